Source: an optimization exercise on an open RTL-to-GDS flow (aim: small area, a short achievable clock period and few clock cycles per item). Production flows keep margins and buffers that such runs may drop.
RTL that was checked went through simulation tests only; none was proved equivalent to the original.
Runs are listed by start time; runs that overlapped did not see each other's results, and the first one shown may already differ from the original design.
Some runs may be left out. An edit can pass the tests and still lose a function that they never use.
Only the layout flow was run in runs 3 to 6, 11, 12 and 14; the RTL was not checked for function there.
Power and IR drop assume default switching activity.

File: design.v
`default_nettype none
package pfr_pkg;
  localparam int Frames = 16;
  localparam int PageShift = 12;
  localparam int StampBits = 32;
  localparam int AddrBits = 32;
  localparam int PageBits = AddrBits - PageShift;
  localparam int IdxBits = $clog2(Frames);
  localparam int CntBits = $clog2(Frames + 1);
  localparam int FrameOutBits = 4;
  localparam int VictimBits = 20;
  localparam int CfgBits = 5;
  localparam logic CfgPolicy = 1'b0;
  localparam logic CfgFrames = 1'b1;
  localparam logic PolLru = 1'b0;
  localparam logic PolClock = 1'b1;
  typedef struct packed {
    logic [PageBits-1:0]  page;
    logic [IdxBits-1:0]   sel;
    logic                 wr_en;    
    logic                 touch;    
    logic                 set_dirty;
    logic                 clr_ref;   
    logic [StampBits-1:0] stamp;
  } cell_ctl_t;
  typedef struct packed {
    logic                 valid;
    logic                 match;
    logic                 refd;
    logic                 dirty;
    logic [PageBits-1:0]  page;
    logic [StampBits-1:0] stamp;
  } cell_stat_t;
endpackage
`default_nettype wire
`default_nettype none
import pfr_pkg::*;
module pfr_cell (
  input  wire                      clk,
  input  wire                      rst_n,
  input  wire  [pfr_pkg::IdxBits-1:0] my_idx,
  input  wire  [pfr_pkg::PageBits-1:0] ctl_page,
  input  wire  [pfr_pkg::IdxBits-1:0] ctl_sel,
  input  wire                      ctl_wr_en,
  input  wire                      ctl_touch,
  input  wire                      ctl_set_dirty,
  input  wire                      ctl_clr_ref,
  input  wire  [pfr_pkg::StampBits-1:0] ctl_stamp,
  output logic                     stat_valid,
  output logic                     stat_match,
  output logic                     stat_refd,
  output logic                     stat_dirty,
  output logic [pfr_pkg::PageBits-1:0] stat_page,
  output logic [pfr_pkg::StampBits-1:0] stat_stamp
);
  logic                 valid_r, dirty_r, ref_r;
  logic [PageBits-1:0]  page_r;
  logic [StampBits-1:0] stamp_r;
  logic                 me;
  assign me = (ctl_sel == my_idx);
  always_ff @(posedge clk) begin
    if (!rst_n) begin
      valid_r <= 1'b0;
      dirty_r <= 1'b0;
      ref_r   <= 1'b0;
    end else if (me) begin
      if (ctl_wr_en) begin
        valid_r <= 1'b1;
        dirty_r <= ctl_set_dirty;
        ref_r   <= 1'b1;
      end else if (ctl_touch) begin
        ref_r <= 1'b1;
        if (ctl_set_dirty) dirty_r <= 1'b1;
      end else if (ctl_clr_ref) begin
        ref_r <= 1'b0;
      end
    end
  end
  always_ff @(posedge clk) begin
    if (me && ctl_wr_en) page_r <= ctl_page;
    if (me && (ctl_wr_en || ctl_touch)) stamp_r <= ctl_stamp;
  end
  assign stat_valid = valid_r;
  assign stat_match = valid_r && (page_r == ctl_page);
  assign stat_refd  = ref_r;
  assign stat_dirty = dirty_r;
  assign stat_page  = page_r;
  assign stat_stamp = stamp_r;
endmodule
`default_nettype wire
`default_nettype none
import pfr_pkg::*;
module page_frame_replacement (
  input  wire                          clk,
  input  wire                          rst_n,
  input  wire                          start,
  output logic                         busy,
  input  wire  [pfr_pkg::AddrBits-1:0] in_virtual_address,
  input  wire                          in_is_write,
  output logic                         out_valid,
  output logic                         out_hit,
  output logic [3:0]                   out_frame,
  output logic                         out_evicted,
  output logic [19:0]                  out_victim_page,
  output logic                         out_victim_dirty,
  input  wire                          cfg_we,
  input  wire                          cfg_index,
  input  wire  [pfr_pkg::CfgBits-1:0]  cfg_data
);
  typedef enum logic [3:0] {
    S_IDLE = 4'b0001, S_LOOK = 4'b0010, S_WALK = 4'b0100, S_DONE = 4'b1000
  } state_t;
  state_t state_r, state_nxt;
  logic policy_r;
  logic [CntBits-1:0] nfr_r;
  logic [StampBits-1:0] acc_r;
  logic [IdxBits-1:0] hand_r, cur_r, best_r;
  logic [PageBits-1:0] page_r;
  logic wr_r;
  logic [StampBits-1:0] best_stamp_r;
  pfr_pkg::cell_ctl_t ctl;
  logic [Frames-1:0] st_valid, st_match, st_refd, st_dirty;
  logic [PageBits-1:0] st_page [Frames];
  logic [StampBits-1:0] st_stamp [Frames];
  logic [CntBits-1:0] n;
  always_comb begin
    if (nfr_r == '0) n = CntBits'(1);
    else if (nfr_r > CntBits'(Frames)) n = CntBits'(Frames);
    else n = nfr_r;
  end
  for (genvar g = 0; g < Frames; g++) begin : g_cell
    pfr_cell u_cell (.clk(clk), .rst_n(rst_n), .my_idx(IdxBits'(g)),
                     .ctl_page(ctl.page), .ctl_sel(ctl.sel), .ctl_wr_en(ctl.wr_en),
                     .ctl_touch(ctl.touch), .ctl_set_dirty(ctl.set_dirty),
                     .ctl_clr_ref(ctl.clr_ref), .ctl_stamp(ctl.stamp),
                     .stat_valid(st_valid[g]), .stat_match(st_match[g]),
                     .stat_refd(st_refd[g]), .stat_dirty(st_dirty[g]),
                     .stat_page(st_page[g]), .stat_stamp(st_stamp[g]));
  end
  logic hit_f, free_f;
  logic [IdxBits-1:0] hit_i, free_i;
  always_comb begin
    hit_f = 1'b0; free_f = 1'b0; hit_i = '0; free_i = '0;
    for (int i = Frames - 1; i >= 0; i--) begin
      if (CntBits'(i) < n) begin
        if (st_match[i]) begin hit_f = 1'b1; hit_i = IdxBits'(i); end
        if (!st_valid[i]) begin free_f = 1'b1; free_i = IdxBits'(i); end
      end
    end
  end
  logic [IdxBits-1:0] cur_inc, last;
  logic cur_last;
  assign last = IdxBits'(n - CntBits'(1));
  assign cur_last = (cur_r == last);
  assign cur_inc = cur_last ? '0 : cur_r + IdxBits'(1);
  logic [StampBits-1:0] acc_inc;
  assign acc_inc = (acc_r == '1) ? acc_r : acc_r + StampBits'(1);
  assign busy = (state_r != S_IDLE);
  always_comb begin
    state_nxt = state_r;
    ctl = '0;
    ctl.page = page_r;
    ctl.stamp = acc_r;
    ctl.set_dirty = wr_r;
    ctl.sel = cur_r;
    unique case (state_r)
      S_IDLE: if (start) state_nxt = S_LOOK;
      S_LOOK: begin
        if (hit_f) begin
          ctl.sel = hit_i; ctl.touch = 1'b1; state_nxt = S_DONE;
        end else if (free_f) begin
          ctl.sel = free_i; ctl.wr_en = 1'b1; state_nxt = S_DONE;
        end else begin
          state_nxt = S_WALK;
        end
      end
      S_WALK: begin
        if (policy_r == PolClock) begin
          if (st_refd[cur_r]) ctl.clr_ref = 1'b1;
          else begin ctl.wr_en = 1'b1; state_nxt = S_DONE; end
        end else if (cur_last) begin
          ctl.wr_en = 1'b1; state_nxt = S_DONE;
          if (st_stamp[cur_r] >= best_stamp_r && cur_r != '0) ctl.sel = best_r;
        end
      end
      S_DONE: state_nxt = S_IDLE;
      default: state_nxt = S_IDLE;
    endcase
  end
  always_ff @(posedge clk) begin
    if (!rst_n) begin
      state_r <= S_IDLE; policy_r <= PolLru; nfr_r <= CntBits'(Frames);
      acc_r <= '0; hand_r <= '0; out_valid <= 1'b0;
    end else begin
      state_r <= state_nxt;
      out_valid <= (state_r == S_DONE);
      if (cfg_we && state_r == S_IDLE) begin
        if (cfg_index == CfgPolicy) policy_r <= cfg_data[0];
        else nfr_r <= cfg_data;
      end
      if (ctl.wr_en || ctl.touch) acc_r <= acc_inc;
      if (state_r == S_LOOK && !hit_f && !free_f)
        cur_r <= (policy_r == PolClock) ? ((CntBits'(hand_r) >= n) ? '0 : hand_r) : '0;
      if (state_r == S_WALK) begin
        if (policy_r == PolClock) begin
          cur_r <= cur_inc;
          if (ctl.wr_en) hand_r <= cur_inc;
        end else begin
          cur_r <= cur_inc;
          if (cur_r == '0 || st_stamp[cur_r] < best_stamp_r) begin
            best_r <= cur_r; best_stamp_r <= st_stamp[cur_r];
          end
        end
      end
    end
  end
  always_ff @(posedge clk) begin
    if (state_r == S_IDLE && start) begin
      page_r <= in_virtual_address[AddrBits-1:PageShift];
      wr_r <= in_is_write;
    end
    if (ctl.wr_en || ctl.touch) begin
      out_hit <= ctl.touch;
      out_frame <= FrameOutBits'(ctl.sel);
      out_evicted <= (state_r == S_WALK);
      out_victim_page <= (state_r == S_WALK) ? VictimBits'(st_page[ctl.sel]) : '0;
      out_victim_dirty <= (state_r == S_WALK) && st_dirty[ctl.sel];
    end
  end
endmodule
`default_nettype wire
File: run.sh
#!/bin/bash
# synth_recipe.tcl (not shown) runs the flow's synth.tcl, then flattens the netlist and writes it again
# the make line also repeats each setting of config.mk as NAME=value (left out here)
make -C /OpenROAD-flow-scripts/flow DESIGN_CONFIG=/design/flow/config.mk WORK_HOME=/design/flow/orfs CLKGATE_MAP_FILE= SYNTH_SCRIPT=/design/flow/synth_recipe.tcl finish
File: config.mk
export PLATFORM = sky130hd
export DESIGN_NAME = page_frame_replacement
export DESIGN_NICKNAME = page_frame_replacement
export VERILOG_FILES = /design/flow/design.v
export SDC_FILE = /design/flow/constraint.sdc
export NUM_CORES = 4
export LEC_CHECK = 0
export CAP_MARGIN = 20
export CORE_MARGIN = 2
export CORE_UTILIZATION = 40
export SLEW_MARGIN = 20
File: constraint.sdc
create_clock -name core_clock -period 8.0 [get_ports {clk}]
set_input_delay 1.6000 -clock core_clock [delete_from_list [all_inputs] [get_ports {clk}]]
set_output_delay 1.6000 -clock core_clock [all_outputs]
set_load 0.01 [all_outputs]
==> results of run 1 <==
state kept, by name, indices dropped and copies added (netlist names):
signal	flops
wr_r	1
out_hit	1
g_cell.u_cell.dirty_r	16
out_victim_dirty	1
g_cell.u_cell.page_r	320
g_cell.u_cell.ref_r	16
g_cell.u_cell.valid_r	16
hand_r	4
best_stamp_r	32
acc_r	32
out_evicted	1
page_r	20
best_r	4
policy_r	1
cur_r	4
out_valid	1
out_victim_page	20
g_cell.u_cell.stamp_r	512
out_frame	4
nfr_r	5
state_r	4
layout by cell type (no fill, tap or decap), types with 30 or more instances in the layout:
cell | synthesis | routed
nand3_1 | 69 | 69
mux2i_1 | 49 | 49
a22oi_1 | 119 | 119
o21ai_0 | 71 | 71
and2_1 | 47 | 38
ha_1 | 42 | 42
buf_4 | 15 | 150
a21boi_0 | 32 | 32
nand2_1 | 178 | 177
nor3_1 | 39 | 37
edfxtp_1 | 920 | 920
inv_1 | 68 | 63
nor4_1 | 72 | 72
a22o_1 | 68 | 68
nand4_1 | 80 | 80
and3_1 | 49 | 35
dfxtp_1 | 95 | 95
xor2_1 | 187 | 187
o21a_1 | 30 | 30
nor2_1 | 131 | 117
clkdlybuf4s50_1 | 0 | 58
clkbuf_16 | 0 | 108
xnor2_1 | 166 | 166
a21oi_1 | 79 | 78
a221oi_1 | 57 | 57
power by group through the flow:
| stage | Combinational [mW] | Sequential [mW] | Clock, mW |
|---|---|---|---|
| after floorplan | 0.281 | 5.90 | 0 |
| after global placement | 0.469 | 5.92 | 0 |
| after detailed placement | 0.468 | 5.92 | 0 |
| after CTS | 0.470 | 5.80 | 5.09 |
| after global routing | 0.499 | 5.80 | 5.29 |
| final | 0.481 | 5.80 | 5.04 |
metrics by stage:
step           setup WS [ns]  area [µm²]  utilization
2_1_floorplan          0.750       44400            -
4_1_cts                0.254       51300        0.465
3_3_place_gp           0.405       47700        0.432
5_1_grt                0.240       51300        0.465
3_5_place_dp           0.313       47700        0.432
6_report               0.518       51300        0.465
path summary, 6_finish.rpt:
| check | startpoint | end | slack (ns) | cells after the start |
|---|---|---|---|---|
| min reg2reg | g_cell[4].u_cell.ref_r$_SDFFE_PN0P_ | g_cell[4].u_cell.ref_r$_SDFFE_PN0P_ | 0.48 | 2 |
| max | cur_r[0]$_DFFE_PP_ | g_cell[8].u_cell.stamp_r[10]$_DFFE_PP_ | 0.52 | 23 |
| max reg2reg | cur_r[0]$_DFFE_PP_ | g_cell[8].u_cell.stamp_r[10]$_DFFE_PP_ | 0.52 | 23 |
| min | g_cell[4].u_cell.ref_r$_SDFFE_PN0P_ | g_cell[4].u_cell.ref_r$_SDFFE_PN0P_ | 0.48 | 2 |
what timing repair did:
action,4_1_cts,5_1_grt
resized for setup,0,5
endpoints found under the hold margin,0,0
endpoints found under the setup margin,0,22
layer usage:
metal  vias up  routed length (µm)
met5         -                  41
met4         6                7870
met3       348               14000
met2      1612               68100
met1     15100               61100
li1      12700                   -
worst reg2reg max path: cells and delay by family (launching register included):
| family | cells | cell delay (ns) |
|---|---|---|
| adders and majority gates | 2 | 0.74 |
| DFF | 1 | 0.39 |
| and+or+nand+nor | 9 | 2.51 |
| AOI/OAI and AO/OA | 6 | 1.84 |
| buffers and inverters | 6 | 1.68 |
final cells by class:
| cell class | count | area (µm²) | area share |
|---|---|---|---|
| multi-input cells | 1922 | 13800 | 0.270 |
| repair buffers | 236 | 2250 | 0.0439 |
| inverters | 72 | 270 | 0.00527 |
| well taps | 1488 | 1860 | 0.0363 |
| clock inverters | 56 | 667 | 0.0130 |
| clock buffers | 142 | 2900 | 0.0565 |
| flip-flops and latches | 1015 | 29500 | 0.575 |
cell families after synthesis:
group	count (synthesis)
AOI/OAI and AO/OA	648
buffers and inverters	253
and+or+nand+nor	805
adders and majority gates	42
muxes	74
xor gates and xnor gates	353
DFF	1015
==> reports/qor.log, run 1 <==
qor: run_status.run_status timing/DRC/antenna clean
qor: setup_path.category_of_cells_accounting_for_the_largest_share_of_critical_path_delay simple AND/OR/NAND/NOR gates
qor: yosys.asyncSetResetFlopFracSynth 0
qor: pwr.switching_power 2.52 mW
qor: sta.achievable-frequency 134 MHz
qor: yosys.synthDominantAreaCellType edfxtp_1
qor: placement.count_of_port_buffers_added_during_placement 59
qor: yosys.post-synth-top-count-cell edfxtp_1
qor: cts.cts-buffers-inserted 105
qor: pwr.cellPowerDensity 221 nW/µm²
qor: cells_and_area.synthToLayoutAreaGrowth 15.5%
qor: yosys.synthTopCellsByCount edfxtp_1, xor2_1, nand2_1
qor: cts.clock_tree.buffer_depth 3
qor: yosys.fraction_of_synthesized_area_in_multiplexers 0.0202
qor: global_routing.met1_track_demand_over_resource 0.357
qor: cells_and_area.post_route_cells_drive_above_1_share 0.130
qor: sta.period_needed 7.48 ns
qor: route.antenna_left 0
qor: die.initial_cell_density_of_the_core 0.403
qor: cts.ctsHtreeMaxLevel 3
qor: cts.cts_tree done
qor: sta.max_slew.worst_pin.slew 1.36 ns
qor: global_routing.via_count_of_the_first_global_routing_pass 28200
qor: cells_and_area.antenna_cells_inserted 0
qor: setup_path.critPathArrivalTime 7.90 ns
qor: pwr.p_comb_frac 0.043
qor: placement.place_hpwl 101 mm
qor: setup_path.crit_path_top_delay_cell nor3_1
qor: yosys.synth_fp_nets 3275
qor: yosys.most_instantiated_flip_flop_cell_in_the_synthesis_netlist edfxtp_1
qor: setup_path.cp_cell_sequence buf_4 > ha_1 > and3_2 > a222oi_1 > and3_1 > a41oi_1 > ha_1 > nand4_1 > nor3_1 > nand2_1 > o311ai_0 > buf_4 > nor2_1 > o21a_1 > a31oi_1 > o2111ai_4 > buf_4 > nand2b_1 > nor3_2 > buf_4 > nand2_1 > inv_2 > buf_12
qor: yosys.synth_compound_gate_area_share 0.109
qor: sta.slew_headroom 0.0838
qor: sta.grt_setup_unrepaired no
qor: yosys.yosys_warnings 4
qor: setup_path.critPathRequiredTime 8.42 ns
qor: cells_and_area.design.final.nets 3437
qor: sta.worst_hold_slack 0.484 ns
qor: cts.cts.hold.buffers_added 0
qor: setup_path.setup.worst_path.start_class flop
qor: job.max_cap_viol_count 0
qor: die.die_area 114000 µm²
qor: die.standard_cell_rows 122
qor: global_routing.groute.layer.met3.usage 0.0498
qor: setup_path.worst-setup-path-type reg -> reg
qor: die.die_h 337 µm
qor: placement.gpl.final_weighted_congestion 1.00
qor: cts.cts.sink_count 1015
qor: route.via_count 29800
qor: sta.final_hold_viol_count 0
qor: cells_and_area.post_layout_nonfiller_instances 4931
qor: cts.clk_pin_slew_worst_paths 0.06 ns
qor: die.floorplan.core_area 110000 µm²
qor: cts.cts-root-buf clkbuf_16
qor: pwr.p_clk_frac 0.445
qor: yosys.synth-seq-cells 1015
qor: yosys.post_synth_num_cell_types 96
qor: sta.worst_clk_skew 0.0370 ns
qor: route.vias_per_cell 6.05
qor: pwr.internal_power 8.81 mW
qor: route.drtIter0Drc 3887
qor: cells_and_area.final.fill_count 9730
qor: die.floorplan.die.width 337 µm
qor: global_routing.grt-ovfl-total 0
qor: min_path.hold_class reg -> reg
qor: placement.dp_cells 4732
qor: cts.setup_buffers_after_cts 0
qor: global_routing.groute.usage.overall 0.262
qor: yosys.synth_edf_count 920
qor: yosys.synth_sequential_area_ratio 0.664
qor: yosys.adder_cell_fraction_of_synth_area 0.0118
qor: sta.period_share 0.935
qor: setup_path.path_buf_inv 6
qor: pwr.p_total 11.3 mW
qor: global_routing.grtUsageMet2 0.408
qor: pwr.peakVddDrop 180 µV
qor: pwr.switching_share 0.222
qor: yosys.synthTopCellsByArea edfxtp_1, dfxtp_1, xor2_1
qor: route.remaining_drc_errors 0
qor: pwr.cell_leakage_power 16.5 nW
qor: route.drt-total-wl 151 mm
qor: setup_path.cp-end-kind flop
qor: route.drt-pass1-iter-count 6
qor: yosys.synth.top_cell.area_share 0.622
qor: yosys.synthXorXnorAreaFrac 0.0696
qor: yosys.synth_simple_gate_area_frac 0.0974
qor: sta.setup_violations 0
qor: global_routing.grt_pass1_wl 212 mm
qor: route.route.detailed.wl_per_inst 30.7 µm
qor: pwr.power.share.sequential 0.513
qor: setup_path.path_common_cell buf_4
qor: die.num_io_pins 72
qor: setup_path.path_max_fanout 17
qor: global_routing.grt_antenna_before_repair 6
qor: global_routing.grt_max_degree 49
qor: sta.fin_tns_setup 0 ns
qor: yosys.syn_avg_cell_area 13.9 µm²
qor: global_routing.busiest_layer met2
qor: cts.worst_skew_pair.late_latency 0.73 ns
qor: sta.timing.final.max_slew_violations 0
qor: yosys.synth.cell_area 44400 µm²
qor: yosys.dominant_combinational_cell_family_by_area_after_synthesis compound AO/OA/AOI/OAI gates
qor: setup_path.crit_path_max_incr_delay 0.55 ns
qor: yosys.synthesis.instances 3190
Testbench counts, summed over its fixed seeds: cycles 262,111, items 48,000.
==> run 2, diff against run 1 <==
==> design.v (replaced) <==
`default_nettype none
package pfr_pkg;
  localparam int Frames = 16;
  localparam int PageShift = 12;
  localparam int AddrBits = 32;
  localparam int PageBits = AddrBits - PageShift;
  localparam int IdxBits = $clog2(Frames);
  localparam int CntBits = $clog2(Frames + 1);
  localparam int CfgBits = 5;
  localparam logic CfgPolicy = 1'b0;
  localparam logic CfgFrames = 1'b1;
  localparam logic PolLru = 1'b0;
  localparam logic PolClock = 1'b1;
endpackage
`default_nettype wire
`default_nettype none
import pfr_pkg::*;
module pfr_cell (
  input  wire                          clk,
  input  wire                          rst_n,
  input  wire  [pfr_pkg::PageBits-1:0] cmp_page,   
  input  wire  [pfr_pkg::PageBits-1:0] wr_page,    
  input  wire                          act,        
  input  wire                          ld,         
  input  wire                          touch,      
  input  wire                          wr,         
  input  wire                          clr_ref,    
  output logic                         valid,
  output logic                         dirty,
  output logic                         refd,
  output logic                         match,
  output logic [pfr_pkg::PageBits-1:0] page
);
  always_ff @(posedge clk) begin
    if (!rst_n) valid <= 1'b0;
    else if (ld) valid <= 1'b1;
  end
  always_ff @(posedge clk) begin
    if (ld) page <= wr_page;
    if (ld) dirty <= wr;
    else if (touch && wr) dirty <= 1'b1;
    if (ld || touch) refd <= 1'b1;
    else if (clr_ref) refd <= 1'b0;
  end
  assign match = valid && act && (page == cmp_page);
endmodule
`default_nettype wire
`default_nettype none
import pfr_pkg::*;
module page_frame_replacement (
  input  wire                          clk,
  input  wire                          rst_n,
  input  wire                          start,
  output logic                         busy,
  input  wire  [pfr_pkg::AddrBits-1:0] in_virtual_address,
  input  wire                          in_is_write,
  output logic                         out_valid,
  output logic                         out_hit,
  output logic [3:0]                   out_frame,
  output logic                         out_evicted,
  output logic [19:0]                  out_victim_page,
  output logic                         out_victim_dirty,
  input  wire                          cfg_we,
  input  wire                          cfg_index,
  input  wire  [pfr_pkg::CfgBits-1:0]  cfg_data
);
  localparam int F = Frames;
  logic               busy_r;
  logic               policy_r;
  logic [CfgBits-1:0] nfr_r;
  logic [IdxBits-1:0] hand_r;
  logic [PageBits-1:0] page_r;
  logic               wr_r;
  logic [F-1:0]       match_r;
  logic [F-1:0] act, st_valid, st_dirty, st_refd, st_match;
  logic [F-1:0] ld, touch, clr;
  logic [PageBits-1:0] st_page [F];
  always_comb begin
    for (int i = 0; i < F; i++) act[i] = (i == 0) || (nfr_r > CfgBits'(i));
  end
  for (genvar g = 0; g < F; g++) begin : g_cell
    pfr_cell u_cell (.clk(clk), .rst_n(rst_n),
                     .cmp_page(in_virtual_address[AddrBits-1:PageShift]),
                     .wr_page(page_r), .act(act[g]), .ld(ld[g]), .touch(touch[g]),
                     .wr(wr_r), .clr_ref(clr[g]),
                     .valid(st_valid[g]), .dirty(st_dirty[g]), .refd(st_refd[g]),
                     .match(st_match[g]), .page(st_page[g]));
  end
  logic accept;
  assign accept = start && !busy_r;
  assign busy = busy_r;
  always_ff @(posedge clk) begin
    match_r <= st_match;
    page_r <= in_virtual_address[AddrBits-1:PageShift];
    wr_r <= in_is_write;
  end
  function automatic logic [F-1:0] lowest(input logic [F-1:0] x);
    logic seen;
    seen = 1'b0;
    for (int i = 0; i < F; i++) begin
      lowest[i] = x[i] && !seen;
      seen = seen || x[i];
    end
  endfunction
  logic [F-1:0] hs, free, fs;
  logic hit, fill, evict;
  assign hs = lowest(match_r);
  assign hit = |match_r;
  assign free = act & ~st_valid;
  assign fs = lowest(free);
  assign fill = |free;
  assign evict = !hit && !fill;
  logic [F-1:0] r [F];
  logic [F-1:0] lv;
  always_comb begin
    for (int i = 0; i < F; i++) begin
      lv[i] = act[i];
      for (int j = 0; j < F; j++) begin
        if (j < i) lv[i] = lv[i] && (!act[j] || r[j][i]);
        else if (j > i) lv[i] = lv[i] && (!act[j] || !r[i][j]);
      end
    end
  end
  for (genvar i = 0; i < F; i++) begin : g_ri
    for (genvar j = i + 1; j < F; j++) begin : g_rj
      always_ff @(posedge clk) begin
        if (touch[i] || ld[i]) r[i][j] <= 1'b1;
        else if (touch[j] || ld[j]) r[i][j] <= 1'b0;
      end
    end
  end
  logic [F-1:0] hdec, h1, ge, cand, chi, cv, ltv, pass;
  logic [IdxBits-1:0] cv_next;
  always_comb begin
    for (int i = 0; i < F; i++) hdec[i] = (hand_r == IdxBits'(i)) && act[i];
    h1 = hdec;
    h1[0] = !(|hdec[F-1:1]);
  end
  always_comb begin
    logic s;
    s = 1'b0;
    for (int i = 0; i < F; i++) begin
      s = s || h1[i];
      ge[i] = s;
    end
    cand = act & ~st_refd;
    chi = cand & ge;
    if (|chi) cv = lowest(chi);
    else if (|cand) cv = lowest(cand);
    else cv = h1;
    s = 1'b0;
    for (int i = 0; i < F; i++) begin
      s = s || cv[i];
      ltv[i] = !s;
    end
    if (|chi) pass = ge & ltv;
    else if (|cand) pass = act & (ge | ltv);
    else pass = act;
    cv_next = '0;
    for (int i = 0; i < F - 1; i++)
      if (cv[i] && act[i + 1]) cv_next = IdxBits'(i + 1);
  end
  logic [F-1:0] vs, sel;
  assign vs = (policy_r == PolClock) ? cv : lv;
  assign sel = hit ? hs : fill ? fs : vs;
  assign touch = busy_r ? hs : '0;
  assign ld = (busy_r && !hit) ? (fill ? fs : vs) : '0;
  assign clr = (busy_r && evict && policy_r == PolClock) ? pass : '0;
  logic [3:0] sel_idx;
  logic [PageBits-1:0] vpage;
  logic vdirty;
  always_comb begin
    sel_idx = '0;
    vpage = '0;
    for (int i = 0; i < F; i++) begin
      if (sel[i]) sel_idx = sel_idx | 4'(i);
      if (vs[i]) vpage = vpage | st_page[i];
    end
    vdirty = |(vs & st_dirty);
  end
  always_ff @(posedge clk) begin
    if (!rst_n) begin
      busy_r <= 1'b0; out_valid <= 1'b0;
      policy_r <= PolLru; nfr_r <= CfgBits'(F); hand_r <= '0;
    end else begin
      busy_r <= accept;
      out_valid <= busy_r;
      if (cfg_we && !busy_r) begin
        if (cfg_index == CfgPolicy) policy_r <= cfg_data[0];
        else nfr_r <= cfg_data;
      end
      if (busy_r && evict && policy_r == PolClock) hand_r <= cv_next;
    end
  end
  always_ff @(posedge clk) begin
    out_hit <= hit;
    out_frame <= sel_idx;
    out_evicted <= evict;
    out_victim_page <= evict ? vpage : '0;
    out_victim_dirty <= evict && vdirty;
  end
endmodule
`default_nettype wire
==> run 2 against run 1 <==
Sequential share of layout area decreased by 14 points; non-clock buffer count decreased by 59; highest routed layer unchanged; global-route usage increased by 13 points; utilization decreased by 0.44 points; sequential cell count decreased by 451; clock skew decreased by 0.011 ns; worst setup slack improved by 1.2 ns.
==> reports/qor.log, run 2 <==
qor: run_status.run_status timing/DRC/antenna clean
qor: yosys.synth.cell_area 29200 µm² [-34%]
qor: yosys.synthesis.instances 2839 [-11%]
qor: die.standard_cell_rows 99 [-19%]
qor: sta.final_hold_viol_count 0 [unchanged]
qor: cts.cts.hold.buffers_added 0 [unchanged]
qor: route.antenna_left 0 [unchanged]
qor: cells_and_area.post_layout_nonfiller_instances 3903 [-21%]
qor: cts.cts-buffers-inserted 67 [-36%]
qor: setup_path.critPathRequiredTime 8.33 ns [-0.09 ns]
qor: setup_path.path_max_fanout 34 [+17]
qor: route.remaining_drc_errors 0 [unchanged]
qor: cells_and_area.layout_commonest_cell edfxtp_1
qor: sta.setup_violations 0 [unchanged]
qor: yosys.most_instantiated_flip_flop_cell_in_the_synthesis_netlist edfxtp_1
qor: cts.clk_pin_slew_worst_paths 0.06 ns [about the same]
qor: setup_path.timing.reg2reg.setup_slack 1.75 ns [+1.23 ns]
qor: sta.grt_setup_unrepaired no
qor: die.floorplan.core_area 72600 µm² [-34%]
qor: route.wl_met2 63.3 mm [-7.1%]
qor: route.top_signal_layer_used met5
qor: yosys.synthTopCellsByArea edfxtp_1, dfxtp_1, xor2_1
qor: route.routed-wl-met3 17.4 mm [+24%]
qor: sta.period_share 0.781 [-0.154]
qor: cells_and_area.largest-register g_cell.u_cell.page
qor: sta.achievable-frequency 160 MHz [+20%]
qor: setup_path.crit_path_top_delay_cell o211a_1
qor: route.drt-pass1-iter-count 9 [+3]
qor: pwr.cellPowerDensity 205 nW/µm² [-7.2%]
qor: placement.gpl.final_weighted_congestion 1.04 [+4.0%]
qor: cells_and_area.design.final.nets 2931 [-15%]
qor: die.initial_cell_density_of_the_core 0.402 [-0.000848]
qor: cts.ctsHtreeMaxLevel 3 [unchanged]
qor: sta.timing.final.max_slew_violations 0 [unchanged]
qor: cells_and_area.postLayoutCoreUtil 0.461 [-0.00444]
qor: cts.cts_resized 0 [unchanged]
qor: sta.max_slew.worst_pin.slew 1.23 ns [-0.135 ns]
qor: setup_path.cp_cell_sequence o21ai_1 > a21oi_1 > nor4b_2 > nand3_1 > o21ai_1 > nand2_1 > o21bai_4 > o211a_1 > buf_4 > nor2_1 > nor2_1
qor: global_routing.grt_max_degree 35 [-29%]
qor: pwr.cell_leakage_power 12.0 nW [-27%]
qor: setup_path.critPathArrivalTime 6.58 ns [-1.32 ns]
qor: yosys.asyncSetResetFlopFracSynth 0 [unchanged]
qor: placement.place_hpwl 104 mm [+3.9%]
qor: yosys.synth_fp_nets 2882 [-12%]
qor: sta.fin_tns_setup 0 ns [unchanged]
qor: global_routing.groute.usage.overall 0.388 [+0.126]
qor: global_routing.grt_antenna_before_repair 6 [unchanged]
qor: yosys.synthDominantAreaCellType edfxtp_1
qor: setup_path.crit_path_max_incr_delay 0.83 ns [+0.28 ns]
qor: placement.dp_cells 3777 [-20%]
qor: yosys.synth_sequential_area_ratio 0.502 [-0.162]
qor: cells_and_area.final_cell_mix edfxtp_1, nand2_1, dfxtp_1, xor2_1, xnor2_1
qor: setup_path.setup.worst_path.start_class flop
qor: sta.slew_headroom 0.175 [+0.0908]
qor: global_routing.grt-ovfl-total 0 [unchanged]
qor: cts.cts-root-buf clkbuf_16
qor: sta.period_needed 6.25 ns [-1.23 ns]
qor: cts.clock_tree.buffer_depth 3 [unchanged]
qor: route.vias_per_cell 6.90 [+14%]
qor: yosys.post_synth_num_cell_types 101 [+5.2%]
qor: sta.worst_clk_skew 0.0262 ns [-0.0108 ns]
qor: placement.count_of_port_buffers_added_during_placement 59 [unchanged]
qor: pwr.peakVddDrop 164 µV [-8.5%]
qor: placement.pre_cts_ws 1.95 ns [+1.64 ns]
qor: yosys.yosys_warnings 5 [+1]
qor: sta.final_critical_path_setup_slack 1.75 ns [+1.23 ns]
qor: yosys.synth-seq-cells 564 [-44%]
qor: die.floorplan.die.width 274 µm [-19%]
qor: route.via_count 26900 [-9.8%]
qor: min_path.hold_class reg -> reg
qor: route.drtIter0Drc 4581 [+18%]
qor: cts.worst_skew_pair.late_latency 0.62 ns [-0.11 ns]
qor: yosys.post-synth-top-count-cell edfxtp_1
qor: yosys.syn_avg_cell_area 10.3 µm² [-26%]
qor: setup_path.cp-end-kind flop
qor: cells_and_area.largest_register_ffs 320 [-38%]
qor: die.num_io_pins 72 [unchanged]
qor: route.drt-total-wl 147 mm [-2.4%]
qor: yosys.synthTopCellsByCount edfxtp_1, nand2_1, dfxtp_1
qor: die.die_area 75100 µm² [-34%]
qor: route.routedLengthMet1 54.1 mm [-11%]
qor: global_routing.grt_pass1_wl 203 mm [-4.4%]
qor: job.max_cap_viol_count 0 [unchanged]
qor: cells_and_area.post_route_cells_drive_above_1_share 0.108 [-0.0220]
qor: yosys.synth_edf_count 336 [-63%]
qor: global_routing.via_count_of_the_first_global_routing_pass 24900 [-12%]
qor: setup_path.worst-setup-path-type reg -> reg
qor: yosys.synth.top_cell.area_share 0.346 [-0.276]
qor: cts.cts_tree done
qor: route.route.detailed.wl_per_inst 37.8 µm [+23%]
qor: cells_and_area.largest_registers g_cell.u_cell.page (320), r (120)
qor: cts.setup_buffers_after_cts 0 [unchanged]
qor: pwr.p_total 6.85 mW [-40%]
qor: cts.cts.sink_count 564 [-44%]
qor: cells_and_area.synthToLayoutAreaGrowth 14.6%
qor: die.die_h 274 µm [-19%]
-- run 2: routing by layer --
metal / track usage / up-vias
met3: 0.0880 / 541
met5: 0 / -
met2: 0.584 / 2177
met4: 0.267 / 6
met1: 0.496 / 13200
li1: - / 11000
-- run 2: kinds of logic (layout without fill, tap and decap cells) --
family                    Yosys count  in the layout  share of synthesized area
xor gates and xnor gates          320            320                     0.0961
DFF                               564            564                      0.502
muxes                               5              5                    0.00172
AOI/OAI and AO/OA                 804            804                      0.207
and+or+nand+nor                   900            900                      0.157
other                               0              4                          0
buffers and inverters             246            347                     0.0358
-- run 2: final timing paths --
check | start | to | depth (start not counted)
hold / removal | r[0][12]$_SDFFE_PP1P_ | r[0][12]$_SDFFE_PP1P_ | 2
setup reg to reg | nfr_r[2]$_SDFFE_PN0P_ | g_cell[0].u_cell.dirty$_SDFFCE_PN1P_ | 11
hold reg to reg | r[0][12]$_SDFFE_PP1P_ | r[0][12]$_SDFFE_PP1P_ | 2
setup / recovery | nfr_r[2]$_SDFFE_PN0P_ | g_cell[0].u_cell.dirty$_SDFFCE_PN1P_ | 11
-- run 2: power by group --
group	switching [mW]	internal, mW
logic	0.366	0.162
clock network	1.30	1.83
registers	0.0741	3.12
total	1.74	5.11
-- run 2: critical path, delay by kind of cell, from the launching register on --
family / cells / cell delay (ns)
DFF: 1 / 0.58
AOI/OAI and AO/OA: 5 / 3.44
and+or+nand+nor: 5 / 1.52
buffers and inverters: 1 / 0.38
-- run 2: final cells by class --
type,instances,area [µm²]
Fill cell,6848,39200
Sequential cell,564,14700
Multi-Input combinational cell,2029,13700
Clock buffer,93,1900
Timing Repair Buffer,177,1470
Tap cell,959,1200
Clock inverter,28,313
Inverter,49,184
Antenna cell,4,10.0
-- run 2: per-stage QoR --
| step | hold slack (ns) | instance area (µm²) |
|---|---|---|
| after detailed placement | 0.441 | 31200 |
| after floorplan | 0.417 | 29200 |
| after global placement | 0.426 | 31200 |
| after CTS | 0.452 | 33400 |
| after global routing | 0.473 | 33400 |
| final | 0.460 | 33400 |
Testbench counts for the RTL of run 2, summed over its fixed seeds: cycles 96,048, items 48,000.
==> run 3, diff against run 2 <==
--- a/design.v
+++ b/design.v
@@ -89,11 +89,6 @@
   logic accept;
   assign accept = start && !busy_r;
   assign busy = busy_r;
-  always_ff @(posedge clk) begin
-    match_r <= st_match;
-    page_r <= in_virtual_address[AddrBits-1:PageShift];
-    wr_r <= in_is_write;
-  end
   function automatic logic [F-1:0] lowest(input logic [F-1:0] x);
     logic seen;
     seen = 1'b0;
@@ -102,14 +97,11 @@
       seen = seen || x[i];
     end
   endfunction
-  logic [F-1:0] hs, free, fs;
-  logic hit, fill, evict;
-  assign hs = lowest(match_r);
-  assign hit = |match_r;
+  logic [F-1:0] free, fs;
+  logic fill;
   assign free = act & ~st_valid;
   assign fs = lowest(free);
   assign fill = |free;
-  assign evict = !hit && !fill;
   logic [F-1:0] r [F];
   logic [F-1:0] lv;
   always_comb begin
@@ -121,6 +113,51 @@
       end
     end
   end
+  logic [F-1:0] hdec, h1, ge, cand, chi, cv, ltv, pass;
+  logic [IdxBits-1:0] cv_next;
+  always_comb begin
+    logic s;
+    for (int i = 0; i < F; i++) hdec[i] = (hand_r == IdxBits'(i)) && act[i];
+    h1 = hdec;
+    h1[0] = !(|hdec[F-1:1]);
+    s = 1'b0;
+    for (int i = 0; i < F; i++) begin
+      s = s || h1[i];
+      ge[i] = s;
+    end
+    cand = act & ~st_refd;
+    chi = cand & ge;
+    if (|chi) cv = lowest(chi);
+    else if (|cand) cv = lowest(cand);
+    else cv = h1;
+    s = 1'b0;
+    for (int i = 0; i < F; i++) begin
+      s = s || cv[i];
+      ltv[i] = !s;
+    end
+    if (|chi) pass = ge & ltv;
+    else if (|cand) pass = act & (ge | ltv);
+    else pass = act;
+    cv_next = '0;
+    for (int i = 0; i < F - 1; i++)
+      if (cv[i] && act[i + 1]) cv_next = IdxBits'(i + 1);
+  end
+  logic [F-1:0] ldt_r;
+  logic evict_r;
+  always_ff @(posedge clk) begin
+    match_r <= st_match;
+    ldt_r <= fill ? fs : (policy_r == PolClock) ? cv : lv;
+    evict_r <= !fill;
+  end
+  logic [F-1:0] hs, sel;
+  logic hit, evict;
+  assign hs = lowest(match_r);
+  assign hit = |match_r;
+  assign evict = !hit && evict_r;
+  assign sel = hit ? hs : ldt_r;
+  assign touch = busy_r ? hs : '0;
+  assign ld = (busy_r && !hit) ? ldt_r : '0;
+  assign clr = (busy_r && evict && policy_r == PolClock) ? pass : '0;
   for (genvar i = 0; i < F; i++) begin : g_ri
     for (genvar j = i + 1; j < F; j++) begin : g_rj
       always_ff @(posedge clk) begin
@@ -129,43 +166,6 @@
       end
     end
   end
-  logic [F-1:0] hdec, h1, ge, cand, chi, cv, ltv, pass;
-  logic [IdxBits-1:0] cv_next;
-  always_comb begin
-    for (int i = 0; i < F; i++) hdec[i] = (hand_r == IdxBits'(i)) && act[i];
-    h1 = hdec;
-    h1[0] = !(|hdec[F-1:1]);
-  end
-  always_comb begin
-    logic s;
-    s = 1'b0;
-    for (int i = 0; i < F; i++) begin
-      s = s || h1[i];
-      ge[i] = s;
-    end
-    cand = act & ~st_refd;
-    chi = cand & ge;
-    if (|chi) cv = lowest(chi);
-    else if (|cand) cv = lowest(cand);
-    else cv = h1;
-    s = 1'b0;
-    for (int i = 0; i < F; i++) begin
-      s = s || cv[i];
-      ltv[i] = !s;
-    end
-    if (|chi) pass = ge & ltv;
-    else if (|cand) pass = act & (ge | ltv);
-    else pass = act;
-    cv_next = '0;
-    for (int i = 0; i < F - 1; i++)
-      if (cv[i] && act[i + 1]) cv_next = IdxBits'(i + 1);
-  end
-  logic [F-1:0] vs, sel;
-  assign vs = (policy_r == PolClock) ? cv : lv;
-  assign sel = hit ? hs : fill ? fs : vs;
-  assign touch = busy_r ? hs : '0;
-  assign ld = (busy_r && !hit) ? (fill ? fs : vs) : '0;
-  assign clr = (busy_r && evict && policy_r == PolClock) ? pass : '0;
   logic [3:0] sel_idx;
   logic [PageBits-1:0] vpage;
   logic vdirty;
@@ -174,10 +174,21 @@
     vpage = '0;
     for (int i = 0; i < F; i++) begin
       if (sel[i]) sel_idx = sel_idx | 4'(i);
-      if (vs[i]) vpage = vpage | st_page[i];
-    end
-    vdirty = |(vs & st_dirty);
-  end
+      if (ldt_r[i]) vpage = vpage | st_page[i];
+    end
+    vdirty = |(ldt_r & st_dirty);
+  end
+  always_ff @(posedge clk) begin
+    if (busy_r) begin
+      page_r <= evict ? vpage : '0;
+      wr_r <= evict && vdirty;
+    end else begin
+      page_r <= in_virtual_address[AddrBits-1:PageShift];
+      wr_r <= in_is_write;
+    end
+  end
+  assign out_victim_page = page_r;
+  assign out_victim_dirty = wr_r;
   always_ff @(posedge clk) begin
     if (!rst_n) begin
       busy_r <= 1'b0; out_valid <= 1'b0;
@@ -196,8 +207,6 @@
     out_hit <= hit;
     out_frame <= sel_idx;
     out_evicted <= evict;
-    out_victim_page <= evict ? vpage : '0;
-    out_victim_dirty <= evict && vdirty;
   end
 endmodule
 `default_nettype wire
==> run 3 against run 2 <==
Still clean; non-clock buffer count decreased by 51; synthesized cell count decreased by 13%; clock power decreased by 6%; global-route usage decreased by 7.5 points; hold slack got worse by 0.0042 ns; first-iteration DRC count decreased by 24%; critical path type unchanged; critical endpoint is now hand_r[3]$_SDFFE_PN0P_.
==> reports/qor.log, run 3 <==
qor: run_status.run_status timing/DRC/antenna clean
qor: pwr.p_clk_frac 0.444 [-0.013]
qor: global_routing.grt_pass1_wl 153 mm [-25%]
qor: cells_and_area.final_cell_mix edfxtp_1, nand2_1, dfxtp_1, xor2_1, xnor2_1
qor: cells_and_area.synthToLayoutAreaGrowth 13.7%
qor: route.drt-pass1-iter-count 6 [-3]
qor: pwr.cellPowerDensity 220 nW/µm² [+7.3%]
qor: die.standard_cell_rows 94 [-5.1%]
qor: cells_and_area.largest-register g_cell.u_cell.page
qor: setup_path.worst-setup-path-type reg -> reg
qor: placement.gpl.final_weighted_congestion 0.965 [-7.2%]
qor: route.route.detailed.wl_per_inst 32.0 µm [-15%]
qor: cells_and_area.multiInputGateArea 11100 µm² [-19%]
qor: die.die_h 261 µm [-4.6%]
qor: yosys.synth_fp_nets 2511 [-13%]
qor: pwr.p_comb_frac 0.073 [-0.004]
qor: setup_path.cp-end-kind flop
qor: sta.setup_violations 0 [unchanged]
qor: setup_path.crit_path_top_delay_cell nor3_1
qor: yosys.synthTopCellsByCount edfxtp_1, nand2_1, dfxtp_1
qor: global_routing.via_count_of_the_first_global_routing_pass 20800 [-16%]
qor: global_routing.grt_max_degree 48 [+37%]
qor: setup_path.path_buf_inv 1 [unchanged]
qor: sta.slew_headroom 0.180 [+0.00551]
qor: yosys.synthTopCellsByArea edfxtp_1, dfxtp_1, xor2_1
qor: die.num_io_pins 72 [unchanged]
qor: pwr.internal_power 5.03 mW [-1.5%]
qor: yosys.syn_avg_cell_area 10.7 µm² [+4.4%]
qor: sta.final_hold_viol_count 0 [unchanged]
qor: cts.ctsHtreeMaxLevel 2 [-1]
qor: yosys.synth_sequential_area_ratio 0.550 [+0.0479]
qor: global_routing.grt_antenna_before_repair 1 [-5]
qor: cts.cts.hold.buffers_added 0 [unchanged]
qor: placement.count_of_port_buffers_added_during_placement 59 [unchanged]
qor: route.drt-total-wl 109 mm [-26%]
qor: yosys.synthesis.instances 2468 [-13%]
qor: cts.cts-root-buf clkbuf_16
qor: pwr.switching_share 0.240 [-0.0142]
qor: route.vias_per_cell 6.46 [-6.3%]
qor: cts.cts.sink_count 560 [-0.71%]
qor: cts.cts_resized 0 [unchanged]
qor: sta.period_needed 5.15 ns [-1.10 ns]
qor: global_routing.grt-ovfl-total 0 [unchanged]
qor: placement.pre_cts_ws 2.85 ns [+0.899 ns]
qor: cts.worst_skew_pair.late_latency 0.63 ns [about the same]
qor: cells_and_area.fin_area 30100 µm² [-9.9%]
qor: yosys.synth_edf_count 336 [unchanged]
qor: route.drtIter0Drc 3499 [-24%]
qor: placement.dp_cells 3289 [-13%]
qor: sta.timing.final.max_slew_violations 0 [unchanged]
qor: cts.setup_buffers_after_cts 0 [unchanged]
qor: cells_and_area.layout.area.seq 14600 µm² [-0.55%]
qor: setup_path.category_of_cells_accounting_for_the_largest_share_of_critical_path_delay simple AND/OR/NAND/NOR gates
qor: setup_path.crit_path_max_incr_delay 0.82 ns [about the same]
qor: sta.worst_clk_skew 0.0185 ns [-0.00760 ns]
qor: die.floorplan.die.width 261 µm [-4.6%]
qor: sta.period_share 0.644 [-0.137]
qor: yosys.most_instantiated_flip_flop_cell_in_the_synthesis_netlist edfxtp_1
qor: setup_path.critPathArrivalTime 5.73 ns [-0.85 ns]
qor: cts.clk_pin_slew_worst_paths 0.07 ns [about the same]
qor: yosys.synth.cell_area 26500 µm² [-9.2%]
qor: setup_path.setup.worst_path.start_class flop
qor: yosys.post_synth_num_cell_types 94 [-6.9%]
qor: cells_and_area.post_route_cells_drive_above_1_share 0.0832 [-0.0250]
qor: setup_path.critPathRequiredTime 8.58 ns [+0.25 ns]
qor: sta.grt_setup_unrepaired no
qor: pwr.cell_leakage_power 10.6 nW [-12%]
qor: yosys.asyncSetResetFlopFracSynth 0 [unchanged]
qor: yosys.post-synth-top-count-cell edfxtp_1
qor: cells_and_area.design.final.nets 2529 [-14%]
qor: global_routing.groute.usage.overall 0.313 [-0.0752]
qor: route.antenna_left 0 [unchanged]
qor: die.die_area 68300 µm² [-9.1%]
qor: pwr.peakVddDrop 167 µV [+1.6%]
qor: cells_and_area.largest_registers g_cell.u_cell.page (320), r (120), page_r (20)
qor: setup_path.path_max_fanout 17 [-50%]
qor: route.remaining_drc_errors 0 [unchanged]
qor: sta.fin_tns_setup 0 ns [unchanged]
qor: cts.cts-buffers-inserted 59 [-12%]
qor: sta.final_critical_path_setup_slack 2.85 ns [+1.10 ns]
qor: placement.detailed_place.area 28000 µm² [-10%]
qor: setup_path.cp_cell_sequence buf_4 > nor3_2 > nand2_1 > a211oi_2 > nand4_2 > o21ai_0 > a21oi_1 > nor3_1 > a22o_1 > a221o_1 > o221a_2
qor: pwr.switching_power 1.59 mW [-8.8%]
qor: sta.max_slew.worst_pin.slew 1.22 ns [-0.00820 ns]
qor: yosys.yosys_warnings 5 [unchanged]
qor: cts.cts_tree done
qor: die.floorplan.core_area 65600 µm² [-9.6%]
qor: min_path.hold_class reg -> reg
qor: cells_and_area.post_layout_nonfiller_instances 3401 [-13%]
qor: yosys.synth-seq-cells 560 [-0.71%]
qor: cells_and_area.final.fill_count 6115 [-11%]
qor: die.initial_cell_density_of_the_core 0.404 [+0.00172]
qor: yosys.synth.top_cell.area_share 0.381 [+0.0350]
qor: cts.clock_tree.buffer_depth 3 [unchanged]
qor: route.via_count 22000 [-18%]
qor: placement.place_hpwl 72.6 mm [-30%]
qor: cells_and_area.largest_register_ffs 320 [unchanged]
qor: sta.achievable-frequency 194 MHz [+21%]
qor: yosys.synthDominantAreaCellType edfxtp_1
qor: setup_path.timing.reg2reg.setup_slack 2.85 ns [+1.10 ns]
qor: pwr.power.share.sequential 0.483 [+0.017]
qor: cells_and_area.layout_commonest_cell edfxtp_1
qor: job.max_cap_viol_count 0 [unchanged]
==> run 3: cell types whose count changed after synthesis, moves of 26 or more <==
cell and delta:
nor3_1 -35, a21oi_1 -27, a222oi_1 -29, a21o_1 -34, o22ai_1 +35, buf_2 -26
==> run 3: through the flow <==
stage	hold WS [ns]	total power [mW]	utilization
finish	0.455	6.62	0.459
global route	0.462	6.76	0.459
CTS	0.453	6.61	0.459
detailed placement	0.439	3.72	0.427
global placement	0.435	3.72	0.427
floorplan	0.426	3.51	-
==> run 3: power groups by stage <==
stage / clock, mW / sequential, mW / combinational [mW]
after detailed placement: 0 / 3.26 / 0.470
after global placement: 0 / 3.25 / 0.469
after CTS: 2.94 / 3.19 / 0.473
final: 2.94 / 3.20 / 0.484
after global routing: 3.05 / 3.20 / 0.502
after floorplan: 0 / 3.22 / 0.283
==> run 3: area by class of cell <==
class                           instances  area share
Sequential cell                       560       0.484
Multi-Input combinational cell       1705       0.370
Inverter                               34     0.00424
Timing Repair Buffer                  126      0.0363
Antenna cell                            1   0.0000831
Clock buffer                           85      0.0594
Clock inverter                         26     0.00993
Tap cell                              864      0.0359
==> run 3: path summary, 6_finish.rpt <==
check / endpoint / startpoint / cells after the start
max: hand_r[3]$_SDFFE_PN0P_ / nfr_r[3]$_SDFFE_PN0P_ / 11
min: r[0][8]$_SDFFE_PP1P_ / r[0][8]$_SDFFE_PP1P_ / 1
max reg2reg: hand_r[3]$_SDFFE_PN0P_ / nfr_r[3]$_SDFFE_PN0P_ / 11
min reg2reg: r[0][8]$_SDFFE_PP1P_ / r[0][8]$_SDFFE_PP1P_ / 1
==> run 3: cells by family after synthesis <==
family / count (synthesis) / share of synthesized area
mux: 4 / 0.00151
xor+xnor: 320 / 0.106
compound gates: 604 / 0.167
simple gates: 776 / 0.144
flops: 560 / 0.550
buf+inv: 203 / 0.0310
fa+ha+maj: 1 / 0.000378
==> run 3: layer usage <==
metal | global-route usage | part of all wire | up-vias
met3 | 0.0541 | 0.10 | 351
met4 | 0.176 | 0.065 | 0
li1 | - | - | 9272
met2 | 0.504 | 0.46 | 1555
met1 | 0.399 | 0.37 | 10800
met5 | 0 | 0 | -
==> run 4, diff against run 3 <==
--- a/config.mk
+++ b/config.mk
@@ -5,7 +5,9 @@
 export SDC_FILE = /design/flow/constraint.sdc
 export NUM_CORES = 4
 export LEC_CHECK = 0
+export ABC_CLOCK_PERIOD_IN_PS = 3500
 export CAP_MARGIN = 20
 export CORE_MARGIN = 2
-export CORE_UTILIZATION = 40
+export CORE_UTILIZATION = 55
+export SETUP_SLACK_MARGIN = 4.5
 export SLEW_MARGIN = 20
==> run 4 against run 3 <==
Register-to-register slack better by 1.6 ns; highest routed layer is now met5; clock skew up 0.021 ns; critical endpoint is now match_r[7]$_DFF_P_; largest cell class unchanged; synthesized area is the same; utilization rose by 20 points; clock-buffer cell count decreased by 10; via count grew 4.7%; still clean; non-clock buffer count grew 97; die area down 27%.
==> reports/qor.log, run 4 <==
qor: yosys.asyncSetResetFlopFracSynth 0 [unchanged]
qor: pwr.p_comb_frac 0.082 [+0.009]
qor: setup_path.path_buf_inv 1 [unchanged]
qor: setup_path.path_max_fanout 17 [unchanged]
qor: cts.ctsHtreeMaxLevel 2 [unchanged]
qor: yosys.synth_sequential_area_ratio 0.550 [unchanged]
qor: pwr.switching_power 1.57 mW [-1.1%]
qor: yosys.synth_fp_nets 2511 [unchanged]
qor: setup_path.crit_path_max_incr_delay 0.79 ns [-0.03 ns]
qor: die.initial_cell_density_of_the_core 0.556 [+0.152]
qor: min_path.worst_hold_path.num_cells 2 [+1]
qor: die.floorplan.die.width 223 µm [-14%]
qor: sta.timing.final.max_slew_violations 0 [unchanged]
qor: route.routedLengthMet1 37.7 mm [-7.2%]
qor: placement.place_hpwl 71.5 mm [-1.6%]
qor: pwr.peakVddDrop 191 µV [+14%]
qor: die.num_io_pins 72 [unchanged]
qor: cells_and_area.layout_commonest_cell edfxtp_1
qor: setup_path.category_of_cells_accounting_for_the_largest_share_of_critical_path_delay simple AND/OR/NAND/NOR gates
qor: yosys.synthTopCellsByArea edfxtp_1, dfxtp_1, xor2_1
qor: cts.clk_pin_slew_worst_paths 0.06 ns [about the same]
qor: cts.cts.hold.buffers_added 0 [unchanged]
qor: sta.final_hold_viol_count 0 [unchanged]
qor: pwr.internal_power 4.78 mW [-5.1%]
qor: setup_path.critical_path.reg2reg.startpoint nfr_r[1]$_SDFFE_PN0P_
qor: setup_path.cp_num_cells 5 [-6]
qor: setup_path.setup.worst_path.start_class input port
qor: route.drt-pass1-iter-count 6 [unchanged]
qor: cts.cts.sink_count 560 [unchanged]
qor: route.wl_met2 48.5 mm [-2.6%]
qor: setup_path.worst-setup-path-type in -> reg
qor: min_path.timing.hold.worst.start r[2][12]$_SDFFE_PP1P_
qor: yosys.post_synth_num_cell_types 94 [unchanged]
qor: die.die_area 49900 µm² [-27%]
qor: setup_path.cp-end-kind flop
qor: sta.worst_clk_skew 0.0395 ns [+0.0210 ns]
qor: die.floorplan.core_area 47600 µm² [-27%]
qor: cells_and_area.final.fill_count 3773 [-38%]
qor: pwr.cellPowerDensity 204 nW/µm² [-7.4%]
qor: route.route.detailed.wl_per_inst 34.1 µm [+6.8%]
qor: route.remaining_drc_errors 0 [unchanged]
qor: cts.clock_tree.buffer_depth 3 [unchanged]
qor: cells_and_area.largest-register g_cell.u_cell.page
qor: route.routed-wl-met3 12.9 mm [+14%]
qor: cells_and_area.synthToLayoutAreaGrowth 17.7%
qor: sta.period_share 0.442 [-0.201]
qor: yosys.synthesis.instances 2468 [unchanged]
qor: cells_and_area.design.final.nets 2629 [+4.0%]
qor: route.vias_per_cell 7.09 [+9.8%]
qor: sta.grt_setup_unrepaired yes
qor: route.drt-total-wl 111 mm [+1.8%]
qor: cells_and_area.post_route_cells_drive_above_1_share 0.156 [+0.0728]
qor: global_routing.via_count_of_the_first_global_routing_pass 21500 [+3.3%]
qor: yosys.synthTopCellsByCount edfxtp_1, nand2_1, dfxtp_1
qor: global_routing.grt-ovfl-total 0 [unchanged]
qor: setup_path.cp_cell_sequence clkdlybuf4s15_1 > xor2_1 > nor4_1 > nand4_1 > nor4_1
qor: yosys.synthDominantAreaCellType edfxtp_1
qor: job.max_cap_viol_count 0 [unchanged]
qor: global_routing.grt_antenna_before_repair 3 [+2]
qor: sta.worst_hold_slack 0.458 ns [+0.00307 ns]
qor: setup_path.path_common_cell nor4_1
qor: run_status.run_status timing/DRC/antenna clean
qor: yosys.synth-seq-cells 560 [unchanged]
qor: sta.achievable-frequency 282 MHz [+46%]
qor: yosys.yosys_warnings 5 [unchanged]
qor: sta.slew_headroom 0.291 [+0.111]
qor: route.drtIter0Drc 4001 [+14%]
qor: die.standard_cell_rows 80 [-15%]
qor: route.antenna_left 0 [unchanged]
qor: yosys.syn_avg_cell_area 10.7 µm² [unchanged]
qor: pwr.switching_share 0.247 [+0.00760]
qor: cells_and_area.final_cell_mix edfxtp_1, nand2_1, dfxtp_1, xor2_1, xnor2_1
qor: placement.gpl.final_weighted_congestion 0.984 [+1.9%]
qor: setup_path.worst_setup_sp in_virtual_address[24]
qor: global_routing.grt_pass1_wl 154 mm [+0.47%]
qor: cts.cts_tree done
qor: yosys.synth.top_cell.area_share 0.381 [unchanged]
qor: route.via_count 23000 [+4.7%]
qor: die.die_h 223 µm [-14%]
qor: route.top_signal_layer_used met5
qor: cells_and_area.postLayoutCoreUtil 0.654 [+0.195]
qor: pwr.p_clk_frac 0.413 [-0.031]
qor: yosys.most_instantiated_flip_flop_cell_in_the_synthesis_netlist edfxtp_1
qor: cells_and_area.layout.area.seq 14600 µm² [+0.39%]
qor: cts.cts-buffers-inserted 57 [-3.4%]
qor: pwr.cell_leakage_power 11.2 nW [+5.5%]
qor: global_routing.groute.usage.overall 0.432 [+0.119]
qor: sta.setup_violations 0 [unchanged]
qor: min_path.hold_class reg -> reg
qor: cells_and_area.multiInputGateArea 11800 µm² [+6.0%]
qor: setup_path.reg2regPathDepth 12 [+1]
qor: yosys.synth_edf_count 336 [unchanged]
qor: cells_and_area.antenna_cells_inserted 0 [-1]
qor: placement.count_of_port_buffers_added_during_placement 59 [unchanged]
qor: cells_and_area.largest_register_ffs 320 [unchanged]
qor: sta.max_slew.worst_pin.slew 1.06 ns [-0.155 ns]
qor: cells_and_area.largest_registers g_cell.u_cell.page (320), r (120), page_r (20)
qor: cts.worst_skew_pair.late_latency 0.66 ns [+0.03 ns]
qor: yosys.post-synth-top-count-cell edfxtp_1
qor: sta.fin_tns_setup 0 ns [unchanged]
qor: setup_path.critPathRequiredTime 8.51 ns [-0.07 ns]
qor: cts.cts-root-buf clkbuf_16
qor: setup_path.crit_path_top_delay_cell clkdlybuf4s15_1
qor: yosys.synth.cell_area 26500 µm² [unchanged]
qor: setup_path.critPathArrivalTime 4.05 ns [-1.68 ns]
qor: pwr.power.share.sequential 0.504 [+0.021]
qor: global_routing.grt_max_degree 32 [-33%]
qor: sta.period_needed 3.54 ns [-1.61 ns]
run 4: cell counts after synthesis:
No cell type changed its count.
run 4: logic make-up after synthesis:
group / Yosys count / share of synthesized area
buf+inv: 203 / 0.0310
fa+ha+maj: 1 / 0.000378
compound gates: 604 / 0.167
mux: 4 / 0.00151
simple gates: 776 / 0.144
flops: 560 / 0.550
xor+xnor: 320 / 0.106
run 4: stage by stage:
stage,setup WS [ns],instances,power (mW),area [µm²]
after floorplan,4.57,2468,3.51,26500
after global placement,3.16,3039,3.71,27700
after detailed placement,3.13,3039,3.72,27700
after CTS,4.36,3186,6.31,30400
after global routing,4.36,3243,6.47,31200
final,4.46,3243,6.35,31200
run 4: worst paths after layout:
kind / end / slack, ns
worst max-delay path: match_r[7]$_DFF_P_ / 4.46
worst max register to register: ldt_r[6]$_DFF_P_ / 4.49
worst min register to register: r[2][12]$_SDFFE_PP1P_ / 0.46
worst min-delay path: r[2][12]$_SDFFE_PP1P_ / 0.46
run 4: per-layer routing:
| layer | vias to the layer above | track usage |
|---|---|---|
| met5 | - | 0 |
| met2 | 1953 | 0.662 |
| met1 | 11000 | 0.534 |
| li1 | 9479 | - |
| met3 | 548 | 0.0778 |
| met4 | 6 | 0.363 |
run 4: what timing repair did:
action	in CTS	in global routing
pin swaps	19	25
setup buffers	40	53
setup endpoints to repair	555	335
gates cloned	6	4
resized for setup	154	84
run 4: power by group through the flow:
stage	logic, mW	registers (mW)	clock network (mW)
2_1_floorplan	0.283	3.22	0
3_3_place_gp	0.460	3.25	0
3_5_place_dp	0.464	3.26	0
4_1_cts	0.486	3.19	2.63
5_1_grt	0.540	3.20	2.73
6_report	0.523	3.20	2.62
run 4: cell type report:
cell class,count,area share
multi-input combinational,1710,0.379
clock buffer,75,0.0502
inverter,34,0.00418
clock inverter,26,0.00775
sequential,560,0.470
timing repair buffer,223,0.0648
tap,615,0.0247
run 4: worst reg2reg max path: cells and delay by family (launching register included):
kind / cells / cell delay [ns]
AND/OR/NAND/NOR: 4 / 1.05
buffers and inverters: 2 / 0.34
AO/OA/AOI/OAI: 6 / 1.66
flip-flops: 1 / 0.38
==> run 5, diff against run 4 <==
--- a/config.mk
+++ b/config.mk
@@ -5,9 +5,9 @@
 export SDC_FILE = /design/flow/constraint.sdc
 export NUM_CORES = 4
 export LEC_CHECK = 0
-export ABC_CLOCK_PERIOD_IN_PS = 3500
+export ABC_CLOCK_PERIOD_IN_PS = 3000
 export CAP_MARGIN = 20
 export CORE_MARGIN = 2
 export CORE_UTILIZATION = 55
-export SETUP_SLACK_MARGIN = 4.5
+export SETUP_SLACK_MARGIN = 5
 export SLEW_MARGIN = 20
==> run 5 against run 4 <==
Die area unchanged; final cell count is 9.5% higher; combinational power increased by 35%; critical path type is now reg -> reg; largest cell class unchanged.
==> reports/qor.log, run 5 <==
qor: run_status.run_status timing/DRC/antenna clean
qor: route.drt-pass1-iter-count 10 [+4]
qor: cells_and_area.design.final.nets 2924 [+11%]
qor: route.route.detailed.wl_per_inst 37.0 µm [+8.4%]
qor: setup_path.reg2regPathDepth 14 [+2]
qor: cts.cts-root-buf clkbuf_16
qor: cts.cts.sink_count 560 [unchanged]
qor: die.standard_cell_rows 80 [unchanged]
qor: setup_path.worst-setup-path-type reg -> reg
qor: cts.cts.hold.buffers_added 0 [unchanged]
qor: route.drtIter0Drc 4862 [+22%]
qor: global_routing.grt_antenna_before_repair 9 [+6]
qor: die.floorplan.core_area 47600 µm² [unchanged]
qor: cells_and_area.synthToLayoutAreaGrowth 36.9%
qor: sta.final_hold_viol_count 0 [unchanged]
qor: sta.slew_headroom 0.132 [-0.159]
qor: global_routing.grt_pass1_wl 167 mm [+8.8%]
qor: sta.fin_tns_setup 0 ns [unchanged]
qor: cells_and_area.largest-register g_cell.u_cell.page
qor: yosys.synth_fp_nets 2511 [unchanged]
qor: yosys.synth_edf_count 336 [unchanged]
qor: sta.setup_violations 0 [unchanged]
qor: min_path.worst_hold_path.num_cells 1 [-1]
qor: yosys.syn_avg_cell_area 10.7 µm² [unchanged]
qor: setup_path.critPathArrivalTime 4.04 ns [about the same]
qor: yosys.synth.cell_area 26500 µm² [unchanged]
qor: cells_and_area.largest_register_ffs 320 [unchanged]
qor: cts.clock_tree.buffer_depth 3 [unchanged]
qor: setup_path.crit-reg2reg-capture ldt_r[6]$_DFF_P_
qor: sta.worst_clk_skew 0.0346 ns [-0.00486 ns]
qor: yosys.post-synth-top-count-cell edfxtp_1
qor: setup_path.path_max_fanout 7 [-10]
qor: yosys.synthTopCellsByCount edfxtp_1, nand2_1, dfxtp_1
qor: setup_path.cp-end-kind flop
qor: sta.worst_hold_slack 0.460 ns [+0.00207 ns]
qor: pwr.cell_leakage_power 13.4 nW [+20%]
qor: cells_and_area.post_route_cells_drive_above_1_share 0.310 [+0.154]
qor: yosys.asyncSetResetFlopFracSynth 0 [unchanged]
qor: route.antenna_left 0 [unchanged]
qor: route.routed-wl-met3 19.6 mm [+51%]
qor: min_path.timing.hold.worst.start r[0][6]$_SDFFE_PP1P_
qor: cells_and_area.layout.area.seq 14700 µm² [+0.36%]
qor: sta.grt_setup_unrepaired yes
qor: cts.ctsHtreeMaxLevel 2 [unchanged]
qor: route.remaining_drc_errors 0 [unchanged]
qor: yosys.synth.top_cell.area_share 0.381 [unchanged]
qor: global_routing.grt_max_degree 29 [-9.4%]
qor: yosys.synthDominantAreaCellType edfxtp_1
qor: global_routing.grt-ovfl-total 0 [unchanged]
qor: global_routing.via_count_of_the_first_global_routing_pass 22900 [+6.3%]
qor: cts.clk_pin_slew_worst_paths 0.06 ns [about the same]
qor: cts.cts-buffers-inserted 59 [+3.5%]
qor: setup_path.setup.worst_path.start_class flop
qor: min_path.min_delay_worst_endpoint r[0][6]$_SDFFE_PP1P_
qor: sta.max_slew.worst_pin.slew 1.29 ns [+0.227 ns]
qor: route.routedLengthMet1 41.1 mm [+9.2%]
qor: yosys.synthesis.instances 2468 [unchanged]
qor: die.floorplan.die.width 223 µm [unchanged]
qor: yosys.most_instantiated_flip_flop_cell_in_the_synthesis_netlist edfxtp_1
qor: pwr.peakVddDrop 249 µV [+30%]
qor: setup_path.critPathRequiredTime 8.59 ns [+0.08 ns]
qor: cells_and_area.multiInputGateArea 13500 µm² [+14%]
qor: cells_and_area.layout_commonest_cell edfxtp_1
qor: cts.worst_skew_pair.late_latency 0.67 ns [about the same]
qor: sta.period_share 0.432 [-0.0109]
qor: die.die_h 223 µm [unchanged]
qor: yosys.synth_sequential_area_ratio 0.550 [unchanged]
qor: yosys.synth-seq-cells 560 [unchanged]
qor: yosys.yosys_warnings 5 [unchanged]
qor: yosys.post_synth_num_cell_types 94 [unchanged]
qor: route.wl_met2 54.2 mm [+12%]
qor: placement.place_hpwl 71.1 mm [-0.53%]
qor: die.die_area 49900 µm² [unchanged]
qor: placement.gpl.final_weighted_congestion 1.06 [+7.9%]
qor: job.max_cap_viol_count 0 [unchanged]
qor: route.top_signal_layer_used met5
qor: cells_and_area.final.fill_count 3047 [-19%]
qor: sta.achievable-frequency 290 MHz [+2.5%]
qor: setup_path.timing.reg2reg.setup_slack 4.55 ns [+0.06 ns]
qor: placement.count_of_port_buffers_added_during_placement 59 [unchanged]
qor: route.drt-total-wl 131 mm [+19%]
qor: min_path.hold_class reg -> reg
qor: setup_path.critical_path.reg2reg.startpoint nfr_r[0]$_SDFFE_PN0P_
qor: sta.timing.final.max_slew_violations 0 [unchanged]
qor: global_routing.groute.usage.overall 0.475 [+0.0430]
qor: pwr.cellPowerDensity 183 nW/µm² [-9.9%]
qor: sta.period_needed 3.45 ns [-0.0875 ns]
qor: die.initial_cell_density_of_the_core 0.556 [unchanged]
qor: cells_and_area.largest_registers g_cell.u_cell.page (320), r (120), page_r (20)
qor: route.via_count 26000 [+13%]
qor: cts.cts_tree done
qor: route.vias_per_cell 7.33 [+3.3%]
qor: yosys.synthTopCellsByArea edfxtp_1, dfxtp_1, xor2_1
qor: cells_and_area.final_cell_mix edfxtp_1, buf_4, nand2_1, dfxtp_1, xor2_1
qor: die.num_io_pins 72 [unchanged]
run 5: worst max-delay path, stage by stage, from the launching register on:
cell and delay, ns:
dfxtp_4 0.41, buf_8 0.18, buf_4 0.15, a311oi_4 0.29, buf_12 0.17, nor2_4 0.06
a21oi_4 0.16, buf_12 0.14, nand3_4 0.09, o32a_1 0.19, or4_4 0.57, a211oi_4 0.47
a31oi_1 0.12, o22ai_1 0.20, and2_1 0.16
run 5: cell families after synthesis:
kind of cell	synth area share
AOI/OAI and AO/OA	0.167
xor gates and xnor gates	0.106
adders and majority gates	0.000378
buffers and inverters	0.0310
DFF	0.550
muxes	0.00151
and+or+nand+nor	0.144
run 5: power by group:
group	switching, mW	internal [mW]	total (mW)	leakage, nW
clock	1.21	1.57	2.78	0.924
combinational	0.437	0.267	0.704	7.56
sequential	0.0545	3.11	3.17	4.92
run 5: what timing repair did:
item,CTS,global route
setup buffers,184,178
gates resized for setup,435,292
setup endpoints to repair,595,527
pin swaps,109,124
gates cloned,25,23
run 5: per-stage QoR:
stage / worst slack, ns / total power [mW] / util / std cells / cell area (µm²)
floorplan: 4.87 / 3.52 / - / 2468 / 26700
global placement: 3.15 / 3.72 / 0.583 / 3025 / 27800
detailed placement: 3.10 / 3.72 / 0.583 / 3025 / 27800
CTS: 4.74 / 6.48 / 0.693 / 3345 / 33000
global route: 4.53 / 6.75 / 0.761 / 3546 / 36200
finish: 4.55 / 6.65 / 0.761 / 3550 / 36200
run 5: how the worst max path moves through the flow:
stage                     startpoint                                    to  slack [ns]  cells past startpoint
6_report       nfr_r[0]$_SDFFE_PN0P_                      ldt_r[6]$_DFF_P_        4.55                     14
5_1_grt        nfr_r[0]$_SDFFE_PN0P_                      ldt_r[6]$_DFF_P_        4.53                     14
4_1_cts        nfr_r[4]$_SDFFE_PN1P_                hand_r[3]$_SDFFE_PN0P_        4.74                     12
3_5_place_dp   nfr_r[4]$_SDFFE_PN1P_                hand_r[2]$_SDFFE_PN0P_        3.10                     12
3_3_place_gp   nfr_r[4]$_SDFFE_PN1P_                hand_r[2]$_SDFFE_PN0P_        3.15                     12
2_1_floorplan     match_r[0]$_DFF_P_  g_cell[3].u_cell.dirty$_SDFFCE_PN1P_        4.87                     10
run 5: final cells by class:
type	count	share of cell area
diodes	4	0.000276
clock buffers	88	0.0461
clock inverters	23	0.00656
inverters	34	0.00366
multi-input cells	1742	0.372
flip-flops and latches	560	0.405
well taps	615	0.0212
repair buffers	484	0.145
run 5: routing by layer:
layer / global-route usage / vias to the layer above
li1: - / 10100
met1: 0.556 / 12300
met2: 0.713 / 2631
met3: 0.147 / 955
met4: 0.404 / 6
met5: 0 / -
==> run 6, diff against run 5 <==
--- a/config.mk
+++ b/config.mk
@@ -5,9 +5,9 @@
 export SDC_FILE = /design/flow/constraint.sdc
 export NUM_CORES = 4
 export LEC_CHECK = 0
-export ABC_CLOCK_PERIOD_IN_PS = 3000
+export ABC_CLOCK_PERIOD_IN_PS = 2000
 export CAP_MARGIN = 20
 export CORE_MARGIN = 2
-export CORE_UTILIZATION = 55
+export CORE_UTILIZATION = 65
 export SETUP_SLACK_MARGIN = 5
 export SLEW_MARGIN = 20
==> run 6 against run 5 <==
The flow now stops in global routing (5_1_grt); synthesized cell count unchanged; synthesized area unchanged.
==> reports/qor.log, run 6 <==
qor: yosys.synthesis.instances 2468 [unchanged]
qor: yosys.synth.cell_area 26500 µm² [unchanged]
qor: sta.timing.worst_endpoint.kind sequential cell input
qor: yosys.yosys_warnings 5 [unchanged]
qor: sta.repair-timing-grt-worst-ep hand_r[1]$_SDFFE_PN0P_/D
qor: global_routing.groute.usage.overall 0.688
qor: cts.cts-buffers-inserted 54 [-8.5%]
qor: yosys.post-synth-top-count-cell edfxtp_1
qor: global_routing.grt-ovfl-total 14
qor: yosys.synthDominantAreaCellType edfxtp_1
qor: placement.gpl.final_weighted_congestion 1.09 [+3.1%]
qor: die.standard_cell_rows 73 [-8.8%]
qor: yosys.synth.top_cell.area_share 0.381 [unchanged]
qor: run_status.run_status did not finish
qor: cts.ctsHtreeMaxLevel 2 [unchanged]
qor: yosys.synth_fp_nets 2511 [unchanged]
qor: cts.clock_tree.buffer_depth 3 [unchanged]
qor: yosys.most_instantiated_flip_flop_cell_in_the_synthesis_netlist edfxtp_1
qor: run_status.stop_stage global routing (5_1_grt)
qor: die.floorplan.die.width 206 µm [-7.9%]
qor: yosys.post_synth_num_cell_types 94 [unchanged]
qor: global_routing.grt_max_degree 33
qor: placement.count_of_port_buffers_added_during_placement 59 [unchanged]
qor: die.num_io_pins 72 [unchanged]
qor: yosys.synth-seq-cells 560 [unchanged]
qor: run_status.firstError [ERROR GRT-0232] Routing congestion too high. Check the congestion heatmap in the GUI.
qor: die.initial_cell_density_of_the_core 0.662 [+0.106]
qor: placement.pre_cts_ws 3.16 ns [+0.0688 ns]
qor: yosys.synth_edf_count 336 [unchanged]
qor: yosys.syn_avg_cell_area 10.7 µm² [unchanged]
qor: die.die_h 206 µm [-7.9%]
qor: yosys.synthTopCellsByArea edfxtp_1, dfxtp_1, xor2_1
qor: cts.cts.hold.buffers_added 0 [unchanged]
qor: yosys.synth_sequential_area_ratio 0.550 [unchanged]
qor: yosys.synthTopCellsByCount edfxtp_1, nand2_1, dfxtp_1
qor: cts.cts.sink_count 560 [unchanged]
qor: placement.place_hpwl 66.4 mm [-6.7%]
qor: cts.cts-root-buf clkbuf_16
qor: yosys.asyncSetResetFlopFracSynth 0 [unchanged]
-- run 6: cell counts after synthesis --
Identical to the previous run, type by type.
-- run 6: worst max path at each step --
stage | to | slack (ns) | cells after the start
4_1_cts | g_cell[13].u_cell.refd$_SDFFE_PP1P_ | 4.72 | 12
3_5_place_dp | g_cell[5].u_cell.refd$_SDFFE_PP1P_ | 3.16 | 11
3_3_place_gp | g_cell[13].u_cell.refd$_SDFFE_PP1P_ | 3.24 | 11
2_1_floorplan | g_cell[3].u_cell.dirty$_SDFFCE_PN1P_ | 4.87 | 10
-- run 6: routing by layer --
layer / track usage / overflow
met5: 0.293 / 0
met1: 0.718 / 0
met4: 0.616 / 7
met3: 0.521 / 0
met2: 0.854 / 7
-- run 6: stage by stage --
| step | util | hold slack (ns) | instances | cell area, µm² |
|---|---|---|---|---|
| detailed placement | 0.689 | 0.439 | 2927 | 27600 |
| global placement | 0.689 | 0.433 | 2927 | 27600 |
| floorplan | - | 0.426 | 2468 | 26700 |
| CTS | 0.794 | 0.455 | 3184 | 31800 |
-- run 6: logic make-up after synthesis --
group / Yosys count / share of synthesized area
flops: 560 / 0.550
fa+ha+maj: 1 / 0.000378
buf+inv: 203 / 0.0310
xor+xnor: 320 / 0.106
mux: 4 / 0.00151
simple gates: 776 / 0.144
compound gates: 604 / 0.167
-- run 6: timing repair --
| action | 4_1_cts |
|---|---|
| pin swaps | 76 |
| cloned | 26 |
| endpoints found under the hold margin | 0 |
| resized for setup | 347 |
| setup buffers | 130 |
| setup endpoints to repair | 572 |
-- run 6: power groups by stage --
stage / clock [mW] / sequential [mW] / combinational [mW]
floorplan: 0 / 3.23 / 0.290
global placement: 0 / 3.25 / 0.448
detailed placement: 0 / 3.25 / 0.454
CTS: 2.58 / 3.17 / 0.547
==> run 7, diff against run 6 <==
--- a/design.v
+++ b/design.v
@@ -67,7 +67,7 @@
   localparam int F = Frames;
   logic               busy_r;
   logic               policy_r;
-  logic [CfgBits-1:0] nfr_r;
+  logic [F-1:1]       act_r;    
   logic [IdxBits-1:0] hand_r;
   logic [PageBits-1:0] page_r;
   logic               wr_r;
@@ -75,9 +75,7 @@
   logic [F-1:0] act, st_valid, st_dirty, st_refd, st_match;
   logic [F-1:0] ld, touch, clr;
   logic [PageBits-1:0] st_page [F];
-  always_comb begin
-    for (int i = 0; i < F; i++) act[i] = (i == 0) || (nfr_r > CfgBits'(i));
-  end
+  assign act = {act_r, 1'b1};
   for (genvar g = 0; g < F; g++) begin : g_cell
     pfr_cell u_cell (.clk(clk), .rst_n(rst_n),
                      .cmp_page(in_virtual_address[AddrBits-1:PageShift]),
@@ -192,13 +190,13 @@
   always_ff @(posedge clk) begin
     if (!rst_n) begin
       busy_r <= 1'b0; out_valid <= 1'b0;
-      policy_r <= PolLru; nfr_r <= CfgBits'(F); hand_r <= '0;
+      policy_r <= PolLru; act_r <= '1; hand_r <= '0;
     end else begin
       busy_r <= accept;
       out_valid <= busy_r;
       if (cfg_we && !busy_r) begin
         if (cfg_index == CfgPolicy) policy_r <= cfg_data[0];
-        else nfr_r <= cfg_data;
+        else for (int i = 1; i < F; i++) act_r[i] <= (cfg_data > CfgBits'(i));
       end
       if (busy_r && evict && policy_r == PolClock) hand_r <= cv_next;
     end
--- a/config.mk
+++ b/config.mk
@@ -5,9 +5,9 @@
 export SDC_FILE = /design/flow/constraint.sdc
 export NUM_CORES = 4
 export LEC_CHECK = 0
-export ABC_CLOCK_PERIOD_IN_PS = 2000
+export ABC_CLOCK_PERIOD_IN_PS = 3500
 export CAP_MARGIN = 20
 export CORE_MARGIN = 2
-export CORE_UTILIZATION = 65
-export SETUP_SLACK_MARGIN = 5
+export CORE_UTILIZATION = 55
+export SETUP_SLACK_MARGIN = 4.5
 export SLEW_MARGIN = 20
==> run 7 against run 6 <==
The run now finishes clean; synthesized area increased by 1.4%; synthesized cell count barely moved.
==> reports/qor.log, run 7 <==
qor: die.die_h 225 µm [+9.3%]
qor: sta.setup_violations 0
qor: sta.final_hold_viol_count 0
qor: cells_and_area.synthToLayoutAreaGrowth 13.1%
qor: global_routing.via_count_of_the_first_global_routing_pass 21300
qor: global_routing.grt-ovfl-total 0
qor: global_routing.groute.usage.overall 0.423
qor: cells_and_area.design.final.nets 2556
qor: setup_path.critPathRequiredTime 8.47 ns
qor: yosys.syn_avg_cell_area 10.9 µm² [+1.4%]
qor: cts.ctsHtreeMaxLevel 2 [unchanged]
qor: setup_path.cp-end-kind flop
qor: yosys.synth_fp_nets 2512 [+0.040%]
qor: global_routing.grt_pass1_wl 152 mm
qor: yosys.post-synth-top-count-cell edfxtp_1
qor: yosys.post_synth_num_cell_types 105 [+12%]
qor: sta.timing.final.max_slew_violations 0
qor: cells_and_area.layout_commonest_cell edfxtp_1
qor: sta.worst_clk_skew 0.0357 ns
qor: cells_and_area.largest-register g_cell.u_cell.page
qor: pwr.cellPowerDensity 214 nW/µm²
qor: sta.achievable-frequency 277 MHz
qor: cells_and_area.final_cell_mix edfxtp_1, nand2_1, dfxtp_1, xnor2_1, a22oi_1
qor: sta.slew_headroom 0.299
qor: pwr.p_total 6.51 mW
qor: die.floorplan.die.width 225 µm [+9.3%]
qor: route.routed-wl-met3 11.7 mm
qor: die.standard_cell_rows 80 [+9.6%]
qor: die.die_area 50600 µm²
qor: placement.count_of_port_buffers_added_during_placement 59 [unchanged]
qor: setup_path.reg2regPathDepth 10
qor: setup_path.worst_setup_sp in_virtual_address[27]
qor: route.remaining_drc_errors 0
qor: cts.worst_skew_pair.late_latency 0.66 ns
qor: sta.max_slew.worst_pin.slew 1.05 ns
qor: route.via_count 22400
qor: yosys.synth_edf_count 336 [unchanged]
qor: global_routing.grt_antenna_before_repair 2
qor: yosys.yosys_warnings 5 [unchanged]
qor: pwr.peakVddDrop 201 µV
qor: route.top_signal_layer_used met5
qor: placement.gpl.final_weighted_congestion 1.01 [-7.9%]
qor: sta.fin_tns_setup 0 ns
qor: cts.cts-buffers-inserted 59 [+9.3%]
qor: route.drt-pass1-iter-count 8
qor: yosys.synth.top_cell.area_share 0.376 [-0.00536]
qor: route.wl_met2 48.8 mm
qor: setup_path.critPathArrivalTime 4.08 ns
qor: min_path.hold_class reg -> reg
qor: setup_path.timing.reg2reg.setup_slack 4.54 ns
qor: yosys.asyncSetResetFlopFracSynth 0 [unchanged]
qor: setup_path.path_max_fanout 17
qor: yosys.synthDominantAreaCellType edfxtp_1
qor: cts.clk_pin_slew_worst_paths 0.07 ns
qor: job.max_cap_viol_count 0
qor: cells_and_area.largest_registers g_cell.u_cell.page (320), r (120), page_r (20)
qor: route.drtIter0Drc 3345
qor: sta.period_share 0.451
qor: route.drt-total-wl 108 mm
qor: yosys.synth.cell_area 26900 µm² [+1.4%]
qor: cts.cts.hold.buffers_added 0 [unchanged]
qor: route.route.detailed.wl_per_inst 33.8 µm
qor: sta.period_needed 3.61 ns
qor: route.antenna_left 0
qor: cts.clock_tree.buffer_depth 3 [unchanged]
qor: yosys.synthTopCellsByCount edfxtp_1, nand2_1, dfxtp_1
qor: yosys.synth-seq-cells 570 [+1.8%]
qor: placement.place_hpwl 71.6 mm [+7.9%]
qor: yosys.synthTopCellsByArea edfxtp_1, dfxtp_1, xnor2_1
qor: setup_path.critical_path.reg2reg.startpoint act_r[13]$_SDFFE_PN1P_
qor: pwr.cell_leakage_power 10.8 nW
qor: yosys.most_instantiated_flip_flop_cell_in_the_synthesis_netlist edfxtp_1
qor: cells_and_area.largest_register_ffs 320
qor: setup_path.worst-setup-path-type in -> reg
qor: setup_path.worst_setup_path_endpoint match_r[9]$_DFF_P_
qor: cts.cts-root-buf clkbuf_16
qor: cells_and_area.post_route_cells_drive_above_1_share 0.113
qor: sta.grt_setup_unrepaired yes
qor: setup_path.setup.worst_path.start_class input port
qor: yosys.synth_sequential_area_ratio 0.550 [about the same]
qor: global_routing.grt_max_degree 49
qor: cells_and_area.final.fill_count 3939
qor: cts.cts.sink_count 570 [+1.8%]
qor: cts.cts_tree done
qor: run_status.run_status timing/DRC/antenna clean
qor: die.initial_cell_density_of_the_core 0.560 [-0.102]
qor: die.floorplan.core_area 47900 µm²
qor: yosys.synthesis.instances 2469 [+0.041%]
qor: route.routedLengthMet1 37.4 mm
qor: setup_path.crit-reg2reg-capture ldt_r[5]$_DFF_P_
qor: route.vias_per_cell 7.04
qor: die.num_io_pins 72 [unchanged]
[run 7: changes by cell type after synthesis, sizes merged, moves of 20 or more]
| cell | previous run | this run |
|---|---|---|
| inv | 33 | 63 |
| o21ai | 80 | 60 |
| nand4 | 80 | 101 |
| a22oi | 122 | 145 |
| xnor2 | 153 | 184 |
| xor2 | 167 | 136 |
| nor2 | 123 | 96 |
[run 7: layout make-up]
class / count / area, µm² / share of cell area
clock inverter: 27 / 295 / 0.00972
antenna: 1 / 2.50 / 0.0000824
sequential: 570 / 14800 / 0.488
timing repair buffer: 150 / 1270 / 0.0418
multi-input combinational: 1668 / 11300 / 0.373
tap: 615 / 769 / 0.0253
inverter: 64 / 244 / 0.00803
clock buffer: 85 / 1660 / 0.0545
[run 7: critical path: stages]
cell,delay [ns]
clkdlybuf4s15_1,0.87
xor2_1,0.31
nor4_1,0.36
nand4_1,0.35
nor4_1,0.58
[run 7: repair_timing]
item	4_1_cts	5_1_grt
setup buffers	3	20
pin swaps	3	5
resized for setup	49	41
cloned	0	1
endpoints found under the setup margin	96	92
endpoints found under the hold margin	0	0
[run 7: power by group]
| group | leakage [nW] | switching, mW | total (mW) | internal (mW) |
|---|---|---|---|---|
| clock network | 0.945 | 1.19 | 2.80 | 1.60 |
| logic | 4.89 | 0.319 | 0.485 | 0.166 |
| registers | 4.99 | 0.0694 | 3.23 | 3.16 |
| total | 10.8 | 1.58 | 6.51 | 4.93 |
[run 7: how the worst min path moves through the flow]
stage          depth (start not counted)  slack [ns]                          startpoint                                 end
6_report                               2        0.45  g_cell[3].u_cell.refd$_SDFFE_PP1P_  g_cell[3].u_cell.refd$_SDFFE_PP1P_
5_1_grt                                1        0.47                r[0][5]$_SDFFE_PP1P_                r[0][5]$_SDFFE_PP1P_
4_1_cts                                1        0.46                r[0][1]$_SDFFE_PP1P_                r[0][1]$_SDFFE_PP1P_
3_5_place_dp                           1        0.44                r[0][1]$_SDFFE_PP1P_                r[0][1]$_SDFFE_PP1P_
3_3_place_gp                           1        0.43                r[0][1]$_SDFFE_PP1P_                r[0][1]$_SDFFE_PP1P_
2_1_floorplan                          2        0.42               r[8][14]$_SDFFE_PP1P_               r[8][14]$_SDFFE_PP1P_
[run 7: cell families after synthesis]
| group | synth area share |
|---|---|
| xor gates and xnor gates | 0.104 |
| buffers and inverters | 0.0343 |
| AOI/OAI and AO/OA | 0.166 |
| muxes | 0.00130 |
| DFF | 0.550 |
| and+or+nand+nor | 0.144 |
[run 7: metrics by stage]
step            util  instance area [µm²]  std cells  setup slack (ns)  hold WS, ns
2_1_floorplan      -                26900       2469              4.88        0.422
3_3_place_gp   0.585                28100       3043              3.47        0.434
3_5_place_dp   0.585                28100       3043              3.43        0.440
4_1_cts        0.628                30100       3158              4.44        0.456
5_1_grt        0.634                30400       3179              4.46        0.465
6_report       0.634                30400       3180              4.39        0.455
[run 7: per-layer routing]
layer | GRT usage | vias to the layer above
li1 | - | 9326
met1 | 0.517 | 10900
met2 | 0.667 | 1708
met3 | 0.0823 | 446
met4 | 0.318 | 2
met5 | 0 | -
Testbench counts for the RTL of run 7, summed over its fixed seeds: cycles 96,048, items 48,000.
==> run 8, diff against run 7 <==
==> flow/run.sh (new file) <==
#!/bin/bash
bash standard.sh MATCH_CELL_FOOTPRINT=0 finish > standard.log 2>&1
==> standard.sh (new file) <==
#!/bin/bash
# synth_recipe.tcl (not shown) runs the flow's synth.tcl, then flattens the netlist and writes it again
# the make line also repeats each setting of config.mk as NAME=value (left out here)
make -C /OpenROAD-flow-scripts/flow DESIGN_CONFIG=/design/flow/config.mk WORK_HOME=/design/flow/orfs CLKGATE_MAP_FILE= SYNTH_SCRIPT=/design/flow/synth_recipe.tcl "${@:-finish}"
removed: run.sh
==> run 8 against run 7 <==
Still clean on timing, DRC and antenna; hold slack improved by 0.0020 ns; maximum frequency increased by 1.0%; clock power barely moved; worst setup slack gained 0.037 ns; synthesized area stayed put; critical path type unchanged.
==> reports/qor.log, run 8 <==
qor: die.standard_cell_rows 80 [unchanged]
qor: yosys.synth-seq-cells 570 [unchanged]
qor: job.max_cap_viol_count 0 [unchanged]
qor: cells_and_area.largest-register g_cell.u_cell.page
qor: route.drt-total-wl 107 mm [about the same]
qor: placement.place_hpwl 71.6 mm [unchanged]
qor: sta.achievable-frequency 280 MHz [+1.0%]
qor: yosys.synthTopCellsByCount edfxtp_1, nand2_1, dfxtp_1
qor: sta.timing.final.max_slew_violations 0 [unchanged]
qor: global_routing.via_count_of_the_first_global_routing_pass 21300 [-0.0094%]
qor: cells_and_area.largest_registers g_cell.u_cell.page (320), r (120), page_r (20)
qor: cts.worst_skew_pair.late_latency 0.66 ns [about the same]
qor: route.via_count 22300 [-0.18%]
qor: route.antenna_left 0 [unchanged]
qor: cts.cts.sink_count 570 [unchanged]
qor: cells_and_area.final.fill_count 3938 [-0.025%]
qor: yosys.syn_avg_cell_area 10.9 µm² [unchanged]
qor: pwr.cell_leakage_power 10.9 nW [+0.53%]
qor: die.floorplan.die.width 225 µm [unchanged]
qor: yosys.yosys_warnings 5 [unchanged]
qor: yosys.synthTopCellsByArea edfxtp_1, dfxtp_1, xnor2_1
qor: cts.clock_tree.buffer_depth 3 [unchanged]
qor: setup_path.critical_path.reg2reg.startpoint act_r[13]$_SDFFE_PN1P_
qor: yosys.synth_edf_count 336 [unchanged]
qor: setup_path.worst-setup-path-type in -> reg
qor: yosys.synth.cell_area 26900 µm² [unchanged]
qor: route.drtIter0Drc 3044 [-9.0%]
qor: route.route.detailed.wl_per_inst 33.8 µm [about the same]
qor: cells_and_area.final_cell_mix edfxtp_1, nand2_1, dfxtp_1, xnor2_1, a22oi_1
qor: setup_path.path_common_cell nor4_1
qor: cts.cts-root-buf clkbuf_16
qor: pwr.internal_power 4.93 mW [about the same]
qor: route.drt-pass1-iter-count 7 [-1]
qor: cts.cts_tree done
qor: setup_path.reg2regPathDepth 10 [unchanged]
qor: placement.gpl.final_weighted_congestion 1.01 [unchanged]
qor: pwr.peakVddDrop 199 µV [-1.1%]
qor: cts.ctsHtreeMaxLevel 2 [unchanged]
qor: global_routing.grt_max_degree 49 [unchanged]
qor: sta.max_slew.worst_pin.slew 1.11 ns [+0.0614 ns]
qor: cells_and_area.post_route_cells_drive_above_1_share 0.111 [-0.00160]
qor: run_status.run_status timing/DRC/antenna clean
qor: min_path.worst_hold_path.num_cells 1 [-1]
qor: setup_path.path_max_fanout 17 [unchanged]
qor: sta.final_hold_viol_count 0 [unchanged]
qor: min_path.timing.hold.worst.start r[0][2]$_SDFFE_PP1P_
qor: cts.cts-buffers-inserted 59 [unchanged]
qor: min_path.min_delay_worst_endpoint r[0][2]$_SDFFE_PP1P_
qor: sta.period_needed 3.57 ns [-0.0373 ns]
qor: setup_path.crit_path_top_delay_cell nor4_1
qor: pwr.switching_power 1.59 mW [+0.16%]
qor: global_routing.grt_pass1_wl 152 mm [about the same]
qor: sta.setup_violations 0 [unchanged]
qor: placement.count_of_port_buffers_added_during_placement 59 [unchanged]
qor: setup_path.critPathArrivalTime 4.10 ns [+0.02 ns]
qor: sta.grt_setup_unrepaired yes
qor: route.remaining_drc_errors 0 [unchanged]
qor: sta.period_share 0.446 [-0.00467]
qor: setup_path.crit_path_max_incr_delay 0.92 ns [+0.05 ns]
qor: die.die_area 50600 µm² [unchanged]
qor: die.initial_cell_density_of_the_core 0.560 [unchanged]
qor: yosys.synth_fp_nets 2512 [unchanged]
qor: yosys.synthDominantAreaCellType edfxtp_1
qor: min_path.hold_class reg -> reg
qor: pwr.switching_share 0.243 [+0.000246]
qor: global_routing.grt_antenna_before_repair 2 [unchanged]
qor: pwr.cellPowerDensity 214 nW/µm² [about the same]
qor: placement.detailed_place.area 28100 µm² [unchanged]
qor: cells_and_area.synthToLayoutAreaGrowth 13.2%
qor: cells_and_area.design.final.nets 2557 [+0.039%]
qor: die.die_h 225 µm [unchanged]
qor: yosys.synth.top_cell.area_share 0.376 [unchanged]
qor: sta.fin_tns_setup 0 ns [unchanged]
qor: setup_path.timing.reg2reg.setup_slack 4.56 ns [+0.02 ns]
qor: pwr.p_clk_frac 0.430 [about the same]
qor: cts.cts.hold.buffers_added 0 [unchanged]
qor: die.floorplan.core_area 47900 µm² [unchanged]
qor: yosys.post_synth_num_cell_types 105 [unchanged]
qor: cts.clk_pin_slew_worst_paths 0.06 ns [about the same]
qor: yosys.post-synth-top-count-cell edfxtp_1
qor: cells_and_area.layout_commonest_cell edfxtp_1
qor: setup_path.setup.worst_path.start_class input port
qor: sta.slew_headroom 0.257 [-0.0421]
qor: cells_and_area.fin_area 30400 µm² [+0.12%]
qor: cells_and_area.largest_register_ffs 320 [unchanged]
qor: sta.worst_hold_slack 0.457 ns [+0.00202 ns]
qor: pwr.p_comb_frac 0.075 [about the same]
qor: pwr.power.share.sequential 0.496 [about the same]
qor: die.num_io_pins 72 [unchanged]
qor: global_routing.grt-ovfl-total 0 [unchanged]
qor: sta.worst_clk_skew 0.0363 ns [+0.000590 ns]
qor: setup_path.critPathRequiredTime 8.53 ns [+0.06 ns]
qor: setup_path.cp_cell_sequence dlymetal6s2s_1 > xor2_1 > nor4_1 > nand4_1 > nor4_1
qor: yosys.synth_sequential_area_ratio 0.550 [unchanged]
qor: global_routing.groute.usage.overall 0.423 [about the same]
qor: yosys.most_instantiated_flip_flop_cell_in_the_synthesis_netlist edfxtp_1
qor: yosys.synthesis.instances 2469 [unchanged]
qor: yosys.asyncSetResetFlopFracSynth 0 [unchanged]
qor: route.vias_per_cell 7.02 [-0.21%]
qor: setup_path.cp-end-kind flop
qor: setup_path.crit-reg2reg-capture ldt_r[5]$_DFF_P_
[run 8: cell counts after synthesis]
No cell type changed its count.
[run 8: timing repair]
item | CTS | global route
setup buffers | 3 | 21
setup endpoints to repair | 96 | 83
cloned | 0 | 1
pin swaps | 3 | 5
gates resized for setup | 49 | 28
[run 8: stage by stage]
stage          power (mW)  instances  setup slack (ns)   util
3_3_place_gp         3.74       3043              3.47  0.585
2_1_floorplan        3.54       2469              4.88      -
5_1_grt              6.64       3180              4.46  0.634
4_1_cts              6.48       3158              4.44  0.629
3_5_place_dp         3.75       3043              3.43  0.585
6_report             6.51       3181              4.43  0.634
[run 8: power groups by stage]
stage | clock (mW) | combinational (mW) | sequential (mW)
after floorplan | 0 | 0.273 | 3.26
after global placement | 0 | 0.459 | 3.28
after detailed placement | 0 | 0.461 | 3.29
after CTS | 2.79 | 0.466 | 3.22
after global routing | 2.91 | 0.502 | 3.23
final | 2.80 | 0.487 | 3.23
[run 8: layout make-up]
type	instances	area, µm²	share of cell area
Sequential cell	570	14800	0.487
Clock inverter	27	295	0.00971
Clock buffer	85	1660	0.0545
Multi-Input combinational cell	1668	11300	0.372
Antenna cell	1	2.50	0.0000823
Timing Repair Buffer	151	1310	0.0432
Inverter	64	244	0.00802
Tap cell	615	769	0.0253
[run 8: worst max path at each step]
stage	from	to	slack, ns	cells after the start
after detailed placement	in_virtual_address[25]	match_r[10]$_DFF_P_	3.43	5
after CTS	match_r[3]$_DFF_P_	g_cell[0].u_cell.dirty$_SDFFCE_PN1P_	4.44	10
after global placement	in_virtual_address[25]	match_r[10]$_DFF_P_	3.47	5
final	in_virtual_address[17]	match_r[5]$_DFF_P_	4.43	5
after global routing	match_r[0]$_DFF_P_	g_cell[9].u_cell.dirty$_SDFFCE_PN1P_	4.46	11
after floorplan	match_r[1]$_DFF_P_	g_cell[2].u_cell.dirty$_SDFFCE_PN1P_	4.88	9
[run 8: per-layer routing]
metal  global-route usage  part of all wire  up-vias
met5                    0           0.00016        -
met4                0.317             0.091        2
met3               0.0815              0.11      458
met2                0.667              0.45     1680
met1                0.518              0.34    10900
li1                     -                 -     9335
[run 8: cells by family (layout without fill, tap and decap cells)]
group | after synthesis | in the layout | share of synthesized area
multiplexers | 3 | 3 | 0.00130
XOR/XNOR | 320 | 320 | 0.104
AO/OA/AOI/OAI | 591 | 591 | 0.166
other | 0 | 1 | 0
flip-flops | 570 | 570 | 0.550
AND/OR/NAND/NOR | 753 | 754 | 0.144
buffers and inverters | 232 | 327 | 0.0343
[run 8: worst max-delay path: cells and delay by family]
kind                   cells  cell delay (ns)
AND/OR/NAND/NOR            3             1.55
XOR/XNOR                   1             0.15
buffers and inverters      1             0.79
==> run 9, diff against run 8 <==
==> run.sh (new file) <==
#!/bin/bash
# synth_recipe.tcl (not shown) runs the flow's synth.tcl, then flattens the netlist and writes it again
# the make line also repeats each setting of config.mk as NAME=value (left out here)
make -C /OpenROAD-flow-scripts/flow DESIGN_CONFIG=/design/flow/config.mk WORK_HOME=/design/flow/orfs CLKGATE_MAP_FILE= SYNTH_SCRIPT=/design/flow/synth_recipe.tcl finish
--- a/config.mk
+++ b/config.mk
@@ -5,9 +5,8 @@
 export SDC_FILE = /design/flow/constraint.sdc
 export NUM_CORES = 4
 export LEC_CHECK = 0
-export ABC_CLOCK_PERIOD_IN_PS = 3500
 export CAP_MARGIN = 20
 export CORE_MARGIN = 2
 export CORE_UTILIZATION = 55
-export SETUP_SLACK_MARGIN = 4.5
+export SETUP_SLACK_MARGIN = 4.0
 export SLEW_MARGIN = 20
removed: flow/run.sh
removed: standard.sh
==> run 9 against run 8 <==
Still clean; routed wire length shrank 0.40%; non-clock buffer count shrank 24; via count shrank 0.36%; sequential cell count is the same; worst setup slack lost 0.43 ns; design area shrank 1.2%; critical path depth is the same; die area is the same; clock skew grew 0.0031 ns.
==> reports/qor.log, run 9 <==
qor: run_status.run_status timing/DRC/antenna clean
qor: yosys.post_synth_num_cell_types 105 [unchanged]
qor: global_routing.grt-ovfl-total 0 [unchanged]
qor: setup_path.cp-end-kind flop
qor: sta.period_needed 4.00 ns [+0.433 ns]
qor: yosys.synth.top_cell.area_share 0.376 [unchanged]
qor: sta.period_share 0.500 [+0.0541]
qor: cts.worst_skew_pair.late_latency 0.66 ns [about the same]
qor: yosys.most_instantiated_flip_flop_cell_in_the_synthesis_netlist edfxtp_1
qor: route.vias_per_cell 7.05 [+0.43%]
qor: cts.clk_pin_slew_worst_paths 0.07 ns [about the same]
qor: setup_path.worst-setup-path-type in -> reg
qor: cells_and_area.layout.area.seq 14800 µm² [-0.22%]
qor: yosys.synthTopCellsByCount edfxtp_1, nand2_1, dfxtp_1
qor: setup_path.critPathRequiredTime 8.54 ns [about the same]
qor: global_routing.grt_max_degree 49 [unchanged]
qor: die.die_h 225 µm [unchanged]
qor: cells_and_area.post_route_cells_drive_above_1_share 0.0839 [-0.0273]
qor: cells_and_area.synthToLayoutAreaGrowth 11.8%
qor: sta.fin_tns_setup 0 ns [unchanged]
qor: global_routing.grt_pass1_wl 152 mm [about the same]
qor: sta.final_critical_path_setup_slack 4.00 ns [-0.433 ns]
qor: cells_and_area.largest_registers g_cell.u_cell.page (320), r (120), page_r (20)
qor: die.num_io_pins 72 [unchanged]
qor: cells_and_area.design.final.nets 2532 [-0.98%]
qor: pwr.p_comb_frac 0.074 [about the same]
qor: yosys.synth_compound_gate_area_share 0.166 [unchanged]
qor: placement.pre_cts_ws 3.43 ns [unchanged]
qor: yosys.dominant_combinational_cell_family_by_area_after_synthesis compound AO/OA/AOI/OAI gates
qor: cells_and_area.largest_register_ffs 320 [unchanged]
qor: cts.cts-root-buf clkbuf_16
qor: pwr.cell_leakage_power 10.7 nW [-1.8%]
qor: yosys.synth_sequential_area_ratio 0.550 [unchanged]
qor: yosys.synth_simple_gate_area_frac 0.144 [unchanged]
qor: sta.final_hold_viol_count 0 [unchanged]
qor: cts.cts-buffers-inserted 59 [unchanged]
qor: placement.place_hpwl 71.6 mm [unchanged]
qor: die.die_area 50600 µm² [unchanged]
qor: global_routing.via_count_of_the_first_global_routing_pass 21200 [-0.39%]
qor: yosys.synthXorXnorAreaFrac 0.104 [unchanged]
qor: placement.detailed_place.area 28100 µm² [unchanged]
qor: global_routing.grt_antenna_before_repair 1 [-1]
qor: cts.clock_tree.buffer_depth 3 [unchanged]
qor: pwr.peakVddDrop 199 µV [+0.32%]
qor: route.drt-total-wl 107 mm [-0.40%]
qor: setup_path.critPathArrivalTime 4.54 ns [+0.44 ns]
qor: route.remaining_drc_errors 0 [unchanged]
qor: cells_and_area.multiInputGateArea 11200 µm² [-1.1%]
qor: yosys.synth-seq-cells 570 [unchanged]
qor: setup_path.path_max_fanout 17 [unchanged]
qor: min_path.hold_class reg -> reg
qor: cts.setup_buffers_after_cts 0 [-3]
qor: cts.cts_tree done
qor: route.drt-pass1-iter-count 6 [-1]
qor: cells_and_area.post_layout_nonfiller_instances 3156 [-0.79%]
qor: cts.ctsHtreeMaxLevel 2 [unchanged]
qor: global_routing.grtUsageMet2 0.669 [+0.00169]
qor: sta.slew_headroom 0.250 [-0.00651]
qor: sta.worst_clk_skew 0.0394 ns [+0.00308 ns]
qor: route.antenna_left 0 [unchanged]
qor: sta.timing.final.max_slew_violations 0 [unchanged]
qor: cts.cts.sink_count 570 [unchanged]
qor: placement.dp_cells 3043 [unchanged]
qor: sta.achievable-frequency 250 MHz [-11%]
qor: yosys.syn_avg_cell_area 10.9 µm² [unchanged]
qor: cts.cts.hold.buffers_added 0 [unchanged]
qor: yosys.post-synth-top-count-cell edfxtp_1
qor: yosys.synthDominantAreaCellType edfxtp_1
qor: setup_path.setup.worst_path.start_class input port
qor: die.standard_cell_rows 80 [unchanged]
qor: pwr.internal_power 4.93 mW [about the same]
qor: cells_and_area.postLayoutCoreUtil 0.627 [-0.00773]
qor: pwr.switching_share 0.243 [-0.000581]
qor: sta.setup_violations 0 [unchanged]
qor: pwr.p_clk_frac 0.430 [about the same]
qor: yosys.asyncSetResetFlopFracSynth 0 [unchanged]
qor: route.via_count 22300 [-0.36%]
qor: die.floorplan.core_area 47900 µm² [unchanged]
qor: global_routing.groute.layer.met3.usage 0.0799 [-0.00156]
qor: job.max_cap_viol_count 0 [unchanged]
qor: yosys.yosys_warnings 5 [unchanged]
qor: yosys.synth_edf_count 336 [unchanged]
qor: placement.gpl.final_weighted_congestion 1.01 [unchanged]
qor: global_routing.busiest_layer met2
qor: yosys.synthesis.instances 2469 [unchanged]
qor: yosys.fraction_of_synthesized_area_in_multiplexers 0.00130 [unchanged]
qor: cells_and_area.final_cell_mix edfxtp_1, nand2_1, dfxtp_1, xnor2_1, a22oi_1
qor: yosys.synth_fp_nets 2512 [unchanged]
qor: pwr.switching_power 1.58 mW [-0.37%]
qor: cells_and_area.largest-register g_cell.u_cell.page
qor: yosys.adder_cell_fraction_of_synth_area 0 [unchanged]
qor: cells_and_area.final.fill_count 3962 [+0.61%]
qor: route.route.detailed.wl_per_inst 33.9 µm [+0.39%]
qor: die.initial_cell_density_of_the_core 0.560 [unchanged]
qor: placement.count_of_port_buffers_added_during_placement 59 [unchanged]
qor: sta.max_slew.worst_pin.slew 1.12 ns [+0.00808 ns]
qor: sta.grt_setup_unrepaired no
qor: pwr.cellPowerDensity 217 nW/µm² [+1.1%]
qor: global_routing.groute.usage.overall 0.423 [about the same]
qor: route.drtIter0Drc 3332 [+9.5%]
qor: global_routing.met1_track_demand_over_resource 0.521 [+0.00285]
qor: cells_and_area.fin_area 30000 µm² [-1.2%]
qor: pwr.power.share.sequential 0.496 [about the same]
qor: yosys.synth.cell_area 26900 µm² [unchanged]
qor: yosys.synthTopCellsByArea edfxtp_1, dfxtp_1, xnor2_1
qor: die.floorplan.die.width 225 µm [unchanged]
qor: cells_and_area.layout_commonest_cell edfxtp_1
## run 9: cell counts after synthesis
Identical to the previous run, type by type.
## run 9: kinds of logic (layout without fill, tap and decap cells)
logic type	after synthesis	count (layout)
simple gates	753	753
compound gates	591	591
flops	570	570
xor+xnor	320	320
buf+inv	232	303
mux	3	3
other cells	0	1
## run 9: power by group through the flow
| stage | Combinational, mW | Sequential [mW] | Clock (mW) |
|---|---|---|---|
| finish | 0.480 | 3.23 | 2.80 |
| CTS | 0.464 | 3.22 | 2.79 |
| floorplan | 0.273 | 3.26 | 0 |
| global placement | 0.459 | 3.28 | 0 |
| detailed placement | 0.461 | 3.29 | 0 |
| global route | 0.496 | 3.23 | 2.91 |
## run 9: worst paths after layout
path | start | endpoint | slack (ns) | cells past startpoint
hold / removal | g_cell[3].u_cell.refd$_SDFFE_PP1P_ | g_cell[3].u_cell.refd$_SDFFE_PP1P_ | 0.46 | 2
hold reg to reg | g_cell[3].u_cell.refd$_SDFFE_PP1P_ | g_cell[3].u_cell.refd$_SDFFE_PP1P_ | 0.46 | 2
setup / recovery | in_virtual_address[26] | match_r[0]$_DFF_P_ | 4.00 | 5
setup reg to reg | match_r[1]$_DFF_P_ | g_cell[2].u_cell.dirty$_SDFFCE_PN1P_ | 4.17 | 10
## run 9: repair_timing
item | 4_1_cts | 5_1_grt
cloned | 0 | 0
pin swaps | 0 | 0
setup endpoints to repair | 3 | 12
resized for setup | 2 | 8
## run 9: final cells by class
cell class / count / area share
antenna: 1 / 0.0000833
clock buffer: 85 / 0.0551
clock inverter: 27 / 0.00983
inverter: 64 / 0.00800
multi-input combinational: 1667 / 0.373
sequential: 570 / 0.492
tap: 615 / 0.0256
timing repair buffer: 127 / 0.0369
## run 9: layer usage
metal	part of all wire	vias to the layer above
met3	0.11	456
met2	0.45	1786
li1	-	9275
met1	0.34	10700
met5	0	-
met4	0.091	0
## run 9: metrics by stage
stage | power, mW | hold slack (ns)
after floorplan | 3.54 | 0.422
after global placement | 3.74 | 0.434
after CTS | 6.48 | 0.456
final | 6.51 | 0.455
after global routing | 6.64 | 0.465
after detailed placement | 3.75 | 0.440
## run 9: worst max-delay path, stage by stage
cell and delay (ns):
clkdlybuf4s50_1 0.99, xor2_1 0.36, nor4_1 0.78, nand4_1 0.40, nor4_1 0.40
==> run 10, diff against run 9 <==
==> flow/run.sh (new file) <==
#!/bin/bash
bash standard.sh MATCH_CELL_FOOTPRINT=0 finish > standard.log 2>&1
==> standard.sh (new file) <==
#!/bin/bash
# synth_recipe.tcl (not shown) runs the flow's synth.tcl, then flattens the netlist and writes it again
# the make line also repeats each setting of config.mk as NAME=value (left out here)
make -C /OpenROAD-flow-scripts/flow DESIGN_CONFIG=/design/flow/config.mk WORK_HOME=/design/flow/orfs CLKGATE_MAP_FILE= SYNTH_SCRIPT=/design/flow/synth_recipe.tcl "${@:-finish}"
--- a/config.mk
+++ b/config.mk
@@ -8,5 +8,5 @@
 export CAP_MARGIN = 20
 export CORE_MARGIN = 2
 export CORE_UTILIZATION = 55
-export SETUP_SLACK_MARGIN = 4.0
+export SETUP_SLACK_MARGIN = 4.7
 export SLEW_MARGIN = 20
removed: run.sh
==> run 10 against run 9 <==
Sequential cell count stayed put; final cell count is 1.4% higher; global-route usage is 0.24 points higher; register-to-register slack better by 0.53 ns; sequential power hardly changed; routed wire length is 0.77% higher; clock skew is 0.0012 ns higher; power is 0.32% higher; maximum frequency is 17% higher; first-iteration DRC count is 0.78% higher; clock-buffer cell count stayed put; still clean.
==> reports/qor.log, run 10 <==
qor: pwr.p_comb_frac 0.079 [+0.005]
qor: route.antenna_left 0 [unchanged]
qor: setup_path.critPathArrivalTime 3.90 ns [-0.64 ns]
qor: pwr.switching_power 1.59 mW [+0.83%]
qor: route.via_count 22500 [+0.87%]
qor: yosys.asyncSetResetFlopFracSynth 0 [unchanged]
qor: yosys.most_instantiated_flip_flop_cell_in_the_synthesis_netlist edfxtp_1
qor: yosys.synth.top_cell.area_share 0.376 [unchanged]
qor: setup_path.path_max_fanout 17 [unchanged]
qor: die.floorplan.die.width 225 µm [unchanged]
qor: die.die_area 50600 µm² [unchanged]
qor: placement.dp_cells 3043 [unchanged]
qor: pwr.peakVddDrop 199 µV [-0.25%]
qor: sta.slew_headroom 0.350 [+0.0997]
qor: pwr.cell_leakage_power 11.1 nW [+3.4%]
qor: yosys.synthDominantAreaCellType edfxtp_1
qor: sta.worst_hold_slack 0.456 ns [+0.000762 ns]
qor: cells_and_area.largest_register_ffs 320 [unchanged]
qor: cts.cts_tree done
qor: placement.gpl.final_weighted_congestion 1.01 [unchanged]
qor: cells_and_area.post_layout_nonfiller_instances 3200 [+1.4%]
qor: pwr.cellPowerDensity 212 nW/µm² [-2.2%]
qor: cts.cts-buffers-inserted 59 [unchanged]
qor: global_routing.grt_antenna_before_repair 1 [unchanged]
qor: sta.period_share 0.429 [-0.0718]
qor: route.vias_per_cell 7.02 [-0.52%]
qor: cells_and_area.design.final.nets 2576 [+1.7%]
qor: run_status.run_status timing/DRC/antenna clean
qor: sta.timing.final.max_slew_violations 0 [unchanged]
qor: route.route.detailed.wl_per_inst 33.7 µm [-0.62%]
qor: placement.count_of_port_buffers_added_during_placement 59 [unchanged]
qor: route.drtIter0Drc 3358 [+0.78%]
qor: yosys.synth_sequential_area_ratio 0.550 [unchanged]
qor: yosys.synthTopCellsByCount edfxtp_1, nand2_1, dfxtp_1
qor: route.drt-pass1-iter-count 8 [+2]
qor: pwr.switching_share 0.244 [+0.00125]
qor: cts.clock_tree.buffer_depth 3 [unchanged]
qor: route.remaining_drc_errors 0 [unchanged]
qor: route.drt-total-wl 108 mm [+0.77%]
qor: cells_and_area.synthToLayoutAreaGrowth 14.8%
qor: min_path.hold_class reg -> reg
qor: sta.final_hold_viol_count 0 [unchanged]
qor: global_routing.via_count_of_the_first_global_routing_pass 21400 [+0.63%]
qor: global_routing.groute.usage.overall 0.425 [+0.00236]
qor: yosys.synthTopCellsByArea edfxtp_1, dfxtp_1, xnor2_1
qor: pwr.power.share.sequential 0.492 [-0.004]
qor: sta.period_needed 3.43 ns [-0.574 ns]
qor: setup_path.critPathRequiredTime 8.47 ns [-0.07 ns]
qor: yosys.synth-seq-cells 570 [unchanged]
qor: sta.worst_clk_skew 0.0406 ns [+0.00119 ns]
qor: cells_and_area.layout_commonest_cell edfxtp_1
qor: sta.achievable-frequency 292 MHz [+17%]
qor: cts.cts.hold.buffers_added 0 [unchanged]
qor: sta.setup_violations 0 [unchanged]
qor: yosys.synth.cell_area 26900 µm² [unchanged]
qor: cts.ctsHtreeMaxLevel 2 [unchanged]
qor: sta.grt_setup_unrepaired yes
qor: global_routing.grt_pass1_wl 153 mm [+0.63%]
qor: cells_and_area.largest_registers g_cell.u_cell.page (320), r (120), page_r (20)
qor: yosys.yosys_warnings 5 [unchanged]
qor: yosys.syn_avg_cell_area 10.9 µm² [unchanged]
qor: cells_and_area.final_cell_mix edfxtp_1, nand2_1, dfxtp_1, xnor2_1, a22oi_1
qor: cells_and_area.postLayoutCoreUtil 0.643 [+0.0163]
qor: die.standard_cell_rows 80 [unchanged]
qor: yosys.synth_fp_nets 2512 [unchanged]
qor: global_routing.met1_track_demand_over_resource 0.523 [+0.00212]
qor: sta.fin_tns_setup 0 ns [unchanged]
qor: global_routing.grt-ovfl-total 0 [unchanged]
qor: die.floorplan.core_area 47900 µm² [unchanged]
qor: die.num_io_pins 72 [unchanged]
qor: global_routing.groute.layer.met3.usage 0.0774 [-0.00248]
qor: yosys.synthesis.instances 2469 [unchanged]
qor: cts.worst_skew_pair.late_latency 0.66 ns [about the same]
qor: yosys.synth_edf_count 336 [unchanged]
qor: global_routing.grt_max_degree 49 [unchanged]
qor: pwr.internal_power 4.93 mW [+0.15%]
qor: global_routing.busiest_layer met2
qor: yosys.post-synth-top-count-cell edfxtp_1
qor: cts.cts-root-buf clkbuf_16
qor: die.die_h 225 µm [unchanged]
qor: cells_and_area.post_route_cells_drive_above_1_share 0.130 [+0.0466]
qor: setup_path.cp-end-kind flop
qor: cts.clk_pin_slew_worst_paths 0.07 ns [about the same]
qor: cells_and_area.largest-register g_cell.u_cell.page
qor: setup_path.setup.worst_path.start_class input port
qor: pwr.p_total 6.53 mW [+0.32%]
qor: cts.cts.sink_count 570 [unchanged]
qor: placement.place_hpwl 71.6 mm [unchanged]
qor: job.max_cap_viol_count 0 [unchanged]
qor: die.initial_cell_density_of_the_core 0.560 [unchanged]
qor: yosys.post_synth_num_cell_types 105 [unchanged]
qor: global_routing.grtUsageMet2 0.671 [+0.00209]
qor: sta.max_slew.worst_pin.slew 0.973 ns [-0.148 ns]
qor: pwr.p_clk_frac 0.429 [about the same]
qor: setup_path.worst-setup-path-type in -> reg
==> run 10: area by class of cell <==
type	instances	area, µm²
diodes	1	2.50
clock buffers	85	1660
clock inverters	27	295
fillers	3914	17100
inverters	64	251
multi-input cells	1668	11500
flip-flops and latches	570	14900
well taps	615	769
repair buffers	170	1510
==> run 10: cells by family (layout without fill, tap and decap cells) <==
family / count (synthesis) / count (layout) / share of synthesized area
and+or+nand+nor: 753 / 754 / 0.144
AOI/OAI and AO/OA: 591 / 591 / 0.166
DFF: 570 / 570 / 0.550
xor gates and xnor gates: 320 / 320 / 0.104
buffers and inverters: 232 / 346 / 0.0343
muxes: 3 / 3 / 0.00130
other: 0 / 1 / 0
==> run 10: what timing repair did <==
item,4_1_cts,5_1_grt
setup endpoints to repair,151,293
gates resized for setup,100,59
pin swaps,7,8
setup buffers,11,32
cloned,1,0
==> run 10: final timing paths <==
| check | startpoint | end | slack [ns] | depth (start not counted) |
|---|---|---|---|---|
| worst max-delay path | in_virtual_address[13] | match_r[9]$_DFF_P_ | 4.57 | 5 |
| worst min-delay path | g_cell[3].u_cell.refd$_SDFFE_PP1P_ | g_cell[3].u_cell.refd$_SDFFE_PP1P_ | 0.46 | 2 |
| worst max register to register | act_r[6]$_SDFFE_PN1P_ | g_cell[8].u_cell.refd$_SDFFE_PP1P_ | 4.70 | 10 |
| worst min register to register | g_cell[3].u_cell.refd$_SDFFE_PP1P_ | g_cell[3].u_cell.refd$_SDFFE_PP1P_ | 0.46 | 2 |
==> run 10: per-layer routing <==
layer / wire length [µm] / vias to the layer above
met5: 0 / -
met4: 9930 / 0
met3: 11700 / 475
met2: 48700 / 1730
met1: 37500 / 10900
li1: - / 9366
==> run 10: critical path, stage by stage <==
cell and delay [ns]:
clkdlybuf4s50_1 0.39, buf_4 0.23, xnor2_1 0.67, nand4_1 0.35
nor4_1 0.64
==> run 10: stage by stage <==
stage	setup WS [ns]	cell area, µm²
2_1_floorplan	4.88	26900
3_3_place_gp	3.47	28100
3_5_place_dp	3.43	28100
4_1_cts	4.65	30400
5_1_grt	4.57	30800
6_report	4.57	30800
==> run 10: power by group through the flow <==
| stage | sequential (mW) | clock (mW) | combinational, mW |
|---|---|---|---|
| after CTS | 3.22 | 2.79 | 0.476 |
| after detailed placement | 3.29 | 0 | 0.461 |
| final | 3.21 | 2.80 | 0.514 |
| after global placement | 3.28 | 0 | 0.459 |
| after floorplan | 3.26 | 0 | 0.273 |
| after global routing | 3.22 | 2.91 | 0.529 |
==> run 11, diff against run 10 <==
--- a/design.v
+++ b/design.v
@@ -68,7 +68,7 @@
   logic               busy_r;
   logic               policy_r;
   logic [F-1:1]       act_r;    
-  logic [IdxBits-1:0] hand_r;
+  logic [F-1:0]       hge_r;    
   logic [PageBits-1:0] page_r;
   logic               wr_r;
   logic [F-1:0]       match_r;
@@ -111,18 +111,11 @@
       end
     end
   end
-  logic [F-1:0] hdec, h1, ge, cand, chi, cv, ltv, pass;
-  logic [IdxBits-1:0] cv_next;
+  logic [F-1:0] ge, h1, cand, chi, cv, ltv, pass, gt;
   always_comb begin
     logic s;
-    for (int i = 0; i < F; i++) hdec[i] = (hand_r == IdxBits'(i)) && act[i];
-    h1 = hdec;
-    h1[0] = !(|hdec[F-1:1]);
-    s = 1'b0;
-    for (int i = 0; i < F; i++) begin
-      s = s || h1[i];
-      ge[i] = s;
-    end
+    ge = (|(hge_r & act)) ? hge_r : '1;
+    h1 = ge & ~(ge << 1);
     cand = act & ~st_refd;
     chi = cand & ge;
     if (|chi) cv = lowest(chi);
@@ -130,15 +123,13 @@
     else cv = h1;
     s = 1'b0;
     for (int i = 0; i < F; i++) begin
+      gt[i] = s;
       s = s || cv[i];
       ltv[i] = !s;
     end
     if (|chi) pass = ge & ltv;
     else if (|cand) pass = act & (ge | ltv);
     else pass = act;
-    cv_next = '0;
-    for (int i = 0; i < F - 1; i++)
-      if (cv[i] && act[i + 1]) cv_next = IdxBits'(i + 1);
   end
   logic [F-1:0] ldt_r;
   logic evict_r;
@@ -190,7 +181,7 @@
   always_ff @(posedge clk) begin
     if (!rst_n) begin
       busy_r <= 1'b0; out_valid <= 1'b0;
-      policy_r <= PolLru; act_r <= '1; hand_r <= '0;
+      policy_r <= PolLru; act_r <= '1; hge_r <= '1;
     end else begin
       busy_r <= accept;
       out_valid <= busy_r;
@@ -198,7 +189,7 @@
         if (cfg_index == CfgPolicy) policy_r <= cfg_data[0];
         else for (int i = 1; i < F; i++) act_r[i] <= (cfg_data > CfgBits'(i));
       end
-      if (busy_r && evict && policy_r == PolClock) hand_r <= cv_next;
+      if (busy_r && evict && policy_r == PolClock) hge_r <= (|(gt & act)) ? gt : '1;
     end
   end
   always_ff @(posedge clk) begin
--- a/config.mk
+++ b/config.mk
@@ -8,5 +8,5 @@
 export CAP_MARGIN = 20
 export CORE_MARGIN = 2
 export CORE_UTILIZATION = 55
-export SETUP_SLACK_MARGIN = 4.7
+export SETUP_SLACK_MARGIN = 4.85
 export SLEW_MARGIN = 20
==> run 11 against run 10 <==
Still clean; utilization is 11 points higher; register-to-register slack worse by 0.72 ns; clock power up 9.6%; design area rose by 19%; first-iteration DRC count rose by 54%; clock skew is 0.0080 ns lower; critical path depth up 11; power up 6.9%; maximum frequency decreased by 15%; critical endpoint is now r[4][7]$_SDFFE_PP1P_.
==> reports/qor.log, run 11 <==
qor: placement.dp_cells 3087 [+1.4%]
qor: sta.period_share 0.503 [+0.0739]
qor: yosys.synthDominantAreaCellType edfxtp_1
qor: cells_and_area.layout.area.seq 15100 µm² [+1.8%]
qor: pwr.switching_share 0.256 [+0.0116]
qor: cells_and_area.post_route_cells_drive_above_1_share 0.297 [+0.167]
qor: setup_path.crit_path_max_incr_delay 0.56 ns [-0.11 ns]
qor: placement.place_hpwl 70.6 mm [-1.4%]
qor: pwr.cellPowerDensity 190 nW/µm² [-10%]
qor: route.route.detailed.wl_per_inst 37.7 µm [+12%]
qor: setup_path.cp_cell_sequence or4_4 > nor4_4 > nand2b_1 > buf_4 > or4_4 > or3_4 > nor4_4 > buf_6 > buf_4 > buf_12 > buf_4 > a22oi_2 > inv_2 > nand2_8 > buf_12 > nand2_1
qor: cts.cts-buffers-inserted 66 [+12%]
qor: sta.grt_setup_unrepaired yes
qor: job.max_cap_viol_count 0 [unchanged]
qor: pwr.power.share.sequential 0.470 [-0.022]
qor: placement.count_of_port_buffers_added_during_placement 59 [unchanged]
qor: yosys.yosys_warnings 5 [unchanged]
qor: route.antenna_left 0 [unchanged]
qor: global_routing.grt-ovfl-total 0 [unchanged]
qor: run_status.run_status timing/DRC/antenna clean
qor: global_routing.groute.usage.overall 0.508 [+0.0831]
qor: setup_path.critPathArrivalTime 4.60 ns [+0.70 ns]
qor: global_routing.grt_max_degree 37 [-24%]
qor: placement.detailed_place.area 28200 µm² [+0.55%]
qor: pwr.peakVddDrop 223 µV [+12%]
qor: route.vias_per_cell 7.44 [+6.0%]
qor: cts.cts-root-buf clkbuf_16
qor: placement.pre_cts_ws 2.89 ns [-0.544 ns]
qor: cts.worst_skew_pair.late_latency 0.65 ns [about the same]
qor: sta.final_hold_viol_count 0 [unchanged]
qor: cells_and_area.final_cell_mix edfxtp_1, dfxtp_1, nand2_1, xnor2_1, buf_4
qor: yosys.synthTopCellsByCount edfxtp_1, nand2_1, dfxtp_1
qor: yosys.syn_avg_cell_area 10.7 µm² [-1.9%]
qor: sta.fin_tns_setup 0 ns [unchanged]
qor: sta.worst_hold_slack 0.450 ns [-0.00637 ns]
qor: setup_path.cp-end-kind flop
qor: cells_and_area.synthToLayoutAreaGrowth 36.0%
qor: sta.worst_clk_skew 0.0326 ns [-0.00796 ns]
qor: die.floorplan.die.width 225 µm [+0.20%]
qor: die.floorplan.core_area 48600 µm² [+1.5%]
qor: cells_and_area.post_layout_nonfiller_instances 3544 [+11%]
qor: setup_path.worst-setup-path-type reg -> reg
qor: sta.setup_violations 0 [unchanged]
qor: setup_path.path_common_cell buf_4
qor: sta.slew_headroom 0.141 [-0.209]
qor: pwr.p_comb_frac 0.090 [+0.011]
qor: setup_path.path_max_fanout 8 [-9]
qor: pwr.internal_power 5.19 mW [+5.2%]
qor: pwr.p_clk_frac 0.440 [+0.011]
qor: die.initial_cell_density_of_the_core 0.555 [-0.00578]
qor: route.via_count 26400 [+17%]
qor: global_routing.via_count_of_the_first_global_routing_pass 24300 [+14%]
qor: route.remaining_drc_errors 0 [unchanged]
qor: cts.cts_tree done
qor: sta.max_slew.worst_pin.slew 1.28 ns [+0.306 ns]
qor: yosys.synth_fp_nets 2569 [+2.3%]
qor: route.drt-total-wl 134 mm [+24%]
qor: yosys.synth_sequential_area_ratio 0.557 [+0.00664]
qor: global_routing.grt_pass1_wl 180 mm [+18%]
qor: die.die_area 50800 µm² [+0.40%]
qor: cells_and_area.fin_area 36700 µm² [+19%]
qor: cells_and_area.design.final.nets 2905 [+13%]
qor: die.num_io_pins 72 [unchanged]
qor: placement.gpl.final_weighted_congestion 0.991 [-1.6%]
qor: cts.clk_pin_slew_worst_paths 0.06 ns [about the same]
qor: yosys.synth_edf_count 336 [unchanged]
qor: die.die_h 225 µm [+0.20%]
qor: yosys.synthTopCellsByArea edfxtp_1, dfxtp_1, xnor2_1
qor: cells_and_area.layout_commonest_cell edfxtp_1
qor: cells_and_area.largest_registers g_cell.u_cell.page (320), r (120), page_r (20)
qor: cts.clock_tree.buffer_depth 3 [unchanged]
qor: setup_path.critPathRequiredTime 8.58 ns [+0.11 ns]
qor: sta.final_critical_path_setup_slack 3.98 ns [-0.591 ns]
qor: route.drt-pass1-iter-count 12 [+4]
qor: setup_path.crit_path_top_delay_cell or4_4
qor: yosys.synthesis.instances 2526 [+2.3%]
qor: yosys.synth.cell_area 27000 µm² [+0.41%]
qor: route.drtIter0Drc 5163 [+54%]
qor: cells_and_area.largest-register g_cell.u_cell.page
qor: cells_and_area.final.fill_count 3111 [-21%]
qor: die.standard_cell_rows 81 [+1.3%]
qor: global_routing.grt_antenna_before_repair 15 [+14]
qor: cts.cts.sink_count 582 [+2.1%]
qor: cts.ctsHtreeMaxLevel 3 [+1]
qor: yosys.post_synth_num_cell_types 78 [-26%]
qor: yosys.most_instantiated_flip_flop_cell_in_the_synthesis_netlist edfxtp_1
qor: cells_and_area.multiInputGateArea 13400 µm² [+17%]
qor: cells_and_area.largest_register_ffs 320 [unchanged]
qor: setup_path.setup.worst_path.start_class flop
qor: sta.timing.final.max_slew_violations 0 [unchanged]
qor: yosys.synth-seq-cells 582 [+2.1%]
qor: yosys.asyncSetResetFlopFracSynth 0 [unchanged]
qor: sta.achievable-frequency 249 MHz [-15%]
qor: sta.period_needed 4.02 ns [+0.591 ns]
qor: min_path.hold_class reg -> reg
qor: pwr.switching_power 1.78 mW [+12%]
qor: yosys.synth.top_cell.area_share 0.374 [-0.00155]
qor: pwr.cell_leakage_power 13.5 nW [+22%]
==> run 11: cell type report <==
type                    instances  share of cell area
flip-flops and latches        582               0.413
clock buffers                  91              0.0504
well taps                     622              0.0212
repair buffers                411               0.134
clock inverters                30             0.00768
multi-input cells            1735               0.367
inverters                      66             0.00693
diodes                          7            0.000478
==> run 11: per-stage QoR <==
stage                      util  power (mW)
after detailed placement  0.580        3.80
after global routing      0.754        7.07
after global placement    0.580        3.80
after floorplan               -        3.59
after CTS                 0.725        6.84
final                     0.754        6.97
==> run 11: kinds of logic after synthesis <==
kind of cell | count (synthesis) | share of synthesized area
muxes | 2 | 0.000742
DFF | 582 | 0.557
buffers and inverters | 234 | 0.0341
AOI/OAI and AO/OA | 583 | 0.157
xor gates and xnor gates | 320 | 0.104
and+or+nand+nor | 805 | 0.147
==> run 11: layer usage <==
layer,track usage,wire length [µm],vias to the layer above
met5,0.0117,128,-
met4,0.424,15600,12
met3,0.189,20600,969
met2,0.750,55800,2779
met1,0.588,41400,12500
li1,-,-,10100
==> run 11: path summary, 6_finish.rpt <==
kind,start,end,slack [ns],depth (start not counted)
worst min register to register,r[6][12]$_SDFFE_PP1P_,r[6][12]$_SDFFE_PP1P_,0.45,2
worst max register to register,match_r[0]$_DFF_P_,r[4][7]$_SDFFE_PP1P_,3.98,16
worst max-delay path,match_r[0]$_DFF_P_,r[4][7]$_SDFFE_PP1P_,3.98,16
worst min-delay path,r[6][12]$_SDFFE_PP1P_,r[6][12]$_SDFFE_PP1P_,0.45,2
==> run 11: worst max-delay path, delay by kind of cell, from the launching register on <==
family,cells,cell delay (ns)
compound gates,1,0.20
flops,1,0.35
buf+inv,7,1.18
simple gates,8,2.22
==> run 11: power by group through the flow <==
stage	clock network [mW]	registers, mW	logic (mW)
after CTS	3.02	3.27	0.542
final	3.07	3.28	0.628
after detailed placement	0	3.36	0.441
after global routing	3.16	3.28	0.635
after global placement	0	3.35	0.441
after floorplan	0	3.33	0.269
==> run 11: repair_timing <==
action | in CTS | in global routing
pin swaps | 156 | 95
endpoints found under the setup margin | 599 | 567
gates cloned | 42 | 3
hold buffers | 0 | 0
setup buffers | 224 | 60
resized for setup | 520 | 178
==> run 12, diff against run 11 <==
--- a/config.mk
+++ b/config.mk
@@ -8,5 +8,7 @@
 export CAP_MARGIN = 20
 export CORE_MARGIN = 2
 export CORE_UTILIZATION = 55
+export CTS_BUF_LIST = sky130_fd_sc_hd__clkbuf_4 sky130_fd_sc_hd__clkbuf_8
+export CTS_CLUSTER_SIZE = 30
 export SETUP_SLACK_MARGIN = 4.85
 export SLEW_MARGIN = 20
==> run 12 against run 11 <==
Maximum frequency is 4.0% higher; sequential power barely moved; sequential share of layout area is 0.37 points higher; via count shrank 0.69%; worst setup slack improved by 0.15 ns; first-iteration DRC count grew 1.9%; hold slack improved by 0.0042 ns; still clean.
==> reports/qor.log, run 12 <==
qor: cts.clk_pin_slew_worst_paths 0.07 ns [about the same]
qor: setup_path.critPathRequiredTime 8.44 ns [-0.14 ns]
qor: placement.count_of_port_buffers_added_during_placement 59 [unchanged]
qor: setup_path.critical_path.reg2reg.startpoint match_r[0]$_DFF_P_
qor: cts.cts_tree done
qor: sta.worst_clk_skew 0.0660 ns [+0.0333 ns]
qor: yosys.synthesis.instances 2526 [unchanged]
qor: cells_and_area.design.final.nets 2921 [+0.55%]
qor: setup_path.worst-setup-path-type reg -> reg
qor: sta.fin_tns_setup 0 ns [unchanged]
qor: die.die_area 50800 µm² [unchanged]
qor: placement.place_hpwl 70.6 mm [unchanged]
qor: setup_path.crit_path_max_incr_delay 0.55 ns [about the same]
qor: cts.cts-root-buf clkbuf_8
qor: yosys.most_instantiated_flip_flop_cell_in_the_synthesis_netlist edfxtp_1
qor: min_path.timing.hold.worst.start r[6][12]$_SDFFE_PP1P_
qor: run_status.run_status timing/DRC/antenna clean
qor: yosys.synth.cell_area 27000 µm² [unchanged]
qor: setup_path.path_max_fanout 10 [+2]
qor: route.remaining_drc_errors 0 [unchanged]
qor: setup_path.path_common_cell buf_6
qor: global_routing.grt_max_degree 37 [unchanged]
qor: yosys.asyncSetResetFlopFracSynth 0 [unchanged]
qor: yosys.yosys_warnings 5 [unchanged]
qor: sta.achievable-frequency 259 MHz [+4.0%]
qor: sta.max_slew.worst_pin.slew 1.26 ns [-0.0176 ns]
qor: setup_path.cp_cell_sequence or4_4 > nor4_4 > nand2b_1 > or4_4 > or3_4 > nor4_4 > buf_6 > buf_6 > buf_6 > clkbuf_16 > and3_4 > buf_12
qor: pwr.cellPowerDensity 182 nW/µm² [-4.2%]
qor: yosys.synth_fp_nets 2569 [unchanged]
qor: cells_and_area.postLayoutCoreUtil 0.747 [-0.00671]
qor: sta.grt_setup_unrepaired yes
qor: route.drt-pass1-iter-count 10 [-2]
qor: sta.slew_headroom 0.156 [+0.0150]
qor: placement.pre_cts_ws 2.89 ns [unchanged]
qor: die.floorplan.die.width 225 µm [unchanged]
qor: sta.period_share 0.483 [-0.0193]
qor: pwr.peakVddDrop 175 µV [-22%]
qor: yosys.synthTopCellsByCount edfxtp_1, nand2_1, dfxtp_1
qor: route.drtIter0Drc 5259 [+1.9%]
qor: cells_and_area.post_route_cells_drive_above_1_share 0.313 [+0.0155]
qor: yosys.syn_avg_cell_area 10.7 µm² [unchanged]
qor: global_routing.via_count_of_the_first_global_routing_pass 24400 [+0.77%]
qor: yosys.synth_edf_count 336 [unchanged]
qor: sta.setup_violations 0 [unchanged]
qor: cells_and_area.final_cell_mix edfxtp_1, dfxtp_1, nand2_1, xnor2_1, a22oi_1
qor: cts.cts.sink_count 582 [unchanged]
qor: cts.cts-buffers-inserted 96 [+45%]
qor: yosys.synth-seq-cells 582 [unchanged]
qor: cts.clock_tree.buffer_depth 3 [unchanged]
qor: sta.final_critical_path_setup_slack 4.13 ns [+0.155 ns]
qor: setup_path.critPathArrivalTime 4.30 ns [-0.30 ns]
qor: global_routing.grt_antenna_before_repair 10 [-5]
qor: cells_and_area.largest_registers g_cell.u_cell.page (320), r (120), page_r (20)
qor: sta.timing.final.max_slew_violations 0 [unchanged]
qor: yosys.post_synth_num_cell_types 78 [unchanged]
qor: job.max_cap_viol_count 0 [unchanged]
qor: min_path.hold_class reg -> reg
qor: route.vias_per_cell 7.32 [-1.6%]
qor: placement.gpl.final_weighted_congestion 0.991 [unchanged]
qor: cells_and_area.largest-register g_cell.u_cell.page
qor: setup_path.setup.worst_path.start_class flop
qor: pwr.cell_leakage_power 13.6 nW [+0.77%]
qor: cts.ctsHtreeMaxLevel 3 [unchanged]
qor: yosys.synth_sequential_area_ratio 0.557 [unchanged]
qor: cells_and_area.largest_register_ffs 320 [unchanged]
qor: yosys.synthDominantAreaCellType edfxtp_1
qor: yosys.synth.top_cell.area_share 0.374 [unchanged]
qor: setup_path.path_buf_inv 5 [-2]
qor: die.initial_cell_density_of_the_core 0.555 [unchanged]
qor: route.route.detailed.wl_per_inst 37.3 µm [-1.1%]
qor: sta.period_needed 3.87 ns [-0.155 ns]
qor: setup_path.cp-end-kind flop
qor: die.floorplan.core_area 48600 µm² [unchanged]
qor: route.antenna_left 0 [unchanged]
qor: yosys.synthTopCellsByArea edfxtp_1, dfxtp_1, xnor2_1
qor: route.via_count 26200 [-0.69%]
qor: route.drt-total-wl 133 mm [-0.12%]
qor: global_routing.grt-ovfl-total 0 [unchanged]
qor: setup_path.worst_setup_sp match_r[0]$_DFF_P_
qor: global_routing.groute.usage.overall 0.508 [about the same]
qor: cells_and_area.layout_commonest_cell edfxtp_1
qor: die.standard_cell_rows 81 [unchanged]
qor: die.die_h 225 µm [unchanged]
qor: cells_and_area.synthToLayoutAreaGrowth 34.7%
qor: setup_path.crit_path_top_delay_cell or4_4
qor: sta.final_hold_viol_count 0 [unchanged]
qor: cts.worst_skew_pair.late_latency 0.79 ns [+0.14 ns]
qor: global_routing.grt_pass1_wl 180 mm [about the same]
qor: setup_path.category_of_cells_accounting_for_the_largest_share_of_critical_path_delay simple AND/OR/NAND/NOR gates
qor: die.num_io_pins 72 [unchanged]
-- run 12: where the power goes --
part / internal [mW] / switching, mW / total, mW
registers: 3.22 / 0.0608 / 3.28
clock network: 1.43 / 1.30 / 2.73
logic: 0.214 / 0.405 / 0.619
total: 4.86 / 1.77 / 6.62
-- run 12: per-stage QoR --
| step | power (mW) | hold WS (ns) | area [µm²] | cells |
|---|---|---|---|---|
| floorplan | 3.59 | 0.422 | 27200 | 2526 |
| global placement | 3.80 | 0.430 | 28200 | 3087 |
| detailed placement | 3.80 | 0.436 | 28200 | 3087 |
| CTS | 6.49 | 0.452 | 35000 | 3524 |
| global route | 6.74 | 0.461 | 36300 | 3574 |
| finish | 6.62 | 0.454 | 36300 | 3578 |
-- run 12: timing repair --
item | CTS | global route
gates cloned | 43 | 3
pin swaps | 141 | 86
setup buffers | 224 | 45
setup endpoints to repair | 605 | 564
gates resized for setup | 504 | 211
hold buffers | 0 | 0
-- run 12: layer usage --
| layer | share of wire | track usage |
|---|---|---|
| met5 | 0.00037 | 0.000978 |
| met1 | 0.31 | 0.582 |
| met4 | 0.12 | 0.443 |
| met3 | 0.15 | 0.195 |
| met2 | 0.41 | 0.744 |
-- run 12: final cells by class --
| class | count | area (µm²) |
|---|---|---|
| Clock buffer | 147 | 1750 |
| Tap cell | 622 | 778 |
| Inverter | 66 | 254 |
| Sequential cell | 582 | 15100 |
| Timing Repair Buffer | 395 | 4850 |
| Antenna cell | 6 | 15.0 |
| Fill cell | 3234 | 12300 |
| Clock inverter | 23 | 163 |
| Multi-Input combinational cell | 1737 | 13400 |
-- run 12: tightest hold or removal path, delay by kind of cell (launching register included) --
family	cells	cell delay, ns
and+or+nand+nor	2	0.10
DFF	1	0.32
-- run 12: path summary, 6_finish.rpt --
path              cells after the start  slack [ns]                              endpoint
setup / recovery                     12        4.13  g_cell[15].u_cell.page[11]$_DFFE_PP_
hold / removal                        2        0.45                 r[6][12]$_SDFFE_PP1P_
setup reg to reg                     12        4.13  g_cell[15].u_cell.page[11]$_DFFE_PP_
hold reg to reg                       2        0.45                 r[6][12]$_SDFFE_PP1P_
-- run 12: kinds of logic after synthesis --
| group | count (synthesis) | synth area share |
|---|---|---|
| xor gates and xnor gates | 320 | 0.104 |
| and+or+nand+nor | 805 | 0.147 |
| AOI/OAI and AO/OA | 583 | 0.157 |
| muxes | 2 | 0.000742 |
| DFF | 582 | 0.557 |
| buffers and inverters | 234 | 0.0341 |
==> run 13, diff against run 12 <==
--- a/design.v
+++ b/design.v
@@ -68,7 +68,7 @@
   logic               busy_r;
   logic               policy_r;
   logic [F-1:1]       act_r;    
-  logic [F-1:0]       hge_r;    
+  logic [IdxBits-1:0] hand_r;
   logic [PageBits-1:0] page_r;
   logic               wr_r;
   logic [F-1:0]       match_r;
@@ -111,11 +111,18 @@
       end
     end
   end
-  logic [F-1:0] ge, h1, cand, chi, cv, ltv, pass, gt;
+  logic [F-1:0] hdec, h1, ge, cand, chi, cv, ltv, pass;
+  logic [IdxBits-1:0] cv_next;
   always_comb begin
     logic s;
-    ge = (|(hge_r & act)) ? hge_r : '1;
-    h1 = ge & ~(ge << 1);
+    for (int i = 0; i < F; i++) hdec[i] = (hand_r == IdxBits'(i)) && act[i];
+    h1 = hdec;
+    h1[0] = !(|hdec[F-1:1]);
+    s = 1'b0;
+    for (int i = 0; i < F; i++) begin
+      s = s || h1[i];
+      ge[i] = s;
+    end
     cand = act & ~st_refd;
     chi = cand & ge;
     if (|chi) cv = lowest(chi);
@@ -123,13 +130,15 @@
     else cv = h1;
     s = 1'b0;
     for (int i = 0; i < F; i++) begin
-      gt[i] = s;
       s = s || cv[i];
       ltv[i] = !s;
     end
     if (|chi) pass = ge & ltv;
     else if (|cand) pass = act & (ge | ltv);
     else pass = act;
+    cv_next = '0;
+    for (int i = 0; i < F - 1; i++)
+      if (cv[i] && act[i + 1]) cv_next = IdxBits'(i + 1);
   end
   logic [F-1:0] ldt_r;
   logic evict_r;
@@ -181,7 +190,7 @@
   always_ff @(posedge clk) begin
     if (!rst_n) begin
       busy_r <= 1'b0; out_valid <= 1'b0;
-      policy_r <= PolLru; act_r <= '1; hge_r <= '1;
+      policy_r <= PolLru; act_r <= '1; hand_r <= '0;
     end else begin
       busy_r <= accept;
       out_valid <= busy_r;
@@ -189,7 +198,7 @@
         if (cfg_index == CfgPolicy) policy_r <= cfg_data[0];
         else for (int i = 1; i < F; i++) act_r[i] <= (cfg_data > CfgBits'(i));
       end
-      if (busy_r && evict && policy_r == PolClock) hge_r <= (|(gt & act)) ? gt : '1;
+      if (busy_r && evict && policy_r == PolClock) hand_r <= cv_next;
     end
   end
   always_ff @(posedge clk) begin
--- a/config.mk
+++ b/config.mk
@@ -8,7 +8,5 @@
 export CAP_MARGIN = 20
 export CORE_MARGIN = 2
 export CORE_UTILIZATION = 55
-export CTS_BUF_LIST = sky130_fd_sc_hd__clkbuf_4 sky130_fd_sc_hd__clkbuf_8
-export CTS_CLUSTER_SIZE = 30
 export SETUP_SLACK_MARGIN = 4.85
 export SLEW_MARGIN = 20
==> run 13 against run 12 <==
Largest cell class unchanged; sequential power down 2%; critical endpoint is now g_cell[12].u_cell.refd$_SDFFE_PP1P_; via count down 13%; sequential cell count is 12 lower; first-iteration DRC count fell by 38%; worst setup slack better by 0.67 ns; final cell count fell by 9.7%.
==> reports/qor.log, run 13 <==
qor: run_status.run_status timing/DRC/antenna clean
qor: pwr.power.share.sequential 0.490 [-0.005]
qor: route.vias_per_cell 7.04 [-3.8%]
qor: global_routing.grt-ovfl-total 0 [unchanged]
qor: sta.setup_violations 0 [unchanged]
qor: placement.count_of_port_buffers_added_during_placement 59 [unchanged]
qor: die.floorplan.core_area 47900 µm² [-1.4%]
qor: cells_and_area.largest_register_ffs 320 [unchanged]
qor: sta.period_share 0.399 [-0.0843]
qor: cells_and_area.largest_registers g_cell.u_cell.page (320), r (120), page_r (20)
qor: setup_path.cp-end-kind flop
qor: yosys.synth_fp_nets 2512 [-2.2%]
qor: yosys.synthesis.instances 2469 [-2.3%]
qor: global_routing.grt_antenna_before_repair 1 [-9]
qor: die.die_h 225 µm [-0.20%]
qor: placement.detailed_place.area 28100 µm² [-0.55%]
qor: cells_and_area.final.fill_count 3846 [+19%]
qor: yosys.synth_edf_count 336 [unchanged]
qor: route.drt-pass1-iter-count 6 [-4]
qor: route.wl_met2 49.2 mm [-11%]
qor: global_routing.groute.usage.overall 0.429 [-0.0792]
qor: cts.cts-root-buf clkbuf_16
qor: route.drt-total-wl 110 mm [-18%]
qor: setup_path.crit_path_max_incr_delay 0.51 ns [-0.04 ns]
qor: die.initial_cell_density_of_the_core 0.560 [+0.00578]
qor: setup_path.critPathRequiredTime 8.51 ns [+0.07 ns]
qor: cts.clk_pin_slew_worst_paths 0.07 ns [about the same]
qor: route.route.detailed.wl_per_inst 33.9 µm [-9.1%]
qor: setup_path.path_max_fanout 8 [-2]
qor: yosys.most_instantiated_flip_flop_cell_in_the_synthesis_netlist edfxtp_1
qor: setup_path.cp_cell_sequence mux2_4 > a2bb2oi_4 > o31ai_4 > buf_6 > or4_4 > a21boi_4 > nand2_4 > a211o_1 > o32ai_2 > a21oi_1
qor: sta.period_needed 3.19 ns [-0.674 ns]
qor: global_routing.grt_max_degree 49 [+32%]
qor: setup_path.setup.worst_path.start_class flop
qor: pwr.switching_share 0.245 [-0.0221]
qor: yosys.synth_sequential_area_ratio 0.550 [-0.00664]
qor: yosys.yosys_warnings 5 [unchanged]
qor: cts.clock_tree.buffer_depth 3 [unchanged]
qor: yosys.synth.top_cell.area_share 0.376 [+0.00155]
qor: route.antenna_left 0 [unchanged]
qor: yosys.synthTopCellsByArea edfxtp_1, dfxtp_1, xnor2_1
qor: sta.timing.final.max_slew_violations 0 [unchanged]
qor: pwr.peakVddDrop 198 µV [+13%]
qor: pwr.p_clk_frac 0.428 [+0.016]
qor: pwr.switching_power 1.60 mW [-9.4%]
qor: route.top_signal_layer_used met5
qor: pwr.p_total 6.54 mW [-1.2%]
qor: cells_and_area.postLayoutCoreUtil 0.658 [-0.0896]
qor: setup_path.critPathArrivalTime 3.70 ns [-0.60 ns]
qor: global_routing.via_count_of_the_first_global_routing_pass 21500 [-12%]
qor: route.via_count 22700 [-13%]
qor: cells_and_area.design.final.nets 2607 [-11%]
qor: cells_and_area.layout_commonest_cell edfxtp_1
qor: setup_path.worst-setup-path-type reg -> reg
qor: pwr.p_comb_frac 0.082 [-0.011]
qor: die.floorplan.die.width 225 µm [-0.20%]
qor: sta.max_slew.worst_pin.slew 0.946 ns [-0.315 ns]
qor: setup_path.category_of_cells_accounting_for_the_largest_share_of_critical_path_delay compound AO/OA/AOI/OAI gates
qor: pwr.internal_power 4.94 mW [+1.7%]
qor: sta.grt_setup_unrepaired yes
qor: min_path.hold_class reg -> reg
qor: placement.place_hpwl 71.6 mm [+1.4%]
qor: cells_and_area.antenna_cells_inserted 0 [-6]
qor: cells_and_area.final_cell_mix edfxtp_1, nand2_1, dfxtp_1, xnor2_1, a22oi_1
qor: cts.ctsHtreeMaxLevel 2 [-1]
qor: yosys.synthDominantAreaCellType edfxtp_1
qor: pwr.cellPowerDensity 208 nW/µm² [+14%]
qor: global_routing.grt_pass1_wl 154 mm [-14%]
qor: cts.worst_skew_pair.late_latency 0.66 ns [-0.13 ns]
qor: yosys.syn_avg_cell_area 10.9 µm² [+1.9%]
qor: placement.gpl.final_weighted_congestion 1.01 [+1.7%]
qor: route.routed-wl-met3 11.7 mm [-43%]
qor: die.die_area 50600 µm² [-0.40%]
qor: pwr.cell_leakage_power 11.4 nW [-16%]
qor: yosys.post_synth_num_cell_types 105 [+35%]
qor: die.standard_cell_rows 80 [-1.2%]
qor: setup_path.path_buf_inv 1 [-4]
qor: cts.cts.sink_count 570 [-2.1%]
qor: sta.slew_headroom 0.368 [+0.212]
qor: yosys.synth.cell_area 26900 µm² [-0.41%]
qor: sta.fin_tns_setup 0 ns [unchanged]
qor: yosys.synth-seq-cells 570 [-2.1%]
qor: setup_path.crit_path_top_delay_cell or4_4
qor: cts.cts_tree done
qor: sta.final_hold_viol_count 0 [unchanged]
qor: route.drtIter0Drc 3259 [-38%]
qor: cts.cts-buffers-inserted 59 [-39%]
qor: sta.worst_clk_skew 0.0378 ns [-0.0282 ns]
qor: route.remaining_drc_errors 0 [unchanged]
qor: cells_and_area.fin_area 31500 µm² [-13%]
qor: cells_and_area.post_route_cells_drive_above_1_share 0.154 [-0.159]
qor: sta.achievable-frequency 313 MHz [+21%]
qor: job.max_cap_viol_count 0 [unchanged]
qor: die.num_io_pins 72 [unchanged]
qor: cells_and_area.largest-register g_cell.u_cell.page
qor: cells_and_area.synthToLayoutAreaGrowth 17.4%
qor: yosys.post-synth-top-count-cell edfxtp_1
qor: yosys.synthTopCellsByCount edfxtp_1, nand2_1, dfxtp_1
qor: route.routedLengthMet1 37.9 mm [-9.5%]
qor: yosys.asyncSetResetFlopFracSynth 0 [unchanged]
## run 13: timing repair
| action | 4_1_cts | 5_1_grt |
|---|---|---|
| setup endpoints to repair | 240 | 367 |
| cloned | 2 | 2 |
| resized for setup | 177 | 99 |
| pin swaps | 13 | 26 |
| hold buffers | 0 | 0 |
| setup buffers | 39 | 32 |
## run 13: worst paths after layout
path	startpoint	end	slack [ns]	cells past startpoint
setup / recovery	hand_r[0]$_SDFFE_PN0P_	g_cell[12].u_cell.refd$_SDFFE_PP1P_	4.81	10
hold / removal	r[0][1]$_SDFFE_PP1P_	r[0][1]$_SDFFE_PP1P_	0.46	1
setup reg to reg	hand_r[0]$_SDFFE_PN0P_	g_cell[12].u_cell.refd$_SDFFE_PP1P_	4.81	10
hold reg to reg	r[0][1]$_SDFFE_PP1P_	r[0][1]$_SDFFE_PP1P_	0.46	1
## run 13: stage by stage
stage               worst slack, ns  cells  hold WS (ns)
CTS                            4.82   3196         0.456
detailed placement             3.43   3043         0.440
floorplan                      4.88   2469         0.422
global placement               3.47   3043         0.434
global route                   4.73   3230         0.465
finish                         4.81   3230         0.458
## run 13: worst register-to-register path: cells and delay by family (launching register included)
family	cells	cell delay (ns)
AOI/OAI and AO/OA	6	1.43
and+or+nand+nor	2	0.67
DFF	1	0.44
muxes	1	0.34
buffers and inverters	1	0.18
## run 13: layout make-up
type / instances / area [µm²] / share of cell area
clock inverter: 27 / 295 / 0.00936
clock buffer: 85 / 1660 / 0.0525
sequential: 570 / 14900 / 0.472
inverter: 64 / 248 / 0.00786
timing repair buffer: 200 / 1890 / 0.0601
multi-input combinational: 1669 / 11800 / 0.374
tap: 615 / 769 / 0.0244
## run 13: power by group through the flow
stage                     combinational (mW)  clock (mW)  sequential [mW]
after floorplan                        0.273           0             3.26
after global placement                 0.459           0             3.28
after detailed placement               0.461           0             3.29
after CTS                              0.504        2.79             3.20
after global routing                   0.554        2.91             3.21
final                                  0.538        2.80             3.21
## run 13: cell families after synthesis
family          count (synthesis)  synth area share
compound gates                591             0.166
flops                         570             0.550
simple gates                  753             0.144
mux                             3           0.00130
xor+xnor                      320             0.104
buf+inv                       232            0.0343
## run 13: per-layer routing
metal | track usage | vias to the layer above
li1 | - | 9434
met1 | 0.528 | 11000
met2 | 0.677 | 1806
met4 | 0.329 | 2
met5 | 0 | -
met3 | 0.0744 | 493
Testbench counts for the RTL of run 13, summed over its fixed seeds: cycles 96,048, items 48,000.
==> run 14, diff against run 13 <==
--- a/design.v
+++ b/design.v
@@ -68,7 +68,7 @@
   logic               busy_r;
   logic               policy_r;
   logic [F-1:1]       act_r;    
-  logic [IdxBits-1:0] hand_r;
+  logic [F-1:0]       hge_r;    
   logic [PageBits-1:0] page_r;
   logic               wr_r;
   logic [F-1:0]       match_r;
@@ -88,11 +88,12 @@
   assign accept = start && !busy_r;
   assign busy = busy_r;
   function automatic logic [F-1:0] lowest(input logic [F-1:0] x);
-    logic seen;
-    seen = 1'b0;
-    for (int i = 0; i < F; i++) begin
-      lowest[i] = x[i] && !seen;
-      seen = seen || x[i];
+    logic [F/4-1:0] any;
+    for (int g = 0; g < F / 4; g++) any[g] = |x[4*g +: 4];
+    for (int i = 0; i < F; i++) begin
+      lowest[i] = x[i];
+      for (int j = 4 * (i / 4); j < i; j++) lowest[i] = lowest[i] && !x[j];
+      for (int g = 0; g < i / 4; g++) lowest[i] = lowest[i] && !any[g];
     end
   endfunction
   logic [F-1:0] free, fs;
@@ -111,18 +112,11 @@
       end
     end
   end
-  logic [F-1:0] hdec, h1, ge, cand, chi, cv, ltv, pass;
-  logic [IdxBits-1:0] cv_next;
+  logic [F-1:0] ge, h1, cand, chi, cv, ltv, pass, gt;
   always_comb begin
     logic s;
-    for (int i = 0; i < F; i++) hdec[i] = (hand_r == IdxBits'(i)) && act[i];
-    h1 = hdec;
-    h1[0] = !(|hdec[F-1:1]);
-    s = 1'b0;
-    for (int i = 0; i < F; i++) begin
-      s = s || h1[i];
-      ge[i] = s;
-    end
+    ge = (|(hge_r & act)) ? hge_r : '1;
+    h1 = ge & ~(ge << 1);
     cand = act & ~st_refd;
     chi = cand & ge;
     if (|chi) cv = lowest(chi);
@@ -130,15 +124,13 @@
     else cv = h1;
     s = 1'b0;
     for (int i = 0; i < F; i++) begin
+      gt[i] = s;
       s = s || cv[i];
       ltv[i] = !s;
     end
     if (|chi) pass = ge & ltv;
     else if (|cand) pass = act & (ge | ltv);
     else pass = act;
-    cv_next = '0;
-    for (int i = 0; i < F - 1; i++)
-      if (cv[i] && act[i + 1]) cv_next = IdxBits'(i + 1);
   end
   logic [F-1:0] ldt_r;
   logic evict_r;
@@ -190,7 +182,7 @@
   always_ff @(posedge clk) begin
     if (!rst_n) begin
       busy_r <= 1'b0; out_valid <= 1'b0;
-      policy_r <= PolLru; act_r <= '1; hand_r <= '0;
+      policy_r <= PolLru; act_r <= '1; hge_r <= '1;
     end else begin
       busy_r <= accept;
       out_valid <= busy_r;
@@ -198,7 +190,7 @@
         if (cfg_index == CfgPolicy) policy_r <= cfg_data[0];
         else for (int i = 1; i < F; i++) act_r[i] <= (cfg_data > CfgBits'(i));
       end
-      if (busy_r && evict && policy_r == PolClock) hand_r <= cv_next;
+      if (busy_r && evict && policy_r == PolClock) hge_r <= (|(gt & act)) ? gt : '1;
     end
   end
   always_ff @(posedge clk) begin
==> run 14 against run 13 <==
Still clean on timing, DRC and antenna; maximum frequency is 1.5% lower; global-route usage is 2.0 points higher; sequential share of layout area is 0.38 points lower; worst setup slack worse by 0.048 ns; synthesized area is 1.5% higher; die area is 1.4% higher; register-to-register slack worse by 0.05 ns; design area is 2.6% higher; clock-buffer cell count is 3 lower; critical endpoint is now hge_r[4]$_SDFFE_PN1P_; largest cell class unchanged; largest power group unchanged.
==> reports/qor.log, run 14 <==
qor: run_status.run_status timing/DRC/antenna clean
qor: yosys.synth_sequential_area_ratio 0.551 [+0.000887]
qor: pwr.switching_power 1.65 mW [+2.9%]
qor: die.num_io_pins 72 [unchanged]
qor: yosys.post-synth-top-count-cell edfxtp_1
qor: yosys.synth_edf_count 336 [unchanged]
qor: pwr.peakVddDrop 193 µV [-2.3%]
qor: pwr.p_comb_frac 0.083 [about the same]
qor: setup_path.reg2regPathDepth 14 [+4]
qor: setup_path.setup.worst_path.start_class flop
qor: route.route.detailed.wl_per_inst 34.3 µm [+1.1%]
qor: cells_and_area.largest_register_ffs 320 [unchanged]
qor: cells_and_area.largest-register g_cell.u_cell.page
qor: yosys.syn_avg_cell_area 10.6 µm² [-2.4%]
qor: global_routing.grt_antenna_before_repair 6 [+5]
qor: setup_path.worst_setup_sp act_r[13]$_SDFFE_PN1P_
qor: min_path.timing.hold.worst.start r[7][13]$_SDFFE_PP1P_
qor: placement.count_of_port_buffers_added_during_placement 59 [unchanged]
qor: route.remaining_drc_errors 0 [unchanged]
qor: cts.clock_tree.buffer_depth 3 [unchanged]
qor: pwr.internal_power 4.90 mW [-0.71%]
qor: sta.timing.final.max_slew_violations 0 [unchanged]
qor: yosys.synthTopCellsByCount edfxtp_1, nand2_1, dfxtp_1
qor: pwr.p_clk_frac 0.418 [-0.010]
qor: cts.worst_skew_pair.late_latency 0.68 ns [+0.02 ns]
qor: cells_and_area.final_cell_mix edfxtp_1, nand2_1, dfxtp_1, xnor2_1, a22oi_1
qor: placement.place_hpwl 72.3 mm [+0.96%]
qor: cells_and_area.post_route_cells_drive_above_1_share 0.166 [+0.0123]
qor: yosys.synthTopCellsByArea edfxtp_1, dfxtp_1, xnor2_1
qor: sta.final_hold_viol_count 0 [unchanged]
qor: cells_and_area.post_layout_nonfiller_instances 3393 [+5.0%]
qor: yosys.yosys_warnings 5 [unchanged]
qor: setup_path.timing.reg2reg.setup_slack 4.76 ns [-0.05 ns]
qor: pwr.switching_share 0.252 [+0.00670]
qor: min_path.min_delay_worst_endpoint r[7][13]$_SDFFE_PP1P_
qor: setup_path.path_buf_inv 4 [+3]
qor: route.via_count 23800 [+4.6%]
qor: yosys.synthDominantAreaCellType edfxtp_1
qor: route.antenna_left 0 [unchanged]
qor: sta.worst_clk_skew 0.0569 ns [+0.0192 ns]
qor: min_path.hold_class reg -> reg
qor: pwr.cell_leakage_power 11.9 nW [+4.3%]
qor: die.floorplan.die.width 227 µm [+0.72%]
qor: route.vias_per_cell 7.01 [-0.44%]
qor: global_routing.grt_max_degree 50 [+2.0%]
qor: die.initial_cell_density_of_the_core 0.557 [-0.00347]
qor: setup_path.crit_path_max_incr_delay 0.38 ns [-0.13 ns]
qor: setup_path.path_max_fanout 6 [-2]
qor: setup_path.path_common_cell buf_12
qor: cells_and_area.largest_registers g_cell.u_cell.page (320), r (120), page_r (20)
qor: setup_path.worst-setup-path-type reg -> reg
qor: yosys.synth-seq-cells 582 [+2.1%]
qor: sta.setup_violations 0 [unchanged]
qor: cts.cts-root-buf clkbuf_16
qor: setup_path.critical_path.reg2reg.startpoint act_r[13]$_SDFFE_PN1P_
qor: route.drt-pass1-iter-count 8 [+2]
qor: sta.achievable-frequency 309 MHz [-1.5%]
qor: placement.dp_cells 3174 [+4.3%]
qor: job.max_cap_viol_count 0 [unchanged]
qor: setup_path.crit_path_top_delay_cell or3_4
qor: setup_path.critPathRequiredTime 8.55 ns [+0.04 ns]
qor: route.drtIter0Drc 3694 [+13%]
qor: cells_and_area.fin_area 32400 µm² [+2.6%]
qor: setup_path.critPathArrivalTime 3.79 ns [+0.09 ns]
qor: cells_and_area.design.final.nets 2720 [+4.3%]
qor: pwr.power.share.sequential 0.499 [+0.009]
qor: setup_path.crit-reg2reg-capture hge_r[4]$_SDFFE_PN1P_
qor: sta.period_needed 3.24 ns [+0.0478 ns]
qor: yosys.asyncSetResetFlopFracSynth 0 [unchanged]
qor: sta.grt_setup_unrepaired yes
qor: placement.detailed_place.area 28500 µm² [+1.4%]
qor: global_routing.groute.usage.overall 0.449 [+0.0204]
qor: cts.clk_pin_slew_worst_paths 0.06 ns [about the same]
qor: cts.ctsHtreeMaxLevel 2 [unchanged]
qor: yosys.synth.top_cell.area_share 0.370 [-0.00541]
qor: yosys.post_synth_num_cell_types 80 [-24%]
qor: pwr.cellPowerDensity 203 nW/µm² [-2.4%]
qor: sta.max_slew.worst_pin.slew 1.14 ns [+0.191 ns]
qor: cts.cts-buffers-inserted 60 [+1.7%]
qor: sta.period_share 0.405 [+0.00597]
qor: die.standard_cell_rows 81 [+1.3%]
qor: placement.gpl.final_weighted_congestion 1.05 [+4.3%]
qor: cells_and_area.synthToLayoutAreaGrowth 18.7%
qor: sta.slew_headroom 0.240 [-0.128]
qor: setup_path.category_of_cells_accounting_for_the_largest_share_of_critical_path_delay simple AND/OR/NAND/NOR gates
qor: cells_and_area.layout_commonest_cell edfxtp_1
qor: global_routing.grt_pass1_wl 162 mm [+4.9%]
qor: global_routing.via_count_of_the_first_global_routing_pass 22200 [+3.1%]
qor: yosys.synth_fp_nets 2609 [+3.9%]
qor: yosys.synth.cell_area 27300 µm² [+1.5%]
qor: cts.cts.sink_count 582 [+2.1%]
qor: yosys.most_instantiated_flip_flop_cell_in_the_synthesis_netlist edfxtp_1
qor: min_path.worst_hold_path.num_cells 2 [+1]
qor: route.drt-total-wl 116 mm [+6.2%]
qor: die.floorplan.core_area 49000 µm² [+2.1%]
qor: yosys.synthesis.instances 2566 [+3.9%]
qor: global_routing.grt-ovfl-total 0 [unchanged]
qor: setup_path.cp_cell_sequence buf_12 > nand2_2 > nand4_1 > buf_4 > nor4_4 > buf_12 > o31ai_2 > or3_4 > a211o_4 > a221oi_2 > a21oi_1 > nand4b_4 > buf_12 > a41oi_2
qor: die.die_h 227 µm [+0.72%]
qor: setup_path.cp-end-kind flop
qor: cts.cts.hold.buffers_added 0 [unchanged]
qor: sta.fin_tns_setup 0 ns [unchanged]
qor: cts.cts_tree done
qor: die.die_area 51400 µm² [+1.4%]
==> run 14: area by class of cell <==
| class | instances | area (µm²) |
|---|---|---|
| antenna | 1 | 2.50 |
| timing repair buffer | 223 | 2190 |
| clock buffer | 82 | 1640 |
| fill | 3846 | 16600 |
| sequential | 582 | 15100 |
| clock inverter | 31 | 251 |
| tap | 664 | 831 |
| inverter | 69 | 270 |
| multi-input combinational | 1741 | 12000 |
==> run 14: tightest hold or removal path: stages, from the launching register on <==
cell and delay, ns:
dfxtp_1 0.31, nand2_1 0.05, nand2_1 0.04
==> run 14: worst max path at each step <==
stage,end,cells past startpoint
final,hge_r[4]$_SDFFE_PN1P_,14
after global routing,hge_r[8]$_SDFFE_PN1P_,14
after CTS,hge_r[0]$_SDFFE_PN1P_,10
after detailed placement,hge_r[0]$_SDFFE_PN1P_,11
after global placement,hge_r[0]$_SDFFE_PN1P_,11
after floorplan,g_cell[14].u_cell.dirty$_SDFFCE_PN1P_,11
==> run 14: per-layer routing <==
metal  vias to the layer above  share of wire  track usage
li1                       9785              -            -
met1                     11400           0.34        0.551
met2                      2034           0.43        0.677
met3                       595           0.13        0.108
met4                         4           0.10        0.367
met5                         -        0.00021            0
==> run 14: cell families after synthesis <==
logic type | count (synthesis) | synth area share
mux | 3 | 0.00110
compound gates | 621 | 0.162
xor+xnor | 320 | 0.103
simple gates | 796 | 0.147
flops | 582 | 0.551
buf+inv | 244 | 0.0360
==> run 14: timing repair <==
action                                  CTS  global route
cloned                                    8             3
gates resized for setup                 252            86
setup buffers                            61            33
endpoints found under the setup margin  570           172
pin swaps                                28            30
==> run 14: metrics by stage <==
| stage | hold WS (ns) | utilization | total power, mW | setup WS (ns) |
|---|---|---|---|---|
| global route | 0.465 | 0.661 | 6.69 | 4.65 |
| global placement | 0.431 | 0.581 | 3.78 | 3.39 |
| detailed placement | 0.437 | 0.581 | 3.79 | 3.30 |
| finish | 0.443 | 0.661 | 6.55 | 4.76 |
| CTS | 0.448 | 0.648 | 6.50 | 4.80 |
| floorplan | 0.422 | - | 3.59 | 4.86 |
==> run 14: power groups by stage <==
| stage | Sequential (mW) | Clock [mW] | Combinational, mW |
|---|---|---|---|
| floorplan | 3.32 | 0 | 0.265 |
| global placement | 3.34 | 0 | 0.438 |
| detailed placement | 3.35 | 0 | 0.441 |
| CTS | 3.27 | 2.74 | 0.498 |
| global route | 3.27 | 2.86 | 0.561 |
| finish | 3.27 | 2.74 | 0.547 |
==> run 15, diff against run 14 <==
==> design.v: back to that of run 7 <==
--- a/config.mk
+++ b/config.mk
@@ -8,5 +8,7 @@
 export CAP_MARGIN = 20
 export CORE_MARGIN = 2
 export CORE_UTILIZATION = 55
+export CTS_BUF_LIST = sky130_fd_sc_hd__clkbuf_4 sky130_fd_sc_hd__clkbuf_8
+export CTS_CLUSTER_SIZE = 30
 export SETUP_SLACK_MARGIN = 4.85
 export SLEW_MARGIN = 20
==> run 15 against run 14 <==
Power up 0.86%; final cell count down 3.0%; clock-buffer cell count up 61; critical path depth down 8; non-clock buffer count down 26; sequential power down 2%; synthesized area down 1.4%; combinational power down 3%; synthesized cell count down 3.8%; critical path type is now in -> reg; largest cell class unchanged.
==> reports/qor.log, run 15 <==
qor: die.die_area 50600 µm² [-1.4%]
qor: setup_path.worst_setup_path_endpoint match_r[14]$_DFF_P_
qor: cells_and_area.largest-register g_cell.u_cell.page
qor: pwr.p_comb_frac 0.080 [-0.003]
qor: min_path.hold_class reg -> reg
qor: cts.cts-buffers-inserted 94 [+57%]
qor: setup_path.crit_path_top_delay_cell nor4_2
qor: setup_path.worst-setup-path-type in -> reg
qor: sta.period_needed 3.22 ns [-0.0204 ns]
qor: yosys.synth_fp_nets 2512 [-3.7%]
qor: yosys.synth-seq-cells 570 [-2.1%]
qor: pwr.peakVddDrop 205 µV [+5.9%]
qor: yosys.synth.top_cell.area_share 0.376 [+0.00541]
qor: yosys.post-synth-top-count-cell edfxtp_1
qor: sta.grt_setup_unrepaired yes
qor: global_routing.busiest_layer met2
qor: sta.setup_violations 0 [unchanged]
qor: global_routing.met1_track_demand_over_resource 0.528 [-0.0228]
qor: yosys.syn_avg_cell_area 10.9 µm² [+2.4%]
qor: cts.cts-root-buf clkbuf_8
qor: placement.gpl.final_weighted_congestion 1.01 [-4.2%]
qor: global_routing.grt_antenna_before_repair 1 [-5]
qor: pwr.p_clk_frac 0.435 [+0.017]
qor: pwr.switching_share 0.249 [-0.00217]
qor: setup_path.critPathRequiredTime 8.61 ns [+0.06 ns]
qor: setup_path.critPathArrivalTime 3.83 ns [+0.04 ns]
qor: placement.count_of_port_buffers_added_during_placement 59 [unchanged]
qor: global_routing.grtUsageMet2 0.671 [-0.00578]
qor: route.remaining_drc_errors 0 [unchanged]
qor: yosys.asyncSetResetFlopFracSynth 0 [unchanged]
qor: route.drt-pass1-iter-count 7 [-1]
qor: yosys.most_instantiated_flip_flop_cell_in_the_synthesis_netlist edfxtp_1
qor: cells_and_area.fin_area 31600 µm² [-2.4%]
qor: cts.clk_pin_slew_worst_paths 0.06 ns [about the same]
qor: setup_path.cp_num_cells 6 [-8]
qor: pwr.internal_power 4.96 mW [+1.2%]
qor: setup_path.path_buf_inv 2 [-2]
qor: global_routing.groute.layer.met3.usage 0.0837 [-0.0240]
qor: die.initial_cell_density_of_the_core 0.560 [+0.00347]
qor: cells_and_area.final_cell_mix edfxtp_1, nand2_1, dfxtp_1, xnor2_1, a22oi_1
qor: pwr.p_total 6.61 mW [+0.86%]
qor: setup_path.path_max_fanout 17 [+11]
qor: cts.cts.sink_count 570 [-2.1%]
qor: route.drtIter0Drc 3235 [-12%]
qor: route.route.detailed.wl_per_inst 33.3 µm [-2.9%]
qor: yosys.yosys_warnings 5 [unchanged]
qor: setup_path.cp_cell_sequence clkdlybuf4s50_1 > buf_4 > xor2_1 > nor4_2 > nand4_1 > nor4_1
qor: setup_path.critical_path.reg2reg.startpoint hand_r[1]$_SDFFE_PN0P_
qor: die.num_io_pins 72 [unchanged]
qor: die.standard_cell_rows 80 [-1.2%]
qor: setup_path.timing.reg2reg.setup_slack 4.81 ns [+0.05 ns]
qor: cells_and_area.largest_registers g_cell.u_cell.page (320), r (120), page_r (20)
qor: yosys.synthDominantAreaCellType edfxtp_1
qor: sta.max_slew.worst_pin.slew 0.985 ns [-0.152 ns]
qor: setup_path.worst_setup_sp in_virtual_address[18]
qor: placement.detailed_place.area 28100 µm² [-1.4%]
qor: global_routing.groute.usage.overall 0.430 [-0.0191]
qor: route.antenna_left 0 [unchanged]
qor: cells_and_area.post_route_cells_drive_above_1_share 0.174 [+0.00778]
qor: sta.period_share 0.402 [-0.00256]
qor: run_status.run_status timing/DRC/antenna clean
qor: yosys.synthTopCellsByArea edfxtp_1, dfxtp_1, xnor2_1
qor: sta.timing.final.max_slew_violations 0 [unchanged]
qor: die.floorplan.core_area 47900 µm² [-2.1%]
qor: pwr.cell_leakage_power 11.8 nW [-1.1%]
qor: setup_path.setup.worst_path.start_class input port
qor: cts.worst_skew_pair.late_latency 0.73 ns [+0.05 ns]
qor: cts.clock_tree.buffer_depth 3 [unchanged]
qor: cts.ctsHtreeMaxLevel 3 [+1]
qor: sta.slew_headroom 0.342 [+0.102]
qor: yosys.synthesis.instances 2469 [-3.8%]
qor: die.die_h 225 µm [-0.71%]
qor: global_routing.grt-ovfl-total 0 [unchanged]
qor: placement.place_hpwl 71.6 mm [-0.95%]
qor: route.via_count 22900 [-3.8%]
qor: route.drt-total-wl 110 mm [-5.8%]
qor: die.floorplan.die.width 225 µm [-0.71%]
qor: route.vias_per_cell 6.96 [-0.78%]
qor: pwr.cellPowerDensity 209 nW/µm² [+3.4%]
qor: yosys.synth_sequential_area_ratio 0.550 [-0.000887]
qor: sta.final_hold_viol_count 0 [unchanged]
qor: cells_and_area.final.fill_count 3825 [-0.55%]
qor: setup_path.crit_path_max_incr_delay 0.64 ns [+0.26 ns]
qor: setup_path.reg2regPathDepth 12 [-2]
qor: cells_and_area.layout_commonest_cell edfxtp_1
qor: global_routing.grt_max_degree 49 [-2.0%]
qor: setup_path.crit-reg2reg-capture hand_r[0]$_SDFFE_PN0P_
qor: global_routing.grt_pass1_wl 154 mm [-4.5%]
qor: setup_path.category_of_cells_accounting_for_the_largest_share_of_critical_path_delay simple AND/OR/NAND/NOR gates
qor: pwr.power.share.sequential 0.485 [-0.014]
qor: pwr.switching_power 1.65 mW [about the same]
qor: yosys.synthTopCellsByCount edfxtp_1, nand2_1, dfxtp_1
qor: sta.achievable-frequency 311 MHz [+0.64%]
qor: sta.fin_tns_setup 0 ns [unchanged]
qor: cells_and_area.synthToLayoutAreaGrowth 17.5%
qor: global_routing.via_count_of_the_first_global_routing_pass 21700 [-2.0%]
qor: sta.worst_clk_skew 0.0499 ns [-0.00703 ns]
qor: cells_and_area.largest_register_ffs 320 [unchanged]
qor: cells_and_area.design.final.nets 2638 [-3.0%]
qor: cts.cts_tree done
qor: yosys.synth_edf_count 336 [unchanged]
qor: job.max_cap_viol_count 0 [unchanged]
qor: yosys.post_synth_num_cell_types 105 [+31%]
qor: yosys.synth.cell_area 26900 µm² [-1.4%]
qor: setup_path.cp-end-kind flop
==> run 15: cell types whose count changed after synthesis, sizes merged, moves of 13 or more <==
cell,change
and2,+16
and3,-17
buf,-25
clkbuf,+18
nand2b,-13
nor3,-13
o211ai,-13
o21ai,-33
==> run 15: logic make-up (layout without fill, tap and decap cells) <==
family	Yosys count	in the layout	synth area share
xor gates and xnor gates	320	320	0.104
and+or+nand+nor	753	754	0.144
other	0	1	0
buffers and inverters	232	437	0.0343
AOI/OAI and AO/OA	591	591	0.166
DFF	570	570	0.550
muxes	3	3	0.00130
==> run 15: power groups by stage <==
stage | logic (mW) | registers, mW | clock network, mW
2_1_floorplan | 0.273 | 3.26 | 0
3_3_place_gp | 0.459 | 3.28 | 0
3_5_place_dp | 0.461 | 3.29 | 0
4_1_cts | 0.502 | 3.20 | 2.88
5_1_grt | 0.544 | 3.21 | 3.01
6_report | 0.529 | 3.21 | 2.88
==> run 15: worst min-delay path by stage <==
stage,start,endpoint,slack [ns],cells after the start
5_1_grt,r[0][5]$_SDFFE_PP1P_,r[0][5]$_SDFFE_PP1P_,0.46,1
3_5_place_dp,r[0][1]$_SDFFE_PP1P_,r[0][1]$_SDFFE_PP1P_,0.44,1
2_1_floorplan,r[8][14]$_SDFFE_PP1P_,r[8][14]$_SDFFE_PP1P_,0.42,2
4_1_cts,r[0][1]$_SDFFE_PP1P_,r[0][1]$_SDFFE_PP1P_,0.45,1
3_3_place_gp,r[0][1]$_SDFFE_PP1P_,r[0][1]$_SDFFE_PP1P_,0.43,1
6_report,r[0][2]$_SDFFE_PP1P_,r[0][2]$_SDFFE_PP1P_,0.46,1
==> run 15: what timing repair did <==
item,CTS,global route
gates cloned,1,2
gates resized for setup,174,73
hold buffers,0,0
endpoints found under the setup margin,270,380
setup buffers,38,30
pin swaps,12,27
==> run 15: layer usage <==
layer,vias to the layer above,part of all wire
met4,0,0.097
met5,-,0
met1,11100,0.34
met2,1794,0.45
met3,494,0.11
li1,9503,-
==> run 15: per-stage QoR <==
step,instances,setup WS [ns],hold WS (ns),util
after floorplan,2469,4.88,0.422,-
after global routing,3291,4.72,0.465,0.658
after CTS,3258,4.63,0.454,0.647
final,3291,4.78,0.455,0.658
after global placement,3043,3.47,0.434,0.585
after detailed placement,3043,3.43,0.440,0.585
==> run 15: layout make-up <==
| type | instances | area [µm²] | area share |
|---|---|---|---|
| diodes | 1 | 2.50 | 0.0000793 |
| clock buffers | 143 | 1780 | 0.0564 |
| clock inverters | 33 | 348 | 0.0110 |
| inverters | 64 | 248 | 0.00785 |
| multi-input cells | 1668 | 11600 | 0.369 |
| flip-flops and latches | 570 | 14900 | 0.471 |
| well taps | 615 | 769 | 0.0244 |
| repair buffers | 197 | 1910 | 0.0605 |
Testbench counts for the RTL of run 15, summed over its fixed seeds: cycles 96,048, items 48,000.
==> run 16, diff against run 15 <==
--- a/config.mk
+++ b/config.mk
@@ -10,5 +10,5 @@
 export CORE_UTILIZATION = 55
 export CTS_BUF_LIST = sky130_fd_sc_hd__clkbuf_4 sky130_fd_sc_hd__clkbuf_8
 export CTS_CLUSTER_SIZE = 30
-export SETUP_SLACK_MARGIN = 4.85
+export SETUP_SLACK_MARGIN = 4.92
 export SLEW_MARGIN = 20
==> run 16 against run 15 <==
Power down 2.6%; largest power group unchanged; final cell count rose by 0.24%; hold slack worse by 0.012 ns; synthesized cell count did not move; clock skew down 0.0082 ns; maximum frequency grew 1.7%; first-iteration DRC count grew 14%; synthesized area unchanged; die area is the same; still clean on timing, DRC and antenna; combinational power about the same; critical path type is now reg -> reg.
==> reports/qor.log, run 16 <==
qor: run_status.run_status timing/DRC/antenna clean
qor: yosys.most_instantiated_flip_flop_cell_in_the_synthesis_netlist edfxtp_1
qor: yosys.synthTopCellsByArea edfxtp_1, dfxtp_1, xnor2_1
qor: cells_and_area.final_cell_mix edfxtp_1, nand2_1, dfxtp_1, xnor2_1, a22oi_1
qor: min_path.hold_class reg -> reg
qor: sta.timing.final.max_slew_violations 0 [unchanged]
qor: cells_and_area.largest-register g_cell.u_cell.page
qor: route.antenna_left 0 [unchanged]
qor: pwr.switching_power 1.65 mW [+0.25%]
qor: global_routing.groute.usage.overall 0.434 [+0.00320]
qor: pwr.switching_share 0.257 [+0.00723]
qor: min_path.timing.hold.worst.start g_cell[3].u_cell.refd$_SDFFE_PP1P_
qor: die.initial_cell_density_of_the_core 0.560 [unchanged]
qor: yosys.syn_avg_cell_area 10.9 µm² [unchanged]
qor: yosys.synth_fp_nets 2512 [unchanged]
qor: pwr.cell_leakage_power 11.8 nW [-0.23%]
qor: yosys.asyncSetResetFlopFracSynth 0 [unchanged]
qor: sta.period_share 0.396 [-0.00655]
qor: cts.cts_tree done
qor: yosys.synth_sequential_area_ratio 0.550 [unchanged]
qor: global_routing.via_count_of_the_first_global_routing_pass 21400 [-1.8%]
qor: route.drt-pass1-iter-count 7 [unchanged]
qor: pwr.p_total 6.44 mW [-2.6%]
qor: route.via_count 23100 [+0.77%]
qor: placement.pre_cts_ws 3.50 ns [+0.0676 ns]
qor: cts.cts.hold.buffers_added 0 [unchanged]
qor: setup_path.critical_path.reg2reg.startpoint hand_r[0]$_SDFFE_PN0P_
qor: setup_path.cp-end-kind flop
qor: setup_path.setup.worst_path.start_class flop
qor: cells_and_area.largest_register_ffs 320 [unchanged]
qor: cells_and_area.post_layout_nonfiller_instances 3299 [+0.24%]
qor: cells_and_area.largest_registers g_cell.u_cell.page (320), r (120), page_r (20)
qor: sta.achievable-frequency 316 MHz [+1.7%]
qor: sta.max_slew.worst_pin.slew 1.32 ns [+0.332 ns]
qor: die.floorplan.core_area 47900 µm² [unchanged]
qor: min_path.worst_hold_path.num_cells 2 [+1]
qor: placement.dp_cells 3036 [-0.23%]
qor: pwr.p_clk_frac 0.420 [-0.015]
qor: cts.cts-buffers-inserted 95 [+1.1%]
qor: sta.grt_setup_unrepaired yes
qor: global_routing.grt_antenna_before_repair 3 [+2]
qor: sta.worst_clk_skew 0.0417 ns [-0.00820 ns]
qor: yosys.synth_edf_count 336 [unchanged]
qor: sta.setup_violations 0 [unchanged]
qor: route.remaining_drc_errors 0 [unchanged]
qor: setup_path.path_max_fanout 5 [-12]
qor: global_routing.grt-ovfl-total 0 [unchanged]
qor: setup_path.worst-setup-path-type reg -> reg
qor: route.drtIter0Drc 3688 [+14%]
qor: die.num_io_pins 72 [unchanged]
qor: pwr.p_comb_frac 0.082 [+0.002]
qor: route.drt-total-wl 113 mm [+2.8%]
qor: die.standard_cell_rows 80 [unchanged]
qor: yosys.yosys_warnings 5 [unchanged]
qor: setup_path.critPathRequiredTime 8.65 ns [+0.04 ns]
qor: cells_and_area.layout.area.seq 14900 µm² [about the same]
qor: placement.gpl.final_weighted_congestion 1.06 [+4.9%]
qor: pwr.peakVddDrop 223 µV [+8.8%]
qor: placement.place_hpwl 71.4 mm [-0.25%]
qor: placement.count_of_port_buffers_added_during_placement 59 [unchanged]
qor: die.floorplan.die.width 225 µm [unchanged]
qor: cts.clk_pin_slew_worst_paths 0.07 ns [about the same]
qor: yosys.synth.top_cell.area_share 0.376 [unchanged]
qor: setup_path.timing.reg2reg.setup_slack 4.83 ns [+0.02 ns]
qor: sta.fin_tns_setup 0 ns [unchanged]
qor: route.vias_per_cell 6.99 [+0.52%]
qor: global_routing.grt_pass1_wl 154 mm [about the same]
qor: cts.cts-root-buf clkbuf_8
qor: cts.ctsHtreeMaxLevel 3 [unchanged]
qor: yosys.synthDominantAreaCellType edfxtp_1
qor: cts.clock_tree.buffer_depth 3 [unchanged]
qor: cells_and_area.synthToLayoutAreaGrowth 17.9%
qor: pwr.cellPowerDensity 203 nW/µm² [-2.9%]
qor: cells_and_area.layout_commonest_cell edfxtp_1
qor: setup_path.crit-reg2reg-capture ldt_r[7]$_DFF_P_
qor: die.die_area 50600 µm² [unchanged]
qor: sta.final_hold_viol_count 0 [unchanged]
qor: cells_and_area.final.fill_count 3839 [+0.37%]
qor: yosys.synth.cell_area 26900 µm² [unchanged]
qor: sta.period_needed 3.17 ns [-0.0524 ns]
qor: pwr.power.share.sequential 0.498 [+0.013]
qor: sta.final_critical_path_setup_slack 4.83 ns [+0.0524 ns]
qor: yosys.synthesis.instances 2469 [unchanged]
qor: cells_and_area.multiInputGateArea 11800 µm² [+1.1%]
qor: cts.cts.sink_count 570 [unchanged]
qor: cells_and_area.post_route_cells_drive_above_1_share 0.182 [+0.00805]
qor: die.die_h 225 µm [unchanged]
qor: yosys.synthTopCellsByCount edfxtp_1, nand2_1, dfxtp_1
qor: yosys.post_synth_num_cell_types 105 [unchanged]
qor: sta.slew_headroom 0.113 [-0.229]
qor: yosys.post-synth-top-count-cell edfxtp_1
qor: setup_path.reg2regPathDepth 11 [-1]
qor: job.max_cap_viol_count 0 [unchanged]
qor: min_path.min_delay_worst_endpoint g_cell[3].u_cell.refd$_SDFFE_PP1P_
qor: cts.worst_skew_pair.late_latency 0.75 ns [+0.02 ns]
qor: route.route.detailed.wl_per_inst 34.1 µm [+2.5%]
qor: pwr.internal_power 4.79 mW [-3.5%]
qor: setup_path.critPathArrivalTime 3.82 ns [about the same]
qor: global_routing.grt_max_degree 40 [-18%]
qor: cells_and_area.design.final.nets 2651 [+0.49%]
qor: yosys.synth-seq-cells 570 [unchanged]
[run 16: cell counts after synthesis]
No cell type changed its count.
[run 16: worst max-delay path by stage]
| stage | start | end | slack, ns | depth (start not counted) |
|---|---|---|---|---|
| floorplan | in_virtual_address[16] | match_r[10]$_DFF_P_ | 4.95 | 6 |
| global placement | in_virtual_address[26] | match_r[0]$_DFF_P_ | 3.56 | 5 |
| detailed placement | in_virtual_address[30] | match_r[12]$_DFF_P_ | 3.50 | 5 |
| CTS | match_r[3]$_DFF_P_ | g_cell[0].u_cell.dirty$_SDFFCE_PN1P_ | 4.57 | 10 |
| global route | hand_r[0]$_SDFFE_PN0P_ | ldt_r[7]$_DFF_P_ | 4.84 | 11 |
| finish | hand_r[0]$_SDFFE_PN0P_ | ldt_r[7]$_DFF_P_ | 4.83 | 11 |
[run 16: logic make-up (layout without fill, tap and decap cells)]
family	after synthesis	in the layout	share of synthesized area
and+or+nand+nor	753	757	0.144
other	0	1	0
DFF	570	570	0.550
buffers and inverters	232	442	0.0343
xor gates and xnor gates	320	320	0.104
muxes	3	3	0.00130
AOI/OAI and AO/OA	591	591	0.166
[run 16: final cells by class]
type,instances,share of cell area
clock inverters,25,0.00597
repair buffers,206,0.0639
clock buffers,147,0.0562
flip-flops and latches,570,0.470
inverters,64,0.00794
well taps,615,0.0243
diodes,1,0.0000790
multi-input cells,1671,0.372
[run 16: power by group through the flow]
stage,logic [mW],registers (mW),clock network (mW)
final,0.528,3.21,2.70
after global placement,0.453,3.29,0
after global routing,0.544,3.21,2.83
after detailed placement,0.455,3.29,0
after CTS,0.494,3.21,2.70
after floorplan,0.274,3.26,0
[run 16: worst max-delay path, cell delays in order, from the launching register on]
cell	delay [ns]
dfxtp_4	0.39
buf_4	0.15
and3b_2	0.24
o21ai_4	0.26
nand2_1	0.15
nor4_4	0.47
buf_4	0.21
o2111ai_4	0.17
o31ai_2	0.51
a32oi_1	0.23
o32a_1	0.22
nor2_1	0.08
[run 16: through the flow]
stage	utilization	hold slack (ns)	cell area [µm²]
final	0.661	0.444	31700
after global routing	0.661	0.465	31700
after CTS	0.641	0.449	30700
after detailed placement	0.584	0.439	28000
after global placement	0.584	0.433	28000
after floorplan	-	0.422	26900
[run 16: timing repair]
item / 4_1_cts / 5_1_grt
setup buffers: 35 / 48
endpoints found under the hold margin: 0 / 0
endpoints found under the setup margin: 326 / 479
cloned: 1 / 6
gates resized for setup: 170 / 134
pin swaps: 7 / 25
[run 16: metal layers]
layer  up-vias  track usage  share of wire
li1       9531            -              -
met2      1963        0.664           0.43
met1     11000        0.531           0.33
met4         0        0.333           0.11
met5         -            0              0
met3       574        0.104           0.13
==> run 17, diff against run 16 <==
--- a/config.mk
+++ b/config.mk
@@ -8,7 +8,8 @@
 export CAP_MARGIN = 20
 export CORE_MARGIN = 2
 export CORE_UTILIZATION = 55
-export CTS_BUF_LIST = sky130_fd_sc_hd__clkbuf_4 sky130_fd_sc_hd__clkbuf_8
+export CTS_BUF_LIST = sky130_fd_sc_hd__clkbuf_8
+export CTS_CLUSTER_DIAMETER = 45
 export CTS_CLUSTER_SIZE = 30
-export SETUP_SLACK_MARGIN = 4.92
+export SETUP_SLACK_MARGIN = 4.85
 export SLEW_MARGIN = 20
==> run 17 against run 16 <==
Combinational power up 5.5%; first-iteration DRC count is 14% lower; clock-buffer cell count shrank 72; final cell count decreased by 0.94%; power shrank 5.1%; hold slack better by 0.015 ns; sequential cell count unchanged; critical path type is now in -> reg.
==> reports/qor.log, run 17 <==
qor: yosys.synth_fp_nets 2512 [unchanged]
qor: setup_path.cp_cell_sequence clkdlybuf4s50_1 > buf_4 > xor2_1 > nor4_2 > nand4_1 > nor4_1
qor: setup_path.worst-setup-path-type in -> reg
qor: setup_path.path_buf_inv 2 [unchanged]
qor: yosys.synthTopCellsByArea edfxtp_1, dfxtp_1, xnor2_1
qor: sta.worst_clk_skew 0.0326 ns [-0.00910 ns]
qor: die.standard_cell_rows 80 [unchanged]
qor: setup_path.setup.worst_path.start_class input port
qor: cells_and_area.largest-register g_cell.u_cell.page
qor: sta.period_needed 3.28 ns [+0.110 ns]
qor: cts.ctsHtreeMaxLevel 3 [unchanged]
qor: global_routing.grt_antenna_before_repair 0 [-3]
qor: cells_and_area.largest_register_ffs 320 [unchanged]
qor: sta.worst_hold_slack 0.459 ns [+0.0152 ns]
qor: route.via_count 22800 [-1.1%]
qor: min_path.worst_hold_path.num_cells 2 [unchanged]
qor: setup_path.worst_setup_sp in_virtual_address[18]
qor: route.drt-pass1-iter-count 6 [-1]
qor: yosys.synth-seq-cells 570 [unchanged]
qor: placement.gpl.final_weighted_congestion 1.01 [-4.7%]
qor: pwr.cellPowerDensity 194 nW/µm² [-4.4%]
qor: sta.final_hold_viol_count 0 [unchanged]
qor: cts.cts.sink_count 570 [unchanged]
qor: setup_path.critical_path.reg2reg.startpoint hand_r[0]$_SDFFE_PN0P_
qor: sta.max_slew.worst_pin.slew 0.994 ns [-0.324 ns]
qor: pwr.peakVddDrop 278 µV [+25%]
qor: placement.detailed_place.area 28100 µm² [+0.18%]
qor: cts.cts-root-buf clkbuf_8
qor: sta.setup_violations 0 [unchanged]
qor: yosys.synth_edf_count 336 [unchanged]
qor: yosys.most_instantiated_flip_flop_cell_in_the_synthesis_netlist edfxtp_1
qor: global_routing.groute.usage.overall 0.430 [-0.00332]
qor: global_routing.grt_max_degree 49 [+23%]
qor: yosys.synth.top_cell.area_share 0.376 [unchanged]
qor: placement.count_of_port_buffers_added_during_placement 59 [unchanged]
qor: pwr.cell_leakage_power 11.7 nW [-0.67%]
qor: sta.slew_headroom 0.336 [+0.223]
qor: cts.clock_tree.buffer_depth 3 [unchanged]
qor: min_path.timing.hold.worst.start r[8][14]$_SDFFE_PP1P_
qor: cells_and_area.fin_area 31400 µm² [-0.77%]
qor: setup_path.cp-end-kind flop
qor: cts.clk_pin_slew_worst_paths 0.08 ns [about the same]
qor: die.floorplan.core_area 47900 µm² [unchanged]
qor: setup_path.cp_num_cells 6 [-5]
qor: die.num_io_pins 72 [unchanged]
qor: cts.cts.hold.buffers_added 0 [unchanged]
qor: die.initial_cell_density_of_the_core 0.560 [unchanged]
qor: yosys.synthDominantAreaCellType edfxtp_1
qor: setup_path.reg2regPathDepth 13 [+2]
qor: setup_path.critPathArrivalTime 3.82 ns [about the same]
qor: route.routed-wl-met3 12.1 mm [-17%]
qor: pwr.p_total 6.11 mW [-5.1%]
qor: route.remaining_drc_errors 0 [unchanged]
qor: yosys.synth_sequential_area_ratio 0.550 [unchanged]
qor: cells_and_area.layout_commonest_cell edfxtp_1
qor: yosys.asyncSetResetFlopFracSynth 0 [unchanged]
qor: cells_and_area.antenna_cells_inserted 0 [-1]
qor: yosys.synth.cell_area 26900 µm² [unchanged]
qor: cells_and_area.synthToLayoutAreaGrowth 17.0%
qor: setup_path.crit_path_top_delay_cell clkdlybuf4s50_1
qor: cts.cts_tree done
qor: die.die_area 50600 µm² [unchanged]
qor: cells_and_area.largest_registers g_cell.u_cell.page (320), r (120), page_r (20)
qor: route.drtIter0Drc 3154 [-14%]
qor: setup_path.crit_path_max_incr_delay 0.46 ns [-0.05 ns]
qor: global_routing.via_count_of_the_first_global_routing_pass 21500 [+0.76%]
qor: route.drt-total-wl 110 mm [-2.4%]
qor: cells_and_area.post_route_cells_drive_above_1_share 0.175 [-0.00737]
qor: sta.fin_tns_setup 0 ns [unchanged]
qor: die.floorplan.die.width 225 µm [unchanged]
qor: route.routedLengthMet1 38.0 mm [+2.0%]
qor: min_path.hold_class reg -> reg
qor: route.top_signal_layer_used met4
qor: cells_and_area.final_cell_mix edfxtp_1, nand2_1, dfxtp_1, xnor2_1, a22oi_1
qor: route.wl_met2 49.0 mm [+0.10%]
qor: sta.timing.final.max_slew_violations 0 [unchanged]
qor: cts.cts-buffers-inserted 70 [-26%]
qor: sta.achievable-frequency 305 MHz [-3.3%]
qor: yosys.syn_avg_cell_area 10.9 µm² [unchanged]
qor: cts.worst_skew_pair.late_latency 0.71 ns [-0.04 ns]
qor: global_routing.grt-ovfl-total 0 [unchanged]
qor: route.vias_per_cell 6.98 [-0.13%]
qor: placement.place_hpwl 71.6 mm [+0.25%]
qor: yosys.synthesis.instances 2469 [unchanged]
qor: setup_path.path_max_fanout 17 [+12]
qor: route.route.detailed.wl_per_inst 33.7 µm [-1.4%]
qor: cells_and_area.final.fill_count 3881 [+1.1%]
qor: sta.grt_setup_unrepaired yes
qor: yosys.yosys_warnings 5 [unchanged]
qor: yosys.post_synth_num_cell_types 105 [unchanged]
qor: job.max_cap_viol_count 0 [unchanged]
qor: yosys.post-synth-top-count-cell edfxtp_1
qor: cells_and_area.design.final.nets 2639 [-0.45%]
qor: sta.period_share 0.409 [+0.0137]
qor: setup_path.critPathRequiredTime 8.54 ns [-0.11 ns]
qor: setup_path.category_of_cells_accounting_for_the_largest_share_of_critical_path_delay simple AND/OR/NAND/NOR gates
qor: global_routing.grt_pass1_wl 154 mm [-0.34%]
qor: run_status.run_status timing/DRC/antenna clean
qor: yosys.synthTopCellsByCount edfxtp_1, nand2_1, dfxtp_1
qor: route.antenna_left 0 [unchanged]
qor: die.die_h 225 µm [unchanged]
## run 17: cell types whose count changed in the layout (fill, tap and decap cells not counted), sizes merged
| cell | previous run | this run |
|---|---|---|
| clkbuf | 163 | 84 |
| inv | 63 | 89 |
| buf | 145 | 161 |
| clkinv | 21 | 15 |
| clkinvlp | 4 | 10 |
| and2 | 29 | 26 |
| bufinv | 1 | 4 |
| clkdlybuf4s50 | 17 | 20 |
| dlymetal6s2s | 28 | 31 |
| diode | 1 | 0 |
| nand2 | 285 | 286 |
## run 17: kinds of logic after synthesis
logic type	Yosys count	synth area share
and+or+nand+nor	753	0.144
AOI/OAI and AO/OA	591	0.166
DFF	570	0.550
xor gates and xnor gates	320	0.104
buffers and inverters	232	0.0343
muxes	3	0.00130
## run 17: metal layers
layer | track usage | up-vias
met5 | 0 | -
met4 | 0.332 | 0
met3 | 0.0954 | 523
met2 | 0.671 | 1774
met1 | 0.521 | 11000
li1 | - | 9497
## run 17: path summary, 6_finish.rpt
| path | end | slack, ns |
|---|---|---|
| worst min-delay path | r[8][14]$_SDFFE_PP1P_ | 0.46 |
| worst max-delay path | match_r[4]$_DFF_P_ | 4.72 |
| worst max register to register | hand_r[1]$_SDFFE_PN0P_ | 4.81 |
| worst min register to register | r[8][14]$_SDFFE_PP1P_ | 0.46 |
## run 17: final cells by class
type | count | area [µm²] | share of cell area
clock buffers | 75 | 1030 | 0.0328
clock inverters | 54 | 539 | 0.0172
inverters | 64 | 248 | 0.00788
multi-input cells | 1669 | 11800 | 0.376
flip-flops and latches | 570 | 14900 | 0.473
well taps | 615 | 769 | 0.0245
repair buffers | 221 | 2160 | 0.0688
## run 17: stage by stage
step | std cells | util | setup WS, ns
after global placement | 3043 | 0.585 | 3.47
after detailed placement | 3043 | 0.585 | 3.43
after CTS | 3222 | 0.637 | 4.84
final | 3268 | 0.655 | 4.72
after floorplan | 2469 | - | 4.88
after global routing | 3268 | 0.655 | 4.75
## run 17: power by group
group,switching (mW),leakage (nW),internal (mW)
clock,1.28,0.810,1.08
sequential,0.0442,5.00,3.15
combinational,0.366,5.89,0.191
total,1.69,11.7,4.42
## run 17: worst reg2reg max path, cell delays in order, from the launching register on
cell and delay, ns:
dfxtp_4 0.37, buf_12 0.14, mux2_4 0.32, a2bb2oi_4 0.28, o31ai_4 0.18, buf_4 0.18, or4_4 0.51, a21boi_4 0.19
buf_4 0.18, buf_4 0.12, a32o_2 0.25, a22oi_2 0.09, nor4b_4 0.15, a21oi_1 0.14
## run 17: timing repair
item	in CTS	in global routing
cloned	1	1
pin swaps	13	44
gates resized for setup	172	117
endpoints found under the hold margin	0	0
setup buffers	49	45
endpoints found under the setup margin	240	323
==> run 18, diff against run 17 <==
--- a/config.mk
+++ b/config.mk
@@ -8,8 +8,8 @@
 export CAP_MARGIN = 20
 export CORE_MARGIN = 2
 export CORE_UTILIZATION = 55
-export CTS_BUF_LIST = sky130_fd_sc_hd__clkbuf_8
-export CTS_CLUSTER_DIAMETER = 45
-export CTS_CLUSTER_SIZE = 30
+export CTS_BUF_LIST = sky130_fd_sc_hd__clkbuf_8 sky130_fd_sc_hd__clkbuf_16
+export CTS_CLUSTER_DIAMETER = 60
+export CTS_CLUSTER_SIZE = 40
 export SETUP_SLACK_MARGIN = 4.85
 export SLEW_MARGIN = 20
==> run 18 against run 17 <==
First-iteration DRC count grew 3.8%; via count fell by 1.4%; synthesized cell count unchanged; sequential power is essentially flat; synthesized area did not move; worst setup slack better by 0.061 ns; hold slack lost 0.0012 ns; critical path depth is the same; routed wire length shrank 0.42%; utilization shrank 0.53 points; sequential share of layout area is 0.39 points higher; still clean.
==> reports/qor.log, run 18 <==
qor: cells_and_area.final_cell_mix edfxtp_1, nand2_1, dfxtp_1, xnor2_1, a22oi_1
qor: sta.final_hold_viol_count 0 [unchanged]
qor: sta.worst_clk_skew 0.0549 ns [+0.0223 ns]
qor: yosys.synthDominantAreaCellType edfxtp_1
qor: cts.clock_tree.buffer_depth 3 [unchanged]
qor: cts.cts.sink_count 570 [unchanged]
qor: sta.period_share 0.402 [-0.00767]
qor: sta.grt_setup_unrepaired yes
qor: sta.slew_headroom 0.288 [-0.0488]
qor: placement.pre_cts_ws 3.43 ns [unchanged]
qor: sta.setup_violations 0 [unchanged]
qor: setup_path.cp_cell_sequence clkdlybuf4s50_1 > buf_4 > xor2_1 > nor4_1 > nand4_1 > nor4_1
qor: die.standard_cell_rows 80 [unchanged]
qor: cts.clk_pin_slew_worst_paths 0.08 ns [about the same]
qor: sta.achievable-frequency 311 MHz [+1.9%]
qor: global_routing.grt_max_degree 49 [unchanged]
qor: yosys.synth_edf_count 336 [unchanged]
qor: cells_and_area.largest-register g_cell.u_cell.page
qor: yosys.synthTopCellsByArea edfxtp_1, dfxtp_1, xnor2_1
qor: route.vias_per_cell 7.03 [+0.64%]
qor: setup_path.worst-setup-path-type in -> reg
qor: setup_path.crit_path_max_incr_delay 0.63 ns [+0.17 ns]
qor: job.max_cap_viol_count 0 [unchanged]
qor: route.via_count 22500 [-1.4%]
qor: sta.final_critical_path_setup_slack 4.79 ns [+0.0614 ns]
qor: setup_path.critPathRequiredTime 8.51 ns [-0.03 ns]
qor: cells_and_area.largest_registers g_cell.u_cell.page (320), r (120), page_r (20)
qor: cts.worst_skew_pair.late_latency 0.65 ns [-0.06 ns]
qor: yosys.synth.cell_area 26900 µm² [unchanged]
qor: yosys.post_synth_num_cell_types 105 [unchanged]
qor: setup_path.setup.worst_path.start_class input port
qor: yosys.synth_sequential_area_ratio 0.550 [unchanged]
qor: setup_path.crit_path_top_delay_cell nor4_1
qor: die.floorplan.die.width 225 µm [unchanged]
qor: sta.period_needed 3.21 ns [-0.0614 ns]
qor: yosys.synth.top_cell.area_share 0.376 [unchanged]
qor: yosys.asyncSetResetFlopFracSynth 0 [unchanged]
qor: yosys.yosys_warnings 5 [unchanged]
qor: route.antenna_left 0 [unchanged]
qor: setup_path.category_of_cells_accounting_for_the_largest_share_of_critical_path_delay simple AND/OR/NAND/NOR gates
qor: cells_and_area.antenna_cells_inserted 0 [unchanged]
qor: cts.cts-root-buf clkbuf_16
qor: setup_path.path_max_fanout 17 [unchanged]
qor: global_routing.grt_antenna_before_repair 0 [unchanged]
qor: setup_path.cp-end-kind flop
qor: route.drt-total-wl 110 mm [-0.42%]
qor: global_routing.groute.usage.overall 0.428 [-0.00174]
qor: pwr.cellPowerDensity 196 nW/µm² [+0.73%]
qor: cells_and_area.layout_commonest_cell edfxtp_1
qor: route.drt-pass1-iter-count 6 [unchanged]
qor: route.remaining_drc_errors 0 [unchanged]
qor: pwr.cell_leakage_power 11.2 nW [-4.1%]
qor: cells_and_area.post_route_cells_drive_above_1_share 0.153 [-0.0218]
qor: placement.count_of_port_buffers_added_during_placement 59 [unchanged]
qor: yosys.syn_avg_cell_area 10.9 µm² [unchanged]
qor: cts.ctsHtreeMaxLevel 2 [-1]
qor: global_routing.grt_pass1_wl 154 mm [-0.19%]
qor: min_path.hold_class reg -> reg
qor: cts.cts.hold.buffers_added 0 [unchanged]
qor: yosys.synth-seq-cells 570 [unchanged]
qor: global_routing.via_count_of_the_first_global_routing_pass 21400 [-0.72%]
qor: yosys.synth_fp_nets 2512 [unchanged]
qor: sta.fin_tns_setup 0 ns [unchanged]
qor: yosys.post-synth-top-count-cell edfxtp_1
qor: setup_path.path_common_cell nor4_1
qor: die.floorplan.core_area 47900 µm² [unchanged]
qor: setup_path.critPathArrivalTime 3.72 ns [-0.10 ns]
qor: placement.place_hpwl 71.6 mm [unchanged]
qor: route.route.detailed.wl_per_inst 34.2 µm [+1.6%]
qor: cells_and_area.synthToLayoutAreaGrowth 16.0%
qor: yosys.synthTopCellsByCount edfxtp_1, nand2_1, dfxtp_1
qor: pwr.peakVddDrop 164 µV [-41%]
qor: cts.cts-buffers-inserted 43 [-39%]
qor: yosys.synthesis.instances 2469 [unchanged]
qor: die.die_area 50600 µm² [unchanged]
qor: global_routing.grt-ovfl-total 0 [unchanged]
qor: cells_and_area.design.final.nets 2595 [-1.7%]
qor: cells_and_area.largest_register_ffs 320 [unchanged]
qor: cts.cts_tree done
qor: placement.gpl.final_weighted_congestion 1.01 [unchanged]
qor: run_status.run_status timing/DRC/antenna clean
qor: sta.max_slew.worst_pin.slew 1.06 ns [+0.0651 ns]
qor: die.die_h 225 µm [unchanged]
qor: setup_path.path_buf_inv 2 [unchanged]
qor: route.drtIter0Drc 3274 [+3.8%]
qor: yosys.most_instantiated_flip_flop_cell_in_the_synthesis_netlist edfxtp_1
qor: die.initial_cell_density_of_the_core 0.560 [unchanged]
qor: die.num_io_pins 72 [unchanged]
qor: sta.timing.final.max_slew_violations 0 [unchanged]
-- run 18: power by group --
part / internal, mW / leakage, nW / switching (mW)
clock network: 1.15 / 0.743 / 1.21
registers: 3.15 / 5.00 / 0.0462
logic: 0.188 / 5.47 / 0.360
-- run 18: stage by stage --
stage | hold WS [ns] | power [mW] | cells | utilization | area [µm²]
6_report | 0.458 | 6.11 | 3202 | 0.650 | 31200
5_1_grt | 0.471 | 6.23 | 3202 | 0.650 | 31200
4_1_cts | 0.458 | 6.06 | 3166 | 0.634 | 30400
3_5_place_dp | 0.440 | 3.75 | 3043 | 0.585 | 28100
3_3_place_gp | 0.434 | 3.74 | 3043 | 0.585 | 28100
2_1_floorplan | 0.422 | 3.54 | 2469 | - | 26900
-- run 18: worst paths after layout --
path                                 startpoint                            endpoint  slack (ns)  cells after the start
max                      in_virtual_address[13]                 match_r[11]$_DFF_P_        4.79                      6
min          g_cell[3].u_cell.refd$_SDFFE_PP1P_  g_cell[3].u_cell.refd$_SDFFE_PP1P_        0.46                      2
max reg2reg              hand_r[3]$_SDFFE_PN0P_              hand_r[1]$_SDFFE_PN0P_        4.85                     13
min reg2reg  g_cell[3].u_cell.refd$_SDFFE_PP1P_  g_cell[3].u_cell.refd$_SDFFE_PP1P_        0.46                      2
-- run 18: what timing repair did --
item / in CTS / in global routing
setup endpoints to repair: 251 / 375
gates cloned: 1 / 1
resized for setup: 162 / 105
pin swaps: 11 / 32
hold endpoints to repair: 0 / 0
setup buffers: 42 / 35
-- run 18: kinds of logic after synthesis --
family          after synthesis  synth area share
buf+inv                     232            0.0343
compound gates              591             0.166
xor+xnor                    320             0.104
simple gates                753             0.144
flops                       570             0.550
mux                           3           0.00130
-- run 18: layout make-up --
class / count / area, µm²
inverter: 64 / 251
clock buffer: 45 / 1130
tap: 615 / 769
clock inverter: 35 / 388
timing repair buffer: 205 / 1980
fill: 3880 / 16800
multi-input combinational: 1668 / 11800
sequential: 570 / 14900
-- run 18: layer usage --
metal / GRT usage / up-vias / share of wire
li1: - / 9391 / -
met1: 0.527 / 11000 / 0.35
met2: 0.674 / 1663 / 0.45
met3: 0.0832 / 485 / 0.10
met4: 0.317 / 0 / 0.10
met5: 0 / - / 0
-- run 18: tightest hold or removal path: cells and delay by family (launching register included) --
family,cells,cell delay (ns)
flip-flops,1,0.31
AO/OA/AOI/OAI,1,0.06
AND/OR/NAND/NOR,1,0.05
==> run 19, diff against run 18 <==
--- a/config.mk
+++ b/config.mk
@@ -7,7 +7,7 @@
 export LEC_CHECK = 0
 export CAP_MARGIN = 20
 export CORE_MARGIN = 2
-export CORE_UTILIZATION = 55
+export CORE_UTILIZATION = 60
 export CTS_BUF_LIST = sky130_fd_sc_hd__clkbuf_8 sky130_fd_sc_hd__clkbuf_16
 export CTS_CLUSTER_DIAMETER = 60
 export CTS_CLUSTER_SIZE = 40
==> run 19 against run 18 <==
Design area decreased by 0.51%; clock power decreased by 2%; non-clock buffer count decreased by 4; routed wire length decreased by 0.82%; worst setup slack improved by 0.027 ns; via count increased by 2.5%.
==> reports/qor.log, run 19 <==
qor: route.route.detailed.wl_per_inst 34.2 µm [about the same]
qor: job.max_cap_viol_count 0 [unchanged]
qor: cts.cts-buffers-inserted 42 [-2.3%]
qor: pwr.cellPowerDensity 196 nW/µm² [about the same]
qor: placement.place_hpwl 70.5 mm [-1.5%]
qor: route.antenna_left 0 [unchanged]
qor: cells_and_area.synthToLayoutAreaGrowth 15.4%
qor: pwr.cell_leakage_power 11.1 nW [-1.0%]
qor: die.die_area 46500 µm² [-8.2%]
qor: global_routing.grt_antenna_before_repair 4 [+4]
qor: sta.fin_tns_setup 0 ns [unchanged]
qor: route.vias_per_cell 7.27 [+3.4%]
qor: setup_path.crit_path_top_delay_cell or4b_4
qor: cells_and_area.largest-register g_cell.u_cell.page
qor: sta.grt_setup_unrepaired yes
qor: placement.count_of_port_buffers_added_during_placement 59 [unchanged]
qor: cells_and_area.layout_commonest_cell edfxtp_1
qor: placement.gpl.final_weighted_congestion 1.04 [+3.1%]
qor: sta.timing.final.max_slew_violations 0 [unchanged]
qor: cts.worst_skew_pair.late_latency 0.63 ns [-0.02 ns]
qor: cells_and_area.final.fill_count 3265 [-16%]
qor: global_routing.groute.usage.overall 0.461 [+0.0323]
qor: route.drtIter0Drc 3671 [+12%]
qor: die.die_h 216 µm [-4.2%]
qor: yosys.asyncSetResetFlopFracSynth 0 [unchanged]
qor: setup_path.crit-reg2reg-capture ldt_r[3]$_DFF_P_
qor: run_status.run_status timing/DRC/antenna clean
qor: cts.clock_tree.buffer_depth 3 [unchanged]
qor: cts.cts.sink_count 570 [unchanged]
qor: yosys.post_synth_num_cell_types 105 [unchanged]
qor: setup_path.crit_path_max_incr_delay 0.53 ns [-0.10 ns]
qor: pwr.peakVddDrop 199 µV [+21%]
qor: sta.achievable-frequency 314 MHz [+0.85%]
qor: cts.clk_pin_slew_worst_paths 0.09 ns [about the same]
qor: global_routing.grt_max_degree 38 [-22%]
qor: setup_path.critical_path.reg2reg.startpoint hand_r[0]$_SDFFE_PN0P_
qor: yosys.synthTopCellsByArea edfxtp_1, dfxtp_1, xnor2_1
qor: die.standard_cell_rows 77 [-3.8%]
qor: route.remaining_drc_errors 0 [unchanged]
qor: yosys.synth-seq-cells 570 [unchanged]
qor: cts.cts.hold.buffers_added 0 [unchanged]
qor: cells_and_area.largest_registers g_cell.u_cell.page (320), r (120), page_r (20)
qor: yosys.synth.cell_area 26900 µm² [unchanged]
qor: sta.final_hold_viol_count 0 [unchanged]
qor: sta.max_slew.worst_pin.slew 1.14 ns [+0.0853 ns]
qor: global_routing.via_count_of_the_first_global_routing_pass 21800 [+1.9%]
qor: yosys.post-synth-top-count-cell edfxtp_1
qor: placement.dp_cells 3017 [-0.85%]
qor: sta.slew_headroom 0.217 [-0.0701]
qor: setup_path.timing.reg2reg.setup_slack 4.81 ns [-0.04 ns]
qor: cts.cts-root-buf clkbuf_16
qor: yosys.synth.top_cell.area_share 0.376 [unchanged]
qor: yosys.synthesis.instances 2469 [unchanged]
qor: yosys.synthDominantAreaCellType edfxtp_1
qor: setup_path.worst_setup_sp hand_r[0]$_SDFFE_PN0P_
qor: setup_path.setup.worst_path.start_class flop
qor: route.via_count 23100 [+2.5%]
qor: setup_path.critPathRequiredTime 8.51 ns [about the same]
qor: sta.setup_violations 0 [unchanged]
qor: sta.period_needed 3.19 ns [-0.0272 ns]
qor: yosys.synthTopCellsByCount edfxtp_1, nand2_1, dfxtp_1
qor: setup_path.worst-setup-path-type reg -> reg
qor: yosys.most_instantiated_flip_flop_cell_in_the_synthesis_netlist edfxtp_1
qor: setup_path.cp-end-kind flop
qor: cells_and_area.post_route_cells_drive_above_1_share 0.154 [+0.000861]
qor: cts.cts_tree done
qor: yosys.synth_edf_count 336 [unchanged]
qor: sta.period_share 0.398 [-0.00340]
qor: cts.ctsHtreeMaxLevel 2 [unchanged]
qor: setup_path.critPathArrivalTime 3.70 ns [-0.02 ns]
qor: route.drt-total-wl 109 mm [-0.82%]
qor: sta.worst_clk_skew 0.0512 ns [-0.00371 ns]
qor: setup_path.cp_cell_sequence buf_8 > or4b_4 > a2bb2oi_4 > a41oi_2 > a2bb2oi_4 > buf_12 > nand4_4 > buf_12 > o31a_1 > buf_6 > o22a_1 > o22ai_2
qor: cells_and_area.design.final.nets 2590 [-0.19%]
qor: setup_path.reg2regPathDepth 12 [-1]
qor: die.num_io_pins 72 [unchanged]
qor: cells_and_area.final_cell_mix edfxtp_1, nand2_1, dfxtp_1, xnor2_1, a22oi_1
qor: global_routing.grt-ovfl-total 0 [unchanged]
qor: global_routing.grt_pass1_wl 154 mm [+0.18%]
qor: die.initial_cell_density_of_the_core 0.608 [+0.0472]
qor: cells_and_area.post_layout_nonfiller_instances 3173 [-0.91%]
qor: yosys.syn_avg_cell_area 10.9 µm² [unchanged]
qor: yosys.yosys_warnings 5 [unchanged]
qor: cells_and_area.largest_register_ffs 320 [unchanged]
qor: die.floorplan.core_area 44200 µm² [-7.8%]
qor: die.floorplan.die.width 216 µm [-4.2%]
qor: yosys.synth_fp_nets 2512 [unchanged]
qor: setup_path.path_max_fanout 7 [-10]
qor: min_path.hold_class reg -> reg
qor: yosys.synth_sequential_area_ratio 0.550 [unchanged]
qor: route.drt-pass1-iter-count 13 [+7]
qor: setup_path.worst_setup_path_endpoint ldt_r[3]$_DFF_P_
==> run 19: where the power goes <==
group	leakage, nW	internal (mW)	switching (mW)
Sequential	5.00	3.15	0.0542
Combinational	5.38	0.188	0.358
Clock	0.727	1.09	1.24
Total	11.1	4.43	1.65
==> run 19: logic make-up (layout without fill, tap and decap cells) <==
| family | after synthesis | in the layout | synth area share |
|---|---|---|---|
| xor gates and xnor gates | 320 | 320 | 0.104 |
| buffers and inverters | 232 | 341 | 0.0343 |
| DFF | 570 | 570 | 0.550 |
| other | 0 | 2 | 0 |
| AOI/OAI and AO/OA | 591 | 591 | 0.166 |
| and+or+nand+nor | 753 | 754 | 0.144 |
| muxes | 3 | 3 | 0.00130 |
==> run 19: critical path, delay by kind of cell (launching register included) <==
family | cells | cell delay, ns
DFF | 1 | 0.43
AOI/OAI and AO/OA | 6 | 1.39
and+or+nand+nor | 2 | 0.61
buffers and inverters | 4 | 0.64
==> run 19: stage by stage <==
step | setup slack [ns] | hold slack (ns) | util | power [mW] | cell area (µm²)
after floorplan | 4.88 | 0.422 | - | 3.54 | 26900
after detailed placement | 3.47 | 0.435 | 0.633 | 3.74 | 28000
after CTS | 4.66 | 0.446 | 0.686 | 6.01 | 30300
after global routing | 4.74 | 0.471 | 0.701 | 6.18 | 31000
after global placement | 3.54 | 0.433 | 0.633 | 3.74 | 28000
final | 4.81 | 0.450 | 0.701 | 6.07 | 31000
==> run 19: layer usage <==
layer  up-vias  wire, µm  track usage  share of wire
li1       9403         -            -              -
met1     11000     35600        0.561           0.33
met2      2046     47100        0.702           0.43
met3       612     13700       0.0956           0.13
met4         6     12100        0.395           0.11
met5         -        34            0        0.00031
==> run 19: cell type report <==
class | instances | area, µm² | area share
multi-input cells | 1668 | 11800 | 0.381
repair buffers | 201 | 1850 | 0.0597
diodes | 2 | 5.00 | 0.000161
clock inverters | 34 | 420 | 0.0136
flip-flops and latches | 570 | 14900 | 0.480
clock buffers | 42 | 1050 | 0.0339
well taps | 592 | 741 | 0.0239
inverters | 64 | 255 | 0.00823
==> run 19: worst min path at each step <==
stage / from / end / slack, ns / depth (start not counted)
floorplan: r[8][14]$_SDFFE_PP1P_ / r[8][14]$_SDFFE_PP1P_ / 0.42 / 2
global placement: r[0][1]$_SDFFE_PP1P_ / r[0][1]$_SDFFE_PP1P_ / 0.43 / 1
detailed placement: r[8][14]$_SDFFE_PP1P_ / r[8][14]$_SDFFE_PP1P_ / 0.44 / 2
CTS: r[8][14]$_SDFFE_PP1P_ / r[8][14]$_SDFFE_PP1P_ / 0.45 / 2
global route: r[0][15]$_SDFFE_PP1P_ / r[0][15]$_SDFFE_PP1P_ / 0.47 / 1
finish: r[8][14]$_SDFFE_PP1P_ / r[8][14]$_SDFFE_PP1P_ / 0.45 / 2
==> run 19: what timing repair did <==
item / CTS / global route
resized for setup: 168 / 86
endpoints found under the hold margin: 0 / 0
setup buffers: 43 / 32
pin swaps: 16 / 34
cloned: 2 / 1
endpoints found under the setup margin: 223 / 364

-- what the ideal ports hide --
Ports are ideal in the flow. The routed layouts listed here were re-timed in OpenROAD. Step 1, drivers: a clkbuf_16 drives clk and a buf_2 each remaining input, both assumed. Step 2 times the ports against the registers' clock, not the clock port: input delays grow and output delays shrink by t, the midpoint of the rising clock arrivals with the driver on. Three values: ideal ports, drivers, drivers and shift; two values: the first two.
| run | t (ns) | setup WS [ns] | worst setup path at the end | latest minus earliest clock arrival (ns) | pins driven straight from the clock port |
|---|---|---|---|---|---|
| run 1 | 0.792 | 0.518 / 0.518 / 0.518 | register to register | 0.037 / 0.037 | 1 |
| run 2 | 0.678 | 1.753 / 1.753 / 1.753 | register to register | 0.026 / 0.026 | 1 |
| run 3 | 0.686 | 2.849 / 2.849 / 2.849 | register to register | 0.021 / 0.021 | 1 |
| run 4 | 0.697 | 4.460 / 4.416 / 3.798 | input to register | 0.041 / 0.040 | 1 |
| run 5 | 0.712 | 4.548 / 4.548 / 4.016 | input to register | 0.037 / 0.037 | 1 |
| run 7 | 0.708 | 4.392 / 4.431 / 3.723 | input to register | 0.038 / 0.037 | 1 |
| run 8 | 0.705 | 4.430 / 4.467 / 3.763 | input to register | 0.038 / 0.039 | 1 |
| run 9 | 0.708 | 3.997 / 4.036 / 3.328 | input to register | 0.041 / 0.041 | 1 |
| run 10 | 0.707 | 4.571 / 4.612 / 3.905 | input to register | 0.043 / 0.043 | 1 |
| run 11 | 0.698 | 3.980 / 3.980 / 3.980 | register to register | 0.037 / 0.037 | 1 |
| run 12 | 0.828 | 4.134 / 4.134 / 3.764 | input to register | 0.066 / 0.066 | 1 |
| run 13 | 0.706 | 4.809 / 4.805 / 4.146 | input to register | 0.040 / 0.041 | 1 |
| run 14 | 0.722 | 4.761 / 4.761 / 4.123 | input to register | 0.057 / 0.057 | 1 |
| run 15 | 0.768 | 4.781 / 4.807 / 4.049 | input to register | 0.052 / 0.052 | 1 |
| run 16 | 0.800 | 4.834 / 4.834 / 4.111 | input to register | 0.042 / 0.041 | 1 |
| run 17 | 0.752 | 4.724 / 4.762 / 4.010 | input to register | 0.035 / 0.035 | 1 |
| run 18 | 0.688 | 4.785 / 4.803 / 4.132 | input to register | 0.056 / 0.056 | 1 |
| run 19 | 0.665 | 4.813 / 4.800 / 4.199 | input to register | 0.051 / 0.052 | 1 |
After both steps every run listed still meets setup and hold. For run 15, which loses most, drivers alone change the setup slack by +0.026 ns; drivers and shift together by -0.732 ns.
